What follows belongs to an exercise in optimizing a design on an open flow for small area, a short achievable clock period and few clock cycles; a production flow would make more cautious choices. At most, simulation tests tie the RTL to the original design; equivalence was not proved. Runs are listed by start time; runs that overlapped did not see each other's results, and the first one shown may already differ from the original design. Some runs may be left out. An edit can pass the tests and still lose a function that they never use. The RTL of runs 4 to 7, 10 to 12, 14, 15, 18 to 20, 26 and 27 was laid out without a check of its function.

<file path="flow/run.sh">
#!/bin/bash
# synth_recipe.tcl (not shown) runs the flow's synth.tcl, then flattens the netlist and writes it again
# the make line also repeats each setting of config.mk as NAME=value (left out here)
make -C /OpenROAD-flow-scripts/flow DESIGN_CONFIG=/design/flow/config.mk WORK_HOME=/design/flow/orfs CLKGATE_MAP_FILE= SYNTH_SCRIPT=/design/flow/synth_recipe.tcl finish
</file>
<file path="flow/config.mk">
export PLATFORM = sky130hd
export DESIGN_NAME = dma_top
export DESIGN_NICKNAME = dma_top
export VERILOG_FILES = /design/flow/design.v
export SDC_FILE = /design/flow/constraint.sdc
export NUM_CORES = 4
export LEC_CHECK = 0
export CAP_MARGIN = 20
export CORE_MARGIN = 2
export CORE_UTILIZATION = 40
export SLEW_MARGIN = 20
</file>
<file path="flow/constraint.sdc">
create_clock -name core_clock -period 6.0 [get_ports {CLK}]
set_input_delay 1.2000 -clock core_clock [delete_from_list [all_inputs] [get_ports {CLK}]]
set_output_delay 1.2000 -clock core_clock [all_outputs]
set_load 0.01 [all_outputs]
</file>
<file path="flow/design.v">
package dma_pkg;
    localparam int DATA_W     = 32;
    localparam int PADDR_W    = 32;
    localparam int WORD_AW    = 16;           
    localparam int BE_W       = DATA_W / 8;
    localparam int SIZE_W     = 16;
    localparam int FIFO_DEPTH = 4;
    localparam int FIFO_LVL_W = 3;            
    localparam int BANK_BIT   = 20;           
    localparam logic [PADDR_W-1:0] REG_SRC  = 32'h0000_0000;
    localparam logic [PADDR_W-1:0] REG_DST  = 32'h0000_0004;
    localparam logic [PADDR_W-1:0] REG_SIZE = 32'h0000_0008;
    localparam logic [PADDR_W-1:0] REG_MODE = 32'h0000_000c;
    localparam logic [PADDR_W-1:0] REG_INT  = 32'h0000_0010;
    localparam logic [BE_W-1:0] BE_ALL  = '1;
    localparam logic [BE_W-1:0] BE_NONE = '0;
    typedef union packed {
        logic [DATA_W-1:0] raw;
        struct packed {
            logic [DATA_W-BANK_BIT-2:0] unused_hi;     
            logic                       bank;
            logic [1:0]                 unused_lo;     
            logic [WORD_AW-1:0]         word;
            logic [1:0]                 offset;
        } f;
    } dma_addr_u;
endpackage
`timescale 1ns/10ps
module dma_apb_regs (
    input  logic                        CLK,
    input  logic                        RSTN,
    input  logic                        PSEL,
    input  logic                        PENABLE,
    input  logic                        PWRITE,
    input  logic [dma_pkg::PADDR_W-1:0] PADDR,
    input  logic [dma_pkg::DATA_W-1:0]  PWDATA,
    input  logic                        done,
    output logic                        PREADY,
    output logic [dma_pkg::DATA_W-1:0]  PRDATA,
    output logic                        INTR,
    output dma_pkg::dma_addr_u          src,
    output dma_pkg::dma_addr_u          dst,
    output logic [dma_pkg::SIZE_W-1:0]  size,
    output logic                        start
);
    logic                       access;
    logic                       wr_en;
    logic                       mode;         
    logic                       int_done;     
    logic [dma_pkg::DATA_W-1:0] rdata;
    assign access = PSEL & PENABLE & ~PREADY;
    assign wr_en  = access & PWRITE;
    assign start  = wr_en && PADDR == dma_pkg::REG_MODE && PWDATA == 'd1 && !mode;
    always_ff @(posedge CLK or negedge RSTN) begin
        if (!RSTN) begin
            PREADY   <= 1'b0;
            INTR     <= 1'b0;
            mode     <= 1'b0;
            int_done <= 1'b0;
            src      <= '0;
            dst      <= '0;
            size     <= '0;
        end else begin
            PREADY <= access;
            INTR   <= done;
            if (wr_en && !mode) begin     
                case (PADDR)
                    dma_pkg::REG_SRC:  src.raw <= PWDATA;
                    dma_pkg::REG_DST:  dst.raw <= PWDATA;
                    dma_pkg::REG_SIZE: size    <= PWDATA[dma_pkg::SIZE_W-1:0];
                    default: ;
                endcase
            end
            if (wr_en && PADDR == dma_pkg::REG_INT && PWDATA[0])
                int_done <= 1'b0;
            if (start)
                mode <= 1'b1;
            if (done) begin     
                mode     <= 1'b0;
                int_done <= 1'b1;
            end
        end
    end
    always_comb begin
        case (PADDR)
            dma_pkg::REG_SRC:  rdata = src.raw;
            dma_pkg::REG_DST:  rdata = dst.raw;
            dma_pkg::REG_SIZE: rdata = {{(dma_pkg::DATA_W-dma_pkg::SIZE_W){1'b0}}, size};
            dma_pkg::REG_MODE: rdata = {{(dma_pkg::DATA_W-1){1'b0}}, mode};
            dma_pkg::REG_INT:  rdata = {{(dma_pkg::DATA_W-1){1'b0}}, int_done};
            default:           rdata = '0;
        endcase
    end
    always_ff @(posedge CLK) begin
        if (access && !PWRITE)
            PRDATA <= rdata;
    end
endmodule
`timescale 1ns/10ps
module dma_read_engine (
    input  logic                           CLK,
    input  logic                           RSTN,
    input  logic                           start,
    input  dma_pkg::dma_addr_u             src,
    input  dma_pkg::dma_addr_u             dst,
    input  logic [dma_pkg::SIZE_W-1:0]     size,
    input  logic                           rd_gnt,
    input  logic                           rd_valid,
    input  logic [dma_pkg::DATA_W-1:0]     rd_data,
    input  logic [dma_pkg::FIFO_LVL_W-1:0] fifo_level,
    output logic                           rd_req,
    output logic                           rd_bank,
    output logic [dma_pkg::WORD_AW-1:0]    rd_addr,
    output logic                           push,
    output logic [dma_pkg::DATA_W-1:0]     push_data
);
    logic                        active;
    logic                        inflight;
    logic                        first;          
    logic [dma_pkg::SIZE_W-1:0]  reads_left;
    logic [dma_pkg::SIZE_W-1:0]  bytes_left;
    logic [dma_pkg::WORD_AW-1:0] rd_word;
    logic [dma_pkg::SIZE_W:0]    src_span;
    logic [2:0]                  acc_cnt;        
    logic [55:0]                 acc_data;
    logic [55:0]                 merged;
    logic [1:0]                  skip;
    logic [2:0]                  avail;
    logic [2:0]                  take;
    logic [2:0]                  sum;
    logic                        flush;
    assign src_span = {1'b0, size} + (dma_pkg::SIZE_W+1)'(src.f.offset)
                    + (dma_pkg::SIZE_W+1)'(3);
    assign skip  = first ? src.f.offset : 2'd0;
    assign avail = 3'd4 - {1'b0, skip};
    assign take  = (bytes_left < dma_pkg::SIZE_W'(avail)) ? bytes_left[2:0] : avail;
    assign sum   = acc_cnt + take;
    assign flush = active && reads_left == '0 && !inflight && acc_cnt != 3'd0;
    assign rd_req  = active && reads_left != '0 && !inflight
                  && fifo_level <= dma_pkg::FIFO_DEPTH - 2;
    assign rd_bank = src.f.bank;
    assign rd_addr = rd_word;
    assign push      = (rd_valid && sum >= 3'd4) || flush;
    assign push_data = flush ? acc_data[31:0] : merged[31:0];
    always_comb begin
        merged = acc_data;
        for (int i = 0; i < 7; i++) begin
            if (i >= acc_cnt && i < acc_cnt + take)
                merged[8*i +: 8] = rd_data[8*(i - acc_cnt + skip) +: 8];
        end
    end
    always_ff @(posedge CLK or negedge RSTN) begin
        if (!RSTN) begin
            active     <= 1'b0;
            inflight   <= 1'b0;
            first      <= 1'b0;
            reads_left <= '0;
            bytes_left <= '0;
            rd_word    <= '0;
            acc_cnt    <= '0;
        end else if (start) begin
            active     <= size != '0;
            inflight   <= 1'b0;
            first      <= 1'b1;
            reads_left <= dma_pkg::SIZE_W'(src_span >> 2);
            bytes_left <= size;
            rd_word    <= src.f.word;
            acc_cnt    <= {1'b0, dst.f.offset};     
        end else if (active) begin
            if (rd_req && rd_gnt) begin
                inflight   <= 1'b1;
                reads_left <= reads_left - 1'b1;
                rd_word    <= rd_word + 1'b1;
            end
            if (rd_valid) begin
                inflight   <= 1'b0;
                first      <= 1'b0;
                bytes_left <= bytes_left - dma_pkg::SIZE_W'(take);
                acc_cnt    <= (sum >= 3'd4) ? sum - 3'd4 : sum;
            end
            if (flush)
                acc_cnt <= 3'd0;
            if (reads_left == '0 && !inflight && acc_cnt == 3'd0)
                active <= 1'b0;
        end
    end
    always_ff @(posedge CLK) begin
        if (rd_valid)
            acc_data <= (sum >= 3'd4) ? {32'b0, merged[55:32]} : merged;
    end
endmodule
`timescale 1ns/10ps
module dma_fifo (
    input  logic                           CLK,
    input  logic                           RSTN,
    input  logic                           push,
    input  logic [dma_pkg::DATA_W-1:0]     push_data,
    input  logic                           pop,
    output logic [dma_pkg::DATA_W-1:0]     pop_data,
    output logic                           empty,
    output logic [dma_pkg::FIFO_LVL_W-1:0] level
);
    logic [dma_pkg::DATA_W-1:0]     mem [dma_pkg::FIFO_DEPTH];
    logic [dma_pkg::FIFO_LVL_W-2:0] wr_ptr;
    logic [dma_pkg::FIFO_LVL_W-2:0] rd_ptr;
    assign pop_data = mem[rd_ptr];     
    assign empty    = level == '0;
    always_ff @(posedge CLK or negedge RSTN) begin
        if (!RSTN) begin
            wr_ptr <= '0;
            rd_ptr <= '0;
            level  <= '0;
        end else begin
            if (push)
                wr_ptr <= wr_ptr + 1'b1;
            if (pop)
                rd_ptr <= rd_ptr + 1'b1;
            level <= level + dma_pkg::FIFO_LVL_W'(push) - dma_pkg::FIFO_LVL_W'(pop);
        end
    end
    always_ff @(posedge CLK) begin
        if (push)
            mem[wr_ptr] <= push_data;
    end
endmodule
`timescale 1ns/10ps
module dma_write_engine (
    input  logic                        CLK,
    input  logic                        RSTN,
    input  logic                        start,
    input  dma_pkg::dma_addr_u          dst,
    input  logic [dma_pkg::SIZE_W-1:0]  size,
    input  logic                        wr_gnt,
    input  logic [dma_pkg::DATA_W-1:0]  pop_data,
    input  logic                        empty,
    output logic                        wr_req,
    output logic                        wr_bank,
    output logic [dma_pkg::WORD_AW-1:0] wr_addr,
    output logic [dma_pkg::BE_W-1:0]    wr_be,
    output logic [dma_pkg::DATA_W-1:0]  wr_data,
    output logic                        pop,
    output logic                        done
);
    logic                        active;
    logic                        first;
    logic                        last;
    logic [dma_pkg::SIZE_W-1:0]  words_left;
    logic [dma_pkg::WORD_AW-1:0] wr_word;
    logic [dma_pkg::SIZE_W:0]    dst_span;
    logic [1:0]                  end_off;
    logic [dma_pkg::BE_W-1:0]    first_be;
    logic [dma_pkg::BE_W-1:0]    last_be;
    assign dst_span = {1'b0, size} + (dma_pkg::SIZE_W+1)'(dst.f.offset)
                    + (dma_pkg::SIZE_W+1)'(3);
    assign end_off  = dst.f.offset + size[1:0];
    assign first_be = dma_pkg::BE_ALL << dst.f.offset;
    assign last_be  = (end_off == 2'd0) ? dma_pkg::BE_ALL : ~(dma_pkg::BE_ALL << end_off);
    assign last     = words_left == 'd1;
    assign wr_req  = active && !empty;
    assign wr_bank = dst.f.bank;
    assign wr_addr = wr_word;
    assign wr_data = pop_data;
    assign wr_be   = (first ? first_be : dma_pkg::BE_ALL) & (last ? last_be : dma_pkg::BE_ALL);
    assign pop     = wr_req && wr_gnt;
    always_ff @(posedge CLK or negedge RSTN) begin
        if (!RSTN) begin
            active     <= 1'b0;
            first      <= 1'b0;
            words_left <= '0;
            wr_word    <= '0;
            done       <= 1'b0;
        end else begin
            done <= (start && size == '0) || (pop && last);
            if (start) begin
                active     <= size != '0;
                first      <= 1'b1;
                words_left <= dma_pkg::SIZE_W'(dst_span >> 2);
                wr_word    <= dst.f.word;
            end else if (pop) begin
                first      <= 1'b0;
                words_left <= words_left - 1'b1;
                wr_word    <= wr_word + 1'b1;
                if (last)
                    active <= 1'b0;
            end
        end
    end
endmodule
`timescale 1ns/10ps
module dma_mem_arbiter (
    input  logic                        CLK,
    input  logic                        RSTN,
    input  logic                        rd_req,
    input  logic                        rd_bank,
    input  logic [dma_pkg::WORD_AW-1:0] rd_addr,
    input  logic                        wr_req,
    input  logic                        wr_bank,
    input  logic [dma_pkg::WORD_AW-1:0] wr_addr,
    input  logic [dma_pkg::BE_W-1:0]    wr_be,
    input  logic [dma_pkg::DATA_W-1:0]  wr_data,
    input  logic [dma_pkg::DATA_W-1:0]  mem0_rdata,
    input  logic [dma_pkg::DATA_W-1:0]  mem1_rdata,
    output logic                        rd_gnt,
    output logic                        wr_gnt,
    output logic                        rd_valid,
    output logic [dma_pkg::DATA_W-1:0]  rd_data,
    output logic                        mem0_en,
    output logic [dma_pkg::BE_W-1:0]    mem0_we,
    output logic [dma_pkg::WORD_AW-1:0] mem0_addr,
    output logic [dma_pkg::DATA_W-1:0]  mem0_wdata,
    output logic                        mem1_en,
    output logic [dma_pkg::BE_W-1:0]    mem1_we,
    output logic [dma_pkg::WORD_AW-1:0] mem1_addr,
    output logic [dma_pkg::DATA_W-1:0]  mem1_wdata
);
    logic                        rd_bank_q;     
    logic [1:0]                  port_en;
    logic [dma_pkg::BE_W-1:0]    port_we    [2];
    logic [dma_pkg::WORD_AW-1:0] port_addr  [2];
    logic [dma_pkg::DATA_W-1:0]  port_wdata [2];
    assign wr_gnt = wr_req;
    assign rd_gnt = rd_req && !(wr_req && wr_bank == rd_bank);
    always_comb begin
        for (int p = 0; p < 2; p++) begin
            port_en[p]    = 1'b0;
            port_we[p]    = dma_pkg::BE_NONE;
            port_addr[p]  = rd_addr;
            port_wdata[p] = wr_data;
            if (wr_req && wr_bank == (p == 0)) begin
                port_en[p]   = 1'b1;
                port_we[p]   = wr_be;
                port_addr[p] = wr_addr;
            end else if (rd_gnt && rd_bank == (p == 0)) begin
                port_en[p] = 1'b1;
            end
        end
    end
    assign mem0_en    = port_en[0];
    assign mem0_we    = port_we[0];
    assign mem0_addr  = port_addr[0];
    assign mem0_wdata = port_wdata[0];
    assign mem1_en    = port_en[1];
    assign mem1_we    = port_we[1];
    assign mem1_addr  = port_addr[1];
    assign mem1_wdata = port_wdata[1];
    assign rd_data = rd_bank_q ? mem0_rdata : mem1_rdata;
    always_ff @(posedge CLK or negedge RSTN) begin
        if (!RSTN) begin
            rd_valid  <= 1'b0;
            rd_bank_q <= 1'b0;
        end else begin
            rd_valid <= rd_gnt;     
            if (rd_gnt)
                rd_bank_q <= rd_bank;
        end
    end
endmodule
`timescale 1ns/10ps
module dma_top (
    input  logic                        CLK,
    input  logic                        RSTN,
    output logic                        INTR,
    input  logic                        PSEL,
    input  logic                        PENABLE,
    output logic                        PREADY,
    input  logic                        PWRITE,
    input  logic [dma_pkg::PADDR_W-1:0] PADDR,
    input  logic [dma_pkg::DATA_W-1:0]  PWDATA,
    output logic [dma_pkg::DATA_W-1:0]  PRDATA,
    output logic                        mem0_en,
    output logic [dma_pkg::BE_W-1:0]    mem0_we,
    output logic [dma_pkg::WORD_AW-1:0] mem0_addr,
    output logic [dma_pkg::DATA_W-1:0]  mem0_wdata,
    input  logic [dma_pkg::DATA_W-1:0]  mem0_rdata,
    output logic                        mem1_en,
    output logic [dma_pkg::BE_W-1:0]    mem1_we,
    output logic [dma_pkg::WORD_AW-1:0] mem1_addr,
    output logic [dma_pkg::DATA_W-1:0]  mem1_wdata,
    input  logic [dma_pkg::DATA_W-1:0]  mem1_rdata
);
    dma_pkg::dma_addr_u                src;
    dma_pkg::dma_addr_u                dst;
    logic [dma_pkg::SIZE_W-1:0]        size;
    logic                              start;
    logic                              done;
    logic                              rd_req, rd_bank, rd_gnt, rd_valid;
    logic [dma_pkg::WORD_AW-1:0]       rd_addr;
    logic [dma_pkg::DATA_W-1:0]        rd_data;
    logic                              wr_req, wr_bank, wr_gnt;
    logic [dma_pkg::WORD_AW-1:0]       wr_addr;
    logic [dma_pkg::BE_W-1:0]          wr_be;
    logic [dma_pkg::DATA_W-1:0]        wr_data;
    logic                              push, pop, empty;
    logic [dma_pkg::DATA_W-1:0]        push_data;
    logic [dma_pkg::DATA_W-1:0]        pop_data;
    logic [dma_pkg::FIFO_LVL_W-1:0]    level;
    dma_apb_regs regs_inst (.*);
    dma_read_engine rd_inst (
        .*,
        .fifo_level (level)
    );
    dma_fifo fifo_inst (.*);
    dma_write_engine wr_inst (.*);
    dma_mem_arbiter arb_inst (.*);
endmodule
</file>
==> flow_metrics.env, run 1 <==
export IMPL_status="finished clean"
export IMPL_worst_slack_ns=0.6971
export IMPL_rsz0062_at_grt="false"
export IMPL_drt_wl_total_um=66790
export IMPL_finalHoldViolations=0
export IMPL_ys_top_cells_by_count="edfxtp_1, nand2_1, dfrtp_1"
export IMPL_cts_setup_buffers=0
export IMPL_grt_total_usage=0.2321
export IMPL_firstDrtPassIters=5
export IMPL_r2r_end="rd_inst.acc_data[11]"
export IMPL_fillers=4795
export IMPL_ant_nets=0
export IMPL_dieArea_um2=56910
export IMPL_slew_headroom=0.3316
export IMPL_grt_max_degree=98
export IMPL_synth_edf_count=216
export IMPL_gp_congestion=0.9522
export IMPL_yosysSeqAreaShare=0.5016
export IMPL_tns_ns=0
export IMPL_synth_cells=1954
export IMPL_grt_pass1_vias=16960
export IMPL_drive_gt1_frac=0.1488
export IMPL_start_util=0.4066
export IMPL_async_flop_share=0.4573
export IMPL_die_y_um=238.6
export IMPL_clk_pin_slew_ns=0.07
export IMPL_holdPathEnd="regs_inst.INTR"
export IMPL_max_freq_mhz=188.6
export IMPL_syn_to_final_growth_pct=21.50
export IMPL_synth_top_area_frac=0.2947
export IMPL_cts_buffers_inserted=45
export IMPL_ys_ff_latch=398
export IMPL_cts_max_level=2
export IMPL_worstMarginPinSlew_ns=1.000
export IMPL_cts_hold_buf=0
export IMPL_antenna_found_initial=0
export IMPL_hold_depth=0
export IMPL_post_drt_via_cell_ratio=5.862
export IMPL_nNetsFinal=2351
export IMPL_synth_avg_cell_area_um2=11.26
export IMPL_yosys_cell_types_count=81
export IMPL_yosys_top_cells_area="edfxtp_1, dfrtp_1, mux2_2, mux4_2, nand2_1"
export IMPL_cp_start_kind="flop"
export IMPL_min_period_ns=5.303
export IMPL_crit_path_max_incr_delay_ns=0.71
export IMPL_dr_total_vias=17000
export IMPL_port_buffers=272
export IMPL_drtIter0Drc=1642
export IMPL_finalSetupViolations=0
export IMPL_hold_path_class="reg -> reg"
export IMPL_multi_input_area_um2=10030
export IMPL_slew_violations=0
export IMPL_coreArea_um2=54130
export IMPL_dp_worst_setup_slack_ns=0.7437
export IMPL_diodes=0
export IMPL_cap_viol_max_count=0
export IMPL_grt_pass1_wl_um=102100
export IMPL_postCtsResizedCells=0
export IMPL_fp_row_count=85
export IMPL_path_cells="nand2_2 -> ha_1 -> inv_1 -> ha_1 -> o21a_1 -> o21ai_0 -> nand3_1 -> o21ai_0 -> ha_1 -> inv_1 -> fa_1 -> nand2b_1 -> o21a_1 -> o21ai_1 -> nor2_1 -> a2bb2oi_1 -> o221ai_1"
export IMPL_critical_path_required_ns=6.27
export IMPL_io_pins=273
export IMPL_die_w_um=238.6
export IMPL_synth_ff_type="edfxtp_1"
export IMPL_reg2reg_slack_ns=0.70
export IMPL_wl_per_cell_um=23.03
export IMPL_fin_skew_ns=0.02335
export IMPL_critPathArrivalTime_ns=5.58
export IMPL_rr_startpoint="rd_inst.first"
export IMPL_min_from="wr_inst.done"
export IMPL_crit_top_cell="ha_1"
export IMPL_worstSetupPathType="reg -> reg"
export IMPL_cts_max_path_buffers=3
export IMPL_drc_errors=0
export IMPL_yosys_warnings=8
export IMPL_cts_sinks=398
export IMPL_cts_root_buf="clkbuf_16"
export IMPL_fin_crit_sh=0.8838
export IMPL_cts_tree="done"
export IMPL_ff2ff_path_depth=17
export IMPL_synth_most_common_cell="edfxtp_1"
export IMPL_clk_latency_ns=0.58
export IMPL_synth_area_um2=22010
export IMPL_crit_path_end_kind="flop"
export IMPL_cp_max_fo=17
export IMPL_seq_area_um2=11040
export IMPL_post_dp_hpwl_um=46590
export IMPL_grt_overflow=0
export IMPL_synth_top_cell_by_area="edfxtp_1"
export IMPL_cp_slowest_cell="dfrtp_1"
critical path: cells and delay by family, from the launching register on:
family / cells / cell delay (ns)
AO/OA/AOI/OAI: 7 / 2.12
flip-flops: 1 / 0.71
adder cells (fa/ha/maj): 4 / 1.31
AND/OR/NAND/NOR: 4 / 0.73
buffers and inverters: 2 / 0.12
registers in the layout (all words and copies together) (netlist names), 16 cells and up:
signal              flops
rd_inst.acc_data       56
rd_inst.reads_left     16
regs_inst.PRDATA       32
regs_inst.dst          32
wr_inst.words_left     16
fifo_inst.mem         128
rd_inst.rd_word        16
wr_inst.wr_word        16
regs_inst.size         16
rd_inst.bytes_left     16
regs_inst.src          32
cells in the final DEF (no fill, tap or decap), types with 11 or more instances in the layout:
cell               n
clkdlybuf4s50_1  271
nor2_1           153
ha_1              45
mux2_2           115
xor2_1            55
a211oi_1          35
o21a_1            11
dfrtp_1          179
and3_1            50
o221ai_1          31
nor4_1            36
and2_1            16
nand4_1           27
a222oi_1          15
a21oi_1           98
inv_1             62
buf_4             43
nor3_1            26
nand2_1          190
xnor2_1           55
clkbuf_16         45
mux4_2            56
a22o_1            26
o21ai_0           61
nand2b_1          11
nand3_1           55
edfxtp_1         216
through the flow:
stage / util / cells / instance area (um^2) / hold slack (ns)
2_1_floorplan: - / 1954 / 22010 / 0.3762
3_3_place_gp: 0.4664 / 2817 / 25250 / 0.3991
3_5_place_dp: 0.4664 / 2817 / 25250 / 0.4029
4_1_cts: 0.4940 / 2900 / 26740 / 0.4178
5_1_grt: 0.4940 / 2900 / 26740 / 0.4386
6_report: 0.4940 / 2900 / 26740 / 0.4184
metal layers:
| layer | track usage | part of all wire | vias to the layer above |
|---|---|---|---|
| met5 | 0 | 0 | - |
| met3 | 0.03118 | 0.062 | 97 |
| met1 | 0.3181 | 0.43 | 8499 |
| met4 | 0.07462 | 0.027 | 0 |
| met2 | 0.3825 | 0.48 | 718 |
| li1 | - | - | 7687 |
cell type report:
class / count / share of cell area
inverter: 62 / 0.008703
clock inverter: 27 / 0.01076
tap: 696 / 0.03257
clock buffer: 56 / 0.04515
sequential: 398 / 0.4130
multi-input combinational: 1345 / 0.3751
timing repair buffer: 316 / 0.1147
cell families after synthesis:
kind of cell / after synthesis / share of synthesized area
AO/OA/AOI/OAI: 367 / 0.1152
buffers and inverters: 211 / 0.04412
flip-flops: 398 / 0.5016
multiplexers: 181 / 0.1207
XOR/XNOR: 111 / 0.04417
adder cells (fa/ha/maj): 52 / 0.03104
AND/OR/NAND/NOR: 634 / 0.1431
worst max-delay path by stage:
stage | from | to | cells past startpoint
after floorplan | regs_inst.src[0] | fifo_inst.mem[0][0] | 17
after global placement | rd_inst.first | rd_inst.acc_data[11] | 17
after detailed placement | rd_inst.first | rd_inst.acc_data[0] | 19
after CTS | rd_inst.first | rd_inst.acc_data[11] | 17
after global routing | rd_inst.first | rd_inst.acc_data[5] | 19
final | rd_inst.first | rd_inst.acc_data[11] | 17
Testbench counts, summed over its fixed seeds: cycles 31,393.
Power of run 1 is not shown: the default activity estimate is doubtful for this run.
==> inputs of run 2 (changes only) <==
==> flow/design.v (replaced) <==
package dma_pkg;
    localparam int DATA_W     = 32;
    localparam int PADDR_W    = 32;
    localparam int WORD_AW    = 16;           
    localparam int BE_W       = DATA_W / 8;
    localparam int SIZE_W     = 16;
    localparam int FIFO_DEPTH = 4;
    localparam int FIFO_LVL_W = 3;            
    localparam int BANK_BIT   = 20;           
    localparam logic [PADDR_W-1:0] REG_SRC  = 32'h0000_0000;
    localparam logic [PADDR_W-1:0] REG_DST  = 32'h0000_0004;
    localparam logic [PADDR_W-1:0] REG_SIZE = 32'h0000_0008;
    localparam logic [PADDR_W-1:0] REG_MODE = 32'h0000_000c;
    localparam logic [PADDR_W-1:0] REG_INT  = 32'h0000_0010;
    localparam logic [BE_W-1:0] BE_ALL  = '1;
    localparam logic [BE_W-1:0] BE_NONE = '0;
    typedef union packed {
        logic [DATA_W-1:0] raw;
        struct packed {
            logic [DATA_W-BANK_BIT-2:0] unused_hi;     
            logic                       bank;
            logic [1:0]                 unused_lo;     
            logic [WORD_AW-1:0]         word;
            logic [1:0]                 offset;
        } f;
    } dma_addr_u;
endpackage
`timescale 1ns/10ps
module dma_top (
    input  logic                        CLK,
    input  logic                        RSTN,
    output logic                        INTR,
    input  logic                        PSEL,
    input  logic                        PENABLE,
    output logic                        PREADY,
    input  logic                        PWRITE,
    input  logic [dma_pkg::PADDR_W-1:0] PADDR,
    input  logic [dma_pkg::DATA_W-1:0]  PWDATA,
    output logic [dma_pkg::DATA_W-1:0]  PRDATA,
    output logic                        mem0_en,
    output logic [dma_pkg::BE_W-1:0]    mem0_we,
    output logic [dma_pkg::WORD_AW-1:0] mem0_addr,
    output logic [dma_pkg::DATA_W-1:0]  mem0_wdata,
    input  logic [dma_pkg::DATA_W-1:0]  mem0_rdata,
    output logic                        mem1_en,
    output logic [dma_pkg::BE_W-1:0]    mem1_we,
    output logic [dma_pkg::WORD_AW-1:0] mem1_addr,
    output logic [dma_pkg::DATA_W-1:0]  mem1_wdata,
    input  logic [dma_pkg::DATA_W-1:0]  mem1_rdata
);
    logic [31:0] src;
    logic [31:0] dst;
    logic [15:0] size;
    logic        busy;           
    logic        int_done;       
    logic [4:0]  sel_q;          
    logic        wr_q;           
    logic        start_q;        
    logic        setup;
    logic        start;
    logic        wen_src, wen_dst, wen_size, wen_int;
    logic        last_wr;        
    assign PREADY = 1'b1;
    assign setup  = PSEL & ~PENABLE;
    always_ff @(posedge CLK or negedge RSTN) begin
        if (!RSTN) begin
            sel_q   <= '0;
            start_q <= 1'b0;
        end else begin
            sel_q[0] <= setup && PADDR == dma_pkg::REG_SRC;
            sel_q[1] <= setup && PADDR == dma_pkg::REG_DST;
            sel_q[2] <= setup && PADDR == dma_pkg::REG_SIZE;
            sel_q[3] <= setup && PADDR == dma_pkg::REG_MODE;
            sel_q[4] <= setup && PADDR == dma_pkg::REG_INT;
            start_q  <= setup && PWRITE && PADDR == dma_pkg::REG_MODE && PWDATA == 32'd1;
        end
    end
    always_ff @(posedge CLK)
        wr_q <= PWRITE;
    assign start    = start_q & ~busy;
    assign wen_src  = sel_q[0] & wr_q & ~busy;
    assign wen_dst  = sel_q[1] & wr_q & ~busy;
    assign wen_size = sel_q[2] & wr_q & ~busy;
    assign wen_int  = sel_q[4] & wr_q & PWDATA[0];
    always_ff @(posedge CLK or negedge RSTN) begin
        if (!RSTN) begin
            src      <= '0;
            dst      <= '0;
            size     <= '0;
            int_done <= 1'b0;
            INTR     <= 1'b0;
        end else begin
            if (wen_src)  src  <= PWDATA;
            if (wen_dst)  dst  <= PWDATA;
            if (wen_size) size <= PWDATA[15:0];
            if (wen_int)
                int_done <= 1'b0;
            INTR <= last_wr | (start & size == '0);
            if (last_wr | (start & size == '0))     
                int_done <= 1'b1;
        end
    end
    assign PRDATA = ({32{sel_q[0]}} & src)
                  | ({32{sel_q[1]}} & dst)
                  | {16'd0, {16{sel_q[2]}} & size}
                  | {31'd0, sel_q[3] & busy}
                  | {31'd0, sel_q[4] & int_done};
    logic        sb, db, same;   
    logic [1:0]  so, dof, d;
    logic        s;              
    logic [1:0]  c;              
    logic [1:0]  end_off;
    logic [3:0]  first_be, last_be, be;
    assign sb       = src[dma_pkg::BANK_BIT];
    assign db       = dst[dma_pkg::BANK_BIT];
    assign same     = sb == db;
    assign so       = src[1:0];
    assign dof      = dst[1:0];
    assign d        = dof - so;
    assign s        = dof < so;
    assign c        = 2'((4'(dof) + 4'(size[1:0]) + 4'd3) >> 2);
    assign end_off  = dof + size[1:0];
    assign first_be = 4'hf << dof;
    assign last_be  = (end_off == 2'd0) ? 4'hf : ~(4'hf << end_off);
    logic        reload;         
    logic        infl;           
    logic        ready;          
    logic        skip;           
    logic        first;          
    logic        last;           
    logic [15:0] rd_addr;
    logic [15:0] wr_addr;
    logic [13:0] q;              
    logic [1:0]  ext;
    logic [31:0] R;
    logic [23:0] H;
    logic [31:0] rdata;
    logic [31:0] rot;
    logic        wr_now, issue, pf_ok, port_free;
    logic        rem2, last_next;
    assign wr_now    = busy & ready;
    assign last_wr   = wr_now & last;
    assign port_free = ~(same & wr_now);
    assign pf_ok     = ~ready & ~(infl & ~skip);
    assign issue     = ~reload & port_free & (busy | start_q | pf_ok);
    assign rem2 = (q == 14'd2 && ext == 2'd0) || (q == 14'd1 && ext == 2'd1)
               || (q == 14'd0 && ext == 2'd2);
    assign rdata = sb ? mem0_rdata : mem1_rdata;
    always_comb begin
        case (d)     
            2'd0: rot = rdata;
            2'd1: rot = {rdata[23:0], rdata[31:24]};
            2'd2: rot = {rdata[15:0], rdata[31:16]};
            default: rot = {rdata[7:0], rdata[31:8]};
        endcase
    end
    always_ff @(posedge CLK or negedge RSTN) begin
        if (!RSTN) begin
            busy   <= 1'b0;
            reload <= 1'b1;
        end else begin
            reload <= wen_src | wen_dst | last_wr;
            if (start && size != '0)
                busy <= 1'b1;
            if (last_wr)
                busy <= 1'b0;
        end
    end
    always_ff @(posedge CLK) begin
        infl <= issue;
        if (infl) begin
            R <= rot;
            H <= R[23:0];
        end
        if (reload) begin
            rd_addr <= src[17:2];
            ready   <= 1'b0;
            skip    <= s;
        end else begin
            if (issue)
                rd_addr <= rd_addr + 1'b1;
            ready <= (infl & ~skip) | (ready & ~wr_now);
            if (infl)
                skip <= 1'b0;
        end
        if (start) begin
            wr_addr <= dst[17:2];
            q       <= size[15:2];
            ext     <= c;
            first   <= 1'b1;
            last    <= (size[15:2] == 14'd0 && c == 2'd1) || (size[15:2] == 14'd1 && c == 2'd0);
        end else if (wr_now) begin
            wr_addr <= wr_addr + 1'b1;
            if (ext != 2'd0)
                ext <= ext - 1'b1;
            else
                q <= q - 1'b1;
            first <= 1'b0;
            last  <= rem2;
        end
    end
    assign be = (first ? first_be : 4'hf) & (last ? last_be : 4'hf);
    logic [31:0] wdata;
    always_comb begin
        for (int b = 0; b < 4; b++)
            wdata[8*b +: 8] = (b < d) ? H[8*b +: 8] : R[8*b +: 8];
    end
    logic wr0, wr1, rd0, rd1;
    assign wr0 = db & wr_now;
    assign wr1 = ~db & wr_now;
    assign rd0 = sb & issue;
    assign rd1 = ~sb & issue;
    assign mem0_en    = wr0 | rd0;
    assign mem1_en    = wr1 | rd1;
    assign mem0_we    = wr0 ? be : 4'd0;
    assign mem1_we    = wr1 ? be : 4'd0;
    assign mem0_addr  = (db & (~sb | wr_now)) ? wr_addr : rd_addr;
    assign mem1_addr  = (~db & (sb | wr_now)) ? wr_addr : rd_addr;
    assign mem0_wdata = wdata;
    assign mem1_wdata = wdata;
endmodule
==> flow_metrics.env, run 2 <==
export IMPL_synth_area_um2=11150
export IMPL_grt_pass1_vias=7997
export IMPL_yosys_top_cells_area="edfxtp_1, dfrtp_1, mux2_2, mux4_2, buf_4"
export IMPL_hold_path_class="reg -> reg"
export IMPL_port_buffers=271
export IMPL_r2r_end="R[12]"
export IMPL_slew_headroom=0.4544
export IMPL_finalHoldViolations=0
export IMPL_drtIter0Drc=625
export IMPL_top_regs="R (32), dst (32), src (32)"
export IMPL_stdcell_count=1488
export IMPL_crit_path_max_incr_delay_ns=0.83
export IMPL_path_cells="inv_1 -> ha_1 -> fa_2 -> nand2_1 -> mux2_2 -> clkdlybuf4s50_1"
export IMPL_post_dp_hpwl_um=22670
export IMPL_yosysSeqAreaShare=0.4947
export IMPL_grt_total_usage=0.2125
export IMPL_layout_commonest_cell="clkdlybuf4s50_1"
export IMPL_nNetsFinal=1245
export IMPL_drc_errors=0
export IMPL_min_period_ns=4.559
export IMPL_coreArea_um2=27630
export IMPL_max_freq_mhz=219.3
export IMPL_drt_wl_total_um=30470
export IMPL_status="finished clean"
export IMPL_slew_violations=0
export IMPL_fin_skew_ns=0.01603
export IMPL_fp_row_count=61
export IMPL_dieArea_um2=29230
export IMPL_start_util=0.4036
export IMPL_ys_top_cells_by_count="mux2_2, edfxtp_1, dfrtp_1"
export IMPL_antenna_found_initial=2
export IMPL_yosys_cell_types_count=57
export IMPL_cap_viol_max_count=0
export IMPL_wl_per_cell_um=20.48
export IMPL_crit_path_end_kind="output pin"
export IMPL_min_from="R[9]"
export IMPL_yosys_warnings=2
export IMPL_synth_avg_cell_area_um2=12.60
export IMPL_rsz0062_at_grt="false"
export IMPL_ff2ff_path_depth=5
export IMPL_dr_total_vias=8038
export IMPL_synth_most_common_cell="mux2_2"
export IMPL_synth_edf_count=106
export IMPL_ys_ff_latch=200
export IMPL_fin_crit_sh=0.7599
export IMPL_synth_top_cell_by_area="edfxtp_1"
export IMPL_reg2reg_slack_ns=3.38
export IMPL_cts_max_level=4
export IMPL_grt_max_degree=65
export IMPL_critical_path_required_ns=4.80
export IMPL_cts_tree="done"
export IMPL_async_flop_share=0.4500
export IMPL_io_pins=273
export IMPL_worstSetupPathType="reg -> out"
export IMPL_gp_congestion=0.8387
export IMPL_final_cell_mix="clkdlybuf4s50_1, mux2_2, edfxtp_1"
export IMPL_cts_sinks=200
export IMPL_synth_cells=885
export IMPL_cts_root_buf="clkbuf_16"
export IMPL_fillers=2458
export IMPL_syn_to_final_growth_pct=30.15
export IMPL_worstMarginPinSlew_ns=0.8122
export IMPL_firstDrtPassIters=6
export IMPL_finalSetupViolations=0
export IMPL_post_drt_via_cell_ratio=5.402
export IMPL_die_y_um=171.0
export IMPL_holdPathEnd="H[9]"
export IMPL_drive_gt1_frac=0.2220
export IMPL_die_w_um=171.0
export IMPL_critPathArrivalTime_ns=3.36
export IMPL_rr_startpoint="dst[0]"
export IMPL_cp_slowest_cell="fa_2"
export IMPL_cts_max_path_buffers=2
export IMPL_cp_max_fo=18
export IMPL_cts_hold_buf=0
export IMPL_hold_depth=0
export IMPL_synth_top_area_frac=0.2855
export IMPL_ant_nets=0
export IMPL_clk_pin_slew_ns=0.09
export IMPL_placedCellCount=1454
export IMPL_grt_overflow=0
export IMPL_cts_buffers_inserted=17
export IMPL_postCtsResizedCells=0
export IMPL_cp_start_kind="flop"
export IMPL_tns_ns=0
export IMPL_cts_setup_buffers=0
export IMPL_clk_latency_ns=0.45
export IMPL_grt_pass1_wl_um=47270
export IMPL_synth_ff_type="edfxtp_1"
-- run 2: worst max path at each step --
stage          cells past startpoint        endpoint  slack, ns  startpoint
2_1_floorplan                      7  mem1_wdata[10]       2.59      dst[0]
3_3_place_gp                       6   mem1_wdata[4]       1.93      dst[0]
3_5_place_dp                       6   mem0_wdata[3]       1.85      dst[0]
4_1_cts                            6   mem0_wdata[3]       1.35      dst[0]
5_1_grt                            6   mem0_wdata[3]       1.23      dst[0]
6_report                           6   mem0_wdata[3]       1.44      dst[0]
-- run 2: worst max-delay path: cells and delay by family (launching register included) --
| kind | cells | cell delay, ns |
|---|---|---|
| adders and majority gates | 2 | 1.03 |
| buffers and inverters | 2 | 0.56 |
| and+or+nand+nor | 1 | 0.45 |
| DFF | 1 | 0.44 |
| muxes | 1 | 0.42 |
-- run 2: layer usage --
metal | vias to the layer above | global-route usage | wire, um
li1 | 3712 | - | -
met1 | 3987 | 0.2911 | 13260
met2 | 306 | 0.3354 | 14310
met3 | 33 | 0.05413 | 2350
met4 | 0 | 0.05785 | 559
met5 | - | 0 | 0
-- run 2: kinds of logic (layout without fill, tap and decap cells) --
logic type               count (synthesis)  after routing  share of synthesized area
XOR/XNOR                                38             38                    0.02985
AO/OA/AOI/OAI                          100            100                    0.06183
flip-flops                             200            200                     0.4947
multiplexers                           197            197                     0.2346
other                                    1              3                  0.0003363
buffers and inverters                  124            347                    0.06261
AND/OR/NAND/NOR                        208            208                    0.09627
adder cells (fa/ha/maj)                 17             17                    0.01975
-- run 2: final cells by class --
class                   count  area [um^2]  area share
inverters                  34        127.6    0.008794
repair buffers            281         2785      0.1919
flip-flops and latches    200         5519      0.3803
clock inverters            15        220.2     0.01517
multi-input cells         561         4957      0.3416
clock buffers              17        425.4     0.02931
diodes                      2        5.005   0.0003449
well taps                 378        473.0     0.03259
-- run 2: metrics by stage --
step           cell area (um^2)  setup slack, ns  hold WS (ns)    util
2_1_floorplan             11150            2.585        0.4204       -
3_3_place_gp              13850            1.931        0.4357  0.5014
3_5_place_dp              13850            1.855        0.4317  0.5014
4_1_cts                   14500            1.351        0.4560  0.5248
5_1_grt                   14510            1.230        0.4672  0.5253
6_report                  14510            1.441        0.4541  0.5253
Testbench counts for the RTL of run 2, summed over its fixed seeds: cycles 17,162.
Power of run 2 is not shown: the default activity estimate is doubtful for this run.
==> inputs of run 3 (changes only) <==
--- a/flow/config.mk
+++ b/flow/config.mk
@@ -7,2 +7,3 @@
 export LEC_CHECK = 0
+export ABC_AREA = 1
 export CAP_MARGIN = 20
==> flow_metrics.env, run 3 <==
export IMPL_synth_edf_count=106
export IMPL_nNetsFinal=1845
export IMPL_crit_buf_inv=3
export IMPL_crit_top_cell="nand2_1"
export IMPL_hold_path_class="reg -> reg"
export IMPL_rsz0062_at_grt="false"
export IMPL_cts_tree="done"
export IMPL_clk_latency_ns=0.44
export IMPL_fin_skew_ns=0.01465
export IMPL_synth_fa_ha_area_frac=0.01913
export IMPL_layout_commonest_cell="nand2_1"
export IMPL_firstDrtPassIters=6
export IMPL_synth_top_cell_by_area="edfxtp_1"
export IMPL_worstMarginPinSlew_ns=0.9227
export IMPL_crit_start="dst[0]"
export IMPL_cts_sinks=200
export IMPL_finalSetupViolations=0
export IMPL_synthMuxAreaShare=0
export IMPL_synth_most_common_cell="nand2_1"
export IMPL_drtIter0Drc=803
export IMPL_cp_slowest_cell="fa_1"
export IMPL_io_pins=273
export IMPL_synthXorXnorAreaFrac=0.009130
export IMPL_dr_total_vias=10520
export IMPL_cts_root_buf="clkbuf_16"
export IMPL_die_y_um=173.6
export IMPL_finalHoldViolations=0
export IMPL_path_cells="inv_1 -> ha_1 -> fa_1 -> nand2_2 -> inv_2 -> nand2_1 -> nand2_1 -> clkdlybuf4s50_1"
export IMPL_postCtsResizedCells=0
export IMPL_dieArea_um2=30150
export IMPL_cts_setup_buffers=0
export IMPL_fp_row_count=62
export IMPL_synth_top_area_frac=0.2765
export IMPL_tns_ns=0
export IMPL_critical_path_required_ns=4.80
export IMPL_async_flop_share=0.4500
export IMPL_synth_cells=1499
export IMPL_cts_buffers_inserted=17
export IMPL_cp_start_kind="flop"
export IMPL_max_freq_mhz=199.5
export IMPL_port_buffers=271
export IMPL_post_drt_via_cell_ratio=5.026
export IMPL_drc_errors=0
export IMPL_slew_violations=0
export IMPL_syn_to_final_growth_pct=28.71
export IMPL_crit_path_max_incr_delay_ns=0.86
export IMPL_ys_top_cells_by_count="nand2_1, inv_1, o21ai_0"
export IMPL_cts_hold_buf=0
export IMPL_status="finished clean"
export IMPL_die_w_um=173.6
export IMPL_rr_startpoint="dst[0]"
export IMPL_start_util=0.4032
export IMPL_drt_wl_total_um=34530
export IMPL_grt_overflow=0
export IMPL_min_period_ns=5.012
export IMPL_cts_max_level=4
export IMPL_crit_path_end_kind="output pin"
export IMPL_yosys_top_cells_area="edfxtp_1, nand2_1, dfrtp_1, o21ai_0, inv_1"
export IMPL_yosysSeqAreaShare=0.4792
export IMPL_synth_ff_type="edfxtp_1"
export IMPL_worstSetupPathType="reg -> out"
export IMPL_gp_congestion=0.8738
export IMPL_clk_pin_slew_ns=0.08
export IMPL_coreArea_um2=28550
export IMPL_cp_top_family="buffers and inverters"
export IMPL_diodes=0
export IMPL_fillers=2829
export IMPL_drive_gt1_frac=0.04215
export IMPL_ys_ff_latch=200
export IMPL_synth_avg_cell_area_um2=7.679
export IMPL_synth_simple_gate_area_frac=0.2774
export IMPL_grt_pass1_vias=9932
export IMPL_cts_max_path_buffers=2
export IMPL_min_from="R[14]"
export IMPL_cp_max_fo=30
export IMPL_slew_headroom=0.3849
export IMPL_synth_compound_area_frac=0.1164
export IMPL_synth_comb_area_leader="simple AND/OR/NAND/NOR gates"
export IMPL_wl_per_cell_um=16.51
export IMPL_antenna_found_initial=0
export IMPL_ant_nets=0
export IMPL_grt_total_usage=0.2276
export IMPL_critPathArrivalTime_ns=3.81
export IMPL_yosys_warnings=2
export IMPL_grt_max_degree=60
export IMPL_yosys_cell_types_count=42
export IMPL_top_regs="R (32), dst (32), src (32)"
export IMPL_cap_viol_max_count=0
export IMPL_grt_pass1_wl_um=54220
export IMPL_fin_crit_sh=0.8354
export IMPL_synth_area_um2=11510
export IMPL_post_dp_hpwl_um=25980
export IMPL_final_cell_mix="nand2_1, clkdlybuf4s50_1, inv_1"
run 3: final cells by class:
| cell class | count | area (um^2) | area share |
|---|---|---|---|
| Sequential cell | 200 | 5518 | 0.3724 |
| Multi-Input combinational cell | 1060 | 4891 | 0.3301 |
| Timing Repair Buffer | 283 | 2800 | 0.1890 |
| Inverter | 133 | 499.2 | 0.03370 |
| Tap cell | 384 | 480.5 | 0.03243 |
| Clock buffer | 17 | 425.4 | 0.02871 |
| Clock inverter | 15 | 201.4 | 0.01360 |
run 3: logic make-up after synthesis:
group           count (synthesis)
xor+xnor                       12
compound gates                226
simple gates                  804
flops                         200
other cells                     1
buf+inv                       239
fa+ha+maj                      17
run 3: layer usage:
metal,part of all wire,global-route usage
met1,0.45,0.3191
met2,0.46,0.3688
met3,0.076,0.04298
met4,0.011,0.04867
met5,0,0
run 3: per-stage QoR:
step / worst slack, ns / area [um^2] / std cells / hold slack (ns) / utilization
2_1_floorplan: 2.608 / 11510 / 1499 / 0.4268 / -
3_3_place_gp: 1.613 / 14180 / 2060 / 0.4305 / 0.4967
3_5_place_dp: 1.468 / 14180 / 2060 / 0.4324 / 0.4967
4_1_cts: 0.9911 / 14810 / 2092 / 0.4512 / 0.5186
5_1_grt: 0.7052 / 14820 / 2092 / 0.4592 / 0.5190
6_report: 0.9878 / 14820 / 2092 / 0.4505 / 0.5190
run 3: final timing paths:
path	cells past startpoint	to	slack [ns]
hold / removal	0	H[14]	0.45
setup / recovery	8	mem1_wdata[5]	0.99
hold reg to reg	0	H[14]	0.45
setup reg to reg	7	R[11]	2.95
max in group asynchronous	2	src[0]	4.19
min in group asynchronous	1	dst[15]	0.69
Power of run 3 is not shown: the default activity estimate is doubtful for this run.
==> inputs of run 4 (changes only) <==
--- a/flow/design.v
+++ b/flow/design.v
@@ -74,3 +74,3 @@
             sel_q[4] <= setup && PADDR == dma_pkg::REG_INT;
-            start_q  <= setup && PWRITE && PADDR == dma_pkg::REG_MODE && PWDATA == 32'd1;
+            start_q  <= n_start_q;
         end
@@ -108,3 +108,3 @@
     logic        sb, db, same;   
-    logic [1:0]  so, dof, d;
+    logic [1:0]  so, dof;
     logic        s;              
@@ -112,3 +112,4 @@
     logic [1:0]  end_off;
-    logic [3:0]  first_be, last_be, be;
+    logic [3:0]  first_be, last_be;
+    logic        one_word;       
     assign sb       = src[dma_pkg::BANK_BIT];
@@ -118,3 +119,2 @@
     assign dof      = dst[1:0];
-    assign d        = dof - so;
     assign s        = dof < so;
@@ -124,3 +124,5 @@
     assign last_be  = (end_off == 2'd0) ? 4'hf : ~(4'hf << end_off);
+    assign one_word = (size[15:2] == 14'd0 && c == 2'd1) || (size[15:2] == 14'd1 && c == 2'd0);
     logic        reload;         
+    logic        iss;            
     logic        infl;           
@@ -128,4 +130,6 @@
     logic        skip;           
-    logic        first;          
     logic        last;           
+    logic [1:0]  d;              
+    logic [3:0]  be;             
+    logic        asel0, asel1;   
     logic [15:0] rd_addr;
@@ -134,15 +138,20 @@
     logic [1:0]  ext;
-    logic [31:0] R;
-    logic [23:0] H;
+    logic [31:0] W;              
+    logic [23:0] C;              
     logic [31:0] rdata;
     logic [31:0] rot;
-    logic        wr_now, issue, pf_ok, port_free;
-    logic        rem2, last_next;
-    assign wr_now    = busy & ready;
-    assign last_wr   = wr_now & last;
-    assign port_free = ~(same & wr_now);
-    assign pf_ok     = ~ready & ~(infl & ~skip);
-    assign issue     = ~reload & port_free & (busy | start_q | pf_ok);
+    logic        wr_now, rem2;
+    logic        n_busy, n_ready, n_reload, n_skip, n_start_q, n_wr_now, n_iss;
+    assign wr_now  = busy & ready;
+    assign last_wr = wr_now & last;
     assign rem2 = (q == 14'd2 && ext == 2'd0) || (q == 14'd1 && ext == 2'd1)
                || (q == 14'd0 && ext == 2'd2);
+    assign n_busy    = (busy & ~last_wr) | (start & size != '0);
+    assign n_reload  = wen_src | wen_dst | last_wr;
+    assign n_ready   = ~reload & ((infl & ~skip) | (ready & ~wr_now));
+    assign n_skip    = reload ? s : (skip & ~infl);
+    assign n_start_q = setup && PWRITE && PADDR == dma_pkg::REG_MODE && PWDATA == 32'd1;
+    assign n_wr_now  = n_busy & n_ready;
+    assign n_iss     = ~n_reload & ~(same & n_wr_now)
+                     & (n_busy | n_start_q | (~n_ready & ~(iss & ~n_skip)));
     assign rdata = sb ? mem0_rdata : mem1_rdata;
@@ -160,8 +169,7 @@
             reload <= 1'b1;
+            iss    <= 1'b0;
         end else begin
-            reload <= wen_src | wen_dst | last_wr;
-            if (start && size != '0)
-                busy <= 1'b1;
-            if (last_wr)
-                busy <= 1'b0;
+            busy   <= n_busy;
+            reload <= n_reload;
+            iss    <= n_iss;
         end
@@ -169,18 +177,18 @@
     always_ff @(posedge CLK) begin
-        infl <= issue;
+        d     <= dof - so;
+        infl  <= iss;
+        ready <= n_ready;
+        skip  <= n_skip;
+        asel0 <= db & (~sb | n_wr_now);
+        asel1 <= ~db & (sb | n_wr_now);
         if (infl) begin
-            R <= rot;
-            H <= R[23:0];
-        end
-        if (reload) begin
+            W[31:24] <= rot[31:24];
+            for (int b = 0; b < 3; b++)
+                W[8*b +: 8] <= (b < d) ? C[8*b +: 8] : rot[8*b +: 8];
+            C <= rot[23:0];
+        end
+        if (reload)
             rd_addr <= src[17:2];
-            ready   <= 1'b0;
-            skip    <= s;
-        end else begin
-            if (issue)
-                rd_addr <= rd_addr + 1'b1;
-            ready <= (infl & ~skip) | (ready & ~wr_now);
-            if (infl)
-                skip <= 1'b0;
-        end
+        else if (iss)
+            rd_addr <= rd_addr + 1'b1;
         if (start) begin
@@ -189,4 +197,4 @@
             ext     <= c;
-            first   <= 1'b1;
-            last    <= (size[15:2] == 14'd0 && c == 2'd1) || (size[15:2] == 14'd1 && c == 2'd0);
+            last    <= one_word;
+            be      <= first_be & (one_word ? last_be : 4'hf);
         end else if (wr_now) begin
@@ -197,11 +205,5 @@
                 q <= q - 1'b1;
-            first <= 1'b0;
-            last  <= rem2;
-        end
-    end
-    assign be = (first ? first_be : 4'hf) & (last ? last_be : 4'hf);
-    logic [31:0] wdata;
-    always_comb begin
-        for (int b = 0; b < 4; b++)
-            wdata[8*b +: 8] = (b < d) ? H[8*b +: 8] : R[8*b +: 8];
+            last <= rem2;
+            be   <= rem2 ? last_be : 4'hf;
+        end
     end
@@ -210,4 +212,4 @@
     assign wr1 = ~db & wr_now;
-    assign rd0 = sb & issue;
-    assign rd1 = ~sb & issue;
+    assign rd0 = sb & iss;
+    assign rd1 = ~sb & iss;
     assign mem0_en    = wr0 | rd0;
@@ -216,6 +218,6 @@
     assign mem1_we    = wr1 ? be : 4'd0;
-    assign mem0_addr  = (db & (~sb | wr_now)) ? wr_addr : rd_addr;
-    assign mem1_addr  = (~db & (sb | wr_now)) ? wr_addr : rd_addr;
-    assign mem0_wdata = wdata;
-    assign mem1_wdata = wdata;
+    assign mem0_addr  = asel0 ? wr_addr : rd_addr;
+    assign mem1_addr  = asel1 ? wr_addr : rd_addr;
+    assign mem0_wdata = W;
+    assign mem1_wdata = W;
 endmodule
--- a/flow/config.mk
+++ b/flow/config.mk
@@ -7,3 +7,2 @@
 export LEC_CHECK = 0
-export ABC_AREA = 1
 export CAP_MARGIN = 20
==> flow_metrics.env, run 4 <==
export IMPL_hold_depth=1
export IMPL_critPathArrivalTime_ns=2.43
export IMPL_postCtsResizedCells=0
export IMPL_yosysSeqAreaShare=0.5127
export IMPL_hold_path_class="reg -> reg"
export IMPL_max_freq_mhz=275.4
export IMPL_min_period_ns=3.631
export IMPL_synth_fa_ha_area_frac=0.02089
export IMPL_crit_start="sel_q[0]"
export IMPL_yosys_cell_types_count=55
export IMPL_dr_total_vias=8752
export IMPL_top_regs="W (32), dst (32), src (32)"
export IMPL_fp_row_count=61
export IMPL_coreArea_um2=27630
export IMPL_start_util=0.4032
export IMPL_diodes=0
export IMPL_worstSetupPathType="reg -> out"
export IMPL_cts_tree="done"
export IMPL_synth_area_um2=11140
export IMPL_slew_violations=0
export IMPL_antenna_found_initial=0
export IMPL_finalHoldViolations=0
export IMPL_synth_simple_gate_area_frac=0.1213
export IMPL_die_y_um=170.9
export IMPL_fin_skew_ns=0.01201
export IMPL_synthMuxAreaShare=0.1550
export IMPL_r2r_end="W[5]"
export IMPL_cap_viol_max_count=0
export IMPL_tns_ns=0
export IMPL_synth_edf_count=109
export IMPL_cp_max_fo=18
export IMPL_rsz0062_at_grt="false"
export IMPL_synth_cells=1012
export IMPL_port_buffers=271
export IMPL_synth_avg_cell_area_um2=11.01
export IMPL_holdPathEnd="int_done"
export IMPL_post_dp_hpwl_um=23860
export IMPL_cts_hold_buf=0
export IMPL_syn_to_final_growth_pct=32.06
export IMPL_finalSetupViolations=0
export IMPL_rr_startpoint="d[0]"
export IMPL_clk_pin_slew_ns=0.06
export IMPL_async_flop_share=0.4375
export IMPL_synth_ff_type="edfxtp_1"
export IMPL_worstMarginPinSlew_ns=1.100
export IMPL_grt_max_degree=60
export IMPL_clk_latency_ns=0.52
export IMPL_drtIter0Drc=712
export IMPL_drt_wl_total_um=32800
export IMPL_synth_compound_area_frac=0.1034
export IMPL_slew_headroom=0.2648
export IMPL_crit_path_end_kind="output pin"
export IMPL_drc_errors=0
export IMPL_layout_commonest_cell="clkdlybuf4s50_1"
export IMPL_cts_buffers_inserted=24
export IMPL_grt_pass1_wl_um=49420
export IMPL_synth_top_area_frac=0.2938
export IMPL_grt_total_usage=0.2193
export IMPL_grt_overflow=0
export IMPL_cts_root_buf="clkbuf_16"
export IMPL_status="finished clean"
export IMPL_gp_congestion=0.8132
export IMPL_fin_crit_sh=0.6052
export IMPL_critical_path_required_ns=4.80
export IMPL_cts_max_path_buffers=3
export IMPL_reg2reg_slack_ns=3.04
export IMPL_synth_top_cell_by_area="edfxtp_1"
export IMPL_cts_sinks=208
export IMPL_cp_start_kind="flop"
export IMPL_nNetsFinal=1381
export IMPL_die_w_um=170.9
export IMPL_post_drt_via_cell_ratio=5.383
export IMPL_ff2ff_path_depth=3
export IMPL_yosys_top_cells_area="edfxtp_1, dfrtp_1, mux2_2, o21ai_0, nand2_1"
export IMPL_wl_per_cell_um=20.17
export IMPL_grt_pass1_vias=8653
export IMPL_synth_most_common_cell="mux2_2"
export IMPL_synthXorXnorAreaFrac=0.03145
export IMPL_dieArea_um2=29200
export IMPL_cts_setup_buffers=0
export IMPL_cts_max_level=1
export IMPL_synth_comb_area_leader="multiplexers"
export IMPL_io_pins=273
export IMPL_drive_gt1_frac=0.1466
export IMPL_min_from="int_done"
export IMPL_ys_top_cells_by_count="mux2_2, nand2_1, edfxtp_1"
export IMPL_firstDrtPassIters=5
export IMPL_final_cell_mix="clkdlybuf4s50_1, mux2_2, nand2_1"
export IMPL_ys_ff_latch=208
export IMPL_yosys_warnings=1
export IMPL_ant_nets=0
-- run 4: how the worst max path moves through the flow --
stage	end	slack, ns	cells past startpoint
2_1_floorplan	iss	3.29	5
3_3_place_gp	iss	2.72	6
3_5_place_dp	iss	2.70	6
4_1_cts	PRDATA[17]	2.32	3
5_1_grt	PRDATA[6]	2.26	4
6_report	PRDATA[17]	2.37	3
-- run 4: metrics by stage --
| step | hold slack, ns | utilization | std cells | worst slack, ns | area (um^2) |
|---|---|---|---|---|---|
| 6_report | 0.4942 | 0.5324 | 1626 | 2.369 | 14710 |
| 5_1_grt | 0.5075 | 0.5324 | 1626 | 2.260 | 14710 |
| 4_1_cts | 0.4897 | 0.5317 | 1625 | 2.315 | 14690 |
| 3_5_place_dp | 0.4741 | 0.5046 | 1581 | 2.698 | 13940 |
| 3_3_place_gp | 0.4664 | 0.5046 | 1581 | 2.716 | 13940 |
| 2_1_floorplan | 0.4010 | - | 1012 | 3.290 | 11140 |
-- run 4: logic make-up after synthesis --
kind of cell / after synthesis
xor gates and xnor gates: 40
and+or+nand+nor: 276
DFF: 208
buffers and inverters: 129
other: 1
adders and majority gates: 18
AOI/OAI and AO/OA: 183
muxes: 157
-- run 4: layer usage --
layer	wire (um)	GRT usage	vias to the layer above
met4	578	0.05085	0
met5	0	0	-
li1	-	-	4079
met3	1983	0.03215	41
met2	15290	0.3554	321
met1	14950	0.3120	4311
-- run 4: area by class of cell --
| class | count | area, um^2 |
|---|---|---|
| Sequential cell | 208 | 5715 |
| Fill cell | 2502 | 12920 |
| Clock inverter | 10 | 50.05 |
| Inverter | 40 | 150.1 |
| Clock buffer | 34 | 699.4 |
| Timing Repair Buffer | 281 | 2798 |
| Multi-Input combinational cell | 675 | 4825 |
| Tap cell | 378 | 473.0 |
-- run 4: worst max-delay path: stages, from the launching register on --
cell and delay, ns:
dfrtp_1 0.72, buf_4 0.38, a22o_1 0.26, clkdlybuf4s50_1 0.56
Power of run 4 is not shown: the default activity estimate is doubtful for this run.
==> inputs of run 5 (changes only) <==
==> flow/flow/run.sh (new file) <==
#!/bin/bash
# Standard ORFS layout (standard.sh) with two changes:
#  - port buffers use buf_1 instead of the default clkdlybuf4s50_1
#  - CTS inserts no dummy loads
set -euo pipefail
export BUFFER_PORTS_ARGS="-buffer_cell sky130_fd_sc_hd__buf_1"
export CTS_ARGS="-sink_clustering_enable -repair_clock_nets -dont_use_dummy_load"
bash standard.sh > standard_make.log 2>&1
==> flow/standard.sh (new file) <==
#!/bin/bash
# synth_recipe.tcl (not shown) runs the flow's synth.tcl, then flattens the netlist and writes it again
# the make line also repeats each setting of config.mk as NAME=value (left out here)
make -C /OpenROAD-flow-scripts/flow DESIGN_CONFIG=/design/flow/config.mk WORK_HOME=/design/flow/orfs CLKGATE_MAP_FILE= SYNTH_SCRIPT=/design/flow/synth_recipe.tcl "${@:-finish}"
removed: flow/run.sh
==> flow_metrics.env, run 5 <==
export IMPL_port_buffers=271
export IMPL_cts_max_path_buffers=3
export IMPL_met1_length_um=13450
export IMPL_cts_max_level=1
export IMPL_start_util=0.4032
export IMPL_rsz0062_at_grt="false"
export IMPL_die_w_um=170.9
export IMPL_top_layer="met4"
export IMPL_yosys_warnings=1
export IMPL_die_y_um=170.9
export IMPL_wl_per_cell_um=18.75
export IMPL_tns_ns=0
export IMPL_yosys_cell_types_count=55
export IMPL_nNetsFinal=1381
export IMPL_grt_total_usage=0.2014
export IMPL_cts_buffers_inserted=24
export IMPL_max_freq_mhz=302.7
export IMPL_ant_nets=0
export IMPL_postCtsResizedCells=0
export IMPL_syn_to_final_growth_pct=15.62
export IMPL_met3_length_um=1701
export IMPL_firstDrtPassIters=8
export IMPL_synth_avg_cell_area_um2=11.01
export IMPL_cts_sinks=208
export IMPL_finalHoldViolations=0
export IMPL_drive_gt1_frac=0.1401
export IMPL_async_flop_share=0.4375
export IMPL_clk_latency_ns=0.50
export IMPL_clk_pin_slew_ns=0.05
export IMPL_antenna_found_initial=0
export IMPL_finalSetupViolations=0
export IMPL_cp_start_kind="flop"
export IMPL_critical_path_required_ns=4.80
export IMPL_ys_top_cells_by_count="mux2_2, nand2_1, edfxtp_1"
export IMPL_crit_path_end_kind="output pin"
export IMPL_top_regs="W (32), dst (32), src (32)"
export IMPL_cp_max_fo=18
export IMPL_drc_errors=0
export IMPL_diodes=0
export IMPL_io_pins=273
export IMPL_fin_skew_ns=0.01571
export IMPL_dieArea_um2=29200
export IMPL_synth_area_um2=11140
export IMPL_layout_commonest_cell="buf_1"
export IMPL_yosys_top_cells_area="edfxtp_1, dfrtp_1, mux2_2, o21ai_0, nand2_1"
export IMPL_fp_row_count=61
export IMPL_grt_max_degree=60
export IMPL_drt_wl_total_um=30110
export IMPL_reg2reg_slack_ns=3.21
export IMPL_cap_viol_max_count=0
export IMPL_cts_hold_buf=0
export IMPL_worstSetupPathType="reg -> out"
export IMPL_post_dp_hpwl_um=21650
export IMPL_final_cell_mix="buf_1, mux2_2, nand2_1"
export IMPL_synth_edf_count=109
export IMPL_dp_worst_setup_slack_ns=2.938
export IMPL_synth_top_cell_by_area="edfxtp_1"
export IMPL_final_area_um2=12880
export IMPL_fin_crit_sh=0.5506
export IMPL_coreArea_um2=27630
export IMPL_slew_violations=0
export IMPL_cts_tree="done"
export IMPL_critPathArrivalTime_ns=2.10
export IMPL_drtIter0Drc=605
export IMPL_gp_congestion=0.8105
export IMPL_ys_ff_latch=208
export IMPL_synth_ff_type="edfxtp_1"
export IMPL_dpl_cell_area_um2=12250
export IMPL_synth_top_area_frac=0.2938
export IMPL_cts_root_buf="clkbuf_16"
export IMPL_grt_pass1_wl_um=45870
export IMPL_dr_wl_met2_um=14240
export IMPL_post_drt_via_cell_ratio=5.390
export IMPL_dr_total_vias=8656
export IMPL_status="finished clean"
export IMPL_hold_path_class="reg -> reg"
export IMPL_worstMarginPinSlew_ns=1.049
export IMPL_grt_pass1_vias=8264
export IMPL_worst_slack_ns=2.696
export IMPL_yosysSeqAreaShare=0.5127
export IMPL_synth_cells=1012
export IMPL_cts_setup_buffers=0
export IMPL_grt_overflow=0
export IMPL_slew_headroom=0.2988
export IMPL_synth_most_common_cell="mux2_2"
export IMPL_min_period_ns=3.304
-- run 5: final timing paths --
kind | cells past startpoint | startpoint | endpoint
max in group asynchronous | 2 | RSTN | src[20]
worst max-delay path | 4 | sel_q[0] | PRDATA[12]
min in group asynchronous | 1 | RSTN | src[3]
worst max register to register | 3 | d[0] | W[0]
worst min register to register | 0 | iss | infl
worst min-delay path | 0 | iss | infl
-- run 5: worst max-delay path, cell delays in order, from the launching register on --
cell	delay, ns
dfrtp_1	0.74
buf_4	0.38
a222oi_1	0.15
inv_1	0.15
buf_1	0.16
-- run 5: final cells by class --
| cell class | instances | area, um^2 |
|---|---|---|
| inverter | 40 | 150.1 |
| tap | 378 | 473.0 |
| fill | 2589 | 14750 |
| clock buffer | 24 | 600.6 |
| timing repair buffer | 281 | 1116 |
| sequential | 208 | 5715 |
| multi-input combinational | 675 | 4825 |
-- run 5: stage by stage --
stage | utilization | hold WS [ns] | std cells
final | 0.4662 | 0.4844 | 1606
after global routing | 0.4662 | 0.4991 | 1606
after CTS | 0.4652 | 0.4881 | 1605
after detailed placement | 0.4434 | 0.4751 | 1581
after global placement | 0.4434 | 0.4723 | 1581
after floorplan | - | 0.4010 | 1012
-- run 5: cell families (layout without fill, tap and decap cells) --
group / Yosys count / after routing / share of synthesized area
buffers and inverters: 129 / 345 / 0.05481
AND/OR/NAND/NOR: 276 / 276 / 0.1213
XOR/XNOR: 40 / 40 / 0.03145
AO/OA/AOI/OAI: 183 / 183 / 0.1034
flip-flops: 208 / 208 / 0.5127
multiplexers: 157 / 157 / 0.1550
other: 1 / 1 / 0.0003366
adder cells (fa/ha/maj): 18 / 18 / 0.02089
-- run 5: routing by layer --
metal | vias up | track usage
met5 | - | 0
met4 | 0 | 0.06006
met3 | 51 | 0.02475
met2 | 307 | 0.3302
met1 | 4228 | 0.2808
li1 | 4070 | -
Power of run 5 is not shown: the default activity estimate is doubtful for this run.
==> inputs of run 6 (changes only) <==
==> flow/flow/run.sh (replaced) <==
#!/bin/bash
# Standard ORFS layout (standard.sh) with changes to port buffers and CTS.
set -euo pipefail
export BUFFER_PORTS_ARGS="-buffer_cell sky130_fd_sc_hd__buf_1"
export CTS_ARGS="-sink_clustering_enable -repair_clock_nets -dont_use_dummy_load -buf_list sky130_fd_sc_hd__clkbuf_4 -sink_clustering_size 25"
bash standard.sh > standard_make.log 2>&1
--- a/flow/config.mk
+++ b/flow/config.mk
@@ -9,3 +9,3 @@
 export CORE_MARGIN = 2
-export CORE_UTILIZATION = 40
+export CORE_UTILIZATION = 60
 export SLEW_MARGIN = 20
==> flow_metrics.env, run 6 <==
export IMPL_rsz0062_at_grt="false"
export IMPL_cts_tree="done"
export IMPL_synth_cells=1012
export IMPL_worstMarginPinSlew_ns=1.030
export IMPL_ys_ff_latch=208
export IMPL_yosys_top_cells_area="edfxtp_1, dfrtp_1, mux2_2, o21ai_0, nand2_1"
export IMPL_clk_latency_ns=0.65
export IMPL_dieArea_um2=19670
export IMPL_top_regs="W (32), dst (32), src (32)"
export IMPL_port_buffers=271
export IMPL_rr_startpoint="d[0]"
export IMPL_reg2reg_slack_ns=3.06
export IMPL_synth_area_um2=11140
export IMPL_holdPathEnd="int_done"
export IMPL_ant_nets=0
export IMPL_tns_ns=0
export IMPL_grt_max_degree=59
export IMPL_synth_top_cell_by_area="edfxtp_1"
export IMPL_cp_start_kind="flop"
export IMPL_async_flop_share=0.4375
export IMPL_critical_path_required_ns=4.80
export IMPL_hold_depth=1
export IMPL_path_cells="buf_4 -> a222oi_1 -> inv_1 -> buf_1"
export IMPL_post_dp_hpwl_um=20090
export IMPL_io_pins=273
export IMPL_die_y_um=140.3
export IMPL_worstSetupPathType="reg -> out"
export IMPL_cts_max_path_buffers=3
export IMPL_drc_errors=0
export IMPL_synth_ff_type="edfxtp_1"
export IMPL_cts_root_buf="clkbuf_4"
export IMPL_grt_total_usage=0.2844
export IMPL_postCtsResizedCells=0
export IMPL_syn_to_final_growth_pct=12.15
export IMPL_final_cell_mix="buf_1, mux2_2, nand2_1"
export IMPL_wl_per_cell_um=19.07
export IMPL_cts_max_level=2
export IMPL_crit_buf_inv=3
export IMPL_synth_avg_cell_area_um2=11.01
export IMPL_cap_viol_max_count=0
export IMPL_synth_edf_count=109
export IMPL_nNetsFinal=1410
export IMPL_max_freq_mhz=295.4
export IMPL_cp_max_fo=19
export IMPL_drive_gt1_frac=0.1599
export IMPL_crit_path_end_kind="output pin"
export IMPL_start_util=0.6159
export IMPL_antenna_found_initial=1
export IMPL_finalSetupViolations=0
export IMPL_synth_most_common_cell="mux2_2"
export IMPL_final_area_um2=12490
export IMPL_yosys_cell_types_count=55
export IMPL_critPathArrivalTime_ns=2.19
export IMPL_finalHoldViolations=0
export IMPL_cts_sinks=208
export IMPL_firstDrtPassIters=5
export IMPL_post_drt_via_cell_ratio=5.922
export IMPL_grt_pass1_wl_um=44180
export IMPL_cts_buffers_inserted=53
export IMPL_slew_violations=0
export IMPL_gp_congestion=0.8959
export IMPL_die_w_um=140.3
export IMPL_slew_headroom=0.3115
export IMPL_yosys_warnings=1
export IMPL_ys_top_cells_by_count="mux2_2, nand2_1, edfxtp_1"
export IMPL_r2r_end="W[2]"
export IMPL_min_period_ns=3.385
export IMPL_synth_top_area_frac=0.2938
export IMPL_ff2ff_path_depth=3
export IMPL_fp_row_count=49
export IMPL_hold_path_class="reg -> reg"
export IMPL_dr_total_vias=8806
export IMPL_cts_setup_buffers=0
export IMPL_grt_overflow=0
export IMPL_cts_hold_buf=0
export IMPL_dpl_cell_area_um2=12070
export IMPL_drt_wl_total_um=28360
export IMPL_cp_top_family="flip-flops"
export IMPL_cp_slowest_cell="dfrtp_1"
export IMPL_min_from="int_done"
export IMPL_clk_pin_slew_ns=0.05
export IMPL_yosysSeqAreaShare=0.5127
export IMPL_fin_crit_sh=0.5642
export IMPL_status="finished clean"
export IMPL_grt_pass1_vias=8448
export IMPL_drtIter0Drc=670
export IMPL_coreArea_um2=18090
export IMPL_fin_skew_ns=0.02878
export IMPL_layout_commonest_cell="buf_1"
export IMPL_crit_path_max_incr_delay_ns=0.57
## run 6: cell counts after synthesis
No cell type changed its count.
## run 6: area by class of cell
| class | instances | area (um^2) |
|---|---|---|
| Sequential cell | 208 | 5715 |
| Timing Repair Buffer | 281 | 1116 |
| Inverter | 40 | 150.1 |
| Multi-Input combinational cell | 675 | 4825 |
| Tap cell | 229 | 286.5 |
| Antenna cell | 1 | 2.502 |
| Fill cell | 1465 | 5593 |
| Clock buffer | 53 | 397.9 |
## run 6: worst register-to-register path, cell delays in order, from the launching register on
cell and delay, ns:
dfxtp_2 1.01, clkinv_1 0.78, nand2_1 0.68, o21ai_0 0.18
## run 6: how the worst max path moves through the flow
stage / startpoint / to / slack, ns / depth (start not counted)
floorplan: PADDR[5] / iss / 3.29 / 5
global route: sel_q[0] / PRDATA[10] / 2.43 / 4
CTS: sel_q[0] / PRDATA[10] / 2.54 / 4
global placement: PADDR[5] / iss / 3.09 / 6
finish: sel_q[0] / PRDATA[10] / 2.61 / 4
detailed placement: PADDR[5] / iss / 3.07 / 6
## run 6: through the flow
step	hold WS [ns]	worst slack [ns]	utilization	std cells
4_1_cts	0.4927	2.541	0.6891	1485
6_report	0.4921	2.615	0.6908	1487
2_1_floorplan	0.4010	3.290	-	1012
3_5_place_dp	0.4821	3.069	0.6671	1432
5_1_grt	0.5136	2.427	0.6908	1487
3_3_place_gp	0.4609	3.095	0.6671	1432
## run 6: metal layers
metal | GRT usage | wire length, um | share of wire
met4 | 0.09304 | 710 | 0.025
met3 | 0.05504 | 2041 | 0.072
met2 | 0.4525 | 13250 | 0.47
met5 | 0 | 0 | 0
met1 | 0.3976 | 12360 | 0.44
## run 6: logic make-up (layout without fill, tap and decap cells)
| kind of cell | Yosys count | count (layout) | share of synthesized area |
|---|---|---|---|
| buffers and inverters | 129 | 374 | 0.05481 |
| muxes | 157 | 157 | 0.1550 |
| xor gates and xnor gates | 40 | 40 | 0.03145 |
| other | 1 | 2 | 0.0003366 |
| AOI/OAI and AO/OA | 183 | 183 | 0.1034 |
| DFF | 208 | 208 | 0.5127 |
| adders and majority gates | 18 | 18 | 0.02089 |
| and+or+nand+nor | 276 | 276 | 0.1213 |
Power of run 6 is not shown: the default activity estimate is doubtful for this run.
==> inputs of run 7 (changes only) <==
==> flow/flow/run.sh (replaced) <==
#!/bin/bash
# Standard ORFS layout (standard.sh) with changes to port buffers and CTS.
set -euo pipefail
export BUFFER_PORTS_ARGS="-buffer_cell sky130_fd_sc_hd__buf_1"
export CTS_ARGS="-sink_clustering_enable -repair_clock_nets -dont_use_dummy_load -buf_list {sky130_fd_sc_hd__clkbuf_4 sky130_fd_sc_hd__clkbuf_8} -sink_clustering_size 20 -sink_clustering_max_diameter 100"
bash standard.sh > standard_make.log 2>&1
--- a/flow/config.mk
+++ b/flow/config.mk
@@ -9,3 +9,3 @@
 export CORE_MARGIN = 2
-export CORE_UTILIZATION = 60
+export CORE_UTILIZATION = 50
 export SLEW_MARGIN = 20
==> flow_metrics.env, run 7 <==
export IMPL_post_drt_via_cell_ratio=5.535
export IMPL_cts_tree="done"
export IMPL_dr_total_vias=8291
export IMPL_crit_path_end_kind="output pin"
export IMPL_synth_area_um2=11140
export IMPL_syn_to_final_growth_pct=10.68
export IMPL_tns_ns=0
export IMPL_wl_per_cell_um=18.59
export IMPL_fin_crit_sh=0.5483
export IMPL_grt_pass1_vias=7916
export IMPL_worstMarginPinSlew_ns=1.041
export IMPL_ant_nets=0
export IMPL_cts_buffers_inserted=14
export IMPL_finalSetupViolations=0
export IMPL_cp_max_fo=20
export IMPL_yosys_top_cells_area="edfxtp_1, dfrtp_1, mux2_2, o21ai_0, nand2_1"
export IMPL_max_freq_mhz=304.0
export IMPL_clk_pin_slew_ns=0.12
export IMPL_synth_avg_cell_area_um2=11.01
export IMPL_dpl_cell_area_um2=12140
export IMPL_cts_hold_buf=0
export IMPL_slew_headroom=0.3042
export IMPL_start_util=0.5104
export IMPL_dieArea_um2=23490
export IMPL_fin_skew_ns=0.03763
export IMPL_yosysSeqAreaShare=0.5127
export IMPL_async_flop_share=0.4375
export IMPL_grt_total_usage=0.2334
export IMPL_grt_pass1_wl_um=44040
export IMPL_fillers=1980
export IMPL_ys_ff_latch=208
export IMPL_slew_violations=0
export IMPL_finalHoldViolations=0
export IMPL_critPathArrivalTime_ns=2.09
export IMPL_status="finished clean"
export IMPL_top_regs="W (32), dst (32), src (32)"
export IMPL_worstSetupPathType="reg -> out"
export IMPL_cts_sinks=208
export IMPL_cts_max_level=1
export IMPL_gp_congestion=0.7970
export IMPL_coreArea_um2=21820
export IMPL_drt_wl_total_um=27850
export IMPL_grt_overflow=0
export IMPL_drive_gt1_frac=0.1330
export IMPL_min_period_ns=3.290
export IMPL_critical_path_required_ns=4.80
export IMPL_die_y_um=153.3
export IMPL_final_area_um2=12330
export IMPL_synth_ff_type="edfxtp_1"
export IMPL_synth_top_cell_by_area="edfxtp_1"
export IMPL_rsz0062_at_grt="false"
export IMPL_cts_root_buf="clkbuf_8"
export IMPL_firstDrtPassIters=7
export IMPL_final_cell_mix="buf_1, mux2_2, nand2_1"
export IMPL_postCtsResizedCells=0
export IMPL_yosys_warnings=1
export IMPL_io_pins=273
export IMPL_grt_max_degree=57
export IMPL_synth_top_area_frac=0.2938
export IMPL_ys_top_cells_by_count="mux2_2, nand2_1, edfxtp_1"
export IMPL_cts_setup_buffers=0
export IMPL_cp_start_kind="flop"
export IMPL_drtIter0Drc=527
export IMPL_hold_path_class="reg -> reg"
export IMPL_synth_most_common_cell="mux2_2"
export IMPL_nNetsFinal=1371
export IMPL_synth_cells=1012
export IMPL_port_buffers=271
export IMPL_antenna_found_initial=0
export IMPL_yosys_cell_types_count=55
export IMPL_synth_edf_count=109
export IMPL_diodes=0
export IMPL_cap_viol_max_count=0
export IMPL_drc_errors=0
export IMPL_cts_max_path_buffers=3
export IMPL_fp_row_count=54
export IMPL_layout_commonest_cell="buf_1"
export IMPL_clk_latency_ns=0.51
export IMPL_post_dp_hpwl_um=20050
export IMPL_die_w_um=153.3
==> run 7: layout make-up <==
type                    count  area [um^2]  area share
clock buffers              14        192.7     0.01563
inverters                  40        150.1     0.01218
multi-input cells         675         4825      0.3913
flip-flops and latches    208         5715      0.4636
well taps                 280        350.3     0.02841
repair buffers            281         1096     0.08890
==> run 7: path summary, 6_finish.rpt <==
kind                          start        end  slack [ns]  cells past startpoint
min in group asynchronous      RSTN    size[2]        0.69                      1
setup / recovery           sel_q[0]  PRDATA[9]        2.71                      4
hold / removal             int_done   int_done        0.50                      1
hold reg to reg            int_done   int_done        0.50                      1
max in group asynchronous      RSTN    src[20]        4.19                      2
setup reg to reg               d[0]       W[4]        3.17                      3
==> run 7: cell families after synthesis <==
group | share of synthesized area
muxes | 0.1550
other | 0.0003366
DFF | 0.5127
AOI/OAI and AO/OA | 0.1034
and+or+nand+nor | 0.1213
xor gates and xnor gates | 0.03145
buffers and inverters | 0.05481
adders and majority gates | 0.02089
==> run 7: through the flow <==
stage | utilization | setup WS (ns) | hold slack (ns) | instances
2_1_floorplan | - | 3.290 | 0.4010 | 1012
3_3_place_gp | 0.5561 | 3.022 | 0.4647 | 1484
3_5_place_dp | 0.5561 | 2.926 | 0.4704 | 1484
4_1_cts | 0.5650 | 2.677 | 0.4988 | 1498
5_1_grt | 0.5650 | 2.567 | 0.5174 | 1498
6_report | 0.5650 | 2.710 | 0.4991 | 1498
==> run 7: worst max-delay path, stage by stage (launching register included) <==
cell and delay (ns):
dfrtp_1 0.60, buf_4 0.33, a222oi_1 0.44, inv_1 0.07, buf_1 0.13
==> run 7: layer usage <==
layer,vias to the layer above,GRT usage,wire (um)
met4,0,0.05820,602
li1,4035,-,-
met2,270,0.3571,12430
met3,33,0.03771,1706
met5,-,0,0
met1,3953,0.3485,13110
Power of run 7 is not shown: the default activity estimate is doubtful for this run.
==> inputs of run 8 (changes only) <==
--- a/flow/design.v
+++ b/flow/design.v
@@ -84,7 +84,18 @@
     assign wen_int  = sel_q[4] & wr_q & PWDATA[0];
+    logic [31:0] src_q, dst_q;
+    logic [15:0] size_q;
+    logic        v_src, v_dst, v_size;
+    always_ff @(posedge CLK) begin
+        if (wen_src)  src_q  <= PWDATA;
+        if (wen_dst)  dst_q  <= PWDATA;
+        if (wen_size) size_q <= PWDATA[15:0];
+    end
+    assign src  = src_q & {32{v_src}};
+    assign dst  = dst_q & {32{v_dst}};
+    assign size = size_q & {16{v_size}};
     always_ff @(posedge CLK or negedge RSTN) begin
         if (!RSTN) begin
-            src      <= '0;
-            dst      <= '0;
-            size     <= '0;
+            v_src    <= 1'b0;
+            v_dst    <= 1'b0;
+            v_size   <= 1'b0;
             int_done <= 1'b0;
@@ -92,5 +103,5 @@
         end else begin
-            if (wen_src)  src  <= PWDATA;
-            if (wen_dst)  dst  <= PWDATA;
-            if (wen_size) size <= PWDATA[15:0];
+            if (wen_src)  v_src  <= 1'b1;
+            if (wen_dst)  v_dst  <= 1'b1;
+            if (wen_size) v_size <= 1'b1;
             if (wen_int)
@@ -102,5 +113,5 @@
     end
-    assign PRDATA = ({32{sel_q[0]}} & src)
-                  | ({32{sel_q[1]}} & dst)
-                  | {16'd0, {16{sel_q[2]}} & size}
+    assign PRDATA = ({32{sel_q[0] & v_src}} & src_q)
+                  | ({32{sel_q[1] & v_dst}} & dst_q)
+                  | {16'd0, {16{sel_q[2] & v_size}} & size_q}
                   | {31'd0, sel_q[3] & busy}
@@ -189,9 +200,6 @@
         end
-        if (reload)
-            rd_addr <= src[17:2];
-        else if (iss)
-            rd_addr <= rd_addr + 1'b1;
+        rd_addr <= reload ? src[17:2] : rd_addr + 16'(iss);
+        wr_addr <= start ? dst[17:2] : wr_addr + 16'(wr_now);
+        q       <= start ? size[15:2] : q - 14'(wr_now & ext == 2'd0);
         if (start) begin
-            wr_addr <= dst[17:2];
-            q       <= size[15:2];
             ext     <= c;
@@ -200,7 +208,4 @@
         end else if (wr_now) begin
-            wr_addr <= wr_addr + 1'b1;
             if (ext != 2'd0)
                 ext <= ext - 1'b1;
-            else
-                q <= q - 1'b1;
             last <= rem2;
==> flow/flow/run.sh (replaced) <==
#!/bin/bash
# Standard ORFS layout (standard.sh) with changes to port buffers and CTS.
set -euo pipefail
export BUFFER_PORTS_ARGS="-buffer_cell sky130_fd_sc_hd__buf_1"
export CTS_ARGS="-sink_clustering_enable -repair_clock_nets -dont_use_dummy_load -buf_list {sky130_fd_sc_hd__clkbuf_4 sky130_fd_sc_hd__clkbuf_8} -sink_clustering_size 14 -sink_clustering_max_diameter 100"
bash standard.sh > standard_make.log 2>&1
--- a/flow/config.mk
+++ b/flow/config.mk
@@ -10,2 +10,3 @@
 export CORE_UTILIZATION = 50
+export SETUP_SLACK_MARGIN = 3.5
 export SLEW_MARGIN = 20
==> flow_metrics.env, run 8 <==
export IMPL_hold_depth=2
export IMPL_crit_path_end_kind="output pin"
export IMPL_cts_buffers_inserted=19
export IMPL_synth_top_cell_by_area="edfxtp_1"
export IMPL_io_pins=273
export IMPL_holdPathEnd="rd_addr[5]"
export IMPL_nNetsFinal=1355
export IMPL_yosys_top_cells_area="edfxtp_1, dfxtp_1, mux2_2, nand2_1, mux2i_1"
export IMPL_ys_top_cells_by_count="edfxtp_1, nand2_1, a21oi_1"
export IMPL_slew_headroom=0.3616
export IMPL_critPathArrivalTime_ns=1.78
export IMPL_grt_most_used_layer="met2"
export IMPL_antenna_found_initial=0
export IMPL_worst_hold_slack_ns=0.5200
export IMPL_wl_per_cell_um=20.14
export IMPL_drtIter0Drc=612
export IMPL_cts_hold_buf=0
export IMPL_syn_to_final_growth_pct=21.30
export IMPL_hold_path_class="reg -> reg"
export IMPL_grt_total_usage=0.2614
export IMPL_yosysSeqAreaShare=0.5480
export IMPL_cts_tree="done"
export IMPL_post_drt_via_cell_ratio=5.538
export IMPL_cap_viol_max_count=0
export IMPL_status="finished clean"
export IMPL_top_regs="W (32), dst_q (32), src_q (32)"
export IMPL_tns_ns=0
export IMPL_ys_ff_latch=211
export IMPL_clk_latency_ns=0.54
export IMPL_use_met3=0.03834
export IMPL_die_w_um=148.6
export IMPL_synth_area_um2=10450
export IMPL_finalSetupViolations=0
export IMPL_min_period_ns=2.982
export IMPL_yosys_warnings=1
export IMPL_r2r_end="be[1]"
export IMPL_reg2reg_slack_ns=3.27
export IMPL_coreArea_um2=20360
export IMPL_gp_congestion=0.8177
export IMPL_synth_most_common_cell="edfxtp_1"
export IMPL_fillers=1695
export IMPL_grt_max_degree=42
export IMPL_grt_pass1_wl_um=43990
export IMPL_drt_wl_total_um=29670
export IMPL_grt_overflow=0
export IMPL_worstMarginPinSlew_ns=0.9576
export IMPL_dr_total_vias=8158
export IMPL_post_route_util=0.6225
export IMPL_cts_sinks=211
export IMPL_fp_row_count=52
export IMPL_synth_edf_count=143
export IMPL_max_freq_mhz=335.4
export IMPL_ff2ff_path_depth=13
export IMPL_cp_start_kind="flop"
export IMPL_met1_usage=0.3743
export IMPL_critical_path_required_ns=4.80
export IMPL_min_from="src_q[7]"
export IMPL_met2_usage=0.4238
export IMPL_cts_root_buf="clkbuf_8"
export IMPL_drive_gt1_frac=0.2155
export IMPL_firstDrtPassIters=5
export IMPL_cp_max_fo=8
export IMPL_cts_max_level=1
export IMPL_synth_cells=945
export IMPL_fin_crit_sh=0.4970
export IMPL_worstSetupPathType="reg -> out"
export IMPL_synth_ff_type="edfxtp_1"
export IMPL_dpl_cell_area_um2=11430
export IMPL_start_util=0.5131
export IMPL_fin_skew_ns=0.05913
export IMPL_slew_violations=0
export IMPL_async_flop_share=0.06635
export IMPL_clk_pin_slew_ns=0.10
export IMPL_dieArea_um2=22070
export IMPL_finalHoldViolations=0
export IMPL_cts_max_path_buffers=3
export IMPL_synth_top_area_frac=0.4109
export IMPL_die_y_um=148.6
export IMPL_grt_pass1_vias=7722
export IMPL_post_dp_hpwl_um=19490
export IMPL_rsz0062_at_grt="true"
export IMPL_rr_startpoint="v_dst"
export IMPL_layout_commonest_cell="buf_1"
export IMPL_final_cell_mix="buf_1, edfxtp_1, nand2_1"
export IMPL_synth_avg_cell_area_um2=11.06
export IMPL_ant_nets=0
export IMPL_yosys_cell_types_count=59
export IMPL_port_buffers=271
export IMPL_drc_errors=0
export IMPL_final_area_um2=12680
[run 8: what timing repair did]
action / 4_1_cts / 5_1_grt
setup buffers: 30 / 3
pin swaps: 38 / 25
endpoints found under the setup margin: 82 / 82
gates resized for setup: 143 / 73
gates cloned: 9 / 0
[run 8: final cells by class]
type                    count  area [um^2]  share of cell area
clock buffers              19        261.5             0.02063
multi-input cells         632         4529              0.3573
repair buffers            312         1687              0.1331
flip-flops and latches    211         5753              0.4539
inverters                  28        105.1            0.008291
diodes                      1        2.502           0.0001974
well taps                 270        337.8             0.02665
[run 8: cell families after synthesis]
group	share of synthesized area
AND/OR/NAND/NOR	0.1322
flip-flops	0.5480
AO/OA/AOI/OAI	0.1055
buffers and inverters	0.05376
multiplexers	0.1027
XOR/XNOR	0.03520
adder cells (fa/ha/maj)	0.02227
other	0.0003589
[run 8: worst max-delay path, stage by stage (launching register included)]
cell	delay, ns
dfrtp_4	0.55
and2_4	0.25
a22oi_2	0.16
nand2_1	0.11
buf_2	0.16
[run 8: worst max-delay path by stage]
| stage | from | endpoint | slack [ns] | cells past startpoint |
|---|---|---|---|---|
| after floorplan | asel0 | mem0_addr[10] | 3.50 | 3 |
| after global placement | v_dst | PRDATA[0] | 2.39 | 4 |
| after detailed placement | v_dst | PRDATA[0] | 2.77 | 4 |
| after CTS | v_src | PRDATA[4] | 3.03 | 4 |
| after global routing | v_src | PRDATA[2] | 2.98 | 4 |
| final | v_src | PRDATA[6] | 3.02 | 4 |
[run 8: layer usage]
layer,part of all wire,vias up
met5,0,-
met4,0.023,0
met3,0.063,49
met2,0.47,316
met1,0.45,3891
li1,-,3902
[run 8: through the flow]
step | worst slack (ns) | instances
final | 3.018 | 1473
after global routing | 2.983 | 1472
after CTS | 3.028 | 1469
after detailed placement | 2.769 | 1411
after global placement | 2.390 | 1411
after floorplan | 3.501 | 945
Testbench counts for the RTL of run 8, summed over its fixed seeds: cycles 17,162.
Power of run 8 is not shown: the default activity estimate is doubtful for this run.
==> inputs of run 9 (changes only) <==
--- a/flow/config.mk
+++ b/flow/config.mk
@@ -10,3 +10,3 @@
 export CORE_UTILIZATION = 50
-export SETUP_SLACK_MARGIN = 3.5
+export SETUP_SLACK_MARGIN = 3.0
 export SLEW_MARGIN = 20
==> flow_metrics.env, run 9 <==
export IMPL_status="finished clean"
export IMPL_cp_start_kind="flop"
export IMPL_start_util=0.5131
export IMPL_slew_violations=0
export IMPL_wl_per_cell_um=18.56
export IMPL_cap_viol_max_count=0
export IMPL_fp_row_count=52
export IMPL_finalHoldViolations=0
export IMPL_max_freq_mhz=334.6
export IMPL_cts_max_path_buffers=3
export IMPL_rsz0062_at_grt="true"
export IMPL_final_cell_mix="buf_1, edfxtp_1, nand2_1"
export IMPL_synth_top_area_frac=0.4109
export IMPL_gp_congestion=0.8472
export IMPL_coreArea_um2=20360
export IMPL_grt_pass1_wl_um=40880
export IMPL_crit_path_end_kind="output pin"
export IMPL_final_area_um2=11930
export IMPL_ys_top_cells_by_count="edfxtp_1, nand2_1, a21oi_1"
export IMPL_synth_cells=945
export IMPL_diodes=0
export IMPL_ant_nets=0
export IMPL_grt_total_usage=0.2372
export IMPL_synth_avg_cell_area_um2=11.06
export IMPL_grt_max_degree=57
export IMPL_antenna_found_initial=0
export IMPL_firstDrtPassIters=5
export IMPL_synth_most_common_cell="edfxtp_1"
export IMPL_post_drt_via_cell_ratio=5.488
export IMPL_critPathArrivalTime_ns=1.79
export IMPL_finalSetupViolations=0
export IMPL_dr_total_vias=7925
export IMPL_crit_start="v_dst"
export IMPL_grt_pass1_vias=7477
export IMPL_die_w_um=148.6
export IMPL_rr_startpoint="v_dst"
export IMPL_cts_tree="done"
export IMPL_dpl_cell_area_um2=11410
export IMPL_drive_gt1_frac=0.1201
export IMPL_worstSetupPathType="reg -> out"
export IMPL_yosys_top_cells_area="edfxtp_1, dfxtp_1, mux2_2, nand2_1, mux2i_1"
export IMPL_min_period_ns=2.989
export IMPL_grt_overflow=0
export IMPL_slew_headroom=0.3393
export IMPL_cp_max_fo=13
export IMPL_cts_buffers_inserted=19
export IMPL_top_regs="W (32), dst_q (32), src_q (32)"
export IMPL_layout_commonest_cell="buf_1"
export IMPL_cp_slowest_cell="dfrtp_4"
export IMPL_nNetsFinal=1327
export IMPL_tns_ns=0
export IMPL_yosys_warnings=1
export IMPL_async_flop_share=0.06635
export IMPL_cts_hold_buf=0
export IMPL_endpoint="PRDATA[0]"
export IMPL_fin_skew_ns=0.05908
export IMPL_ys_ff_latch=211
export IMPL_port_buffers=271
export IMPL_worstMarginPinSlew_ns=0.9897
export IMPL_fin_crit_sh=0.4982
export IMPL_syn_to_final_growth_pct=14.14
export IMPL_clk_pin_slew_ns=0.10
export IMPL_die_y_um=148.6
export IMPL_io_pins=273
export IMPL_path_cells="and2_4 -> buf_12 -> a22oi_2 -> nand2_1 -> clkbuf_2"
export IMPL_drc_errors=0
export IMPL_synth_edf_count=143
export IMPL_dieArea_um2=22070
export IMPL_crit_path_max_incr_delay_ns=0.52
export IMPL_critical_path_required_ns=4.80
export IMPL_synth_top_cell_by_area="edfxtp_1"
export IMPL_post_dp_hpwl_um=18740
export IMPL_cts_root_buf="clkbuf_8"
export IMPL_clk_latency_ns=0.52
export IMPL_ff2ff_path_depth=11
export IMPL_drtIter0Drc=517
export IMPL_fillers=1797
export IMPL_cts_sinks=211
export IMPL_r2r_end="be[1]"
export IMPL_yosysSeqAreaShare=0.5480
export IMPL_yosys_cell_types_count=59
export IMPL_hold_path_class="reg -> reg"
export IMPL_cts_max_level=1
export IMPL_synth_ff_type="edfxtp_1"
export IMPL_synth_area_um2=10450
export IMPL_drt_wl_total_um=26800
export IMPL_reg2reg_slack_ns=3.11
-- run 9: cell counts after synthesis --
Identical to the previous run, type by type.
-- run 9: kinds of logic (layout without fill, tap and decap cells) --
family,count (synthesis),count (layout),share of synthesized area
simple gates,284,285,0.1322
mux,97,97,0.1027
xor+xnor,42,42,0.03520
fa+ha+maj,18,18,0.02227
compound gates,182,182,0.1055
other cells,1,1,0.0003589
flops,211,211,0.5480
buf+inv,110,338,0.05376
-- run 9: final cells by class --
class                           count  area (um^2)  share of cell area
Inverter                           28        105.1            0.008812
Tap cell                          270        337.8             0.02832
Multi-Input combinational cell    625         4264              0.3575
Timing Repair Buffer              291         1219              0.1022
Sequential cell                   211         5741              0.4813
Clock buffer                       19        261.5             0.02192
-- run 9: metrics by stage --
| stage | utilization | std cells | hold WS (ns) | setup WS (ns) |
|---|---|---|---|---|
| 5_1_grt | 0.5857 | 1444 | 0.5202 | 2.923 |
| 4_1_cts | 0.5791 | 1439 | 0.4863 | 2.972 |
| 3_3_place_gp | 0.5600 | 1411 | 0.4621 | 2.743 |
| 6_report | 0.5857 | 1444 | 0.4877 | 3.011 |
| 2_1_floorplan | - | 945 | 0.4131 | 3.118 |
| 3_5_place_dp | 0.5603 | 1411 | 0.4695 | 2.642 |
-- run 9: worst min-delay path by stage --
| stage | endpoint | cells after the start | startpoint | slack, ns |
|---|---|---|---|---|
| after floorplan | infl | 0 | iss | 0.41 |
| after global placement | rd_addr[3] | 2 | src_q[5] | 0.46 |
| after detailed placement | rd_addr[2] | 2 | src_q[4] | 0.47 |
| after CTS | rd_addr[3] | 2 | src_q[5] | 0.49 |
| after global routing | rd_addr[3] | 2 | src_q[5] | 0.52 |
| final | rd_addr[3] | 2 | src_q[5] | 0.49 |
-- run 9: critical path: cells and delay by family, from the launching register on --
family	cells	cell delay, ns
AOI/OAI and AO/OA	1	0.18
buffers and inverters	2	0.30
and+or+nand+nor	2	0.27
DFF	1	0.52
-- run 9: layer usage --
layer,routed length (um),global-route usage,share of wire,up-vias
li1,-,-,-,3847
met1,12370,0.3574,0.46,3690
met2,11630,0.3588,0.43,341
met3,2170,0.04479,0.081,47
met4,624,0.05190,0.023,0
met5,0,0,0,-
-- run 9: timing repair --
item                       CTS  global route
resized for setup           20            26
setup endpoints to repair   76            45
gates cloned                 1             1
pin swaps                    2             2
setup buffers                8             4
Power of run 9 is not shown: the default activity estimate is doubtful for this run.
==> inputs of run 10 (changes only) <==
--- a/flow/design.v
+++ b/flow/design.v
@@ -64,22 +64,23 @@
     assign setup  = PSEL & ~PENABLE;
-    always_ff @(posedge CLK or negedge RSTN) begin
-        if (!RSTN) begin
-            sel_q   <= '0;
-            start_q <= 1'b0;
-        end else begin
-            sel_q[0] <= setup && PADDR == dma_pkg::REG_SRC;
-            sel_q[1] <= setup && PADDR == dma_pkg::REG_DST;
-            sel_q[2] <= setup && PADDR == dma_pkg::REG_SIZE;
-            sel_q[3] <= setup && PADDR == dma_pkg::REG_MODE;
-            sel_q[4] <= setup && PADDR == dma_pkg::REG_INT;
-            start_q  <= n_start_q;
-        end
-    end
-    always_ff @(posedge CLK)
-        wr_q <= PWRITE;
-    assign start    = start_q & ~busy;
-    assign wen_src  = sel_q[0] & wr_q & ~busy;
-    assign wen_dst  = sel_q[1] & wr_q & ~busy;
-    assign wen_size = sel_q[2] & wr_q & ~busy;
-    assign wen_int  = sel_q[4] & wr_q & PWDATA[0];
+    logic armed;
+    always_ff @(posedge CLK or negedge RSTN) begin
+        if (!RSTN)
+            armed <= 1'b0;
+        else
+            armed <= 1'b1;
+    end
+    always_ff @(posedge CLK) begin
+        sel_q[0] <= setup && PADDR == dma_pkg::REG_SRC;
+        sel_q[1] <= setup && PADDR == dma_pkg::REG_DST;
+        sel_q[2] <= setup && PADDR == dma_pkg::REG_SIZE;
+        sel_q[3] <= setup && PADDR == dma_pkg::REG_MODE;
+        sel_q[4] <= setup && PADDR == dma_pkg::REG_INT;
+        start_q  <= n_start_q;
+        wr_q     <= PWRITE;
+    end
+    assign start    = start_q & armed & ~busy;
+    assign wen_src  = sel_q[0] & wr_q & armed & ~busy;
+    assign wen_dst  = sel_q[1] & wr_q & armed & ~busy;
+    assign wen_size = sel_q[2] & wr_q & armed & ~busy;
+    assign wen_int  = sel_q[4] & wr_q & armed & PWDATA[0];
     logic [31:0] src_q, dst_q;
@@ -125,2 +126,3 @@
     logic        one_word;       
+    logic        one_word_q;
     assign sb       = src[dma_pkg::BANK_BIT];
@@ -188,3 +190,4 @@
     always_ff @(posedge CLK) begin
-        d     <= dof - so;
+        d          <= dof - so;
+        one_word_q <= one_word;
         infl  <= iss;
@@ -205,4 +208,4 @@
             ext     <= c;
-            last    <= one_word;
-            be      <= first_be & (one_word ? last_be : 4'hf);
+            last    <= one_word_q;
+            be      <= first_be & (one_word_q ? last_be : 4'hf);
         end else if (wr_now) begin
@@ -215,6 +218,15 @@
     logic wr0, wr1, rd0, rd1;
-    assign wr0 = db & wr_now;
-    assign wr1 = ~db & wr_now;
-    assign rd0 = sb & iss;
-    assign rd1 = ~sb & iss;
+    always_ff @(posedge CLK or negedge RSTN) begin
+        if (!RSTN) begin
+            wr0 <= 1'b0;
+            wr1 <= 1'b0;
+        end else begin
+            wr0 <= db & n_wr_now;
+            wr1 <= ~db & n_wr_now;
+        end
+    end
+    always_ff @(posedge CLK) begin
+        rd0 <= sb & n_iss;
+        rd1 <= ~sb & n_iss;
+    end
     assign mem0_en    = wr0 | rd0;
==> flow/flow/run.sh (replaced) <==
#!/bin/bash
# Standard ORFS layout (standard.sh) with changes to port buffers and CTS.
set -euo pipefail
export BUFFER_PORTS_ARGS="-buffer_cell sky130_fd_sc_hd__buf_1"
export CTS_ARGS="-sink_clustering_enable -repair_clock_nets -dont_use_dummy_load -buf_list {sky130_fd_sc_hd__clkbuf_8 sky130_fd_sc_hd__clkbuf_16} -sink_clustering_size 25 -sink_clustering_max_diameter 150"
bash standard.sh > standard_make.log 2>&1
==> flow_metrics.env, run 10 <==
export IMPL_status="finished clean"
export IMPL_clk_latency_ns=0.48
export IMPL_cp_max_fo=22
export IMPL_synth_avg_cell_area_um2=10.98
export IMPL_hold_path_class="reg -> reg"
export IMPL_synthXorXnorAreaFrac=0.03404
export IMPL_ff2ff_path_depth=4
export IMPL_post_drt_via_cell_ratio=5.410
export IMPL_cts_max_path_buffers=3
export IMPL_yosys_warnings=1
export IMPL_die_w_um=149.3
export IMPL_synth_area_um2=10550
export IMPL_dr_total_vias=7882
export IMPL_start_util=0.5050
export IMPL_fin_skew_ns=0.04720
export IMPL_synth_top_area_frac=0.4071
export IMPL_synth_ff_type="edfxtp_1"
export IMPL_cts_root_buf="clkbuf_16"
export IMPL_crit_buf_inv=2
export IMPL_yosys_top_cells_area="edfxtp_1, dfxtp_1, nand2_1, mux2_2, mux2i_1"
export IMPL_finalHoldViolations=0
export IMPL_crit_start="v_dst"
export IMPL_rsz0062_at_grt="true"
export IMPL_critPathArrivalTime_ns=1.73
export IMPL_cts_max_level=1
export IMPL_cts_tree="done"
export IMPL_ys_top_cells_by_count="nand2_1, edfxtp_1, o21ai_0"
export IMPL_antenna_found_initial=0
export IMPL_gp_congestion=0.8513
export IMPL_yosysSeqAreaShare=0.5528
export IMPL_yosys_cell_types_count=51
export IMPL_rr_startpoint="d[1]"
export IMPL_grt_pass1_wl_um=39400
export IMPL_synth_fa_ha_area_frac=0.02206
export IMPL_post_route_util=0.5736
export IMPL_nNetsFinal=1335
export IMPL_wl_per_cell_um=17.94
export IMPL_diodes=0
export IMPL_async_flop_share=0.05069
export IMPL_crit_path_end_kind="output pin"
export IMPL_syn_to_final_growth_pct=13.58
export IMPL_grt_pass1_vias=7226
export IMPL_synth_compound_area_frac=0.09145
export IMPL_min_period_ns=2.927
export IMPL_dp_worst_setup_slack_ns=2.647
export IMPL_worstSetupPathType="reg -> out"
export IMPL_hold_depth=0
export IMPL_synth_edf_count=143
export IMPL_synth_simple_gate_area_frac=0.1383
export IMPL_cp_top_family="flip-flops"
export IMPL_critical_path_required_ns=4.80
export IMPL_grt_max_degree=57
export IMPL_fin_crit_sh=0.4879
export IMPL_tns_ns=0
export IMPL_drive_gt1_frac=0.09052
export IMPL_synthMuxAreaShare=0.1065
export IMPL_worst_slack_ns=3.073
export IMPL_synth_comb_area_leader="simple AND/OR/NAND/NOR gates"
export IMPL_min_from="iss"
export IMPL_holdPathEnd="infl"
export IMPL_synth_cells=961
export IMPL_coreArea_um2=20890
export IMPL_post_dp_hpwl_um=19390
export IMPL_top_regs="W (32), dst_q (32), src_q (32)"
export IMPL_stdcell_count=1457
export IMPL_firstDrtPassIters=5
export IMPL_slew_violations=0
export IMPL_crit_path_max_incr_delay_ns=0.51
export IMPL_max_freq_mhz=341.6
export IMPL_ys_ff_latch=217
export IMPL_cap_viol_max_count=0
export IMPL_io_pins=273
export IMPL_layout_commonest_cell="buf_1"
export IMPL_slew_headroom=0.3622
export IMPL_placedCellCount=1435
export IMPL_grt_overflow=0
export IMPL_cp_slowest_cell="dfrtp_4"
export IMPL_worstMarginPinSlew_ns=0.9562
export IMPL_reg2reg_slack_ns=3.37
export IMPL_die_y_um=149.3
export IMPL_drt_wl_total_um=26140
export IMPL_cp_start_kind="flop"
export IMPL_cts_sinks=217
export IMPL_cts_hold_buf=0
export IMPL_dieArea_um2=22280
export IMPL_grt_total_usage=0.2283
export IMPL_drc_errors=0
export IMPL_path_cells="and2_4 -> buf_6 -> a22o_1 -> buf_1"
export IMPL_r2r_end="W[6]"
export IMPL_cts_buffers_inserted=12
export IMPL_ant_nets=0
export IMPL_synth_most_common_cell="nand2_1"
export IMPL_port_buffers=271
export IMPL_final_cell_mix="buf_1, nand2_1, edfxtp_1"
export IMPL_drtIter0Drc=414
export IMPL_clk_pin_slew_ns=0.10
export IMPL_finalSetupViolations=0
export IMPL_synth_top_cell_by_area="edfxtp_1"
export IMPL_fp_row_count=53
-- run 10: cell count changes after synthesis, sizes merged, moves of 9 or more --
| cell | previous run | this run |
|---|---|---|
| o21ai | 60 | 88 |
| nand3 | 33 | 46 |
| a211oi | 12 | 1 |
| dfxtp | 54 | 63 |
| a21oi | 58 | 18 |
| inv | 28 | 37 |
| nand2 | 121 | 150 |
-- run 10: logic make-up after synthesis --
kind of cell	after synthesis
AND/OR/NAND/NOR	313
flip-flops	217
AO/OA/AOI/OAI	153
buffers and inverters	118
multiplexers	100
XOR/XNOR	41
adder cells (fa/ha/maj)	18
other	1
-- run 10: cell type report --
cell class / count / area [um^2]
Tap cell: 275 / 344.1
Timing Repair Buffer: 289 / 1189
Multi-Input combinational cell: 627 / 4161
Fill cell: 1842 / 8907
Sequential cell: 217 / 5844
Inverter: 37 / 142.6
Clock buffer: 12 / 300.3
-- run 10: worst max path at each step --
stage,endpoint,cells after the start
2_1_floorplan,mem0_addr[10],3
3_3_place_gp,PRDATA[27],4
3_5_place_dp,PRDATA[16],4
4_1_cts,PRDATA[16],4
5_1_grt,PRDATA[0],5
6_report,PRDATA[16],4
-- run 10: layer usage --
layer,vias to the layer above,share of wire,track usage
li1,3842,-,-
met1,3714,0.42,0.2997
met2,299,0.50,0.4032
met3,27,0.066,0.02966
met4,0,0.017,0.05429
met5,-,0,0
-- run 10: what timing repair did --
action / CTS / global route
pin swaps: 1 / 1
setup buffers: 5 / 4
setup endpoints to repair: 60 / 17
gates resized for setup: 15 / 2
-- run 10: stage by stage --
step / hold slack [ns] / area (um^2)
floorplan: 0.3733 / 10550
global placement: 0.4637 / 11550
detailed placement: 0.4666 / 11550
CTS: 0.4786 / 11920
global route: 0.5034 / 11980
finish: 0.4657 / 11980
-- run 10: worst reg2reg max path, cell delays in order, from the launching register on --
cell     delay [ns]
dfxtp_1        0.31
buf_4          0.25
inv_1          0.71
nand2_1        0.55
o21ai_0        0.56
Power of run 10 is not shown: the default activity estimate is doubtful for this run.
==> inputs of run 11 (changes only) <==
--- a/flow/config.mk
+++ b/flow/config.mk
@@ -10,3 +10,3 @@
 export CORE_UTILIZATION = 50
-export SETUP_SLACK_MARGIN = 3.0
+export SETUP_SLACK_MARGIN = 3.4
 export SLEW_MARGIN = 20
==> flow_metrics.env, run 11 <==
export IMPL_status="finished clean"
export IMPL_top_regs="W (32), dst_q (32), src_q (32)"
export IMPL_final_area_um2=12800
export IMPL_dieArea_um2=22280
export IMPL_cts_max_level=1
export IMPL_ys_top_cells_by_count="nand2_1, edfxtp_1, o21ai_0"
export IMPL_grt_pass1_vias=7510
export IMPL_cap_viol_max_count=0
export IMPL_multi_input_area_um2=4395
export IMPL_ys_ff_latch=217
export IMPL_post_drt_via_cell_ratio=5.484
export IMPL_fp_row_count=53
export IMPL_grt_pass1_wl_um=41580
export IMPL_cts_hold_buf=0
export IMPL_worst_hold_slack_ns=0.4710
export IMPL_die_y_um=149.3
export IMPL_cts_root_buf="clkbuf_16"
export IMPL_coreArea_um2=20890
export IMPL_synth_most_common_cell="nand2_1"
export IMPL_grt_max_degree=57
export IMPL_drive_gt1_frac=0.1765
export IMPL_cts_buffers_inserted=12
export IMPL_drtIter0Drc=420
export IMPL_crit_path_end_kind="output pin"
export IMPL_crit_start="v_dst"
export IMPL_wl_per_cell_um=18.85
export IMPL_fin_skew_ns=0.03908
export IMPL_synth_top_cell_by_area="edfxtp_1"
export IMPL_gp_congestion=0.8513
export IMPL_yosys_top_cells_area="edfxtp_1, dfxtp_1, nand2_1, mux2_2, mux2i_1"
export IMPL_slew_violations=0
export IMPL_slew_headroom=0.3313
export IMPL_dr_total_vias=8094
export IMPL_synth_edf_count=143
export IMPL_clk_pin_slew_ns=0.10
export IMPL_path_cells="and2_4 -> buf_16 -> a22o_1 -> buf_2"
export IMPL_worstMarginPinSlew_ns=1.003
export IMPL_post_dp_hpwl_um=19390
export IMPL_port_buffers=271
export IMPL_ant_nets=0
export IMPL_drt_wl_total_um=27820
export IMPL_synth_cells=961
export IMPL_synth_top_area_frac=0.4071
export IMPL_final_cell_mix="buf_1, nand2_1, edfxtp_1"
export IMPL_r2r_end="C[18]"
export IMPL_synth_area_um2=10550
export IMPL_cp_max_fo=11
export IMPL_grt_overflow=0
export IMPL_io_pins=273
export IMPL_finalSetupViolations=0
export IMPL_synth_ff_type="edfxtp_1"
export IMPL_finalHoldViolations=0
export IMPL_crit_path_max_incr_delay_ns=0.49
export IMPL_grt_total_usage=0.2423
export IMPL_fin_crit_sh=0.4839
export IMPL_syn_to_final_growth_pct=21.36
export IMPL_cp_start_kind="flop"
export IMPL_yosysSeqAreaShare=0.5528
export IMPL_dpl_cell_area_um2=11550
export IMPL_rsz0062_at_grt="true"
export IMPL_seq_area_um2=5853
export IMPL_antenna_found_initial=0
export IMPL_max_freq_mhz=344.4
export IMPL_async_flop_share=0.05069
export IMPL_reg2reg_slack_ns=3.60
export IMPL_min_from="iss"
export IMPL_fillers=1749
export IMPL_layout_commonest_cell="buf_1"
export IMPL_die_w_um=149.3
export IMPL_cts_max_path_buffers=3
export IMPL_yosys_warnings=1
export IMPL_firstDrtPassIters=5
export IMPL_hold_depth=0
export IMPL_nNetsFinal=1354
export IMPL_critical_path_required_ns=4.80
export IMPL_drc_errors=0
export IMPL_holdPathEnd="infl"
export IMPL_diodes=0
export IMPL_min_period_ns=2.903
export IMPL_hold_path_class="reg -> reg"
export IMPL_rr_startpoint="v_src"
export IMPL_cts_sinks=217
export IMPL_clk_latency_ns=0.48
export IMPL_cts_tree="done"
export IMPL_tns_ns=0
export IMPL_worstSetupPathType="reg -> out"
export IMPL_ff2ff_path_depth=7
export IMPL_synth_avg_cell_area_um2=10.98
export IMPL_critPathArrivalTime_ns=1.70
export IMPL_cp_slowest_cell="dfrtp_4"
export IMPL_yosys_cell_types_count=51
export IMPL_start_util=0.5050
-- run 11: how the worst max path moves through the flow --
stage,endpoint,slack [ns],cells past startpoint
2_1_floorplan,mem0_addr[10],3.49,3
3_3_place_gp,PRDATA[27],2.73,4
3_5_place_dp,PRDATA[16],2.65,4
4_1_cts,PRDATA[29],3.08,4
5_1_grt,PRDATA[0],3.05,5
6_report,PRDATA[29],3.10,4
-- run 11: final cells by class --
type,instances,share of cell area
repair buffers,306,0.1373
repair inverters,1,0.0003909
well taps,275,0.02688
flip-flops and latches,217,0.4572
inverters,37,0.01143
clock buffers,12,0.02346
multi-input cells,628,0.3433
-- run 11: routing by layer --
| layer | wire length (um) | GRT usage | up-vias |
|---|---|---|---|
| met3 | 1804 | 0.03394 | 40 |
| li1 | - | - | 3873 |
| met2 | 13930 | 0.4306 | 321 |
| met1 | 11440 | 0.3128 | 3860 |
| met4 | 643 | 0.06095 | 0 |
| met5 | 0 | 0 | - |
-- run 11: through the flow --
| stage | std cells | utilization | setup slack (ns) |
|---|---|---|---|
| 5_1_grt | 1476 | 0.6129 | 3.047 |
| 4_1_cts | 1473 | 0.6037 | 3.085 |
| 3_3_place_gp | 1435 | 0.5529 | 2.729 |
| 6_report | 1476 | 0.6129 | 3.097 |
| 2_1_floorplan | 962 | - | 3.495 |
| 3_5_place_dp | 1435 | 0.5529 | 2.647 |
-- run 11: what timing repair did --
| item | in CTS | in global routing |
|---|---|---|
| setup buffers | 20 | 1 |
| setup endpoints to repair | 69 | 71 |
| pin swaps | 16 | 21 |
| cloned | 6 | 1 |
| endpoints found under the hold margin | 0 | 0 |
| gates resized for setup | 139 | 60 |
-- run 11: kinds of logic (layout without fill, tap and decap cells) --
group,after synthesis,in the layout,synth area share
compound gates,153,153,0.09145
xor+xnor,41,41,0.03404
fa+ha+maj,18,18,0.02206
buf+inv,118,356,0.05444
flops,217,217,0.5528
mux,100,100,0.1065
other cells,1,2,0.0003555
simple gates,313,314,0.1383
-- run 11: critical path: cells and delay by family, from the launching register on --
kind,cells,cell delay (ns)
AOI/OAI and AO/OA,1,0.22
and+or+nand+nor,1,0.23
DFF,1,0.49
buffers and inverters,2,0.30
Power of run 11 is not shown: the default activity estimate is doubtful for this run.
==> inputs of run 12 (changes only) <==
--- a/flow/config.mk
+++ b/flow/config.mk
@@ -10,3 +10,3 @@
 export CORE_UTILIZATION = 50
-export SETUP_SLACK_MARGIN = 3.4
+export SETUP_SLACK_MARGIN = 3.8
 export SLEW_MARGIN = 20
==> flow_metrics.env, run 12 <==
export IMPL_grt_overflow=0
export IMPL_ant_nets=0
export IMPL_fin_skew_ns=0.02239
export IMPL_nNetsFinal=1369
export IMPL_post_drt_via_cell_ratio=5.449
export IMPL_critPathArrivalTime_ns=1.63
export IMPL_grt_pass1_vias=7508
export IMPL_fp_row_count=53
export IMPL_yosys_warnings=1
export IMPL_synth_comb_area_leader="simple AND/OR/NAND/NOR gates"
export IMPL_coreArea_um2=20890
export IMPL_start_util=0.5050
export IMPL_wl_per_cell_um=18.38
export IMPL_dr_total_vias=8124
export IMPL_multi_input_area_um2=4776
export IMPL_cts_sinks=217
export IMPL_gp_congestion=0.8487
export IMPL_drtIter0Drc=475
export IMPL_synth_avg_cell_area_um2=10.98
export IMPL_final_cell_mix="buf_1, edfxtp_1, nand2_1"
export IMPL_tns_ns=0
export IMPL_grt_total_usage=0.2378
export IMPL_hold_path_class="reg -> reg"
export IMPL_post_dp_hpwl_um=18730
export IMPL_yosys_cell_types_count=51
export IMPL_synth_cells=961
export IMPL_synth_fa_ha_area_frac=0.02206
export IMPL_dieArea_um2=22280
export IMPL_met2_usage=0.4012
export IMPL_cts_buffers_inserted=12
export IMPL_clk_pin_slew_ns=0.10
export IMPL_io_pins=273
export IMPL_synth_edf_count=143
export IMPL_ys_top_cells_by_count="nand2_1, edfxtp_1, o21ai_0"
export IMPL_die_w_um=149.3
export IMPL_max_freq_mhz=353.7
export IMPL_synth_top_cell_by_area="edfxtp_1"
export IMPL_cts_tree="done"
export IMPL_grt_most_used_layer="met2"
export IMPL_grt_max_degree=57
export IMPL_async_flop_share=0.05069
export IMPL_yosysSeqAreaShare=0.5528
export IMPL_drt_wl_total_um=27400
export IMPL_cts_root_buf="clkbuf_16"
export IMPL_antenna_found_initial=0
export IMPL_rsz0062_at_grt="true"
export IMPL_layout_commonest_cell="buf_1"
export IMPL_synthXorXnorAreaFrac=0.03404
export IMPL_ys_ff_latch=217
export IMPL_synthMuxAreaShare=0.1065
export IMPL_worstSetupPathType="reg -> out"
export IMPL_synth_simple_gate_area_frac=0.1383
export IMPL_synth_compound_area_frac=0.09145
export IMPL_drive_gt1_frac=0.2821
export IMPL_cp_start_kind="flop"
export IMPL_port_buffers=271
export IMPL_fin_crit_sh=0.4712
export IMPL_critical_path_required_ns=4.80
export IMPL_fillers=1750
export IMPL_cap_viol_max_count=0
export IMPL_finalSetupViolations=0
export IMPL_cts_max_path_buffers=3
export IMPL_syn_to_final_growth_pct=27.04
export IMPL_finalHoldViolations=0
export IMPL_cp_max_fo=7
export IMPL_synth_most_common_cell="nand2_1"
export IMPL_diodes=0
export IMPL_met1_usage=0.3311
export IMPL_cts_max_level=1
export IMPL_grt_pass1_wl_um=40960
export IMPL_min_period_ns=2.827
export IMPL_crit_path_end_kind="output pin"
export IMPL_seq_area_um2=5849
export IMPL_slew_violations=0
export IMPL_synth_ff_type="edfxtp_1"
export IMPL_status="finished clean"
export IMPL_die_y_um=149.3
export IMPL_worstMarginPinSlew_ns=0.8214
export IMPL_drc_errors=0
export IMPL_clk_latency_ns=0.47
export IMPL_use_met3=0.02752
export IMPL_slew_headroom=0.4524
export IMPL_synth_area_um2=10550
export IMPL_synth_top_area_frac=0.4071
export IMPL_firstDrtPassIters=5
export IMPL_top_regs="W (32), dst_q (32), src_q (32)"
export IMPL_yosys_top_cells_area="edfxtp_1, dfxtp_1, nand2_1, mux2_2, mux2i_1"
## run 12: cell counts after synthesis
Identical to the previous run, type by type.
## run 12: worst paths after layout
| kind | startpoint | to | slack, ns | cells after the start |
|---|---|---|---|---|
| worst max register to register | size_q[14] | rd1 | 3.63 | 7 |
| worst max-delay path | v_dst | PRDATA[20] | 3.17 | 3 |
| min in group asynchronous | RSTN | wr1 | 0.73 | 1 |
| max in group asynchronous | RSTN | v_dst | 4.77 | 1 |
| worst min register to register | q[7] | q[7] | 0.49 | 2 |
| worst min-delay path | q[7] | q[7] | 0.49 | 2 |
## run 12: cell families (layout without fill, tap and decap cells)
group | count (synthesis) | after routing
other | 1 | 2
muxes | 100 | 100
xor gates and xnor gates | 41 | 41
buffers and inverters | 118 | 370
DFF | 217 | 217
adders and majority gates | 18 | 18
AOI/OAI and AO/OA | 153 | 153
and+or+nand+nor | 313 | 315
## run 12: through the flow
step / hold WS, ns / utilization / setup WS [ns] / cell area [um^2] / std cells
6_report: 0.4885 / 0.6416 / 3.173 / 13400 / 1491
5_1_grt: 0.5132 / 0.6416 / 3.100 / 13400 / 1491
4_1_cts: 0.4872 / 0.6133 / 3.172 / 12810 / 1476
3_5_place_dp: 0.4713 / 0.5599 / 2.524 / 11700 / 1435
3_3_place_gp: 0.4632 / 0.5599 / 2.576 / 11700 / 1435
2_1_floorplan: 0.3731 / - / 3.668 / 10800 / 962
## run 12: layout make-up
class | count | area share
tap | 275 | 0.02567
sequential | 217 | 0.4365
timing repair buffer | 319 | 0.1472
clock buffer | 12 | 0.02241
inverter | 37 | 0.01092
timing repair inverter | 2 | 0.0009336
multi-input combinational | 629 | 0.3564
## run 12: timing repair
| action | CTS | global route |
|---|---|---|
| setup buffers | 23 | 13 |
| gates resized for setup | 156 | 164 |
| endpoints found under the setup margin | 190 | 207 |
| gates cloned | 6 | 2 |
| pin swaps | 20 | 16 |
| hold buffers | 0 | 0 |
## run 12: metal layers
metal	routed length [um]	part of all wire	vias up
met5	0	0	-
met4	655	0.024	0
met3	1487	0.054	44
met2	13520	0.49	278
met1	11740	0.43	3894
li1	-	-	3908
## run 12: critical path, stage by stage (launching register included)
cell and delay, ns:
dfrtp_4 0.53, and2_2 0.27, a22o_1 0.20, buf_1 0.16
Power of run 12 is not shown: the default activity estimate is doubtful for this run.
==> inputs of run 13 (changes only) <==
==> flow/design.v: back to that of run 8 <==
--- a/flow/config.mk
+++ b/flow/config.mk
@@ -10,3 +10,3 @@
 export CORE_UTILIZATION = 50
-export SETUP_SLACK_MARGIN = 3.8
+export SETUP_SLACK_MARGIN = 3.0
 export SLEW_MARGIN = 20
==> flow_metrics.env, run 13 <==
export IMPL_grt_pass1_wl_um=40410
export IMPL_cts_buffers_inserted=12
export IMPL_synth_top_cell_by_area="edfxtp_1"
export IMPL_cap_viol_max_count=0
export IMPL_yosysSeqAreaShare=0.5480
export IMPL_cts_max_path_buffers=3
export IMPL_clk_latency_ns=0.47
export IMPL_min_period_ns=2.932
export IMPL_rr_startpoint="v_dst"
export IMPL_crit_start="v_dst"
export IMPL_rsz0062_at_grt="true"
export IMPL_start_util=0.5131
export IMPL_grt_overflow=0
export IMPL_hold_path_class="reg -> reg"
export IMPL_gp_congestion=0.8472
export IMPL_endpoint="PRDATA[0]"
export IMPL_yosys_warnings=1
export IMPL_clk_pin_slew_ns=0.10
export IMPL_worstSetupPathType="reg -> out"
export IMPL_yosys_cell_types_count=59
export IMPL_drtIter0Drc=454
export IMPL_drc_errors=0
export IMPL_layout_commonest_cell="buf_1"
export IMPL_ys_top_cells_by_count="edfxtp_1, nand2_1, a21oi_1"
export IMPL_diodes=0
export IMPL_cts_root_buf="clkbuf_16"
export IMPL_slew_violations=0
export IMPL_r2r_end="be[1]"
export IMPL_synth_ff_type="edfxtp_1"
export IMPL_status="finished clean"
export IMPL_fp_row_count=52
export IMPL_tns_ns=0
export IMPL_synth_top_area_frac=0.4109
export IMPL_dieArea_um2=22070
export IMPL_reg2reg_slack_ns=3.13
export IMPL_cp_max_fo=26
export IMPL_drt_wl_total_um=26440
export IMPL_drive_gt1_frac=0.1013
export IMPL_cp_start_kind="flop"
export IMPL_finalHoldViolations=0
export IMPL_worst_hold_slack_ns=0.5011
export IMPL_ff2ff_path_depth=11
export IMPL_synth_most_common_cell="edfxtp_1"
export IMPL_slew_headroom=0.3357
export IMPL_grt_pass1_vias=7365
export IMPL_cts_max_level=1
export IMPL_nNetsFinal=1318
export IMPL_firstDrtPassIters=5
export IMPL_fin_crit_sh=0.4886
export IMPL_antenna_found_initial=0
export IMPL_final_cell_mix="buf_1, edfxtp_1, nand2_1"
export IMPL_dr_total_vias=7836
export IMPL_synth_avg_cell_area_um2=11.06
export IMPL_cts_hold_buf=0
export IMPL_crit_path_end_kind="output pin"
export IMPL_post_drt_via_cell_ratio=5.461
export IMPL_grt_max_degree=57
export IMPL_coreArea_um2=20360
export IMPL_top_regs="W (32), dst_q (32), src_q (32)"
export IMPL_synth_cells=945
export IMPL_die_y_um=148.6
export IMPL_async_flop_share=0.06635
export IMPL_ys_ff_latch=211
export IMPL_die_w_um=148.6
export IMPL_synth_area_um2=10450
export IMPL_synth_edf_count=143
export IMPL_ant_nets=0
export IMPL_critical_path_required_ns=4.80
export IMPL_syn_to_final_growth_pct=13.83
export IMPL_port_buffers=271
export IMPL_critPathArrivalTime_ns=1.73
export IMPL_wl_per_cell_um=18.42
export IMPL_finalSetupViolations=0
export IMPL_post_dp_hpwl_um=18740
export IMPL_grt_total_usage=0.2346
export IMPL_io_pins=273
export IMPL_fin_skew_ns=0.04552
export IMPL_max_freq_mhz=341.1
export IMPL_cts_tree="done"
export IMPL_worstMarginPinSlew_ns=0.9951
export IMPL_cts_sinks=211
export IMPL_yosys_top_cells_area="edfxtp_1, dfxtp_1, mux2_2, nand2_1, mux2i_1"
run 13: cell families (layout without fill, tap and decap cells):
kind of cell,Yosys count,count (layout),synth area share
flops,211,211,0.5480
simple gates,284,285,0.1322
compound gates,182,182,0.1055
other cells,1,1,0.0003589
buf+inv,110,329,0.05376
mux,97,97,0.1027
fa+ha+maj,18,18,0.02227
xor+xnor,42,42,0.03520
run 13: timing repair:
item,CTS,global route
setup buffers,7,4
gates resized for setup,17,12
setup endpoints to repair,76,28
cloned,0,1
pin swaps,0,2
run 13: worst max-delay path, stage by stage (launching register included):
cell      delay [ns]
dfrtp_4         0.52
and2_4          0.18
buf_12          0.16
a22oi_2         0.19
nand2_1         0.07
clkbuf_2        0.14
run 13: layout make-up:
class	count	area (um^2)
multi-input cells	625	4242
repair buffers	289	1170
well taps	270	337.8
clock buffers	12	300.3
inverters	28	105.1
flip-flops and latches	211	5741
fillers	1809	8469
run 13: how the worst min path moves through the flow:
| stage | start | depth (start not counted) | to | slack [ns] |
|---|---|---|---|---|
| after floorplan | iss | 0 | infl | 0.41 |
| after global placement | src_q[5] | 2 | rd_addr[3] | 0.46 |
| after detailed placement | src_q[4] | 2 | rd_addr[2] | 0.47 |
| after CTS | src_q[4] | 2 | rd_addr[2] | 0.50 |
| after global routing | int_done | 2 | int_done | 0.52 |
| final | src_q[5] | 2 | rd_addr[3] | 0.50 |
run 13: routing by layer:
metal,vias to the layer above,track usage,share of wire
met3,24,0.03681,0.072
met5,-,0,0
met2,314,0.3600,0.44
met4,0,0.04714,0.017
li1,3833,-,-
met1,3665,0.3559,0.47
run 13: per-stage QoR:
stage	worst slack (ns)	std cells	instance area [um^2]	util
6_report	3.068	1435	11900	0.5841
5_1_grt	2.973	1435	11900	0.5841
4_1_cts	3.026	1430	11800	0.5796
3_5_place_dp	2.642	1411	11410	0.5603
3_3_place_gp	2.743	1411	11400	0.5600
2_1_floorplan	3.118	945	10450	-
Testbench counts for the RTL of run 13, summed over its fixed seeds: cycles 17,162.
Power of run 13 is not shown: the default activity estimate is doubtful for this run.
==> inputs of run 14 (changes only) <==
==> flow/design.v: back to that of run 10 <==
==> flow/flow/run.sh (replaced) <==
#!/bin/bash
# Standard ORFS layout (standard.sh) with changes to port buffers and CTS.
set -euo pipefail
export BUFFER_PORTS_ARGS="-buffer_cell sky130_fd_sc_hd__buf_1"
export CTS_ARGS="-sink_clustering_enable -repair_clock_nets -dont_use_dummy_load -buf_list {sky130_fd_sc_hd__clkbuf_4 sky130_fd_sc_hd__clkbuf_8} -sink_clustering_size 16 -sink_clustering_max_diameter 150"
bash standard.sh > standard_make.log 2>&1
==> flow_metrics.env, run 14 <==
export IMPL_cts_hold_buf=0
export IMPL_worstSetupPathType="reg -> out"
export IMPL_final_area_um2=11970
export IMPL_grt_total_usage=0.2308
export IMPL_tns_ns=0
export IMPL_yosys_cell_types_count=51
export IMPL_async_flop_share=0.05069
export IMPL_yosys_top_cells_area="edfxtp_1, dfxtp_1, nand2_1, mux2_2, mux2i_1"
export IMPL_fin_skew_ns=0.03139
export IMPL_critPathArrivalTime_ns=1.73
export IMPL_cp_start_kind="flop"
export IMPL_synth_top_cell_by_area="edfxtp_1"
export IMPL_yosysSeqAreaShare=0.5528
export IMPL_synth_most_common_cell="nand2_1"
export IMPL_yosys_warnings=1
export IMPL_die_y_um=149.3
export IMPL_wl_per_cell_um=18.21
export IMPL_cp_max_fo=22
export IMPL_fillers=1842
export IMPL_max_freq_mhz=341.1
export IMPL_fp_row_count=53
export IMPL_min_period_ns=2.931
export IMPL_synth_top_area_frac=0.4071
export IMPL_critical_path_required_ns=4.80
export IMPL_top_regs="W (32), dst_q (32), src_q (32)"
export IMPL_worstMarginPinSlew_ns=0.9503
export IMPL_antenna_found_initial=0
export IMPL_synth_avg_cell_area_um2=10.98
export IMPL_cp_top_family="flip-flops"
export IMPL_rsz0062_at_grt="true"
export IMPL_syn_to_final_growth_pct=13.49
export IMPL_start_util=0.5050
export IMPL_synth_area_um2=10550
export IMPL_die_w_um=149.3
export IMPL_post_route_util=0.5731
export IMPL_dpl_cell_area_um2=11550
export IMPL_fin_crit_sh=0.4886
export IMPL_grt_pass1_wl_um=39790
export IMPL_coreArea_um2=20890
export IMPL_ys_top_cells_by_count="nand2_1, edfxtp_1, o21ai_0"
export IMPL_cts_root_buf="clkbuf_8"
export IMPL_status="finished clean"
export IMPL_slew_headroom=0.3661
export IMPL_cts_max_level=1
export IMPL_drt_wl_total_um=26660
export IMPL_slew_violations=0
export IMPL_post_drt_via_cell_ratio=5.430
export IMPL_path_cells="and2_4 -> buf_12 -> a22o_1 -> buf_1"
export IMPL_cap_viol_max_count=0
export IMPL_nNetsFinal=1342
export IMPL_finalSetupViolations=0
export IMPL_drc_errors=0
export IMPL_finalHoldViolations=0
export IMPL_io_pins=273
export IMPL_cts_max_path_buffers=3
export IMPL_cp_slowest_cell="dfrtp_4"
export IMPL_final_cell_mix="buf_1, nand2_1, edfxtp_1"
export IMPL_port_buffers=271
export IMPL_grt_pass1_vias=7301
export IMPL_clk_latency_ns=0.52
export IMPL_post_dp_hpwl_um=19390
export IMPL_synth_ff_type="edfxtp_1"
export IMPL_grt_overflow=0
export IMPL_drive_gt1_frac=0.1018
export IMPL_crit_path_max_incr_delay_ns=0.50
export IMPL_gp_congestion=0.8513
export IMPL_cts_buffers_inserted=17
export IMPL_synth_edf_count=143
export IMPL_layout_commonest_cell="buf_1"
export IMPL_hold_path_class="reg -> reg"
export IMPL_drtIter0Drc=408
export IMPL_ant_nets=0
export IMPL_clk_pin_slew_ns=0.10
export IMPL_synth_cells=961
export IMPL_diodes=0
export IMPL_firstDrtPassIters=6
export IMPL_crit_buf_inv=2
export IMPL_cts_tree="done"
export IMPL_dieArea_um2=22280
export IMPL_ys_ff_latch=217
export IMPL_dr_total_vias=7949
export IMPL_crit_path_end_kind="output pin"
export IMPL_cts_sinks=217
export IMPL_grt_max_degree=57
run 14: changes by cell type in the layout (fill, tap and decap cells not counted), sizes merged, moves of 6 or more:
| cell | change |
|---|---|
| nand2 | +28 |
| clkbuf | +9 |
| a211oi | -11 |
| a21oi | -40 |
| inv | +9 |
| a21o | -6 |
| dfxtp | +9 |
| mux2 | -6 |
| o21ai | +28 |
| nand3 | +13 |
run 14: cells by family after synthesis:
| logic type | after synthesis | share of synthesized area |
|---|---|---|
| AO/OA/AOI/OAI | 153 | 0.09145 |
| XOR/XNOR | 41 | 0.03404 |
| adder cells (fa/ha/maj) | 18 | 0.02206 |
| buffers and inverters | 118 | 0.05444 |
| flip-flops | 217 | 0.5528 |
| multiplexers | 100 | 0.1065 |
| other | 1 | 0.0003555 |
| AND/OR/NAND/NOR | 313 | 0.1383 |
run 14: worst paths after layout:
path                       startpoint         end  slack, ns  cells past startpoint
max                             v_dst  PRDATA[27]       3.07                      4
min                               iss        infl       0.47                      0
max reg2reg                      d[1]        W[6]       3.35                      4
min reg2reg                       iss        infl       0.47                      0
max in group asynchronous        RSTN      v_size       4.75                      1
min in group asynchronous        RSTN         wr0       0.71                      1
run 14: routing by layer:
layer	part of all wire	track usage
met2	0.49	0.4078
met1	0.42	0.3019
met3	0.069	0.03242
met5	0	0
met4	0.017	0.05333
run 14: what timing repair did:
action | CTS | global route
gates resized for setup | 16 | 11
pin swaps | 3 | 3
setup endpoints to repair | 60 | 24
hold endpoints to repair | 0 | 0
setup buffers | 9 | 1
cloned | 0 | 1
run 14: area by class of cell:
class                           count  area (um^2)  share of cell area
Multi-Input combinational cell    627         4172              0.3485
Sequential cell                   217         5844              0.4882
Clock buffer                       17        234.0             0.01954
Inverter                           37        142.6             0.01191
Tap cell                          275        344.1             0.02874
Timing Repair Buffer              291         1235              0.1032
run 14: metrics by stage:
step | cells | hold slack (ns) | setup slack, ns
detailed placement | 1435 | 0.4666 | 2.647
floorplan | 962 | 0.3733 | 3.495
global placement | 1435 | 0.4637 | 2.729
CTS | 1461 | 0.4806 | 3.004
finish | 1464 | 0.4740 | 3.069
global route | 1464 | 0.5032 | 2.968
Power of run 14 is not shown: the default activity estimate is doubtful for this run.
==> inputs of run 15 (changes only) <==
--- a/flow/design.v
+++ b/flow/design.v
@@ -55,4 +55,2 @@
     logic        int_done;       
-    logic [4:0]  sel_q;          
-    logic        wr_q;           
     logic        start_q;        
@@ -71,19 +69,30 @@
     end
-    always_ff @(posedge CLK) begin
-        sel_q[0] <= setup && PADDR == dma_pkg::REG_SRC;
-        sel_q[1] <= setup && PADDR == dma_pkg::REG_DST;
-        sel_q[2] <= setup && PADDR == dma_pkg::REG_SIZE;
-        sel_q[3] <= setup && PADDR == dma_pkg::REG_MODE;
-        sel_q[4] <= setup && PADDR == dma_pkg::REG_INT;
-        start_q  <= n_start_q;
-        wr_q     <= PWRITE;
+    logic [3:0] ws;
+    logic [4:0] rs;
+    logic       dec_src, dec_dst, dec_size, dec_mode, dec_int;
+    logic       v_src, v_dst, v_size;
+    assign dec_src  = PADDR == dma_pkg::REG_SRC;
+    assign dec_dst  = PADDR == dma_pkg::REG_DST;
+    assign dec_size = PADDR == dma_pkg::REG_SIZE;
+    assign dec_mode = PADDR == dma_pkg::REG_MODE;
+    assign dec_int  = PADDR == dma_pkg::REG_INT;
+    always_ff @(posedge CLK) begin
+        ws[0]   <= setup & PWRITE & dec_src;
+        ws[1]   <= setup & PWRITE & dec_dst;
+        ws[2]   <= setup & PWRITE & dec_size;
+        ws[3]   <= setup & PWRITE & dec_int;
+        rs[0]   <= setup & dec_src & v_src;
+        rs[1]   <= setup & dec_dst & v_dst;
+        rs[2]   <= setup & dec_size & v_size;
+        rs[3]   <= setup & dec_mode;
+        rs[4]   <= setup & dec_int;
+        start_q <= n_start_q;
     end
     assign start    = start_q & armed & ~busy;
-    assign wen_src  = sel_q[0] & wr_q & armed & ~busy;
-    assign wen_dst  = sel_q[1] & wr_q & armed & ~busy;
-    assign wen_size = sel_q[2] & wr_q & armed & ~busy;
-    assign wen_int  = sel_q[4] & wr_q & armed & PWDATA[0];
+    assign wen_src  = ws[0] & armed & ~busy;
+    assign wen_dst  = ws[1] & armed & ~busy;
+    assign wen_size = ws[2] & armed & ~busy;
+    assign wen_int  = ws[3] & armed & PWDATA[0];
     logic [31:0] src_q, dst_q;
     logic [15:0] size_q;
-    logic        v_src, v_dst, v_size;
     always_ff @(posedge CLK) begin
@@ -114,7 +123,7 @@
     end
-    assign PRDATA = ({32{sel_q[0] & v_src}} & src_q)
-                  | ({32{sel_q[1] & v_dst}} & dst_q)
-                  | {16'd0, {16{sel_q[2] & v_size}} & size_q}
-                  | {31'd0, sel_q[3] & busy}
-                  | {31'd0, sel_q[4] & int_done};
+    assign PRDATA = ({32{rs[0]}} & src_q)
+                  | ({32{rs[1]}} & dst_q)
+                  | {16'd0, {16{rs[2]}} & size_q}
+                  | {31'd0, rs[3] & busy}
+                  | {31'd0, rs[4] & int_done};
     logic        sb, db, same;   
@@ -140,2 +149,4 @@
     logic        iss;            
+    logic        rd_now;         
+    logic        wr0, wr1, rd0, rd1;
     logic        infl;           
@@ -156,3 +167,3 @@
     logic        wr_now, rem2;
-    logic        n_busy, n_ready, n_reload, n_skip, n_start_q, n_wr_now, n_iss;
+    logic        n_busy, n_ready, n_reload, n_skip, n_start_q, n_wr_now, n_rd;
     assign wr_now  = busy & ready;
@@ -167,4 +178,5 @@
     assign n_wr_now  = n_busy & n_ready;
-    assign n_iss     = ~n_reload & ~(same & n_wr_now)
-                     & (n_busy | n_start_q | (~n_ready & ~(iss & ~n_skip)));
+    assign n_rd      = ~n_reload & ~(same & n_wr_now);
+    assign rd_now    = rd0 | rd1;
+    assign iss       = rd_now & ~reload & (busy | start_q | (~ready & ~(infl & ~skip)));
     assign rdata = sb ? mem0_rdata : mem1_rdata;
@@ -182,3 +194,2 @@
             reload <= 1'b1;
-            iss    <= 1'b0;
         end else begin
@@ -186,3 +197,2 @@
             reload <= n_reload;
-            iss    <= n_iss;
         end
@@ -217,3 +227,2 @@
     end
-    logic wr0, wr1, rd0, rd1;
     always_ff @(posedge CLK or negedge RSTN) begin
@@ -228,4 +237,4 @@
     always_ff @(posedge CLK) begin
-        rd0 <= sb & n_iss;
-        rd1 <= ~sb & n_iss;
+        rd0 <= sb & n_rd;
+        rd1 <= ~sb & n_rd;
     end
==> flow/flow/run.sh (replaced) <==
#!/bin/bash
# Standard ORFS layout (standard.sh) with changes to port buffers and CTS.
set -euo pipefail
export BUFFER_PORTS_ARGS="-buffer_cell sky130_fd_sc_hd__buf_1"
export CTS_ARGS="-sink_clustering_enable -repair_clock_nets -dont_use_dummy_load -buf_list {sky130_fd_sc_hd__clkbuf_8 sky130_fd_sc_hd__clkbuf_16} -sink_clustering_size 25 -sink_clustering_max_diameter 150"
bash standard.sh > standard_make.log 2>&1
==> flow_metrics.env, run 15 <==
export IMPL_tns_ns=0
export IMPL_cts_buffers_inserted=12
export IMPL_hold_path_class="reg -> reg"
export IMPL_post_dp_hpwl_um=20340
export IMPL_fillers=1885
export IMPL_status="finished clean"
export IMPL_syn_to_final_growth_pct=11.59
export IMPL_slew_violations=0
export IMPL_grt_max_degree=59
export IMPL_finalHoldViolations=0
export IMPL_grt_total_usage=0.2424
export IMPL_io_pins=273
export IMPL_wl_per_cell_um=19.61
export IMPL_synth_edf_count=143
export IMPL_cts_hold_buf=0
export IMPL_cts_sinks=219
export IMPL_synth_most_common_cell="edfxtp_1"
export IMPL_grt_pass1_vias=7516
export IMPL_synthXorXnorAreaFrac=0.02737
export IMPL_crit_path_end_kind="output pin"
export IMPL_top_regs="W (32), dst_q (32), src_q (32)"
export IMPL_post_drt_via_cell_ratio=5.676
export IMPL_critPathArrivalTime_ns=1.72
export IMPL_antenna_found_initial=0
export IMPL_ys_top_cells_by_count="edfxtp_1, nand2_1, dfxtp_1"
export IMPL_layout_commonest_cell="buf_1"
export IMPL_cts_tree="done"
export IMPL_cts_root_buf="clkbuf_16"
export IMPL_yosys_top_cells_area="edfxtp_1, dfxtp_1, mux2_2, nand2_1, mux4_2"
export IMPL_drive_gt1_frac=0.09741
export IMPL_firstDrtPassIters=7
export IMPL_cts_max_path_buffers=3
export IMPL_synth_compound_area_frac=0.1019
export IMPL_synth_area_um2=10880
export IMPL_cts_max_level=1
export IMPL_clk_pin_slew_ns=0.10
export IMPL_synth_ff_type="edfxtp_1"
export IMPL_cts_setup_buffers=0
export IMPL_fin_skew_ns=0.02889
export IMPL_dp_worst_setup_slack_ns=3.290
export IMPL_drt_wl_total_um=28140
export IMPL_ant_nets=0
export IMPL_synth_fa_ha_area_frac=0.02139
export IMPL_yosys_warnings=1
export IMPL_start_util=0.5127
export IMPL_die_w_um=151.5
export IMPL_nNetsFinal=1313
export IMPL_async_flop_share=0.04566
export IMPL_synthMuxAreaShare=0.1141
export IMPL_worstSetupPathType="reg -> out"
export IMPL_coreArea_um2=21220
export IMPL_slew_headroom=0.3769
export IMPL_cap_viol_max_count=0
export IMPL_synth_avg_cell_area_um2=11.44
export IMPL_final_cell_mix="buf_1, edfxtp_1, nand2_1"
export IMPL_critical_path_required_ns=4.80
export IMPL_grt_overflow=0
export IMPL_dieArea_um2=22960
export IMPL_port_buffers=271
export IMPL_max_freq_mhz=342.0
export IMPL_worst_slack_ns=3.076
export IMPL_fin_crit_sh=0.4873
export IMPL_post_route_util=0.5722
export IMPL_diodes=0
export IMPL_synth_cells=951
export IMPL_ys_ff_latch=219
export IMPL_cp_max_fo=20
export IMPL_finalSetupViolations=0
export IMPL_cp_start_kind="flop"
export IMPL_gp_congestion=0.8385
export IMPL_synth_simple_gate_area_frac=0.1356
export IMPL_clk_latency_ns=0.48
export IMPL_reg2reg_slack_ns=3.33
export IMPL_synth_comb_area_leader="simple AND/OR/NAND/NOR gates"
export IMPL_synth_top_area_frac=0.3947
export IMPL_worstMarginPinSlew_ns=0.9346
export IMPL_fp_row_count=53
export IMPL_yosys_cell_types_count=70
export IMPL_grt_pass1_wl_um=42610
export IMPL_drtIter0Drc=597
export IMPL_dr_total_vias=8145
export IMPL_drc_errors=0
export IMPL_min_period_ns=2.924
export IMPL_rsz0062_at_grt="false"
export IMPL_die_y_um=151.5
export IMPL_synth_top_cell_by_area="edfxtp_1"
export IMPL_yosysSeqAreaShare=0.5392
## run 15: final cells by class
| cell class | count | area, um^2 | share of cell area |
|---|---|---|---|
| inverters | 42 | 157.7 | 0.01298 |
| multi-input cells | 606 | 4363 | 0.3593 |
| repair buffers | 281 | 1100 | 0.09058 |
| clock buffers | 12 | 300.3 | 0.02473 |
| well taps | 275 | 344.1 | 0.02834 |
| flip-flops and latches | 219 | 5877 | 0.4840 |
## run 15: per-layer routing
metal / vias up / track usage / wire length [um]
met2: 305 / 0.3857 / 13030
li1: 3893 / - / -
met4: 0 / 0.03565 / 358
met3: 21 / 0.03862 / 1823
met5: - / 0 / 0
met1: 3926 / 0.3606 / 12930
## run 15: path summary, 6_finish.rpt
kind	startpoint	to	cells past startpoint
worst max-delay path	rs[0]	PRDATA[14]	4
worst min-delay path	src_q[2]	rd_addr[0]	2
worst max register to register	v_src	C[19]	4
worst min register to register	src_q[2]	rd_addr[0]	2
max in group asynchronous	RSTN	INTR	1
min in group asynchronous	RSTN	v_size	1
## run 15: through the flow
stage                     instances  hold slack [ns]  area, um^2
after floorplan                 952           0.4423       10890
after global placement         1423           0.4595       11830
final                          1435           0.4813       12140
after global routing           1435           0.5098       12140
after detailed placement       1423           0.4640       11830
after CTS                      1435           0.4917       12130
## run 15: critical path, stage by stage (launching register included)
cell and delay [ns]:
dfxtp_2 0.44, buf_6 0.22, a222oi_1 0.37, inv_1 0.08, buf_1 0.14
## run 15: timing repair
item / 4_1_cts / 5_1_grt
resized for setup: 5 / 3
endpoints found under the setup margin: 56 / 10
pin swaps: 0 / 2
## run 15: cell families (layout without fill, tap and decap cells)
family | Yosys count | in the layout
adders and majority gates | 18 | 18
muxes | 96 | 96
buffers and inverters | 127 | 335
AOI/OAI and AO/OA | 169 | 169
and+or+nand+nor | 287 | 287
xor gates and xnor gates | 34 | 34
DFF | 219 | 219
other | 1 | 2
Power of run 15 is not shown: the default activity estimate is doubtful for this run.
==> inputs of run 16 (changes only) <==
--- a/flow/design.v
+++ b/flow/design.v
@@ -165,3 +165,2 @@
     logic [31:0] rdata;
-    logic [31:0] rot;
     logic        wr_now, rem2;
@@ -182,8 +181,19 @@
     assign rdata = sb ? mem0_rdata : mem1_rdata;
+    logic [7:0] l0, l1, l2, l3;
+    logic [31:0] w_nx;
+    logic [23:0] c_nx;
+    assign {l3, l2, l1, l0} = rdata;
     always_comb begin
-        case (d)     
-            2'd0: rot = rdata;
-            2'd1: rot = {rdata[23:0], rdata[31:24]};
-            2'd2: rot = {rdata[15:0], rdata[31:16]};
-            default: rot = {rdata[7:0], rdata[31:8]};
+        case (d)
+            2'd0: w_nx = {l3, l2, l1, l0};
+            2'd1: w_nx = {l2, l1, l0, C[7:0]};
+            2'd2: w_nx = {l1, l0, C[15:0]};
+            default: w_nx = {l0, C[23:0]};
+        endcase
+        c_nx[23:16] = l3;
+        c_nx[15:8]  = (d == 2'd2) ? l3 : l2;
+        case (d)
+            2'd1: c_nx[7:0] = l3;
+            2'd2: c_nx[7:0] = l2;
+            default: c_nx[7:0] = l1;
         endcase
@@ -208,6 +218,4 @@
         if (infl) begin
-            W[31:24] <= rot[31:24];
-            for (int b = 0; b < 3; b++)
-                W[8*b +: 8] <= (b < d) ? C[8*b +: 8] : rot[8*b +: 8];
-            C <= rot[23:0];
+            W <= w_nx;
+            C <= c_nx;
         end
==> flow_metrics.env, run 16 <==
export IMPL_status="finished clean"
export IMPL_synth_ff_type="edfxtp_1"
export IMPL_antenna_found_initial=0
export IMPL_tns_ns=0
export IMPL_critPathArrivalTime_ns=1.68
export IMPL_post_dp_hpwl_um=19830
export IMPL_synth_avg_cell_area_um2=11.36
export IMPL_cts_sinks=219
export IMPL_cts_buffers_inserted=12
export IMPL_start_util=0.5057
export IMPL_drt_wl_total_um=26880
export IMPL_cts_root_buf="clkbuf_16"
export IMPL_cts_max_level=1
export IMPL_layout_commonest_cell="buf_1"
export IMPL_drive_gt1_frac=0.08319
export IMPL_wl_per_cell_um=18.97
export IMPL_ys_top_cells_by_count="edfxtp_1, dfxtp_1, nand2_1, nor2_1, o21ai_0"
export IMPL_clk_pin_slew_ns=0.10
export IMPL_finalSetupViolations=0
export IMPL_post_route_util=0.5667
export IMPL_cp_top_family="flip-flops"
export IMPL_cap_viol_max_count=0
export IMPL_cts_setup_buffers=0
export IMPL_crit_path_end_kind="output pin"
export IMPL_synth_top_area_frac=0.4065
export IMPL_fin_skew_ns=0.03893
export IMPL_top_regs="W (32), dst_q (32), src_q (32)"
export IMPL_multi_input_area_um2=4079
export IMPL_fp_row_count=53
export IMPL_synth_cells=930
export IMPL_r2r_end="ext[0]"
export IMPL_seq_area_um2=5876
export IMPL_worstSetupPathType="reg -> out"
export IMPL_grt_max_degree=60
export IMPL_firstDrtPassIters=8
export IMPL_post_drt_via_cell_ratio=5.673
export IMPL_finalHoldViolations=0
export IMPL_cp_start_kind="flop"
export IMPL_hold_depth=2
export IMPL_min_period_ns=2.879
export IMPL_die_w_um=149.4
export IMPL_nNetsFinal=1299
export IMPL_crit_path_max_incr_delay_ns=0.74
export IMPL_min_from="skip"
export IMPL_drtIter0Drc=548
export IMPL_holdPathEnd="skip"
export IMPL_rr_startpoint="v_dst"
export IMPL_synth_most_common_cell="edfxtp_1"
export IMPL_port_buffers=271
export IMPL_hold_path_class="reg -> reg"
export IMPL_synth_edf_count=143
export IMPL_max_freq_mhz=347.3
export IMPL_async_flop_share=0.04566
export IMPL_critical_path_required_ns=4.80
export IMPL_io_pins=273
export IMPL_synth_top_cell_by_area="edfxtp_1"
export IMPL_yosysSeqAreaShare=0.5554
export IMPL_diodes=0
export IMPL_dieArea_um2=22310
export IMPL_cts_tree="done"
export IMPL_coreArea_um2=20890
export IMPL_final_cell_mix="buf_1, edfxtp_1, nand2_1, nor2_1, dfxtp_1"
export IMPL_fillers=1896
export IMPL_cp_slowest_cell="dfxtp_2"
export IMPL_reg2reg_slack_ns=3.43
export IMPL_worstMarginPinSlew_ns=0.8459
export IMPL_path_cells="a222oi_1 -> inv_1 -> buf_1"
export IMPL_ys_ff_latch=219
export IMPL_cp_max_fo=32
export IMPL_slew_violations=0
export IMPL_synth_area_um2=10560
export IMPL_fin_crit_sh=0.4799
export IMPL_grt_overflow=0
export IMPL_grt_pass1_wl_um=41310
export IMPL_grt_total_usage=0.2364
export IMPL_ff2ff_path_depth=6
export IMPL_clk_latency_ns=0.48
export IMPL_die_y_um=149.4
export IMPL_gp_congestion=0.8460
export IMPL_crit_buf_inv=2
export IMPL_dr_total_vias=8039
export IMPL_ant_nets=0
export IMPL_yosys_top_cells_area="edfxtp_1, dfxtp_1, mux2_2, o21ai_0, ha_1"
export IMPL_rsz0062_at_grt="false"
export IMPL_drc_errors=0
export IMPL_yosys_warnings=1
export IMPL_slew_headroom=0.4361
export IMPL_yosys_cell_types_count=68
export IMPL_syn_to_final_growth_pct=12.06
export IMPL_cts_max_path_buffers=3
export IMPL_grt_pass1_vias=7446
-- run 16: cell types whose count changed in the layout (fill, tap and decap cells not counted), sizes merged, moves of 7 or more --
cell    change
a222oi      +8
a22oi      +11
and3       -11
mux2i      -12
mux4       -17
nand2      -41
nor2       +41
nor3        +7
o21ai      -15
xnor2      +12
xor2        -8
-- run 16: how the worst max path moves through the flow --
stage / to / startpoint / cells after the start / slack [ns]
after global placement: PRDATA[0] / rs[0] / 3 / 3.23
after global routing: PRDATA[5] / rs[0] / 3 / 3.00
after floorplan: rd_addr[14] / infl / 9 / 3.09
after CTS: mem0_addr[0] / asel0 / 2 / 3.12
after detailed placement: PRDATA[7] / rs[0] / 3 / 3.19
final: PRDATA[4] / rs[0] / 3 / 3.12
-- run 16: kinds of logic (layout without fill, tap and decap cells) --
| group | Yosys count | in the layout | synth area share |
|---|---|---|---|
| and+or+nand+nor | 289 | 289 | 0.1396 |
| DFF | 219 | 219 | 0.5554 |
| adders and majority gates | 22 | 22 | 0.02677 |
| muxes | 68 | 68 | 0.07415 |
| AOI/OAI and AO/OA | 170 | 170 | 0.1133 |
| buffers and inverters | 123 | 334 | 0.05887 |
| xor gates and xnor gates | 38 | 38 | 0.03151 |
| other | 1 | 2 | 0.0003550 |
-- run 16: timing repair --
item | CTS | global route
endpoints found under the setup margin | 60 | 2
gates resized for setup | 4 | 1
hold buffers | 0 | 0
hold endpoints to repair | 0 | 0
pin swaps | 0 | 0
-- run 16: stage by stage --
| stage | worst slack (ns) | cell area (um^2) | std cells | hold WS, ns |
|---|---|---|---|---|
| floorplan | 3.092 | 10570 | 931 | 0.4423 |
| global placement | 3.231 | 11530 | 1405 | 0.4771 |
| detailed placement | 3.194 | 11530 | 1405 | 0.4880 |
| CTS | 3.117 | 11840 | 1417 | 0.5040 |
| global route | 3.001 | 11840 | 1417 | 0.5480 |
| finish | 3.121 | 11840 | 1417 | 0.4962 |
-- run 16: routing by layer --
metal | global-route usage | wire [um]
met1 | 0.3423 | 12050
met2 | 0.3844 | 12500
met4 | 0.05429 | 475
met3 | 0.02599 | 1851
met5 | 0 | 0
-- run 16: worst min-delay path, cell delays in order, from the launching register on --
cell and delay (ns):
dfxtp_1 0.32, inv_1 0.07, o31ai_1 0.07
-- run 16: cell type report --
class,count,area share
multi-input cells,589,0.3446
inverters,43,0.01363
well taps,275,0.02907
flip-flops and latches,219,0.4964
clock buffers,12,0.02537
repair buffers,279,0.09100
Testbench counts for the RTL of run 16, summed over its fixed seeds: cycles 17,162.
Power of run 16 is not shown: the default activity estimate is doubtful for this run.
==> inputs of run 17 (changes only) <==
--- a/flow/config.mk
+++ b/flow/config.mk
@@ -10,3 +10,3 @@
 export CORE_UTILIZATION = 50
-export SETUP_SLACK_MARGIN = 3.0
+export SETUP_SLACK_MARGIN = 3.3
 export SLEW_MARGIN = 20
==> flow_metrics.env, run 17 <==
export IMPL_status="finished clean"
export IMPL_synth_top_area_frac=0.4065
export IMPL_wl_per_cell_um=19.08
export IMPL_ys_top_cells_by_count="edfxtp_1, dfxtp_1, nand2_1, nor2_1, o21ai_0"
export IMPL_hold_depth=2
export IMPL_io_pins=273
export IMPL_synth_area_um2=10560
export IMPL_cts_max_path_buffers=3
export IMPL_worstMarginPinSlew_ns=1.010
export IMPL_r2r_end="ext[0]"
export IMPL_synth_most_common_cell="edfxtp_1"
export IMPL_dr_total_vias=8206
export IMPL_syn_to_final_growth_pct=16.70
export IMPL_grt_max_degree=60
export IMPL_top_regs="W (32), dst_q (32), src_q (32)"
export IMPL_firstDrtPassIters=8
export IMPL_worstSetupPathType="reg -> out"
export IMPL_finalHoldViolations=0
export IMPL_yosys_cell_types_count=68
export IMPL_fp_row_count=53
export IMPL_max_freq_mhz=372.0
export IMPL_grt_total_usage=0.2363
export IMPL_rr_startpoint="v_dst"
export IMPL_ant_nets=0
export IMPL_diodes=0
export IMPL_ff2ff_path_depth=6
export IMPL_cp_max_fo=4
export IMPL_yosys_warnings=1
export IMPL_hold_path_class="reg -> reg"
export IMPL_cts_max_level=1
export IMPL_fin_crit_sh=0.4480
export IMPL_cp_start_kind="flop"
export IMPL_synth_cells=930
export IMPL_cts_tree="done"
export IMPL_cts_root_buf="clkbuf_16"
export IMPL_slew_headroom=0.3265
export IMPL_worst_hold_slack_ns=0.5040
export IMPL_port_buffers=271
export IMPL_grt_pass1_wl_um=41230
export IMPL_reg2reg_slack_ns=3.44
export IMPL_rsz0062_at_grt="true"
export IMPL_holdPathEnd="skip"
export IMPL_cts_sinks=219
export IMPL_async_flop_share=0.04566
export IMPL_fin_skew_ns=0.04789
export IMPL_slew_violations=0
export IMPL_grt_pass1_vias=7543
export IMPL_nNetsFinal=1329
export IMPL_tns_ns=0
export IMPL_coreArea_um2=20890
export IMPL_path_cells="buf_12 -> clkbuf_16 -> o21ai_0 -> buf_1"
export IMPL_cp_slowest_cell="dfxtp_4"
export IMPL_post_dp_hpwl_um=19560
export IMPL_min_from="skip"
export IMPL_start_util=0.5057
export IMPL_drc_errors=0
export IMPL_gp_congestion=0.8112
export IMPL_min_period_ns=2.688
export IMPL_layout_commonest_cell="buf_1"
export IMPL_finalSetupViolations=0
export IMPL_antenna_found_initial=0
export IMPL_yosysSeqAreaShare=0.5554
export IMPL_clk_pin_slew_ns=0.10
export IMPL_cap_viol_max_count=0
export IMPL_crit_path_max_incr_delay_ns=0.39
export IMPL_synth_avg_cell_area_um2=11.36
export IMPL_ys_ff_latch=219
export IMPL_synth_edf_count=143
export IMPL_synth_ff_type="edfxtp_1"
export IMPL_die_w_um=149.4
export IMPL_post_drt_via_cell_ratio=5.671
export IMPL_die_y_um=149.4
export IMPL_grt_overflow=0
export IMPL_synth_top_cell_by_area="edfxtp_1"
export IMPL_dieArea_um2=22310
export IMPL_drtIter0Drc=610
export IMPL_critical_path_required_ns=4.80
export IMPL_critPathArrivalTime_ns=1.49
export IMPL_crit_path_end_kind="output pin"
export IMPL_final_cell_mix="buf_1, edfxtp_1, nand2_1, nor2_1, dfxtp_1"
export IMPL_cts_buffers_inserted=12
export IMPL_clk_latency_ns=0.49
export IMPL_yosys_top_cells_area="edfxtp_1, dfxtp_1, mux2_2, o21ai_0, ha_1"
export IMPL_drt_wl_total_um=27620
export IMPL_drive_gt1_frac=0.1323
[run 17: area by class of cell]
cell class / count / area (um^2)
timing repair buffer: 309 / 1494
tap: 275 / 344.1
fill: 1819 / 8561
sequential: 219 / 5886
inverter: 43 / 161.4
clock buffer: 12 / 300.3
multi-input combinational: 589 / 4143
[run 17: worst max-delay path by stage]
stage	start	cells after the start	slack, ns	to
floorplan	asel0	3	3.49	mem0_addr[11]
global placement	rs[0]	3	3.23	PRDATA[0]
detailed placement	rs[0]	3	3.19	PRDATA[0]
CTS	asel0	2	3.24	mem0_addr[1]
global route	src_q[5]	3	3.19	PRDATA[5]
finish	asel1	4	3.31	mem1_addr[14]
[run 17: per-stage QoR]
step	std cells	worst slack [ns]	instance area, um^2	utilization
6_report	1447	3.312	12330	0.5902
5_1_grt	1447	3.189	12330	0.5902
4_1_cts	1419	3.244	11890	0.5690
3_5_place_dp	1403	3.193	11510	0.5512
3_3_place_gp	1403	3.227	11510	0.5512
2_1_floorplan	931	3.495	10570	-
[run 17: layer usage]
layer | up-vias | GRT usage | routed length, um
li1 | 3885 | - | -
met1 | 3932 | 0.3377 | 12090
met2 | 366 | 0.3862 | 13230
met3 | 23 | 0.02936 | 1947
met4 | 0 | 0.05571 | 350
met5 | - | 0 | 0
[run 17: timing repair]
| item | CTS | global route |
|---|---|---|
| gates cloned | 0 | 1 |
| setup buffers | 4 | 27 |
| hold buffers | 0 | 0 |
| setup endpoints to repair | 64 | 63 |
| gates resized for setup | 12 | 74 |
| pin swaps | 0 | 11 |
[run 17: worst max-delay path: cells and delay by family, from the launching register on]
kind / cells / cell delay, ns
AO/OA/AOI/OAI: 1 / 0.19
flip-flops: 1 / 0.39
buffers and inverters: 3 / 0.45
[run 17: kinds of logic after synthesis]
kind of cell | count (synthesis) | synth area share
and+or+nand+nor | 289 | 0.1396
DFF | 219 | 0.5554
AOI/OAI and AO/OA | 170 | 0.1133
buffers and inverters | 123 | 0.05887
muxes | 68 | 0.07415
xor gates and xnor gates | 38 | 0.03151
adders and majority gates | 22 | 0.02677
other | 1 | 0.0003550
Power of run 17 is not shown: the default activity estimate is doubtful for this run.
==> inputs of run 18 (changes only) <==
--- a/flow/design.v
+++ b/flow/design.v
@@ -71,2 +71,3 @@
     logic [4:0] rs;
+    logic [1:0] rsh;         
     logic       dec_src, dec_dst, dec_size, dec_mode, dec_int;
@@ -88,2 +89,4 @@
         rs[4]   <= setup & dec_int;
+        rsh[0]  <= setup & ~PWRITE & dec_src & v_src;
+        rsh[1]  <= setup & ~PWRITE & dec_dst & v_dst;
         start_q <= n_start_q;
@@ -123,4 +126,4 @@
     end
-    assign PRDATA = ({32{rs[0]}} & src_q)
-                  | ({32{rs[1]}} & dst_q)
+    assign PRDATA = {({16{rsh[0]}} & src_q[31:16]) | ({16{rsh[1]}} & dst_q[31:16]),
+                     ({16{rs[0]}} & src_q[15:0]) | ({16{rs[1]}} & dst_q[15:0])}
                   | {16'd0, {16{rs[2]}} & size_q}
@@ -158,2 +161,3 @@
     logic        asel0, asel1;   
+    logic        asel0h, asel1h;  
     logic [15:0] rd_addr;
@@ -217,2 +221,4 @@
         asel1 <= ~db & (sb | n_wr_now);
+        asel0h <= db & (~sb | n_wr_now | n_reload);
+        asel1h <= ~db & (sb | n_wr_now | n_reload);
         if (infl) begin
@@ -252,4 +258,4 @@
     assign mem1_we    = wr1 ? be : 4'd0;
-    assign mem0_addr  = asel0 ? wr_addr : rd_addr;
-    assign mem1_addr  = asel1 ? wr_addr : rd_addr;
+    assign mem0_addr  = {asel0h ? wr_addr[15:8] : rd_addr[15:8], asel0 ? wr_addr[7:0] : rd_addr[7:0]};
+    assign mem1_addr  = {asel1h ? wr_addr[15:8] : rd_addr[15:8], asel1 ? wr_addr[7:0] : rd_addr[7:0]};
     assign mem0_wdata = W;
==> flow_metrics.env, run 18 <==
export IMPL_synth_ff_type="edfxtp_1"
export IMPL_synth_comb_area_leader="simple AND/OR/NAND/NOR gates"
export IMPL_wl_per_cell_um=18.78
export IMPL_grt_max_degree=58
export IMPL_diodes=0
export IMPL_clk_latency_ns=0.48
export IMPL_synthMuxAreaShare=0.07718
export IMPL_final_cell_mix="buf_1, edfxtp_1, nand2_1, o21ai_0, dfxtp_1"
export IMPL_ys_ff_latch=223
export IMPL_rr_startpoint="ext[0]"
export IMPL_layout_commonest_cell="buf_1"
export IMPL_firstDrtPassIters=7
export IMPL_clk_pin_slew_ns=0.09
export IMPL_post_route_util=0.5755
export IMPL_worstSetupPathType="reg -> out"
export IMPL_met2_usage=0.3904
export IMPL_drt_wl_total_um=26990
export IMPL_critical_path_required_ns=4.80
export IMPL_post_drt_via_cell_ratio=5.573
export IMPL_slew_headroom=0.3274
export IMPL_slew_violations=0
export IMPL_crit_path_end_kind="output pin"
export IMPL_fin_crit_sh=0.4631
export IMPL_drive_gt1_frac=0.09983
export IMPL_nNetsFinal=1319
export IMPL_status="finished clean"
export IMPL_post_dp_hpwl_um=19860
export IMPL_gp_congestion=0.8555
export IMPL_synth_edf_count=143
export IMPL_yosysSeqAreaShare=0.5575
export IMPL_worst_slack_ns=3.221
export IMPL_cts_root_buf="clkbuf_16"
export IMPL_met1_usage=0.3286
export IMPL_synth_most_common_cell="edfxtp_1"
export IMPL_rsz0062_at_grt="true"
export IMPL_crit_start="src_q[7]"
export IMPL_synth_top_cell_by_area="edfxtp_1"
export IMPL_cts_tree="done"
export IMPL_ant_nets=0
export IMPL_critPathArrivalTime_ns=1.58
export IMPL_cts_hold_buf=0
export IMPL_async_flop_share=0.04484
export IMPL_cts_max_path_buffers=3
export IMPL_die_w_um=150.1
export IMPL_min_period_ns=2.779
export IMPL_synth_simple_gate_area_frac=0.1334
export IMPL_dieArea_um2=22520
export IMPL_final_area_um2=12060
export IMPL_endpoint="PRDATA[7]"
export IMPL_fp_row_count=53
export IMPL_synth_cells=942
export IMPL_cp_max_fo=2
export IMPL_dp_worst_setup_slack_ns=3.256
export IMPL_worstMarginPinSlew_ns=1.009
export IMPL_dr_total_vias=8009
export IMPL_yosys_warnings=1
export IMPL_grt_total_usage=0.2344
export IMPL_syn_to_final_growth_pct=13.06
export IMPL_dpl_cell_area_um2=11620
export IMPL_drtIter0Drc=547
export IMPL_cp_start_kind="flop"
export IMPL_synth_fa_ha_area_frac=0.02651
export IMPL_die_y_um=150.1
export IMPL_port_buffers=271
export IMPL_hold_path_class="reg -> reg"
export IMPL_coreArea_um2=20960
export IMPL_synth_top_area_frac=0.4026
export IMPL_grt_pass1_vias=7554
export IMPL_use_met3=0.02988
export IMPL_synth_compound_area_frac=0.1171
export IMPL_synth_area_um2=10670
export IMPL_cts_max_level=1
export IMPL_cts_sinks=223
export IMPL_grt_overflow=0
export IMPL_finalHoldViolations=0
export IMPL_fin_skew_ns=0.01827
export IMPL_finalSetupViolations=0
export IMPL_synth_avg_cell_area_um2=11.32
export IMPL_drc_errors=0
export IMPL_grt_pass1_wl_um=41250
export IMPL_ff2ff_path_depth=9
export IMPL_cts_buffers_inserted=12
export IMPL_grt_most_used_layer="met2"
export IMPL_start_util=0.5090
export IMPL_top_regs="W (32), dst_q (32), src_q (32)"
export IMPL_yosys_cell_types_count=60
export IMPL_reg2reg_slack_ns=3.43
export IMPL_yosys_top_cells_area="edfxtp_1, dfxtp_1, mux2_2, o21ai_0, ha_1"
export IMPL_ys_top_cells_by_count="edfxtp_1, dfxtp_1, nand2_1, o21ai_0, nor2_1"
export IMPL_tns_ns=0
export IMPL_cap_viol_max_count=0
export IMPL_synthXorXnorAreaFrac=0.03120
export IMPL_io_pins=273
export IMPL_max_freq_mhz=359.9
export IMPL_r2r_end="q[10]"
export IMPL_antenna_found_initial=0
[run 18: changes by cell type after synthesis, moves of 5 or more]
cell,delta
nor2_1,-9
a21oi_1,+5
clkbuf_1,+8
o21ai_0,+8
a211oi_1,+5
mux2i_1,+6
and3_1,+5
mux2i_2,-5
mux2_2,+7
[run 18: routing by layer]
layer  vias to the layer above  share of wire
met5                         -              0
met4                         0          0.019
met3                        32          0.069
met2                       321           0.47
met1                      3760           0.44
li1                       3896              -
[run 18: cell families after synthesis]
group	Yosys count
fa+ha+maj	22
buf+inv	123
xor+xnor	38
flops	223
mux	74
other cells	1
simple gates	277
compound gates	184
[run 18: what timing repair did]
action                     CTS  global route
gates resized for setup     14             7
setup buffers                7             6
setup endpoints to repair   64            26
hold endpoints to repair     0             0
pin swaps                    9             7
[run 18: cell type report]
cell class | count | area, um^2
Sequential cell | 223 | 5978
Clock buffer | 12 | 300.3
Fill cell | 1833 | 8896
Timing Repair Buffer | 290 | 1162
Inverter | 40 | 150.1
Tap cell | 275 | 344.1
Multi-Input combinational cell | 597 | 4124
[run 18: critical path, stage by stage, from the launching register on]
cell	delay [ns]
edfxtp_1	0.43
a222oi_1	0.48
inv_1	0.07
buf_1	0.14
[run 18: worst min-delay path by stage]
stage | start | end | cells past startpoint
after detailed placement | skip | skip | 2
after global routing | skip | skip | 2
after CTS | skip | skip | 2
after floorplan | src_q[2] | rd_addr[0] | 2
final | skip | skip | 2
after global placement | skip | skip | 2
[run 18: stage by stage]
| step | hold slack (ns) | instances |
|---|---|---|
| floorplan | 0.4423 | 943 |
| global placement | 0.4653 | 1412 |
| detailed placement | 0.4607 | 1412 |
| CTS | 0.4814 | 1431 |
| global route | 0.5167 | 1437 |
| finish | 0.4804 | 1437 |
Power of run 18 is not shown: the default activity estimate is doubtful for this run.
==> inputs of run 19 (changes only) <==
--- a/flow/config.mk
+++ b/flow/config.mk
@@ -10,3 +10,3 @@
 export CORE_UTILIZATION = 50
-export SETUP_SLACK_MARGIN = 3.3
+export SETUP_SLACK_MARGIN = 3.5
 export SLEW_MARGIN = 20
==> flow_metrics.env, run 19 <==
export IMPL_clk_latency_ns=0.48
export IMPL_fin_skew_ns=0.02092
export IMPL_critical_path_required_ns=4.80
export IMPL_dr_total_vias=8196
export IMPL_reg2reg_slack_ns=3.58
export IMPL_tns_ns=0
export IMPL_dieArea_um2=22520
export IMPL_ys_top_cells_by_count="edfxtp_1, dfxtp_1, nand2_1, o21ai_0, nor2_1"
export IMPL_final_area_um2=12670
export IMPL_fin_crit_sh=0.4643
export IMPL_cts_root_buf="clkbuf_16"
export IMPL_grt_pass1_vias=7672
export IMPL_syn_to_final_growth_pct=18.77
export IMPL_synth_avg_cell_area_um2=11.32
export IMPL_met2_usage=0.4068
export IMPL_grt_overflow=0
export IMPL_nNetsFinal=1333
export IMPL_start_util=0.5090
export IMPL_drc_errors=0
export IMPL_drtIter0Drc=559
export IMPL_cts_tree="done"
export IMPL_synth_ff_type="edfxtp_1"
export IMPL_post_drt_via_cell_ratio=5.649
export IMPL_yosysSeqAreaShare=0.5575
export IMPL_grt_max_degree=58
export IMPL_ys_ff_latch=223
export IMPL_synth_top_area_frac=0.4026
export IMPL_cts_hold_buf=0
export IMPL_cap_viol_max_count=0
export IMPL_post_dp_hpwl_um=19860
export IMPL_cts_max_level=1
export IMPL_diodes=0
export IMPL_finalSetupViolations=0
export IMPL_synth_cells=942
export IMPL_synth_top_cell_by_area="edfxtp_1"
export IMPL_grt_pass1_wl_um=42330
export IMPL_drt_wl_total_um=28040
export IMPL_worstMarginPinSlew_ns=1.014
export IMPL_status="finished clean"
export IMPL_synth_edf_count=143
export IMPL_slew_violations=0
export IMPL_cts_buffers_inserted=12
export IMPL_grt_total_usage=0.2410
export IMPL_critPathArrivalTime_ns=1.59
export IMPL_finalHoldViolations=0
export IMPL_yosys_warnings=1
export IMPL_rsz0062_at_grt="true"
export IMPL_cts_max_path_buffers=3
export IMPL_io_pins=273
export IMPL_gp_congestion=0.8555
export IMPL_final_cell_mix="buf_1, edfxtp_1, nand2_1, o21ai_0, dfxtp_1"
export IMPL_cp_start_kind="flop"
export IMPL_path_cells="a222oi_1 -> inv_1 -> buf_1"
export IMPL_slew_headroom=0.3242
export IMPL_port_buffers=271
export IMPL_crit_path_end_kind="output pin"
export IMPL_max_freq_mhz=359.0
export IMPL_die_y_um=150.1
export IMPL_crit_path_max_incr_delay_ns=0.48
export IMPL_firstDrtPassIters=6
export IMPL_cts_sinks=223
export IMPL_met1_usage=0.3323
export IMPL_hold_path_class="reg -> reg"
export IMPL_cp_slowest_cell="a222oi_1"
export IMPL_die_w_um=150.1
export IMPL_yosys_cell_types_count=60
export IMPL_ant_nets=0
export IMPL_antenna_found_initial=0
export IMPL_top_regs="W (32), dst_q (32), src_q (32)"
export IMPL_synth_most_common_cell="edfxtp_1"
export IMPL_min_period_ns=2.786
export IMPL_async_flop_share=0.04484
export IMPL_coreArea_um2=20960
export IMPL_clk_pin_slew_ns=0.10
export IMPL_fp_row_count=53
export IMPL_fillers=1747
export IMPL_layout_commonest_cell="buf_1"
export IMPL_wl_per_cell_um=19.33
export IMPL_worstSetupPathType="reg -> out"
export IMPL_use_met3=0.03506
export IMPL_synth_area_um2=10670
export IMPL_yosys_top_cells_area="edfxtp_1, dfxtp_1, mux2_2, o21ai_0, ha_1"
export IMPL_cp_max_fo=2
export IMPL_drive_gt1_frac=0.1624
export IMPL_dpl_cell_area_um2=11620
export IMPL_grt_most_used_layer="met2"
-- run 19: changes by cell type in the layout (fill, tap and decap cells not counted), moves of 4 or more --
cell,delta
and2_1,-4
and2_4,+4
buf_1,-50
buf_4,+8
buf_6,+43
mux2_2,-31
clkbuf_2,+8
mux2_4,+31
-- run 19: layout make-up --
class | instances | area [um^2] | share of cell area
tap | 275 | 344.1 | 0.02716
clock buffer | 12 | 300.3 | 0.02370
sequential | 223 | 5982 | 0.4722
timing repair buffer | 303 | 1604 | 0.1266
timing repair inverter | 1 | 5.005 | 0.0003951
multi-input combinational | 597 | 4275 | 0.3375
inverter | 40 | 157.7 | 0.01244
-- run 19: stage by stage --
stage,hold WS [ns],instances,setup slack [ns],util
6_report,0.4805,1451,3.214,0.6046
4_1_cts,0.4814,1438,3.229,0.5936
3_5_place_dp,0.4607,1412,3.256,0.5546
3_3_place_gp,0.4653,1412,3.261,0.5546
5_1_grt,0.5167,1451,3.186,0.6046
2_1_floorplan,0.4423,943,3.537,-
-- run 19: worst paths after layout --
path,start,to,depth (start not counted)
max,src_q[7],PRDATA[7],3
min,skip,skip,2
min in group asynchronous,RSTN,armed,1
max reg2reg,ext[0],q[10],9
min reg2reg,skip,skip,2
max in group asynchronous,RSTN,busy,1
-- run 19: metal layers --
layer / part of all wire / wire length, um
met1: 0.43 / 12070
met2: 0.48 / 13520
met3: 0.069 / 1947
met4: 0.018 / 497
met5: 0 / 0
-- run 19: cell families after synthesis --
group,Yosys count,share of synthesized area
and+or+nand+nor,277,0.1334
DFF,223,0.5575
AOI/OAI and AO/OA,184,0.1171
buffers and inverters,123,0.05677
muxes,74,0.07718
xor gates and xnor gates,38,0.03120
adders and majority gates,22,0.02651
other,1,0.0003516
-- run 19: worst max-delay path, delay by kind of cell, from the launching register on --
family | cells | cell delay, ns
compound gates | 1 | 0.48
buf+inv | 2 | 0.21
flops | 1 | 0.43
-- run 19: timing repair --
| item | in CTS | in global routing |
|---|---|---|
| setup buffers | 14 | 12 |
| cloned | 0 | 1 |
| pin swaps | 6 | 7 |
| setup endpoints to repair | 72 | 83 |
| gates resized for setup | 124 | 54 |
Power of run 19 is not shown: the default activity estimate is doubtful for this run.
==> inputs of run 20 (changes only) <==
==> flow/flow/run.sh (replaced) <==
#!/bin/bash
# Standard ORFS layout (standard.sh) with two changes:
#  - port buffers use buf_1 instead of the default clkdlybuf4s50_1
#  - CTS builds the tree from clkbuf_4/clkbuf_8 and inserts no dummy loads
# Each tool's log stays under orfs/logs; make's own output goes to
# standard_make.log.
set -euo pipefail
export BUFFER_PORTS_ARGS="-buffer_cell sky130_fd_sc_hd__buf_1"
export CTS_ARGS="-repair_clock_nets -dont_use_dummy_load -buf_list {sky130_fd_sc_hd__clkbuf_4 sky130_fd_sc_hd__clkbuf_8}"
bash standard.sh > standard_make.log 2>&1
--- a/flow/config.mk
+++ b/flow/config.mk
@@ -10,3 +10,3 @@
 export CORE_UTILIZATION = 50
-export SETUP_SLACK_MARGIN = 3.5
+export SETUP_SLACK_MARGIN = 3.3
 export SLEW_MARGIN = 20
==> flow_metrics.env, run 20 <==
export IMPL_status="finished clean"
export IMPL_clk_pin_slew_ns=0.12
export IMPL_synth_avg_cell_area_um2=11.32
export IMPL_post_drt_via_cell_ratio=5.567
export IMPL_fin_crit_sh=0.4661
export IMPL_synth_top_cell_by_area="edfxtp_1"
export IMPL_critPathArrivalTime_ns=1.60
export IMPL_synth_edf_count=143
export IMPL_drc_errors=0
export IMPL_min_period_ns=2.796
export IMPL_die_y_um=150.1
export IMPL_cp_max_fo=2
export IMPL_worstMarginPinSlew_ns=0.9812
export IMPL_use_met3=0.03110
export IMPL_slew_headroom=0.3459
export IMPL_max_freq_mhz=357.6
export IMPL_yosys_top_cells_area="edfxtp_1, dfxtp_1, mux2_2, o21ai_0, ha_1"
export IMPL_critical_path_required_ns=4.80
export IMPL_yosys_warnings=1
export IMPL_cts_hold_buf=0
export IMPL_ant_nets=0
export IMPL_yosys_cell_types_count=60
export IMPL_cts_tree="done"
export IMPL_drtIter0Drc=616
export IMPL_antenna_found_initial=0
export IMPL_diodes=0
export IMPL_cts_max_path_buffers=2
export IMPL_yosysSeqAreaShare=0.5575
export IMPL_ff2ff_path_depth=9
export IMPL_cap_viol_max_count=0
export IMPL_rsz0062_at_grt="true"
export IMPL_crit_start="src_q[7]"
export IMPL_grt_pass1_wl_um=41140
export IMPL_syn_to_final_growth_pct=12.69
export IMPL_synth_area_um2=10670
export IMPL_synth_most_common_cell="edfxtp_1"
export IMPL_nNetsFinal=1329
export IMPL_ys_top_cells_by_count="edfxtp_1, dfxtp_1, nand2_1, o21ai_0, nor2_1"
export IMPL_top_regs="W (32), dst_q (32), src_q (32)"
export IMPL_cts_buffers_inserted=17
export IMPL_ys_ff_latch=223
export IMPL_slew_violations=0
export IMPL_grt_max_degree=58
export IMPL_finalSetupViolations=0
export IMPL_worstSetupPathType="reg -> out"
export IMPL_io_pins=273
export IMPL_start_util=0.5090
export IMPL_dieArea_um2=22520
export IMPL_cp_start_kind="flop"
export IMPL_fillers=1841
export IMPL_firstDrtPassIters=6
export IMPL_layout_commonest_cell="buf_1"
export IMPL_drt_wl_total_um=26970
export IMPL_wl_per_cell_um=18.64
export IMPL_dr_total_vias=8055
export IMPL_drive_gt1_frac=0.1084
export IMPL_dpl_cell_area_um2=11620
export IMPL_port_buffers=271
export IMPL_coreArea_um2=20960
export IMPL_grt_total_usage=0.2375
export IMPL_synth_cells=942
export IMPL_finalHoldViolations=0
export IMPL_fin_skew_ns=0.04465
export IMPL_synth_top_area_frac=0.4026
export IMPL_grt_pass1_vias=7608
export IMPL_cts_sinks=223
export IMPL_post_dp_hpwl_um=19860
export IMPL_reg2reg_slack_ns=3.44
export IMPL_rr_startpoint="ext[0]"
export IMPL_grt_most_used_layer="met2"
export IMPL_final_cell_mix="buf_1, edfxtp_1, nand2_1, o21ai_0, dfxtp_1"
export IMPL_cts_root_buf="clkbuf_8"
export IMPL_gp_congestion=0.8555
export IMPL_fp_row_count=53
export IMPL_r2r_end="q[10]"
export IMPL_tns_ns=0
export IMPL_clk_latency_ns=0.48
export IMPL_crit_path_end_kind="output pin"
export IMPL_hold_path_class="reg -> reg"
export IMPL_endpoint="PRDATA[7]"
export IMPL_grt_overflow=0
export IMPL_met2_usage=0.3945
export IMPL_async_flop_share=0.04484
export IMPL_synth_ff_type="edfxtp_1"
export IMPL_met1_usage=0.3297
export IMPL_cts_max_level=4
export IMPL_die_w_um=150.1
export IMPL_final_area_um2=12020
## run 20: kinds of logic after synthesis
family / count (synthesis) / synth area share
adders and majority gates: 22 / 0.02651
and+or+nand+nor: 277 / 0.1334
muxes: 74 / 0.07718
DFF: 223 / 0.5575
AOI/OAI and AO/OA: 184 / 0.1171
xor gates and xnor gates: 38 / 0.03120
other: 1 / 0.0003516
buffers and inverters: 123 / 0.05677
## run 20: worst max-delay path: stages (launching register included)
cell and delay, ns:
edfxtp_1 0.43, a222oi_1 0.48, inv_1 0.07, buf_1 0.14
## run 20: final cells by class
type / instances / area, um^2 / area share
multi-input combinational: 597 / 4120 / 0.3428
inverter: 40 / 150.1 / 0.01249
tap: 275 / 344.1 / 0.02862
sequential: 223 / 5971 / 0.4967
clock buffer: 17 / 234.0 / 0.01946
timing repair buffer: 295 / 1201 / 0.09993
## run 20: worst min path at each step
stage	endpoint	cells past startpoint	startpoint
3_3_place_gp	skip	2	skip
2_1_floorplan	rd_addr[0]	2	src_q[2]
6_report	skip	2	skip
4_1_cts	skip	2	skip
3_5_place_dp	skip	2	skip
5_1_grt	skip	2	skip
## run 20: layer usage
metal,wire length (um),share of wire
met2,12830,0.48
met5,0,0
met1,12080,0.45
met3,1675,0.062
met4,386,0.014
## run 20: through the flow
stage               hold slack, ns  std cells  setup WS (ns)    util
floorplan                   0.4423        943          3.537       -
global placement            0.4653       1412          3.261  0.5546
detailed placement          0.4607       1412          3.256  0.5546
CTS                         0.4866       1442          3.199  0.5713
global route                0.5214       1447          3.171  0.5736
finish                      0.4814       1447          3.204  0.5736
## run 20: timing repair
item                       4_1_cts  5_1_grt
pin swaps                        9        7
setup endpoints to repair       64       22
setup buffers                   13        5
resized for setup               12        6
Power of run 20 is not shown: the default activity estimate is doubtful for this run.
==> inputs of run 21 (changes only) <==
--- a/flow/design.v
+++ b/flow/design.v
@@ -71,3 +71,2 @@
     logic [4:0] rs;
-    logic [1:0] rsh;         
     logic       dec_src, dec_dst, dec_size, dec_mode, dec_int;
@@ -89,4 +88,2 @@
         rs[4]   <= setup & dec_int;
-        rsh[0]  <= setup & ~PWRITE & dec_src & v_src;
-        rsh[1]  <= setup & ~PWRITE & dec_dst & v_dst;
         start_q <= n_start_q;
@@ -126,4 +123,4 @@
     end
-    assign PRDATA = {({16{rsh[0]}} & src_q[31:16]) | ({16{rsh[1]}} & dst_q[31:16]),
-                     ({16{rs[0]}} & src_q[15:0]) | ({16{rs[1]}} & dst_q[15:0])}
+    assign PRDATA = ({32{rs[0]}} & src_q)
+                  | ({32{rs[1]}} & dst_q)
                   | {16'd0, {16{rs[2]}} & size_q}
@@ -161,3 +158,2 @@
     logic        asel0, asel1;   
-    logic        asel0h, asel1h;  
     logic [15:0] rd_addr;
@@ -221,4 +217,2 @@
         asel1 <= ~db & (sb | n_wr_now);
-        asel0h <= db & (~sb | n_wr_now | n_reload);
-        asel1h <= ~db & (sb | n_wr_now | n_reload);
         if (infl) begin
@@ -258,4 +252,4 @@
     assign mem1_we    = wr1 ? be : 4'd0;
-    assign mem0_addr  = {asel0h ? wr_addr[15:8] : rd_addr[15:8], asel0 ? wr_addr[7:0] : rd_addr[7:0]};
-    assign mem1_addr  = {asel1h ? wr_addr[15:8] : rd_addr[15:8], asel1 ? wr_addr[7:0] : rd_addr[7:0]};
+    assign mem0_addr  = asel0 ? wr_addr : rd_addr;
+    assign mem1_addr  = asel1 ? wr_addr : rd_addr;
     assign mem0_wdata = W;
==> flow/flow/run.sh (replaced) <==
#!/bin/bash
# Standard ORFS layout (standard.sh) with changes to port buffers and CTS.
set -euo pipefail
export BUFFER_PORTS_ARGS="-buffer_cell sky130_fd_sc_hd__buf_1"
export CTS_ARGS="-sink_clustering_enable -repair_clock_nets -dont_use_dummy_load -buf_list {sky130_fd_sc_hd__clkbuf_8 sky130_fd_sc_hd__clkbuf_16} -sink_clustering_size 25 -sink_clustering_max_diameter 150"
bash standard.sh > standard_make.log 2>&1
--- a/flow/config.mk
+++ b/flow/config.mk
@@ -9,3 +9,3 @@
 export CORE_MARGIN = 2
-export CORE_UTILIZATION = 50
+export CORE_UTILIZATION = 65
 export SETUP_SLACK_MARGIN = 3.3
==> flow_metrics.env, run 21 <==
export IMPL_cts_buffers_inserted=12
export IMPL_finalSetupViolations=0
export IMPL_cp_start_kind="flop"
export IMPL_layout_commonest_cell="buf_1"
export IMPL_worst_hold_slack_ns=0.5010
export IMPL_drt_wl_total_um=25830
export IMPL_drive_gt1_frac=0.09540
export IMPL_cts_max_level=1
export IMPL_port_buffers=271
export IMPL_start_util=0.6650
export IMPL_fp_row_count=46
export IMPL_placedCellCount=1343
export IMPL_cp_max_fo=17
export IMPL_synth_edf_count=143
export IMPL_cts_root_buf="clkbuf_16"
export IMPL_synth_most_common_cell="edfxtp_1"
export IMPL_dr_total_vias=8159
export IMPL_grt_overflow=0
export IMPL_nNetsFinal=1310
export IMPL_synth_top_cell_by_area="edfxtp_1"
export IMPL_cts_sinks=219
export IMPL_cap_viol_max_count=0
export IMPL_die_y_um=131.5
export IMPL_worstMarginPinSlew_ns=0.9997
export IMPL_gp_congestion=0.9027
export IMPL_yosys_warnings=1
export IMPL_critical_path_required_ns=4.80
export IMPL_coreArea_um2=15890
export IMPL_wl_per_cell_um=18.87
export IMPL_stdcell_count=1369
export IMPL_async_flop_share=0.04566
export IMPL_synth_area_um2=10560
export IMPL_yosysSeqAreaShare=0.5554
export IMPL_min_period_ns=2.712
export IMPL_post_drt_via_cell_ratio=5.960
export IMPL_io_pins=273
export IMPL_ys_ff_latch=219
export IMPL_fin_skew_ns=0.05017
export IMPL_grt_total_usage=0.2837
export IMPL_syn_to_final_growth_pct=12.39
export IMPL_dpl_cell_area_um2=11430
export IMPL_firstDrtPassIters=8
export IMPL_yosys_cell_types_count=68
export IMPL_grt_pass1_wl_um=39740
export IMPL_clk_latency_ns=0.48
export IMPL_ys_top_cells_by_count="edfxtp_1, dfxtp_1, nand2_1, nor2_1, o21ai_0"
export IMPL_synth_ff_type="edfxtp_1"
export IMPL_yosys_top_cells_area="edfxtp_1, dfxtp_1, mux2_2, o21ai_0, ha_1"
export IMPL_grt_max_degree=59
export IMPL_slew_headroom=0.3335
export IMPL_rsz0062_at_grt="true"
export IMPL_antenna_found_initial=0
export IMPL_ant_nets=0
export IMPL_final_area_um2=11870
export IMPL_max_freq_mhz=368.7
export IMPL_cts_max_path_buffers=3
export IMPL_top_regs="W (32), dst_q (32), src_q (32)"
export IMPL_worstSetupPathType="reg -> out"
export IMPL_dieArea_um2=17290
export IMPL_diodes=0
export IMPL_drtIter0Drc=770
export IMPL_finalHoldViolations=0
export IMPL_final_cell_mix="buf_1, edfxtp_1, nand2_1, nor2_1, dfxtp_1"
export IMPL_slew_violations=0
export IMPL_critPathArrivalTime_ns=1.51
export IMPL_synth_top_area_frac=0.4065
export IMPL_die_w_um=131.5
export IMPL_status="finished clean"
export IMPL_drc_errors=0
export IMPL_synth_avg_cell_area_um2=11.36
export IMPL_crit_path_end_kind="output pin"
export IMPL_synth_cells=930
export IMPL_cts_tree="done"
export IMPL_tns_ns=0
export IMPL_post_dp_hpwl_um=18530
export IMPL_grt_pass1_vias=7531
export IMPL_fin_crit_sh=0.4520
export IMPL_clk_pin_slew_ns=0.10
export IMPL_hold_path_class="reg -> reg"
-- run 21: cell types whose count changed in the layout (fill, tap and decap cells not counted), moves of 6 or more --
cell,before,now
buf_4,24,17
clkbuf_16,0,12
clkbuf_8,17,0
mux2_2,54,47
mux2i_1,17,11
nor2_1,56,65
o21ai_0,64,56
-- run 21: area by class of cell --
type,instances,area (um^2)
flip-flops and latches,219,5887
multi-input cells,589,4079
fillers,1174,4013
repair buffers,290,1171
clock buffers,12,300.3
well taps,216,270.3
inverters,43,165.2
-- run 21: per-layer routing --
layer	vias to the layer above	global-route usage	routed length (um)	part of all wire
met5	-	0	0	0
met4	0	0.06280	443	0.017
met3	36	0.03858	1912	0.074
met2	393	0.4936	12860	0.50
met1	3881	0.3815	10620	0.41
li1	3849	-	-	-
-- run 21: what timing repair did --
item	CTS	global route
resized for setup	10	2
setup buffers	1	13
endpoints found under the setup margin	64	38
pin swaps	0	9
hold buffers	0	0
-- run 21: worst max-delay path: stages, from the launching register on --
cell and delay (ns):
dfxtp_4 0.49, buf_6 0.23, a22o_1 0.18, buf_1 0.15
-- run 21: worst paths after layout --
check | start | end | slack [ns] | depth (start not counted)
setup / recovery | rs[0] | PRDATA[31] | 3.29 | 3
hold / removal | skip | skip | 0.50 | 2
setup reg to reg | v_size | ext[0] | 3.61 | 6
hold reg to reg | skip | skip | 0.50 | 2
max in group asynchronous | RSTN | v_dst | 4.87 | 1
min in group asynchronous | RSTN | int_done | 0.69 | 1
-- run 21: cells by family after synthesis --
kind of cell | share of synthesized area
other | 0.0003550
XOR/XNOR | 0.03151
flip-flops | 0.5554
multiplexers | 0.07415
AO/OA/AOI/OAI | 0.1133
adder cells (fa/ha/maj) | 0.02677
buffers and inverters | 0.05887
AND/OR/NAND/NOR | 0.1396
-- run 21: per-stage QoR --
step	util	setup slack, ns
6_report	0.7474	3.288
5_1_grt	0.7474	3.208
4_1_cts	0.7405	3.279
3_5_place_dp	0.7198	3.206
3_3_place_gp	0.7198	3.243
2_1_floorplan	-	3.495
Testbench counts for the RTL of run 21, summed over its fixed seeds: cycles 17,162.
Power of run 21 is not shown: the default activity estimate is doubtful for this run.
==> inputs of run 22 (changes only) <==
==> flow/flow/run.sh (replaced) <==
#!/bin/bash
# Standard ORFS layout (standard.sh) with two changes:
#  - port buffers use buf_1 instead of the default clkdlybuf4s50_1
#  - CTS builds the tree from clkbuf_4/clkbuf_8 and inserts no dummy loads
# Each tool's log stays under orfs/logs; make's own output goes to
# standard_make.log.
set -euo pipefail
export BUFFER_PORTS_ARGS="-buffer_cell sky130_fd_sc_hd__buf_1"
export CTS_ARGS="-repair_clock_nets -dont_use_dummy_load -buf_list {sky130_fd_sc_hd__clkbuf_4 sky130_fd_sc_hd__clkbuf_8}"
bash standard.sh > standard_make.log 2>&1
==> flow_metrics.env, run 22 <==
export IMPL_worstMarginPinSlew_ns=1.023
export IMPL_reg2reg_slack_ns=3.49
export IMPL_drc_errors=0
export IMPL_firstDrtPassIters=8
export IMPL_start_util=0.6650
export IMPL_synth_ff_type="edfxtp_1"
export IMPL_post_dp_hpwl_um=18530
export IMPL_status="finished clean"
export IMPL_slew_violations=0
export IMPL_hold_path_class="reg -> reg"
export IMPL_diodes=0
export IMPL_post_drt_via_cell_ratio=5.964
export IMPL_top_regs="W (32), dst_q (32), src_q (32)"
export IMPL_ant_nets=0
export IMPL_die_w_um=131.5
export IMPL_critPathArrivalTime_ns=1.55
export IMPL_cp_start_kind="flop"
export IMPL_critical_path_required_ns=4.80
export IMPL_cp_slowest_cell="dfxtp_4"
export IMPL_fp_row_count=46
export IMPL_ys_ff_latch=219
export IMPL_crit_path_end_kind="output pin"
export IMPL_crit_path_max_incr_delay_ns=0.38
export IMPL_cts_buffers_inserted=17
export IMPL_final_area_um2=11780
export IMPL_synth_area_um2=10560
export IMPL_synth_avg_cell_area_um2=11.36
export IMPL_coreArea_um2=15890
export IMPL_synth_most_common_cell="edfxtp_1"
export IMPL_port_buffers=271
export IMPL_grt_pass1_vias=7490
export IMPL_drtIter0Drc=806
export IMPL_wl_per_cell_um=18.93
export IMPL_cp_top_family="flip-flops"
export IMPL_finalHoldViolations=0
export IMPL_max_freq_mhz=363.4
export IMPL_syn_to_final_growth_pct=11.51
export IMPL_tns_ns=0
export IMPL_final_cell_mix="buf_1, edfxtp_1, nand2_1, nor2_1, dfxtp_1"
export IMPL_clk_pin_slew_ns=0.11
export IMPL_dieArea_um2=17290
export IMPL_grt_pass1_wl_um=39580
export IMPL_path_cells="buf_6 -> a222oi_1 -> inv_1 -> clkbuf_2"
export IMPL_antenna_found_initial=0
export IMPL_drive_gt1_frac=0.1105
export IMPL_gp_congestion=0.9027
export IMPL_clk_latency_ns=0.47
export IMPL_cp_max_fo=8
export IMPL_fin_crit_sh=0.4587
export IMPL_yosysSeqAreaShare=0.5554
export IMPL_dpl_cell_area_um2=11430
export IMPL_cts_max_path_buffers=2
export IMPL_yosys_warnings=1
export IMPL_async_flop_share=0.04566
export IMPL_nNetsFinal=1306
export IMPL_die_y_um=131.5
export IMPL_worstSetupPathType="reg -> out"
export IMPL_yosys_cell_types_count=68
export IMPL_grt_max_degree=59
export IMPL_synth_top_area_frac=0.4065
export IMPL_cap_viol_max_count=0
export IMPL_io_pins=273
export IMPL_drt_wl_total_um=25840
export IMPL_cts_tree="done"
export IMPL_rsz0062_at_grt="true"
export IMPL_ys_top_cells_by_count="edfxtp_1, dfxtp_1, nand2_1, nor2_1, o21ai_0"
export IMPL_fin_skew_ns=0.02863
export IMPL_fillers=1186
export IMPL_slew_headroom=0.3178
export IMPL_crit_buf_inv=3
export IMPL_finalSetupViolations=0
export IMPL_cts_sinks=219
export IMPL_cts_hold_buf=0
export IMPL_layout_commonest_cell="buf_1"
export IMPL_synth_edf_count=143
export IMPL_yosys_top_cells_area="edfxtp_1, dfxtp_1, mux2_2, o21ai_0, ha_1"
export IMPL_synth_top_cell_by_area="edfxtp_1"
export IMPL_cts_root_buf="clkbuf_8"
export IMPL_dr_total_vias=8141
export IMPL_min_period_ns=2.752
export IMPL_grt_total_usage=0.2897
export IMPL_synth_cells=930
export IMPL_cts_max_level=4
export IMPL_grt_overflow=0
[run 22: through the flow]
stage / util / setup WS [ns] / cells / hold WS, ns
3_3_place_gp: 0.7198 / 3.243 / 1343 / 0.4695
5_1_grt: 0.7416 / 3.160 / 1365 / 0.5207
6_report: 0.7416 / 3.248 / 1365 / 0.4995
2_1_floorplan: - / 3.495 / 931 / 0.4423
4_1_cts: 0.7367 / 3.247 / 1362 / 0.5016
3_5_place_dp: 0.7198 / 3.206 / 1343 / 0.4758
[run 22: final timing paths]
check | to | cells after the start | startpoint
setup / recovery | PRDATA[1] | 4 | rs[0]
hold / removal | skip | 2 | skip
setup reg to reg | W[13] | 5 | d[0]
hold reg to reg | skip | 2 | skip
max in group asynchronous | v_dst | 1 | RSTN
min in group asynchronous | armed | 1 | RSTN
[run 22: kinds of logic after synthesis]
group           Yosys count  synth area share
buf+inv                 123           0.05887
flops                   219            0.5554
mux                      68           0.07415
xor+xnor                 38           0.03151
simple gates            289            0.1396
fa+ha+maj                22           0.02677
other cells               1         0.0003550
compound gates          170            0.1133
[run 22: worst reg2reg max path: cells and delay by family, from the launching register on]
kind                       cells  cell delay [ns]
buffers and inverters          1             0.71
adders and majority gates      1             0.20
DFF                            1             0.36
AOI/OAI and AO/OA              1             0.27
and+or+nand+nor                2             0.74
[run 22: cell type report]
cell class | instances | area (um^2) | share of cell area
clock buffers | 17 | 234.0 | 0.01986
well taps | 216 | 270.3 | 0.02294
multi-input cells | 589 | 4079 | 0.3463
flip-flops and latches | 219 | 5887 | 0.4997
inverters | 43 | 161.4 | 0.01370
repair buffers | 281 | 1149 | 0.09750
[run 22: routing by layer]
layer / GRT usage / wire [um] / up-vias
met2: 0.4895 / 12800 / 407
met1: 0.3879 / 10640 / 3857
met3: 0.04861 / 2007 / 34
met4: 0.08394 / 390 / 0
met5: 0 / 0 / -
li1: - / - / 3843
[run 22: timing repair]
action	CTS	global route
pin swaps	0	13
setup buffers	2	3
endpoints found under the setup margin	64	44
resized for setup	9	27
Power of run 22 is not shown: the default activity estimate is doubtful for this run.
==> inputs of run 23 (changes only) <==
==> flow/flow/run.sh (replaced) <==
#!/bin/bash
# Standard ORFS layout (standard.sh) with changes to port buffers and CTS.
set -euo pipefail
export BUFFER_PORTS_ARGS="-buffer_cell sky130_fd_sc_hd__buf_1"
export CTS_ARGS="-sink_clustering_enable -repair_clock_nets -dont_use_dummy_load -buf_list {sky130_fd_sc_hd__clkbuf_8 sky130_fd_sc_hd__clkbuf_16} -sink_clustering_size 25 -sink_clustering_max_diameter 150"
bash standard.sh > standard_make.log 2>&1
--- a/flow/config.mk
+++ b/flow/config.mk
@@ -9,3 +9,3 @@
 export CORE_MARGIN = 2
-export CORE_UTILIZATION = 65
+export CORE_UTILIZATION = 60
 export SETUP_SLACK_MARGIN = 3.3
==> flow_metrics.env, run 23 <==
export IMPL_synth_most_common_cell="edfxtp_1"
export IMPL_cts_root_buf="clkbuf_16"
export IMPL_cap_viol_max_count=0
export IMPL_finalHoldViolations=0
export IMPL_yosys_cell_types_count=68
export IMPL_diodes=0
export IMPL_status="finished clean"
export IMPL_worstMarginPinSlew_ns=1.020
export IMPL_cts_tree="done"
export IMPL_path_cells="buf_6 -> a22o_1 -> buf_1"
export IMPL_top_regs="W (32), dst_q (32), src_q (32)"
export IMPL_layout_commonest_cell="buf_1"
export IMPL_min_period_ns=2.735
export IMPL_drc_errors=0
export IMPL_grt_overflow=0
export IMPL_slew_headroom=0.3198
export IMPL_grt_pass1_wl_um=38320
export IMPL_cts_max_path_buffers=3
export IMPL_nNetsFinal=1308
export IMPL_final_cell_mix="buf_1, edfxtp_1, nand2_1, nor2_1, dfxtp_1"
export IMPL_synth_edf_count=143
export IMPL_post_route_util=0.6895
export IMPL_drtIter0Drc=711
export IMPL_coreArea_um2=17240
export IMPL_clk_pin_slew_ns=0.10
export IMPL_cts_max_level=1
export IMPL_post_drt_via_cell_ratio=5.869
export IMPL_synth_area_um2=10560
export IMPL_grt_max_degree=59
export IMPL_dr_total_vias=8076
export IMPL_max_freq_mhz=365.6
export IMPL_async_flop_share=0.04566
export IMPL_synth_avg_cell_area_um2=11.36
export IMPL_critPathArrivalTime_ns=1.53
export IMPL_grt_total_usage=0.2653
export IMPL_dieArea_um2=18680
export IMPL_cp_slowest_cell="dfxtp_4"
export IMPL_yosys_top_cells_area="edfxtp_1, dfxtp_1, mux2_2, o21ai_0, ha_1"
export IMPL_ant_nets=0
export IMPL_slew_violations=0
export IMPL_crit_path_max_incr_delay_ns=0.50
export IMPL_post_dp_hpwl_um=18680
export IMPL_antenna_found_initial=0
export IMPL_ys_ff_latch=219
export IMPL_worstSetupPathType="reg -> out"
export IMPL_fp_row_count=48
export IMPL_port_buffers=271
export IMPL_fin_skew_ns=0.02601
export IMPL_cts_buffers_inserted=12
export IMPL_yosysSeqAreaShare=0.5554
export IMPL_hold_path_class="reg -> reg"
export IMPL_cp_max_fo=17
export IMPL_firstDrtPassIters=5
export IMPL_synth_top_area_frac=0.4065
export IMPL_ys_top_cells_by_count="edfxtp_1, dfxtp_1, nand2_1, nor2_1, o21ai_0"
export IMPL_cts_sinks=219
export IMPL_io_pins=273
export IMPL_crit_path_end_kind="output pin"
export IMPL_wl_per_cell_um=18.90
export IMPL_fin_crit_sh=0.4558
export IMPL_die_y_um=136.7
export IMPL_critical_path_required_ns=4.80
export IMPL_syn_to_final_growth_pct=12.50
export IMPL_synth_cells=930
export IMPL_die_w_um=136.7
export IMPL_drive_gt1_frac=0.09296
export IMPL_yosys_warnings=1
export IMPL_cp_start_kind="flop"
export IMPL_start_util=0.6129
export IMPL_rsz0062_at_grt="true"
export IMPL_tns_ns=0
export IMPL_drt_wl_total_um=26010
export IMPL_synth_top_cell_by_area="edfxtp_1"
export IMPL_clk_latency_ns=0.47
export IMPL_grt_pass1_vias=7179
export IMPL_finalSetupViolations=0
export IMPL_synth_ff_type="edfxtp_1"
export IMPL_gp_congestion=0.8498
run 23: cell count changes in the layout (fill, tap and decap cells not counted), moves of 3 or more:
cell,before,now
clkbuf_8,17,0
clkbuf_16,0,12
buf_4,7,12
buf_6,1,4
buf_1,249,271
clkbuf_2,22,0
run 23: per-stage QoR:
step                      setup slack [ns]  hold slack, ns  instances  instance area (um^2)
after global routing                 3.182          0.5381       1376                 11880
after CTS                            3.259          0.5100       1367                 11790
after detailed placement             3.162          0.4937       1352                 11440
after floorplan                      3.495          0.4423        931                 10570
after global placement               3.254          0.4744       1352                 11440
final                                3.265          0.5057       1376                 11880
run 23: final cells by class:
cell class                      instances  area [um^2]
Sequential cell                       219         5886
Fill cell                            1347         5353
Multi-Input combinational cell        589         4079
Timing Repair Buffer                  288         1172
Clock buffer                           12        300.3
Tap cell                              225        281.5
Inverter                               43        165.2
run 23: repair_timing:
action                     CTS  global route
gates resized for setup      9             4
setup buffers                3             9
setup endpoints to repair   64            64
pin swaps                    2             4
hold buffers                 0             0
run 23: final timing paths:
check | cells after the start | slack, ns | end | from
setup / recovery | 3 | 3.27 | PRDATA[20] | rs[0]
hold / removal | 2 | 0.51 | infl | rd0
setup reg to reg | 8 | 3.57 | wr_addr[14] | busy
hold reg to reg | 2 | 0.51 | infl | rd0
max in group asynchronous | 1 | 4.89 | v_dst | RSTN
min in group asynchronous | 1 | 0.69 | int_done | RSTN
run 23: worst max-delay path: cells and delay by family (launching register included):
family | cells | cell delay [ns]
AOI/OAI and AO/OA | 1 | 0.17
buffers and inverters | 2 | 0.39
DFF | 1 | 0.50
run 23: metal layers:
layer / track usage / share of wire / wire [um]
met4: 0.05671 / 0.013 / 332
met5: 0 / 0 / 0
met3: 0.02852 / 0.075 / 1958
met1: 0.3798 / 0.42 / 11050
met2: 0.4408 / 0.49 / 12670
run 23: cells by family after synthesis:
family / synth area share
AOI/OAI and AO/OA: 0.1133
xor gates and xnor gates: 0.03151
adders and majority gates: 0.02677
buffers and inverters: 0.05887
DFF: 0.5554
muxes: 0.07415
other: 0.0003550
and+or+nand+nor: 0.1396
Power of run 23 is not shown: the default activity estimate is doubtful for this run.
==> inputs of run 24 (changes only) <==
--- a/flow/config.mk
+++ b/flow/config.mk
@@ -7,6 +7,6 @@
 export LEC_CHECK = 0
-export CAP_MARGIN = 20
+export CAP_MARGIN = 0
 export CORE_MARGIN = 2
-export CORE_UTILIZATION = 60
+export CORE_UTILIZATION = 65
 export SETUP_SLACK_MARGIN = 3.3
-export SLEW_MARGIN = 20
+export SLEW_MARGIN = 0
==> flow_metrics.env, run 24 <==
export IMPL_status="finished clean"
export IMPL_rsz0062_at_grt="true"
export IMPL_drt_wl_total_um=25830
export IMPL_synth_ff_type="edfxtp_1"
export IMPL_fp_row_count=46
export IMPL_cts_sinks=219
export IMPL_yosys_cell_types_count=68
export IMPL_syn_to_final_growth_pct=12.39
export IMPL_tns_ns=0
export IMPL_layout_commonest_cell="buf_1"
export IMPL_grt_pass1_wl_um=39740
export IMPL_cts_tree="done"
export IMPL_drtIter0Drc=770
export IMPL_grt_overflow=0
export IMPL_slew_headroom=0.3335
export IMPL_nNetsFinal=1310
export IMPL_cts_buffers_inserted=12
export IMPL_top_layer="met4"
export IMPL_grt_max_degree=59
export IMPL_clk_pin_slew_ns=0.10
export IMPL_fin_crit_sh=0.4520
export IMPL_finalHoldViolations=0
export IMPL_coreArea_um2=15890
export IMPL_post_dp_hpwl_um=18530
export IMPL_drc_errors=0
export IMPL_synth_edf_count=143
export IMPL_async_flop_share=0.04566
export IMPL_ant_nets=0
export IMPL_die_w_um=131.5
export IMPL_gp_congestion=0.9027
export IMPL_slew_violations=0
export IMPL_diodes=0
export IMPL_port_buffers=271
export IMPL_yosys_top_cells_area="edfxtp_1, dfxtp_1, mux2_2, o21ai_0, ha_1"
export IMPL_grt_pass1_vias=7531
export IMPL_clk_latency_ns=0.48
export IMPL_worstSetupPathType="reg -> out"
export IMPL_ys_ff_latch=219
export IMPL_wl_per_cell_um=18.87
export IMPL_cts_max_level=1
export IMPL_placedCellCount=1343
export IMPL_fillers=1174
export IMPL_min_period_ns=2.712
export IMPL_cts_max_path_buffers=3
export IMPL_crit_start="rs[0]"
export IMPL_max_freq_mhz=368.7
export IMPL_post_route_util=0.7474
export IMPL_met3_length_um=1912
export IMPL_worstMarginPinSlew_ns=0.9997
export IMPL_critical_path_required_ns=4.80
export IMPL_rr_startpoint="v_size"
export IMPL_grt_total_usage=0.2837
export IMPL_firstDrtPassIters=8
export IMPL_synth_most_common_cell="edfxtp_1"
export IMPL_dieArea_um2=17290
export IMPL_hold_path_class="reg -> reg"
export IMPL_cap_viol_max_count=0
export IMPL_crit_path_end_kind="output pin"
export IMPL_dr_total_vias=8159
export IMPL_die_y_um=131.5
export IMPL_min_from="skip"
export IMPL_critPathArrivalTime_ns=1.51
export IMPL_post_drt_via_cell_ratio=5.960
export IMPL_cp_max_fo=17
export IMPL_yosysSeqAreaShare=0.5554
export IMPL_io_pins=273
export IMPL_synth_avg_cell_area_um2=11.36
export IMPL_met1_length_um=10620
export IMPL_fin_skew_ns=0.05017
export IMPL_dr_wl_met2_um=12860
export IMPL_ys_top_cells_by_count="edfxtp_1, dfxtp_1, nand2_1, nor2_1, o21ai_0"
export IMPL_cp_start_kind="flop"
export IMPL_yosys_warnings=1
export IMPL_synth_area_um2=10560
export IMPL_antenna_found_initial=0
export IMPL_synth_top_area_frac=0.4065
export IMPL_final_cell_mix="buf_1, edfxtp_1, nand2_1, nor2_1, dfxtp_1"
export IMPL_start_util=0.6650
export IMPL_top_regs="W (32), dst_q (32), src_q (32)"
export IMPL_synth_cells=930
export IMPL_cts_root_buf="clkbuf_16"
export IMPL_worst_hold_slack_ns=0.5010
export IMPL_finalSetupViolations=0
export IMPL_drive_gt1_frac=0.09540
export IMPL_stdcell_count=1369
export IMPL_synth_top_cell_by_area="edfxtp_1"
==> run 24: changes by cell type in the layout (fill, tap and decap cells not counted), sizes merged <==
cell / delta
buf: +2
==> run 24: through the flow <==
stage | setup WS (ns) | area (um^2)
final | 3.288 | 11870
after global routing | 3.208 | 11870
after CTS | 3.279 | 11760
after detailed placement | 3.206 | 11430
after global placement | 3.243 | 11430
after floorplan | 3.495 | 10570
==> run 24: area by class of cell <==
type,instances,area [um^2],area share
Timing Repair Buffer,290,1171,0.09864
Sequential cell,219,5887,0.4958
Inverter,43,165.2,0.01391
Multi-Input combinational cell,589,4079,0.3436
Clock buffer,12,300.3,0.02529
Tap cell,216,270.3,0.02276
==> run 24: what timing repair did <==
item / 4_1_cts / 5_1_grt
hold endpoints to repair: 0 / 0
setup buffers: 1 / 13
pin swaps: 0 / 9
resized for setup: 10 / 2
gates cloned: 0 / 0
hold buffers: 0 / 0
endpoints found under the setup margin: 64 / 38
==> run 24: kinds of logic (layout without fill, tap and decap cells) <==
kind of cell,count (synthesis),in the layout,share of synthesized area
AO/OA/AOI/OAI,170,170,0.1133
XOR/XNOR,38,38,0.03151
adder cells (fa/ha/maj),22,22,0.02677
buffers and inverters,123,345,0.05887
flip-flops,219,219,0.5554
multiplexers,68,68,0.07415
other,1,2,0.0003550
AND/OR/NAND/NOR,289,289,0.1396
==> run 24: worst paths after layout <==
kind / to / slack, ns / depth (start not counted)
worst max-delay path: PRDATA[31] / 3.29 / 3
worst min-delay path: skip / 0.50 / 2
worst max register to register: ext[0] / 3.61 / 6
worst min register to register: skip / 0.50 / 2
max in group asynchronous: v_dst / 4.87 / 1
min in group asynchronous: int_done / 0.69 / 1
==> run 24: critical path: stages (launching register included) <==
cell,delay [ns]
dfxtp_4,0.49
buf_6,0.23
a22o_1,0.18
buf_1,0.15
==> run 24: layer usage <==
metal,up-vias,global-route usage
met3,36,0.03858
li1,3849,-
met1,3881,0.3815
met4,0,0.06280
met5,-,0
met2,393,0.4936
Power of run 24 is not shown: the default activity estimate is doubtful for this run.
==> inputs of run 25 (changes only) <==
--- a/flow/config.mk
+++ b/flow/config.mk
@@ -7,3 +7,4 @@
 export LEC_CHECK = 0
-export CAP_MARGIN = 0
+export ABC_CLOCK_PERIOD_IN_PS = 3000
+export CAP_MARGIN = 20
 export CORE_MARGIN = 2
@@ -11,2 +12,2 @@
 export SETUP_SLACK_MARGIN = 3.3
-export SLEW_MARGIN = 0
+export SLEW_MARGIN = 20
==> flow_metrics.env, run 25 <==
export IMPL_synthMuxAreaShare=0.07414
export IMPL_cp_start_kind="flop"
export IMPL_post_drt_via_cell_ratio=5.960
export IMPL_cp_max_fo=17
export IMPL_r2r_end="ext[0]"
export IMPL_synth_top_cell_by_area="edfxtp_1"
export IMPL_drtIter0Drc=770
export IMPL_grt_max_degree=59
export IMPL_dr_total_vias=8159
export IMPL_min_from="skip"
export IMPL_synth_most_common_cell="edfxtp_1"
export IMPL_crit_start="rs[0]"
export IMPL_antenna_found_initial=0
export IMPL_gp_congestion=0.9027
export IMPL_synth_fa_ha_area_frac=0.02677
export IMPL_yosys_top_cells_area="edfxtp_1, dfxtp_1, mux2_2, o21ai_0, ha_1"
export IMPL_yosys_warnings=1
export IMPL_cts_max_path_buffers=3
export IMPL_synth_simple_gate_area_frac=0.1396
export IMPL_port_buffers=271
export IMPL_finalSetupViolations=0
export IMPL_clk_latency_ns=0.48
export IMPL_ff2ff_path_depth=6
export IMPL_cts_buffers_inserted=12
export IMPL_worst_hold_slack_ns=0.5010
export IMPL_critical_path_required_ns=4.80
export IMPL_cts_hold_buf=0
export IMPL_synthXorXnorAreaFrac=0.03151
export IMPL_seq_area_um2=5887
export IMPL_fin_crit_sh=0.4520
export IMPL_synth_avg_cell_area_um2=11.36
export IMPL_cts_tree="done"
export IMPL_max_freq_mhz=368.7
export IMPL_stdcell_count=1369
export IMPL_final_cell_mix="buf_1, edfxtp_1, nand2_1, nor2_1, dfxtp_1"
export IMPL_hold_path_class="reg -> reg"
export IMPL_ys_ff_latch=219
export IMPL_cts_sinks=219
export IMPL_status="finished clean"
export IMPL_post_dp_hpwl_um=18530
export IMPL_cts_root_buf="clkbuf_16"
export IMPL_grt_total_usage=0.2837
export IMPL_rr_startpoint="v_size"
export IMPL_worstMarginPinSlew_ns=0.9997
export IMPL_fp_row_count=46
export IMPL_firstDrtPassIters=8
export IMPL_ys_top_cells_by_count="edfxtp_1, dfxtp_1, nand2_1, nor2_1, o21ai_0"
export IMPL_hold_depth=2
export IMPL_synth_top_area_frac=0.4065
export IMPL_synth_edf_count=143
export IMPL_worstSetupPathType="reg -> out"
export IMPL_top_regs="W (32), dst_q (32), src_q (32)"
export IMPL_fillers=1174
export IMPL_grt_pass1_wl_um=39740
export IMPL_grt_overflow=0
export IMPL_cap_viol_max_count=0
export IMPL_rsz0062_at_grt="true"
export IMPL_multi_input_area_um2=4079
export IMPL_diodes=0
export IMPL_synth_ff_type="edfxtp_1"
export IMPL_drt_wl_total_um=25830
export IMPL_drive_gt1_frac=0.09540
export IMPL_async_flop_share=0.04566
export IMPL_drc_errors=0
export IMPL_clk_pin_slew_ns=0.10
export IMPL_grt_pass1_vias=7531
export IMPL_nNetsFinal=1310
export IMPL_slew_violations=0
export IMPL_dieArea_um2=17290
export IMPL_coreArea_um2=15890
export IMPL_cts_max_level=1
export IMPL_synth_area_um2=10560
export IMPL_io_pins=273
export IMPL_crit_path_end_kind="output pin"
export IMPL_tns_ns=0
export IMPL_placedCellCount=1343
export IMPL_min_period_ns=2.712
export IMPL_slew_headroom=0.3335
export IMPL_synth_comb_area_leader="simple AND/OR/NAND/NOR gates"
export IMPL_finalHoldViolations=0
export IMPL_critPathArrivalTime_ns=1.51
export IMPL_reg2reg_slack_ns=3.61
export IMPL_yosysSeqAreaShare=0.5554
export IMPL_synth_cells=930
export IMPL_holdPathEnd="skip"
export IMPL_layout_commonest_cell="buf_1"
export IMPL_yosys_cell_types_count=68
export IMPL_start_util=0.6650
export IMPL_die_w_um=131.5
export IMPL_synth_compound_area_frac=0.1133
export IMPL_syn_to_final_growth_pct=12.39
export IMPL_die_y_um=131.5
export IMPL_fin_skew_ns=0.05017
export IMPL_ant_nets=0
export IMPL_wl_per_cell_um=18.87
-- run 25: cell counts after synthesis --
No cell type changed its count.
-- run 25: area by class of cell --
class                   instances  share of cell area
flip-flops and latches        219              0.4958
multi-input cells             589              0.3436
repair buffers                290             0.09864
clock buffers                  12             0.02529
well taps                     216             0.02276
inverters                      43             0.01391
-- run 25: logic make-up after synthesis --
group                    count (synthesis)
buffers and inverters                  123
AND/OR/NAND/NOR                        289
other                                    1
flip-flops                             219
adder cells (fa/ha/maj)                 22
AO/OA/AOI/OAI                          170
XOR/XNOR                                38
multiplexers                            68
-- run 25: through the flow --
stage                     area [um^2]  setup WS, ns    util
after CTS                       11760         3.279  0.7405
after detailed placement        11430         3.206  0.7198
after global routing            11870         3.208  0.7474
after global placement          11430         3.243  0.7198
after floorplan                 10570         3.495       -
final                           11870         3.288  0.7474
-- run 25: worst max-delay path by stage --
stage,endpoint,slack [ns],depth (start not counted)
3_3_place_gp,PRDATA[15],3.24,3
5_1_grt,PRDATA[0],3.21,3
4_1_cts,PRDATA[19],3.28,3
3_5_place_dp,PRDATA[15],3.21,3
6_report,PRDATA[31],3.29,3
2_1_floorplan,mem0_addr[11],3.49,3
-- run 25: what timing repair did --
item / in CTS / in global routing
endpoints found under the setup margin: 64 / 38
resized for setup: 10 / 2
setup buffers: 1 / 13
cloned: 0 / 0
pin swaps: 0 / 9
-- run 25: worst max-delay path: stages, from the launching register on --
cell and delay, ns:
dfxtp_4 0.49, buf_6 0.23, a22o_1 0.18, buf_1 0.15
-- run 25: routing by layer --
metal  routed length, um  GRT usage  share of wire
met5                   0          0              0
met4                 443    0.06280          0.017
met3                1912    0.03858          0.074
met2               12860     0.4936           0.50
met1               10620     0.3815           0.41
Power of run 25 is not shown: the default activity estimate is doubtful for this run.
==> inputs of run 26 (changes only) <==
--- a/flow/design.v
+++ b/flow/design.v
@@ -123,5 +123,5 @@
     end
-    assign PRDATA = ({32{rs[0]}} & src_q)
-                  | ({32{rs[1]}} & dst_q)
-                  | {16'd0, {16{rs[2]}} & size_q}
+    logic [31:0] rd_sd;
+    assign rd_sd  = ({32{rs[0]}} & src_q) | ({32{rs[1]}} & dst_q);
+    assign PRDATA = {rd_sd[31:16], rs[2] ? size_q : rd_sd[15:0]}
                   | {31'd0, rs[3] & busy}
--- a/flow/config.mk
+++ b/flow/config.mk
@@ -7,3 +7,2 @@
 export LEC_CHECK = 0
-export ABC_CLOCK_PERIOD_IN_PS = 3000
 export CAP_MARGIN = 20
==> flow_metrics.env, run 26 <==
export IMPL_synth_top_area_frac=0.4086
export IMPL_cts_buffers_inserted=12
export IMPL_synthXorXnorAreaFrac=0.02833
export IMPL_synth_cells=946
export IMPL_async_flop_share=0.04566
export IMPL_synth_most_common_cell="edfxtp_1"
export IMPL_cp_start_kind="flop"
export IMPL_synth_area_um2=10510
export IMPL_crit_path_end_kind="output pin"
export IMPL_yosysSeqAreaShare=0.5582
export IMPL_dieArea_um2=17200
export IMPL_cts_max_path_buffers=3
export IMPL_post_dp_hpwl_um=17910
export IMPL_clk_pin_slew_ns=0.09
export IMPL_max_freq_mhz=363.8
export IMPL_cts_root_buf="clkbuf_16"
export IMPL_synth_edf_count=143
export IMPL_synth_fa_ha_area_frac=0.02690
export IMPL_cts_tree="done"
export IMPL_ant_nets=0
export IMPL_synth_simple_gate_area_frac=0.1415
export IMPL_worstMarginPinSlew_ns=0.9978
export IMPL_drc_errors=0
export IMPL_min_period_ns=2.749
export IMPL_yosys_top_cells_area="edfxtp_1, dfxtp_1, mux2_2, o21ai_0, nand2_1"
export IMPL_worst_slack_ns=3.251
export IMPL_grt_max_degree=60
export IMPL_tns_ns=0
export IMPL_grt_pass1_vias=7827
export IMPL_io_pins=273
export IMPL_grt_pass1_wl_um=40360
export IMPL_drive_gt1_frac=0.1241
export IMPL_critPathArrivalTime_ns=1.55
export IMPL_nNetsFinal=1325
export IMPL_fin_skew_ns=0.03384
export IMPL_ys_top_cells_by_count="edfxtp_1, nand2_1, o21ai_0"
export IMPL_clk_latency_ns=0.47
export IMPL_cp_top_family="flip-flops"
export IMPL_port_buffers=271
export IMPL_crit_path_max_incr_delay_ns=0.44
export IMPL_firstDrtPassIters=6
export IMPL_drt_wl_total_um=26300
export IMPL_critical_path_required_ns=4.80
export IMPL_syn_to_final_growth_pct=15.12
export IMPL_cts_max_level=1
export IMPL_rsz0062_at_grt="true"
export IMPL_crit_buf_inv=2
export IMPL_start_util=0.6640
export IMPL_die_w_um=131.2
export IMPL_finalHoldViolations=0
export IMPL_die_y_um=131.2
export IMPL_top_regs="W (32), dst_q (32), src_q (32)"
export IMPL_synth_ff_type="edfxtp_1"
export IMPL_synth_compound_area_frac=0.1190
export IMPL_cap_viol_max_count=0
export IMPL_stdcell_count=1384
export IMPL_drtIter0Drc=699
export IMPL_dr_total_vias=8345
export IMPL_finalSetupViolations=0
export IMPL_layout_commonest_cell="buf_1"
export IMPL_fp_row_count=46
export IMPL_grt_total_usage=0.2903
export IMPL_fin_crit_sh=0.4581
export IMPL_synth_avg_cell_area_um2=11.11
export IMPL_fillers=1108
export IMPL_cp_slowest_cell="dfxtp_4"
export IMPL_wl_per_cell_um=19.01
export IMPL_cp_max_fo=7
export IMPL_cts_hold_buf=0
export IMPL_path_cells="clkbuf_16 -> a22oi_1 -> o21ai_1 -> buf_1"
export IMPL_gp_congestion=0.8566
export IMPL_slew_headroom=0.3348
export IMPL_synthMuxAreaShare=0.07500
export IMPL_worstSetupPathType="reg -> out"
export IMPL_placedCellCount=1361
export IMPL_dp_worst_setup_slack_ns=3.162
export IMPL_slew_violations=0
export IMPL_diodes=0
export IMPL_antenna_found_initial=1
export IMPL_yosys_warnings=1
export IMPL_hold_path_class="reg -> reg"
export IMPL_status="finished clean"
export IMPL_synth_top_cell_by_area="edfxtp_1"
export IMPL_synth_comb_area_leader="simple AND/OR/NAND/NOR gates"
export IMPL_post_drt_via_cell_ratio=6.030
export IMPL_grt_overflow=0
export IMPL_worst_hold_slack_ns=0.4985
export IMPL_cts_sinks=219
export IMPL_ys_ff_latch=219
export IMPL_final_cell_mix="buf_1, edfxtp_1, nand2_1"
export IMPL_coreArea_um2=15830
export IMPL_yosys_cell_types_count=59
==> run 26: changes by cell type after synthesis, moves of 7 or more <==
cell / before / now
a22oi_1: 13 / 35
a222oi_1: 24 / 9
mux2i_1: 11 / 18
inv_1: 41 / 26
o21ai_0: 56 / 76
nand2_1: 65 / 79
nor2_1: 65 / 58
mux2_2: 47 / 54
clkbuf_1: 35 / 43
==> run 26: logic make-up after synthesis <==
kind of cell	count (synthesis)
adders and majority gates	22
AOI/OAI and AO/OA	195
DFF	219
buffers and inverters	108
and+or+nand+nor	295
muxes	72
other	1
xor gates and xnor gates	34
==> run 26: path summary, 6_finish.rpt <==
| path | start | endpoint | slack [ns] | depth (start not counted) |
|---|---|---|---|---|
| worst max-delay path | rs[0] | PRDATA[4] | 3.25 | 4 |
| worst min register to register | int_done | int_done | 0.50 | 1 |
| max in group asynchronous | RSTN | busy | 4.82 | 1 |
| worst max register to register | infl | rd_addr[15] | 3.38 | 9 |
| min in group asynchronous | RSTN | v_dst | 0.72 | 1 |
| worst min-delay path | int_done | int_done | 0.50 | 1 |
==> run 26: timing repair <==
action,in CTS,in global routing
setup endpoints to repair,67,58
gates cloned,2,1
setup buffers,3,5
endpoints found under the hold margin,0,0
pin swaps,1,6
resized for setup,31,49
==> run 26: final cells by class <==
class                      count  area (um^2)  share of cell area
timing repair buffer         291         1346              0.1113
clock buffer                  12        300.3             0.02482
tap                          216        270.3             0.02234
multi-input combinational    620         4197              0.3468
inverter                      26        97.59            0.008066
sequential                   219         5888              0.4867
==> run 26: per-stage QoR <==
stage / instance area [um^2] / utilization
after detailed placement: 11440 / 0.7225
after global placement: 11440 / 0.7225
after CTS: 11900 / 0.7515
after global routing: 12100 / 0.7644
final: 12100 / 0.7644
after floorplan: 10520 / -
==> run 26: per-layer routing <==
metal | track usage | part of all wire | up-vias
li1 | - | - | 3907
met1 | 0.3827 | 0.39 | 3922
met5 | 0 | 0.00049 | -
met3 | 0.04630 | 0.095 | 49
met4 | 0.08213 | 0.026 | 2
met2 | 0.5015 | 0.49 | 465
Power of run 26 is not shown: the default activity estimate is doubtful for this run.
==> inputs of run 27 (changes only) <==
--- a/flow/design.v
+++ b/flow/design.v
@@ -71,2 +71,3 @@
     logic [4:0] rs;
+    logic [1:0] rsh;         
     logic       dec_src, dec_dst, dec_size, dec_mode, dec_int;
@@ -88,2 +89,4 @@
         rs[4]   <= setup & dec_int;
+        rsh[0]  <= setup & ~PWRITE & dec_src & v_src;
+        rsh[1]  <= setup & ~PWRITE & dec_dst & v_dst;
         start_q <= n_start_q;
@@ -123,5 +126,5 @@
     end
-    logic [31:0] rd_sd;
-    assign rd_sd  = ({32{rs[0]}} & src_q) | ({32{rs[1]}} & dst_q);
-    assign PRDATA = {rd_sd[31:16], rs[2] ? size_q : rd_sd[15:0]}
+    assign PRDATA = {({16{rsh[0]}} & src_q[31:16]) | ({16{rsh[1]}} & dst_q[31:16]),
+                     ({16{rs[0]}} & src_q[15:0]) | ({16{rs[1]}} & dst_q[15:0])}
+                  | {16'd0, {16{rs[2]}} & size_q}
                   | {31'd0, rs[3] & busy}
@@ -158,2 +161,3 @@
     logic        asel0, asel1;   
+    logic        asel0h, asel1h;  
     logic [15:0] rd_addr;
@@ -217,2 +221,4 @@
         asel1 <= ~db & (sb | n_wr_now);
+        asel0h <= db & (~sb | n_wr_now | n_reload);
+        asel1h <= ~db & (sb | n_wr_now | n_reload);
         if (infl) begin
@@ -252,4 +258,4 @@
     assign mem1_we    = wr1 ? be : 4'd0;
-    assign mem0_addr  = asel0 ? wr_addr : rd_addr;
-    assign mem1_addr  = asel1 ? wr_addr : rd_addr;
+    assign mem0_addr  = {asel0h ? wr_addr[15:8] : rd_addr[15:8], asel0 ? wr_addr[7:0] : rd_addr[7:0]};
+    assign mem1_addr  = {asel1h ? wr_addr[15:8] : rd_addr[15:8], asel1 ? wr_addr[7:0] : rd_addr[7:0]};
     assign mem0_wdata = W;
==> flow_metrics.env, run 27 <==
export IMPL_status="finished clean"
export IMPL_synth_edf_count=143
export IMPL_cts_sinks=223
export IMPL_cts_max_level=1
export IMPL_synth_ff_type="edfxtp_1"
export IMPL_grt_total_usage=0.2824
export IMPL_wl_per_cell_um=18.80
export IMPL_start_util=0.6690
export IMPL_grt_pass1_wl_um=39610
export IMPL_port_buffers=271
export IMPL_ant_nets=0
export IMPL_cts_max_path_buffers=3
export IMPL_cap_viol_max_count=0
export IMPL_post_drt_via_cell_ratio=5.983
export IMPL_yosys_warnings=1
export IMPL_yosys_cell_types_count=60
export IMPL_syn_to_final_growth_pct=12.34
export IMPL_die_w_um=132.1
export IMPL_finalHoldViolations=0
export IMPL_cts_tree="done"
export IMPL_hold_path_class="reg -> reg"
export IMPL_grt_pass1_vias=7663
export IMPL_drc_errors=0
export IMPL_cts_hold_buf=0
export IMPL_firstDrtPassIters=7
export IMPL_diodes=0
export IMPL_synth_area_um2=10670
export IMPL_grt_overflow=0
export IMPL_cts_root_buf="clkbuf_16"
export IMPL_dr_total_vias=8251
export IMPL_fp_row_count=46
export IMPL_reg2reg_slack_ns=3.46
export IMPL_yosys_top_cells_area="edfxtp_1, dfxtp_1, mux2_2, o21ai_0, ha_1"
export IMPL_layout_commonest_cell="buf_1"
export IMPL_clk_latency_ns=0.48
export IMPL_min_period_ns=2.740
export IMPL_io_pins=273
export IMPL_slew_headroom=0.3709
export IMPL_top_regs="W (32), dst_q (32), src_q (32)"
export IMPL_cp_slowest_cell="a222oi_1"
export IMPL_die_y_um=132.1
export IMPL_max_freq_mhz=364.9
export IMPL_slew_violations=0
export IMPL_gp_congestion=0.8989
export IMPL_synth_cells=942
export IMPL_clk_pin_slew_ns=0.09
export IMPL_crit_path_end_kind="output pin"
export IMPL_post_dp_hpwl_um=19080
export IMPL_fin_skew_ns=0.03148
export IMPL_finalSetupViolations=0
export IMPL_cp_max_fo=2
export IMPL_tns_ns=0
export IMPL_async_flop_share=0.04484
export IMPL_cts_buffers_inserted=12
export IMPL_synth_top_cell_by_area="edfxtp_1"
export IMPL_crit_path_max_incr_delay_ns=0.46
export IMPL_nNetsFinal=1320
export IMPL_cp_start_kind="flop"
export IMPL_stdcell_count=1379
export IMPL_grt_max_degree=58
export IMPL_path_cells="a222oi_1 -> inv_1 -> buf_1"
export IMPL_ys_ff_latch=223
export IMPL_worstSetupPathType="reg -> out"
export IMPL_critical_path_required_ns=4.80
export IMPL_drive_gt1_frac=0.09974
export IMPL_rsz0062_at_grt="true"
export IMPL_antenna_found_initial=0
export IMPL_worstMarginPinSlew_ns=0.9408
export IMPL_synth_top_area_frac=0.4026
export IMPL_synth_avg_cell_area_um2=11.32
export IMPL_fin_crit_sh=0.4567
export IMPL_ys_top_cells_by_count="edfxtp_1, dfxtp_1, nand2_1, o21ai_0, nor2_1"
export IMPL_coreArea_um2=15940
export IMPL_drtIter0Drc=866
export IMPL_critPathArrivalTime_ns=1.54
export IMPL_dieArea_um2=17450
export IMPL_drt_wl_total_um=25930
export IMPL_placedCellCount=1351
export IMPL_yosysSeqAreaShare=0.5575
export IMPL_synth_most_common_cell="edfxtp_1"
export IMPL_final_cell_mix="buf_1, edfxtp_1, nand2_1, o21ai_0, dfxtp_1"
[run 27: changes by cell type after synthesis, sizes merged, moves of 4 or more]
cell    previous run  this run
nand2             79        64
a211oi             0         5
nand3             46        42
and4               1         6
a22oi             35        17
a222oi             9        24
or4                5         0
nand4             12        16
xor2              11        16
o21ai             77        66
inv               26        40
dfxtp             66        70
[run 27: final cells by class]
type	count	area, um^2
clock buffer	12	300.3
sequential	223	5973
multi-input combinational	597	4120
timing repair buffer	291	1169
fill	1167	3960
tap	216	270.3
inverter	40	150.1
[run 27: cell families (layout without fill, tap and decap cells)]
logic type	after synthesis	after routing	share of synthesized area
AO/OA/AOI/OAI	184	184	0.1171
XOR/XNOR	38	38	0.03120
adder cells (fa/ha/maj)	22	22	0.02651
buffers and inverters	123	343	0.05677
flip-flops	223	223	0.5575
multiplexers	74	74	0.07718
other	1	2	0.0003516
AND/OR/NAND/NOR	277	277	0.1334
[run 27: per-layer routing]
| layer | routed length [um] | share of wire | vias up | global-route usage |
|---|---|---|---|---|
| met1 | 10590 | 0.41 | 3875 | 0.3788 |
| met2 | 12590 | 0.49 | 421 | 0.4864 |
| li1 | - | - | 3905 | - |
| met5 | 0 | 0 | - | 0 |
| met3 | 2180 | 0.084 | 50 | 0.03960 |
| met4 | 566 | 0.022 | 0 | 0.07488 |
[run 27: per-stage QoR]
stage | setup WS [ns] | hold slack [ns] | instance area [um^2] | util
floorplan | 3.537 | 0.4423 | 10670 | -
detailed placement | 3.244 | 0.4606 | 11530 | 0.7234
global route | 3.188 | 0.5107 | 11980 | 0.7516
CTS | 3.254 | 0.4787 | 11900 | 0.7462
global placement | 3.314 | 0.4644 | 11530 | 0.7234
finish | 3.260 | 0.4774 | 11980 | 0.7516
[run 27: critical path, delay by kind of cell (launching register included)]
| kind | cells | cell delay (ns) |
|---|---|---|
| buf+inv | 2 | 0.21 |
| compound gates | 1 | 0.46 |
| flops | 1 | 0.41 |
[run 27: final timing paths]
path	from	endpoint	depth (start not counted)
max in group asynchronous	RSTN	busy	1
max reg2reg	ext[0]	q[10]	9
max	src_q[1]	PRDATA[1]	3
min	skip	skip	2
min in group asynchronous	RSTN	v_dst	1
min reg2reg	skip	skip	2
[run 27: repair_timing]
action	CTS	global route
cloned	0	0
setup buffers	6	10
gates resized for setup	12	5
pin swaps	7	4
hold endpoints to repair	0	0
endpoints found under the setup margin	64	26
Power of run 27 is not shown: the default activity estimate is doubtful for this run.
==> inputs of run 28 (changes only) <==
--- a/flow/design.v
+++ b/flow/design.v
@@ -71,3 +71,2 @@
     logic [4:0] rs;
-    logic [1:0] rsh;         
     logic       dec_src, dec_dst, dec_size, dec_mode, dec_int;
@@ -89,4 +88,2 @@
         rs[4]   <= setup & dec_int;
-        rsh[0]  <= setup & ~PWRITE & dec_src & v_src;
-        rsh[1]  <= setup & ~PWRITE & dec_dst & v_dst;
         start_q <= n_start_q;
@@ -126,4 +123,4 @@
     end
-    assign PRDATA = {({16{rsh[0]}} & src_q[31:16]) | ({16{rsh[1]}} & dst_q[31:16]),
-                     ({16{rs[0]}} & src_q[15:0]) | ({16{rs[1]}} & dst_q[15:0])}
+    assign PRDATA = ({32{rs[0]}} & src_q)
+                  | ({32{rs[1]}} & dst_q)
                   | {16'd0, {16{rs[2]}} & size_q}
@@ -161,3 +158,2 @@
     logic        asel0, asel1;   
-    logic        asel0h, asel1h;  
     logic [15:0] rd_addr;
@@ -221,4 +217,2 @@
         asel1 <= ~db & (sb | n_wr_now);
-        asel0h <= db & (~sb | n_wr_now | n_reload);
-        asel1h <= ~db & (sb | n_wr_now | n_reload);
         if (infl) begin
@@ -258,4 +252,4 @@
     assign mem1_we    = wr1 ? be : 4'd0;
-    assign mem0_addr  = {asel0h ? wr_addr[15:8] : rd_addr[15:8], asel0 ? wr_addr[7:0] : rd_addr[7:0]};
-    assign mem1_addr  = {asel1h ? wr_addr[15:8] : rd_addr[15:8], asel1 ? wr_addr[7:0] : rd_addr[7:0]};
+    assign mem0_addr  = asel0 ? wr_addr : rd_addr;
+    assign mem1_addr  = asel1 ? wr_addr : rd_addr;
     assign mem0_wdata = W;
--- a/flow/config.mk
+++ b/flow/config.mk
@@ -10,3 +10,3 @@
 export CORE_UTILIZATION = 65
-export SETUP_SLACK_MARGIN = 3.3
+export SETUP_SLACK_MARGIN = 3.1
 export SLEW_MARGIN = 20
==> flow_metrics.env, run 28 <==
export IMPL_multi_input_area_um2=4079
export IMPL_worstMarginPinSlew_ns=1.030
export IMPL_antenna_found_initial=0
export IMPL_grt_overflow=0
export IMPL_final_cell_mix="buf_1, edfxtp_1, nand2_1, nor2_1, dfxtp_1"
export IMPL_tns_ns=0
export IMPL_min_period_ns=2.774
export IMPL_clk_latency_ns=0.48
export IMPL_finalSetupViolations=0
export IMPL_cts_tree="done"
export IMPL_cts_max_level=1
export IMPL_ys_top_cells_by_count="edfxtp_1, dfxtp_1, nand2_1, nor2_1, o21ai_0"
export IMPL_finalHoldViolations=0
export IMPL_cts_max_path_buffers=3
export IMPL_cap_viol_max_count=0
export IMPL_top_regs="W (32), dst_q (32), src_q (32)"
export IMPL_firstDrtPassIters=7
export IMPL_synth_top_cell_by_area="edfxtp_1"
export IMPL_diodes=0
export IMPL_async_flop_share=0.04566
export IMPL_drive_gt1_frac=0.08165
export IMPL_fin_skew_ns=0.05107
export IMPL_drtIter0Drc=787
export IMPL_nNetsFinal=1296
export IMPL_slew_violations=0
export IMPL_ant_nets=0
export IMPL_cts_buffers_inserted=12
export IMPL_clk_pin_slew_ns=0.10
export IMPL_yosys_cell_types_count=68
export IMPL_status="finished clean"
export IMPL_hold_path_class="reg -> reg"
export IMPL_critPathArrivalTime_ns=1.57
export IMPL_worstSetupPathType="reg -> out"
export IMPL_cp_max_fo=18
export IMPL_max_freq_mhz=360.5
export IMPL_synth_avg_cell_area_um2=11.36
export IMPL_synth_edf_count=143
export IMPL_die_y_um=131.5
export IMPL_cts_sinks=219
export IMPL_post_route_util=0.7394
export IMPL_grt_pass1_wl_um=39580
export IMPL_ys_ff_latch=219
export IMPL_syn_to_final_growth_pct=11.18
export IMPL_crit_path_end_kind="output pin"
export IMPL_post_dp_hpwl_um=18530
export IMPL_port_buffers=271
export IMPL_fp_row_count=46
export IMPL_dr_total_vias=8091
export IMPL_wl_per_cell_um=18.69
export IMPL_dpl_cell_area_um2=11430
export IMPL_cp_start_kind="flop"
export IMPL_drt_wl_total_um=25330
export IMPL_start_util=0.6650
export IMPL_yosys_top_cells_area="edfxtp_1, dfxtp_1, mux2_2, o21ai_0, ha_1"
export IMPL_grt_max_degree=59
export IMPL_layout_commonest_cell="buf_1"
export IMPL_post_drt_via_cell_ratio=5.971
export IMPL_synth_cells=930
export IMPL_cts_root_buf="clkbuf_16"
export IMPL_yosysSeqAreaShare=0.5554
export IMPL_io_pins=273
export IMPL_fin_crit_sh=0.4624
export IMPL_rsz0062_at_grt="false"
export IMPL_die_w_um=131.5
export IMPL_drc_errors=0
export IMPL_synth_top_area_frac=0.4065
export IMPL_critical_path_required_ns=4.80
export IMPL_final_area_um2=11750
export IMPL_grt_pass1_vias=7502
export IMPL_synth_ff_type="edfxtp_1"
export IMPL_seq_area_um2=5879
export IMPL_synth_most_common_cell="edfxtp_1"
export IMPL_grt_total_usage=0.2819
export IMPL_coreArea_um2=15890
export IMPL_dieArea_um2=17290
export IMPL_cts_hold_buf=0
export IMPL_gp_congestion=0.9027
export IMPL_slew_headroom=0.3134
export IMPL_fillers=1191
export IMPL_synth_area_um2=10560
export IMPL_yosys_warnings=1
[run 28: worst max-delay path: stages, from the launching register on]
cell     delay (ns)
dfxtp_2        0.60
mux2_2         0.38
buf_1          0.15
[run 28: final cells by class]
cell class,instances,share of cell area
Sequential cell,219,0.5006
Multi-Input combinational cell,589,0.3473
Timing Repair Buffer,276,0.08981
Clock buffer,12,0.02557
Tap cell,216,0.02301
Inverter,43,0.01374
[run 28: through the flow]
step | cells | worst slack (ns) | hold slack (ns)
after floorplan | 931 | 3.495 | 0.4423
after global placement | 1343 | 3.243 | 0.4695
after detailed placement | 1343 | 3.206 | 0.4758
after CTS | 1355 | 3.108 | 0.4847
after global routing | 1355 | 3.125 | 0.5234
final | 1355 | 3.226 | 0.4871
[run 28: logic make-up after synthesis]
family          count (synthesis)  share of synthesized area
buf+inv                       123                    0.05887
compound gates                170                     0.1133
other cells                     1                  0.0003550
xor+xnor                       38                    0.03151
fa+ha+maj                      22                    0.02677
mux                            68                    0.07415
simple gates                  289                     0.1396
flops                         219                     0.5554
[run 28: final timing paths]
check,start,endpoint,slack [ns],cells after the start
max,asel0,mem0_addr[2],3.23,2
min,src_q[11],rd_addr[9],0.49,2
max reg2reg,v_dst,ext[0],3.42,6
min reg2reg,src_q[11],rd_addr[9],0.49,2
max in group asynchronous,RSTN,armed,4.87,1
min in group asynchronous,RSTN,int_done,0.70,1
[run 28: timing repair]
action,CTS,global route
setup buffers,0,0
cloned,0,0
gates resized for setup,4,3
endpoints found under the setup margin,60,19
[run 28: metal layers]
layer / GRT usage / routed length [um]
met2: 0.4878 / 12500
met4: 0.06159 / 522
met5: 0 / 0
met1: 0.3836 / 10550
met3: 0.03588 / 1756
Testbench counts for the RTL of run 28, summed over its fixed seeds: cycles 17,162.
Power of run 28 is not shown: the default activity estimate is doubtful for this run.
==> inputs of run 29 (changes only) <==
--- a/flow/config.mk
+++ b/flow/config.mk
@@ -10,3 +10,3 @@
 export CORE_UTILIZATION = 65
-export SETUP_SLACK_MARGIN = 3.1
+export SETUP_SLACK_MARGIN = 3.5
 export SLEW_MARGIN = 20
==> flow_metrics.env, run 29 <==
export IMPL_grt_pass1_wl_um=41610
export IMPL_drt_wl_total_um=26990
export IMPL_firstDrtPassIters=9
export IMPL_fillers=1065
export IMPL_yosys_warnings=1
export IMPL_cp_start_kind="flop"
export IMPL_finalSetupViolations=0
export IMPL_synth_cells=930
export IMPL_grt_max_degree=59
export IMPL_multi_input_area_um2=4230
export IMPL_synth_top_cell_by_area="edfxtp_1"
export IMPL_drive_gt1_frac=0.1496
export IMPL_critPathArrivalTime_ns=1.54
export IMPL_die_y_um=131.5
export IMPL_cts_hold_buf=0
export IMPL_synth_ff_type="edfxtp_1"
export IMPL_layout_commonest_cell="buf_1"
export IMPL_dr_total_vias=8312
export IMPL_fp_row_count=46
export IMPL_cts_sinks=219
export IMPL_io_pins=273
export IMPL_seq_area_um2=5888
export IMPL_synth_edf_count=143
export IMPL_drtIter0Drc=851
export IMPL_fin_crit_sh=0.4565
export IMPL_grt_overflow=0
export IMPL_wl_per_cell_um=19.48
export IMPL_synth_top_area_frac=0.4065
export IMPL_grt_pass1_vias=7823
export IMPL_synth_most_common_cell="edfxtp_1"
export IMPL_yosys_top_cells_area="edfxtp_1, dfxtp_1, mux2_2, o21ai_0, ha_1"
export IMPL_finalHoldViolations=0
export IMPL_top_regs="W (32), dst_q (32), src_q (32)"
export IMPL_diodes=0
export IMPL_port_buffers=271
export IMPL_cts_tree="done"
export IMPL_synth_avg_cell_area_um2=11.36
export IMPL_worstSetupPathType="reg -> out"
export IMPL_cts_buffers_inserted=12
export IMPL_rsz0062_at_grt="true"
export IMPL_ys_top_cells_by_count="edfxtp_1, dfxtp_1, nand2_1, nor2_1, o21ai_0"
export IMPL_start_util=0.6650
export IMPL_post_drt_via_cell_ratio=5.997
export IMPL_crit_path_end_kind="output pin"
export IMPL_yosysSeqAreaShare=0.5554
export IMPL_fin_skew_ns=0.02886
export IMPL_worstMarginPinSlew_ns=0.9433
export IMPL_final_cell_mix="buf_1, edfxtp_1, nor2_1"
export IMPL_slew_violations=0
export IMPL_synth_area_um2=10560
export IMPL_gp_congestion=0.8694
export IMPL_cts_max_path_buffers=3
export IMPL_cp_max_fo=16
export IMPL_nNetsFinal=1327
export IMPL_drc_errors=0
export IMPL_cap_viol_max_count=0
export IMPL_tns_ns=0
export IMPL_cts_root_buf="clkbuf_16"
export IMPL_hold_path_class="reg -> reg"
export IMPL_ys_ff_latch=219
export IMPL_slew_headroom=0.3711
export IMPL_ant_nets=0
export IMPL_syn_to_final_growth_pct=17.96
export IMPL_grt_total_usage=0.2983
export IMPL_critical_path_required_ns=4.80
export IMPL_clk_pin_slew_ns=0.10
export IMPL_status="finished clean"
export IMPL_antenna_found_initial=0
export IMPL_coreArea_um2=15890
export IMPL_dieArea_um2=17290
export IMPL_clk_latency_ns=0.47
export IMPL_yosys_cell_types_count=68
export IMPL_async_flop_share=0.04566
export IMPL_die_w_um=131.5
export IMPL_post_dp_hpwl_um=18520
export IMPL_max_freq_mhz=365.1
export IMPL_min_period_ns=2.739
export IMPL_cts_max_level=1
## run 29: cell counts after synthesis
Identical to the previous run, type by type.
## run 29: area by class of cell
| type | count | share of cell area |
|---|---|---|
| Sequential cell | 219 | 0.4725 |
| Multi-Input combinational cell | 589 | 0.3395 |
| Timing Repair Buffer | 307 | 0.1288 |
| Clock buffer | 12 | 0.02410 |
| Tap cell | 216 | 0.02169 |
| Inverter | 43 | 0.01335 |
## run 29: worst paths after layout
path / endpoint / depth (start not counted) / slack (ns) / start
worst max-delay path: PRDATA[6] / 4 / 3.26 / rs[1]
worst min-delay path: wr_addr[8] / 2 / 0.49 / dst_q[10]
worst max register to register: rd_addr[14] / 9 / 3.68 / ready
worst min register to register: wr_addr[8] / 2 / 0.49 / dst_q[10]
max in group asynchronous: v_size / 1 / 4.87 / RSTN
min in group asynchronous: v_src / 1 / 0.69 / RSTN
## run 29: cell families (layout without fill, tap and decap cells)
group / after synthesis / count (layout) / synth area share
and+or+nand+nor: 289 / 289 / 0.1396
DFF: 219 / 219 / 0.5554
AOI/OAI and AO/OA: 170 / 170 / 0.1133
buffers and inverters: 123 / 362 / 0.05887
muxes: 68 / 68 / 0.07415
xor gates and xnor gates: 38 / 38 / 0.03151
adders and majority gates: 22 / 22 / 0.02677
other: 1 / 2 / 0.0003550
## run 29: per-stage QoR
| stage | util | setup WS, ns | area [um^2] | instances | hold slack (ns) |
|---|---|---|---|---|---|
| finish | 0.7844 | 3.261 | 12460 | 1386 | 0.4946 |
| global route | 0.7844 | 3.206 | 12460 | 1386 | 0.5261 |
| CTS | 0.7673 | 3.263 | 12190 | 1371 | 0.4953 |
| detailed placement | 0.7193 | 3.127 | 11430 | 1342 | 0.4815 |
| global placement | 0.7193 | 3.176 | 11430 | 1342 | 0.4699 |
| floorplan | - | 3.587 | 10570 | 931 | 0.4423 |
## run 29: repair_timing
item                       4_1_cts  5_1_grt
setup buffers                   17       14
gates cloned                     0        1
gates resized for setup        100       47
setup endpoints to repair       81       79
pin swaps                        6        4
## run 29: metal layers
layer,up-vias,part of all wire,track usage
met5,-,0,0
met4,0,0.023,0.08333
met3,47,0.083,0.04205
met2,436,0.50,0.5140
met1,3939,0.40,0.3973
li1,3890,-,-
## run 29: worst max-delay path, cell delays in order (launching register included)
cell and delay [ns]:
dfxtp_4 0.43, buf_4 0.16, a222oi_1 0.27, inv_1 0.07, buf_1 0.13
Power of run 29 is not shown: the default activity estimate is doubtful for this run.
==> inputs of run 30 (changes only) <==
--- a/flow/config.mk
+++ b/flow/config.mk
@@ -9,4 +9,4 @@
 export CORE_MARGIN = 2
-export CORE_UTILIZATION = 65
-export SETUP_SLACK_MARGIN = 3.5
+export CORE_UTILIZATION = 70
+export SETUP_SLACK_MARGIN = 3.3
 export SLEW_MARGIN = 20
==> flow_metrics.env, run 30 <==
export IMPL_critical_path_required_ns=4.80
export IMPL_synthXorXnorAreaFrac=0.03151
export IMPL_io_pins=273
export IMPL_min_period_ns=2.807
export IMPL_fin_crit_sh=0.4678
export IMPL_nNetsFinal=1307
export IMPL_cts_max_level=1
export IMPL_grt_pass1_wl_um=39880
export IMPL_worstSetupPathType="reg -> out"
export IMPL_reg2reg_slack_ns=3.39
export IMPL_top_regs="W (32), dst_q (32), src_q (32)"
export IMPL_cts_buffers_inserted=12
export IMPL_dr_total_vias=8301
export IMPL_synth_cells=930
export IMPL_fp_row_count=44
export IMPL_multi_input_area_um2=4081
export IMPL_port_buffers=271
export IMPL_synth_top_area_frac=0.4065
export IMPL_worst_hold_slack_ns=0.5129
export IMPL_yosys_cell_types_count=68
export IMPL_synth_edf_count=143
export IMPL_synth_most_common_cell="edfxtp_1"
export IMPL_cts_sinks=219
export IMPL_hold_depth=2
export IMPL_finalSetupViolations=0
export IMPL_firstDrtPassIters=7
export IMPL_synth_top_cell_by_area="edfxtp_1"
export IMPL_synth_area_um2=10560
export IMPL_hold_path_class="reg -> reg"
export IMPL_synthMuxAreaShare=0.07414
export IMPL_clk_pin_slew_ns=0.10
export IMPL_tns_ns=0
export IMPL_synth_fa_ha_area_frac=0.02677
export IMPL_dieArea_um2=16090
export IMPL_gp_congestion=0.9335
export IMPL_status="finished clean"
export IMPL_grt_max_degree=59
export IMPL_ys_ff_latch=219
export IMPL_placedCellCount=1310
export IMPL_synth_compound_area_frac=0.1133
export IMPL_r2r_end="ext[0]"
export IMPL_seq_area_um2=5884
export IMPL_syn_to_final_growth_pct=12.06
export IMPL_holdPathEnd="rd_addr[13]"
export IMPL_synth_simple_gate_area_frac=0.1396
export IMPL_rsz0062_at_grt="true"
export IMPL_cts_max_path_buffers=3
export IMPL_critPathArrivalTime_ns=1.61
export IMPL_clk_latency_ns=0.46
export IMPL_coreArea_um2=14640
export IMPL_grt_total_usage=0.3116
export IMPL_cp_start_kind="flop"
export IMPL_yosysSeqAreaShare=0.5554
export IMPL_stdcell_count=1334
export IMPL_yosys_warnings=1
export IMPL_async_flop_share=0.04566
export IMPL_max_freq_mhz=356.3
export IMPL_wl_per_cell_um=19.74
export IMPL_cp_max_fo=6
export IMPL_drc_errors=0
export IMPL_layout_commonest_cell="buf_1"
export IMPL_grt_overflow=0
export IMPL_min_from="src_q[15]"
export IMPL_antenna_found_initial=0
export IMPL_fillers=939
export IMPL_yosys_top_cells_area="edfxtp_1, dfxtp_1, mux2_2, o21ai_0, ha_1"
export IMPL_cap_viol_max_count=0
export IMPL_drtIter0Drc=1120
export IMPL_post_dp_hpwl_um=18880
export IMPL_cts_tree="done"
export IMPL_die_y_um=126.8
export IMPL_grt_pass1_vias=7696
export IMPL_fin_skew_ns=0.02298
export IMPL_synth_ff_type="edfxtp_1"
export IMPL_finalHoldViolations=0
export IMPL_drive_gt1_frac=0.1017
export IMPL_final_cell_mix="buf_1, edfxtp_1, nand2_1, nor2_1, dfxtp_1"
export IMPL_synth_comb_area_leader="simple AND/OR/NAND/NOR gates"
export IMPL_synth_avg_cell_area_um2=11.36
export IMPL_ys_top_cells_by_count="edfxtp_1, dfxtp_1, nand2_1, nor2_1, o21ai_0"
export IMPL_cts_root_buf="clkbuf_16"
export IMPL_ff2ff_path_depth=6
export IMPL_rr_startpoint="v_dst"
export IMPL_worstMarginPinSlew_ns=0.9264
export IMPL_diodes=0
export IMPL_die_w_um=126.8
export IMPL_drt_wl_total_um=26330
export IMPL_post_drt_via_cell_ratio=6.223
export IMPL_crit_path_end_kind="output pin"
export IMPL_slew_headroom=0.3824
export IMPL_ant_nets=0
export IMPL_start_util=0.7214
export IMPL_slew_violations=0
==> run 30: critical path: stages, from the launching register on <==
cell and delay [ns]:
dfxtp_4 0.40, buf_6 0.15, a222oi_1 0.40, inv_1 0.07, clkbuf_2 0.13
==> run 30: through the flow <==
step / utilization / instance area (um^2) / setup WS [ns]
after floorplan: - / 10570 / 3.495
after global placement: 0.7775 / 11390 / 3.188
after detailed placement: 0.7775 / 11390 / 3.134
after CTS: 0.8005 / 11720 / 3.187
after global routing: 0.8084 / 11840 / 3.139
final: 0.8084 / 11840 / 3.193
==> run 30: logic make-up (layout without fill, tap and decap cells) <==
| logic type | after synthesis | in the layout |
|---|---|---|
| adders and majority gates | 22 | 22 |
| other | 1 | 2 |
| AOI/OAI and AO/OA | 170 | 170 |
| muxes | 68 | 68 |
| buffers and inverters | 123 | 342 |
| DFF | 219 | 219 |
| and+or+nand+nor | 289 | 289 |
| xor gates and xnor gates | 38 | 38 |
==> run 30: cell type report <==
cell class,instances,area share
flip-flops and latches,219,0.4971
clock buffers,12,0.02537
multi-input cells,589,0.3448
repair buffers,287,0.09957
well taps,184,0.01945
inverters,43,0.01374
==> run 30: how the worst max path moves through the flow <==
stage | from | end | slack, ns
after CTS | rs[0] | PRDATA[0] | 3.19
after floorplan | asel0 | mem0_addr[11] | 3.49
after detailed placement | rs[0] | PRDATA[2] | 3.13
after global placement | rs[0] | PRDATA[15] | 3.19
after global routing | rs[0] | PRDATA[10] | 3.14
final | rs[0] | PRDATA[10] | 3.19
==> run 30: repair_timing <==
action,in CTS,in global routing
pin swaps,0,15
setup buffers,2,10
resized for setup,10,18
setup endpoints to repair,72,38
hold buffers,0,0
==> run 30: per-layer routing <==
layer / GRT usage / part of all wire / vias up
met5: 0 / 0 / -
met4: 0.08274 / 0.031 / 0
met3: 0.03163 / 0.087 / 59
met2: 0.5361 / 0.50 / 455
met1: 0.4295 / 0.38 / 3940
li1: - / - / 3847
Power of run 30 is not shown: the default activity estimate is doubtful for this run.
==> inputs of run 31 (changes only) <==
--- a/flow/config.mk
+++ b/flow/config.mk
@@ -9,4 +9,4 @@
 export CORE_MARGIN = 2
-export CORE_UTILIZATION = 70
-export SETUP_SLACK_MARGIN = 3.3
+export CORE_UTILIZATION = 65
+export SETUP_SLACK_MARGIN = 3.25
 export SLEW_MARGIN = 20
==> flow_metrics.env, run 31 <==
export IMPL_status="finished clean"
export IMPL_drt_wl_total_um=25790
export IMPL_synth_edf_count=143
export IMPL_grt_overflow=0
export IMPL_cts_sinks=219
export IMPL_grt_total_usage=0.2819
export IMPL_gp_congestion=0.9027
export IMPL_worstSetupPathType="reg -> out"
export IMPL_yosys_top_cells_area="edfxtp_1, dfxtp_1, mux2_2, o21ai_0, ha_1"
export IMPL_worst_slack_ns=3.281
export IMPL_start_util=0.6650
export IMPL_holdPathEnd="rd_addr[9]"
export IMPL_diodes=0
export IMPL_crit_path_end_kind="output pin"
export IMPL_coreArea_um2=15890
export IMPL_r2r_end="W[13]"
export IMPL_reg2reg_slack_ns=3.44
export IMPL_fin_crit_sh=0.4532
export IMPL_cts_root_buf="clkbuf_16"
export IMPL_drive_gt1_frac=0.08901
export IMPL_grt_pass1_wl_um=39580
export IMPL_worst_hold_slack_ns=0.4862
export IMPL_tns_ns=0
export IMPL_cp_start_kind="flop"
export IMPL_cts_max_level=1
export IMPL_critical_path_required_ns=4.80
export IMPL_final_cell_mix="buf_1, edfxtp_1, nand2_1, nor2_1, dfxtp_1"
export IMPL_cp_max_fo=2
export IMPL_clk_latency_ns=0.48
export IMPL_dr_total_vias=8137
export IMPL_yosysSeqAreaShare=0.5554
export IMPL_cts_buffers_inserted=12
export IMPL_post_drt_via_cell_ratio=5.974
export IMPL_worstMarginPinSlew_ns=1.047
export IMPL_synth_area_um2=10560
export IMPL_slew_headroom=0.3021
export IMPL_min_from="src_q[11]"
export IMPL_post_dp_hpwl_um=18530
export IMPL_ys_top_cells_by_count="edfxtp_1, dfxtp_1, nand2_1, nor2_1, o21ai_0"
export IMPL_crit_path_max_incr_delay_ns=0.44
export IMPL_critPathArrivalTime_ns=1.52
export IMPL_layout_commonest_cell="buf_1"
export IMPL_path_cells="a222oi_1 -> nand2_1 -> buf_1"
export IMPL_hold_path_class="reg -> reg"
export IMPL_synth_cells=930
export IMPL_rsz0062_at_grt="true"
export IMPL_cap_viol_max_count=0
export IMPL_yosys_cell_types_count=68
export IMPL_drc_errors=0
export IMPL_synth_ff_type="edfxtp_1"
export IMPL_synth_top_area_frac=0.4065
export IMPL_grt_max_degree=59
export IMPL_port_buffers=271
export IMPL_slew_violations=0
export IMPL_dp_worst_setup_slack_ns=3.206
export IMPL_synth_avg_cell_area_um2=11.36
export IMPL_clk_pin_slew_ns=0.10
export IMPL_rr_startpoint="d[0]"
export IMPL_fillers=1181
export IMPL_hold_depth=2
export IMPL_drtIter0Drc=775
export IMPL_io_pins=273
export IMPL_ant_nets=0
export IMPL_async_flop_share=0.04566
export IMPL_nNetsFinal=1303
export IMPL_cts_max_path_buffers=3
export IMPL_grt_pass1_vias=7502
export IMPL_synth_top_cell_by_area="edfxtp_1"
export IMPL_fin_skew_ns=0.05381
export IMPL_ff2ff_path_depth=5
export IMPL_die_w_um=131.5
export IMPL_min_period_ns=2.719
export IMPL_max_freq_mhz=367.7
export IMPL_cts_hold_buf=0
export IMPL_finalSetupViolations=0
export IMPL_die_y_um=131.5
export IMPL_yosys_warnings=1
export IMPL_top_regs="W (32), dst_q (32), src_q (32)"
export IMPL_post_route_util=0.7439
export IMPL_wl_per_cell_um=18.94
export IMPL_cp_slowest_cell="edfxtp_1"
export IMPL_firstDrtPassIters=8
export IMPL_ys_ff_latch=219
export IMPL_synth_most_common_cell="edfxtp_1"
export IMPL_cts_tree="done"
export IMPL_fp_row_count=46
export IMPL_finalHoldViolations=0
export IMPL_dieArea_um2=17290
export IMPL_antenna_found_initial=0
export IMPL_syn_to_final_growth_pct=11.86
[run 31: cell counts after synthesis]
No cell type changed its count.
[run 31: final cells by class]
type	count	area (um^2)	share of cell area
Timing Repair Buffer	283	1119	0.09466
Sequential cell	219	5887	0.4982
Clock buffer	12	300.3	0.02541
Inverter	43	161.4	0.01366
Multi-Input combinational cell	589	4079	0.3452
Tap cell	216	270.3	0.02287
[run 31: worst max path at each step]
stage | startpoint | end | slack [ns]
after global routing | src_q[0] | PRDATA[0] | 3.17
after floorplan | asel0 | mem0_addr[11] | 3.49
final | src_q[0] | PRDATA[0] | 3.28
after detailed placement | rs[0] | PRDATA[15] | 3.21
after CTS | rs[0] | PRDATA[11] | 3.27
after global placement | rs[0] | PRDATA[15] | 3.24
[run 31: kinds of logic after synthesis]
family | count (synthesis) | share of synthesized area
other | 1 | 0.0003550
AO/OA/AOI/OAI | 170 | 0.1133
flip-flops | 219 | 0.5554
XOR/XNOR | 38 | 0.03151
AND/OR/NAND/NOR | 289 | 0.1396
multiplexers | 68 | 0.07415
buffers and inverters | 123 | 0.05887
adder cells (fa/ha/maj) | 22 | 0.02677
[run 31: critical path: cells and delay by family (launching register included)]
family,cells,cell delay [ns]
flops,1,0.44
compound gates,1,0.37
buf+inv,1,0.13
simple gates,1,0.10
[run 31: per-stage QoR]
stage,instances,instance area [um^2]
global route,1362,11820
CTS,1355,11750
floorplan,931,10570
finish,1362,11820
global placement,1343,11430
detailed placement,1343,11430
[run 31: routing by layer]
layer	global-route usage	up-vias	part of all wire
met5	0	-	0
met4	0.06159	0	0.021
met3	0.03588	42	0.072
met2	0.4878	381	0.50
met1	0.3836	3882	0.41
li1	-	3832	-
[run 31: timing repair]
item / 4_1_cts / 5_1_grt
setup buffers: 0 / 7
gates resized for setup: 9 / 2
cloned: 0 / 0
pin swaps: 0 / 5
setup endpoints to repair: 64 / 15
endpoints found under the hold margin: 0 / 0
Power of run 31 is not shown: the default activity estimate is doubtful for this run.

-- afterwards: timing with drivers on the ports --
In the flow no input, the clock included, has a driving cell. The finished layouts below were timed again as built, in two steps.
Step 1 sets driving cells, clkbuf_16 on the clock port and buf_2 on the other inputs (assumed; they add their load-dependent delay and slew).
Step 2 adds t to the input delays and takes it off the output delays; t is the mean of the earliest and latest rising clock arrival at the registers after step 1. Input paths then give back, and output paths get back, about the clock's delay inside the block.
a / b / c = ideal ports / drivers / drivers and shift; a / b = the first two.
run | t, ns | setup WS [ns] | worst setup path at the end
run 1 | 0.627 | 0.697 / 0.697 / 0.697 | register to register
run 2 | 0.489 | 1.441 / 1.394 / 1.883 | register to output
run 3 | 0.483 | 0.988 / 0.939 / 1.423 | register to output
run 4 | 0.559 | 2.369 / 2.321 / 2.657 | input to register
run 5 | 0.546 | 2.696 / 2.647 / 2.846 | input to register
run 6 | 0.679 | 2.615 / 2.571 / 3.032 | input to register
run 7 | 0.531 | 2.710 / 2.668 / 2.870 | input to register
run 8 | 0.554 | 3.018 / 2.974 / 3.155 | input to register
run 9 | 0.528 | 3.011 / 2.972 / 3.114 | register to register
run 10 | 0.502 | 3.073 / 3.025 / 2.775 | input to register
run 11 | 0.506 | 3.097 / 3.050 / 3.084 | input to register
run 12 | 0.512 | 3.173 / 3.124 / 3.313 | input to register
run 13 | 0.492 | 3.068 / 3.022 / 3.132 | register to register
run 14 | 0.543 | 3.069 / 3.029 / 2.810 | input to register
run 15 | 0.512 | 3.076 / 3.029 / 3.306 | input to register
run 16 | 0.502 | 3.121 / 3.074 / 3.366 | input to register
run 17 | 0.512 | 3.312 / 3.266 / 3.304 | input to register
run 18 | 0.514 | 3.221 / 3.174 / 3.211 | input to register
run 19 | 0.516 | 3.214 / 3.167 / 3.399 | input to register
run 20 | 0.499 | 3.204 / 3.162 / 3.239 | input to register
run 21 | 0.500 | 3.288 / 3.243 / 3.373 | input to register
run 22 | 0.498 | 3.248 / 3.210 / 3.371 | input to register
run 23 | 0.502 | 3.265 / 3.220 / 3.399 | input to register
run 24 | 0.500 | 3.288 / 3.243 / 3.373 | input to register
run 25 | 0.500 | 3.288 / 3.243 / 3.373 | input to register
run 26 | 0.495 | 3.251 / 3.206 / 3.379 | register to register
run 27 | 0.504 | 3.260 / 3.215 / 3.211 | input to register
run 28 | 0.500 | 3.226 / 3.181 / 3.377 | input to register
run 29 | 0.500 | 3.261 / 3.216 / 3.282 | input to register
run 30 | 0.493 | 3.193 / 3.153 / 3.351 | input to register
run 31 | 0.501 | 3.281 / 3.236 / 3.376 | input to register
After both steps setup and hold are still met in every run listed. The setup slack of run 10, which loses most, moves by -0.048 ns with the drivers and by -0.298 ns with both steps.
